Context: an optimization exercise on an open-source flow, tuned for small area, a short achievable clock period and few clock cycles per item. The choices shown serve that exercise and are no tape-out recipe.
Where RTL was checked, it was by simulation tests only, not by an equivalence proof against the original.
Runs are listed by start time; runs that overlapped did not see each other's results, and the first one shown may already differ from the original design.
Some runs may be left out. An edit can pass the tests and still lose a function that they never use.
No functional check of the RTL was part of runs 3, 4, 6 and 8.
Power and IR drop assume default switching activity.

==> flow/design.v <==
    function automatic logic [4-1:0] gf_exp(logic [4-1:0] e);
        logic [4-1:0] v;
        case (e)  
            4'h0: v = 4'h1;
            4'h1: v = 4'h2;
            4'h2: v = 4'h4;
            4'h3: v = 4'h8;
            4'h4: v = 4'h3;
            4'h5: v = 4'h6;
            4'h6: v = 4'hC;
            4'h7: v = 4'hB;
            4'h8: v = 4'h5;
            4'h9: v = 4'hA;
            4'hA: v = 4'h7;
            4'hB: v = 4'hE;
            4'hC: v = 4'hF;
            4'hD: v = 4'hD;
            4'hE: v = 4'h9;
            4'hF: v = 4'h0;
            default: v = 4'h0;
        endcase
        gf_exp = v;
    endfunction
    function automatic logic [4-1:0] gf_log(logic [4-1:0] v);
        logic [4-1:0] k;
        case (v)
            4'h0: k = 4'hF;
            4'h1: k = 4'h0;
            4'h2: k = 4'h1;
            4'h3: k = 4'h4;
            4'h4: k = 4'h2;
            4'h5: k = 4'h8;
            4'h6: k = 4'h5;
            4'h7: k = 4'hA;
            4'h8: k = 4'h3;
            4'h9: k = 4'hE;
            4'hA: k = 4'h9;
            4'hB: k = 4'h7;
            4'hC: k = 4'h6;
            4'hD: k = 4'hD;
            4'hE: k = 4'hB;
            4'hF: k = 4'hC;
            default: k = 4'hF;
        endcase
        gf_log = k;
    endfunction
    function automatic logic [4-1:0] gf_mul(logic [4-1:0] a, logic [4-1:0] b);
        logic [4:0] sum;
        sum = a + b;
        if (sum >= 15) sum = sum - 15;
        if (a == 4'(15) || b == 4'(15)) begin
            gf_mul = 4'(15);
        end else begin
            gf_mul = sum[4-1:0];
        end
    endfunction
    function automatic logic [4-1:0] gf_add(logic [4-1:0] a, logic [4-1:0] b);
        gf_add = gf_log(gf_exp(a) ^ gf_exp(b));
    endfunction
    function automatic logic [4-1:0] gf_div(logic [4-1:0] a, logic [4-1:0] b);
        logic [4:0] diff;
        diff = a + 15 - b;
        if (diff >= 15) diff = diff - 15;
        if (a == 4'(15)) begin
            gf_div = 4'(15);
        end else begin
            gf_div = diff[4-1:0];
        end
    endfunction
    function automatic logic [2:0] poly_degree(logic [7-1:0][4-1:0] p);
        logic [2:0] deg;
        deg = '0;
        for (int i = 0; i < 7; i++) begin
            if (p[i] != 4'(15)) deg = 3'(i);
        end
        poly_degree = deg;
    endfunction
module bch_syndrome_load (
    input  logic              clk,
    input  logic              rst_n,
    input  logic              in_valid,
    input  logic [4-1:0]  in_syndrome,
    output logic              syn_valid,
    output logic [7-1:0][4-1:0]  syn_poly
);
    function automatic logic [4-1:0] gf_exp(logic [4-1:0] e);
        logic [4-1:0] v;
        case (e)  
            4'h0: v = 4'h1;
            4'h1: v = 4'h2;
            4'h2: v = 4'h4;
            4'h3: v = 4'h8;
            4'h4: v = 4'h3;
            4'h5: v = 4'h6;
            4'h6: v = 4'hC;
            4'h7: v = 4'hB;
            4'h8: v = 4'h5;
            4'h9: v = 4'hA;
            4'hA: v = 4'h7;
            4'hB: v = 4'hE;
            4'hC: v = 4'hF;
            4'hD: v = 4'hD;
            4'hE: v = 4'h9;
            4'hF: v = 4'h0;
            default: v = 4'h0;
        endcase
        gf_exp = v;
    endfunction
    function automatic logic [4-1:0] gf_log(logic [4-1:0] v);
        logic [4-1:0] k;
        case (v)
            4'h0: k = 4'hF;
            4'h1: k = 4'h0;
            4'h2: k = 4'h1;
            4'h3: k = 4'h4;
            4'h4: k = 4'h2;
            4'h5: k = 4'h8;
            4'h6: k = 4'h5;
            4'h7: k = 4'hA;
            4'h8: k = 4'h3;
            4'h9: k = 4'hE;
            4'hA: k = 4'h9;
            4'hB: k = 4'h7;
            4'hC: k = 4'h6;
            4'hD: k = 4'hD;
            4'hE: k = 4'hB;
            4'hF: k = 4'hC;
            default: k = 4'hF;
        endcase
        gf_log = k;
    endfunction
    function automatic logic [4-1:0] gf_mul(logic [4-1:0] a, logic [4-1:0] b);
        logic [4:0] sum;
        sum = a + b;
        if (sum >= 15) sum = sum - 15;
        if (a == 4'(15) || b == 4'(15)) begin
            gf_mul = 4'(15);
        end else begin
            gf_mul = sum[4-1:0];
        end
    endfunction
    function automatic logic [4-1:0] gf_add(logic [4-1:0] a, logic [4-1:0] b);
        gf_add = gf_log(gf_exp(a) ^ gf_exp(b));
    endfunction
    function automatic logic [4-1:0] gf_div(logic [4-1:0] a, logic [4-1:0] b);
        logic [4:0] diff;
        diff = a + 15 - b;
        if (diff >= 15) diff = diff - 15;
        if (a == 4'(15)) begin
            gf_div = 4'(15);
        end else begin
            gf_div = diff[4-1:0];
        end
    endfunction
    function automatic logic [2:0] poly_degree(logic [7-1:0][4-1:0] p);
        logic [2:0] deg;
        deg = '0;
        for (int i = 0; i < 7; i++) begin
            if (p[i] != 4'(15)) deg = 3'(i);
        end
        poly_degree = deg;
    endfunction
    localparam logic [4-1:0] ZERO_E = 4'(15);
    logic [2:0] cnt;
    logic [6-1:0][4-1:0] syn_shift;
    always_ff @(posedge clk or negedge rst_n) begin
        if (!rst_n) begin
            cnt       <= '0;
            syn_valid <= 1'b0;
        end else begin
            syn_valid <= 1'b0;
            if (in_valid) begin
                if (cnt == 3'(6 - 1)) begin
                    cnt       <= '0;
                    syn_valid <= 1'b1;
                end else begin
                    cnt <= cnt + 3'd1;
                end
            end
        end
    end
    always_ff @(posedge clk) begin
        if (in_valid) begin
            syn_shift <= {in_syndrome, syn_shift[6-1:1]};
        end
    end
    assign syn_poly = {ZERO_E, syn_shift};  
endmodule
module gf_poly_divider (
    input  logic              clk,
    input  logic              rst_n,
    input  logic              start,
    input  logic [7-1:0][4-1:0]  dividend,
    input  logic [7-1:0][4-1:0]  divisor,
    output logic              done,
    output logic [7-1:0][4-1:0]  quotient,
    output logic [7-1:0][4-1:0]  remainder
);
    function automatic logic [4-1:0] gf_exp(logic [4-1:0] e);
        logic [4-1:0] v;
        case (e)  
            4'h0: v = 4'h1;
            4'h1: v = 4'h2;
            4'h2: v = 4'h4;
            4'h3: v = 4'h8;
            4'h4: v = 4'h3;
            4'h5: v = 4'h6;
            4'h6: v = 4'hC;
            4'h7: v = 4'hB;
            4'h8: v = 4'h5;
            4'h9: v = 4'hA;
            4'hA: v = 4'h7;
            4'hB: v = 4'hE;
            4'hC: v = 4'hF;
            4'hD: v = 4'hD;
            4'hE: v = 4'h9;
            4'hF: v = 4'h0;
            default: v = 4'h0;
        endcase
        gf_exp = v;
    endfunction
    function automatic logic [4-1:0] gf_log(logic [4-1:0] v);
        logic [4-1:0] k;
        case (v)
            4'h0: k = 4'hF;
            4'h1: k = 4'h0;
            4'h2: k = 4'h1;
            4'h3: k = 4'h4;
            4'h4: k = 4'h2;
            4'h5: k = 4'h8;
            4'h6: k = 4'h5;
            4'h7: k = 4'hA;
            4'h8: k = 4'h3;
            4'h9: k = 4'hE;
            4'hA: k = 4'h9;
            4'hB: k = 4'h7;
            4'hC: k = 4'h6;
            4'hD: k = 4'hD;
            4'hE: k = 4'hB;
            4'hF: k = 4'hC;
            default: k = 4'hF;
        endcase
        gf_log = k;
    endfunction
    function automatic logic [4-1:0] gf_mul(logic [4-1:0] a, logic [4-1:0] b);
        logic [4:0] sum;
        sum = a + b;
        if (sum >= 15) sum = sum - 15;
        if (a == 4'(15) || b == 4'(15)) begin
            gf_mul = 4'(15);
        end else begin
            gf_mul = sum[4-1:0];
        end
    endfunction
    function automatic logic [4-1:0] gf_add(logic [4-1:0] a, logic [4-1:0] b);
        gf_add = gf_log(gf_exp(a) ^ gf_exp(b));
    endfunction
    function automatic logic [4-1:0] gf_div(logic [4-1:0] a, logic [4-1:0] b);
        logic [4:0] diff;
        diff = a + 15 - b;
        if (diff >= 15) diff = diff - 15;
        if (a == 4'(15)) begin
            gf_div = 4'(15);
        end else begin
            gf_div = diff[4-1:0];
        end
    endfunction
    function automatic logic [2:0] poly_degree(logic [7-1:0][4-1:0] p);
        logic [2:0] deg;
        deg = '0;
        for (int i = 0; i < 7; i++) begin
            if (p[i] != 4'(15)) deg = 3'(i);
        end
        poly_degree = deg;
    endfunction
    localparam logic [4-1:0] ZERO_E = 4'(15);
    logic       busy;
    logic [2:0] dsr_deg;   
    logic [7-1:0][4-1:0]   rem_q;
    logic [7-1:0][4-1:0]   quo_q;
    logic [7-1:0][4-1:0]   dsr_q;
    logic [2:0] rem_deg;
    logic [2:0] shift;
    logic [4-1:0]   coef;
    logic       finish;
    always_comb begin
        rem_deg = poly_degree(rem_q);
        finish  = (rem_q[rem_deg] == ZERO_E) || (rem_deg < dsr_deg);
        shift   = rem_deg - dsr_deg;
        coef    = gf_div(rem_q[rem_deg], dsr_q[dsr_deg]);
    end
    always_ff @(posedge clk or negedge rst_n) begin
        if (!rst_n) begin
            busy <= 1'b0;
            done <= 1'b0;
        end else begin
            done <= 1'b0;
            if (start) begin
                busy <= 1'b1;
            end else if (busy && finish) begin
                busy <= 1'b0;
                done <= 1'b1;
            end
        end
    end
    always_ff @(posedge clk) begin
        if (start) begin
            rem_q   <= dividend;
            dsr_q   <= divisor;
            dsr_deg <= poly_degree(divisor);
            quo_q   <= '1;  
        end else if (busy && !finish) begin
            quo_q[shift] <= coef;
            for (int i = 0; i < 7; i++) begin
                if (i >= int'(shift)) begin
                    rem_q[i] <= gf_add(rem_q[i], gf_mul(coef, dsr_q[i - int'(shift)]));
                end
            end
        end
    end
    assign quotient  = quo_q;
    assign remainder = rem_q;
endmodule
module bch_euclid_solver (
    input  logic              clk,
    input  logic              rst_n,
    input  logic              syn_valid,
    input  logic [7-1:0][4-1:0]  syn_poly,
    output logic              sigma_valid,
    output logic [4-1:0][4-1:0]   sigma
);
    function automatic logic [4-1:0] gf_exp(logic [4-1:0] e);
        logic [4-1:0] v;
        case (e)  
            4'h0: v = 4'h1;
            4'h1: v = 4'h2;
            4'h2: v = 4'h4;
            4'h3: v = 4'h8;
            4'h4: v = 4'h3;
            4'h5: v = 4'h6;
            4'h6: v = 4'hC;
            4'h7: v = 4'hB;
            4'h8: v = 4'h5;
            4'h9: v = 4'hA;
            4'hA: v = 4'h7;
            4'hB: v = 4'hE;
            4'hC: v = 4'hF;
            4'hD: v = 4'hD;
            4'hE: v = 4'h9;
            4'hF: v = 4'h0;
            default: v = 4'h0;
        endcase
        gf_exp = v;
    endfunction
    function automatic logic [4-1:0] gf_log(logic [4-1:0] v);
        logic [4-1:0] k;
        case (v)
            4'h0: k = 4'hF;
            4'h1: k = 4'h0;
            4'h2: k = 4'h1;
            4'h3: k = 4'h4;
            4'h4: k = 4'h2;
            4'h5: k = 4'h8;
            4'h6: k = 4'h5;
            4'h7: k = 4'hA;
            4'h8: k = 4'h3;
            4'h9: k = 4'hE;
            4'hA: k = 4'h9;
            4'hB: k = 4'h7;
            4'hC: k = 4'h6;
            4'hD: k = 4'hD;
            4'hE: k = 4'hB;
            4'hF: k = 4'hC;
            default: k = 4'hF;
        endcase
        gf_log = k;
    endfunction
    function automatic logic [4-1:0] gf_mul(logic [4-1:0] a, logic [4-1:0] b);
        logic [4:0] sum;
        sum = a + b;
        if (sum >= 15) sum = sum - 15;
        if (a == 4'(15) || b == 4'(15)) begin
            gf_mul = 4'(15);
        end else begin
            gf_mul = sum[4-1:0];
        end
    endfunction
    function automatic logic [4-1:0] gf_add(logic [4-1:0] a, logic [4-1:0] b);
        gf_add = gf_log(gf_exp(a) ^ gf_exp(b));
    endfunction
    function automatic logic [4-1:0] gf_div(logic [4-1:0] a, logic [4-1:0] b);
        logic [4:0] diff;
        diff = a + 15 - b;
        if (diff >= 15) diff = diff - 15;
        if (a == 4'(15)) begin
            gf_div = 4'(15);
        end else begin
            gf_div = diff[4-1:0];
        end
    endfunction
    function automatic logic [2:0] poly_degree(logic [7-1:0][4-1:0] p);
        logic [2:0] deg;
        deg = '0;
        for (int i = 0; i < 7; i++) begin
            if (p[i] != 4'(15)) deg = 3'(i);
        end
        poly_degree = deg;
    endfunction
    localparam logic [1:0] ST_IDLE   = 2'd0;  
    localparam logic [1:0] ST_DIVIDE = 2'd1;  
    localparam logic [1:0] ST_UPDATE = 2'd2;  
    localparam logic [1:0] ST_DONE   = 2'd3;  
    localparam logic [4-1:0] ZERO_E    = 4'(15);
    localparam logic [4-1:0] ONE_E     = '0;
    localparam logic [7*4-1:0] POLY_ZERO = '1;
    localparam logic [7*4-1:0] POLY_ONE  = {{(7-1){ZERO_E}}, ONE_E};
    localparam logic [7*4-1:0] POLY_X6   = {ONE_E, {(7-1){ZERO_E}}};
    logic [1:0]    state;
    logic [2:0]    k;           
    logic [2:0]    q_deg;
    logic          last_term;
    logic          stop;
    logic          early_stop;
    logic          div_start;
    logic          div_done;
    logic [7-1:0][4-1:0]      quotient;
    logic [7-1:0][4-1:0]      remainder;
    logic [7-1:0][4-1:0]      r_prev;
    logic [7-1:0][4-1:0]      r_cur;
    logic [7-1:0][4-1:0]      s_prev;
    logic [7-1:0][4-1:0]      s_cur;
    logic [7-1:0][4-1:0]      s_acc;
    logic [7-1:0][4-1:0]      s_next;
    gf_poly_divider u_divider (
        .clk       (clk),
        .rst_n     (rst_n),
        .start     (div_start),
        .dividend  (r_prev),
        .divisor   (r_cur),
        .done      (div_done),
        .quotient  (quotient),
        .remainder (remainder)
    );
    assign q_deg      = poly_degree(quotient);
    assign last_term  = (k == q_deg);
    assign stop       = poly_degree(remainder) < 3'(3);
    assign early_stop = poly_degree(syn_poly) < 3'(3);  
    always_comb begin
        s_next = s_acc;
        for (int i = 0; i < 7; i++) begin
            if (i >= int'(k)) begin
                s_next[i] = gf_add(s_acc[i], gf_mul(quotient[k], s_cur[i - int'(k)]));
            end
        end
    end
    always_ff @(posedge clk or negedge rst_n) begin
        if (!rst_n) begin
            state       <= ST_IDLE;
            k           <= '0;
            div_start   <= 1'b0;
            sigma_valid <= 1'b0;
        end else begin
            div_start   <= 1'b0;
            sigma_valid <= 1'b0;
            case (state)
                ST_IDLE: begin
                    if (syn_valid) begin
                        if (early_stop) begin
                            sigma_valid <= 1'b1;  
                        end else begin
                            state     <= ST_DIVIDE;
                            div_start <= 1'b1;
                        end
                    end
                end
                ST_DIVIDE: begin
                    if (div_done) begin
                        state <= ST_UPDATE;
                        k     <= '0;
                    end
                end
                ST_UPDATE: begin
                    k <= k + 3'd1;
                    if (last_term) begin
                        if (stop) begin
                            state <= ST_DONE;
                        end else begin
                            state     <= ST_DIVIDE;
                            div_start <= 1'b1;
                        end
                    end
                end
                ST_DONE: begin
                    sigma_valid <= 1'b1;
                    state       <= ST_IDLE;
                end
                default: state <= ST_IDLE;
            endcase
        end
    end
    always_ff @(posedge clk) begin
        case (state)
            ST_IDLE: begin
                if (syn_valid) begin
                    r_prev <= POLY_X6;
                    r_cur  <= syn_poly;
                    s_prev <= POLY_ZERO;
                    s_cur  <= POLY_ONE;
                    if (early_stop) sigma <= POLY_ONE[4*4-1:0];
                end
            end
            ST_DIVIDE: begin
                if (div_done) s_acc <= s_prev;
            end
            ST_UPDATE: begin
                s_acc <= s_next;
                if (last_term) begin  
                    s_prev <= s_cur;
                    s_cur  <= s_next;
                    r_prev <= r_cur;
                    r_cur  <= remainder;
                end
            end
            ST_DONE: sigma <= s_cur[4-1:0];
            default: ;
        endcase
    end
endmodule
module bch_chien_search (
    input  logic               clk,
    input  logic               rst_n,
    input  logic               sigma_valid,
    input  logic [4-1:0][4-1:0]    sigma,
    output logic               out_valid,
    output logic [4-1:0]  out_location
);
    function automatic logic [4-1:0] gf_exp(logic [4-1:0] e);
        logic [4-1:0] v;
        case (e)  
            4'h0: v = 4'h1;
            4'h1: v = 4'h2;
            4'h2: v = 4'h4;
            4'h3: v = 4'h8;
            4'h4: v = 4'h3;
            4'h5: v = 4'h6;
            4'h6: v = 4'hC;
            4'h7: v = 4'hB;
            4'h8: v = 4'h5;
            4'h9: v = 4'hA;
            4'hA: v = 4'h7;
            4'hB: v = 4'hE;
            4'hC: v = 4'hF;
            4'hD: v = 4'hD;
            4'hE: v = 4'h9;
            4'hF: v = 4'h0;
            default: v = 4'h0;
        endcase
        gf_exp = v;
    endfunction
    function automatic logic [4-1:0] gf_log(logic [4-1:0] v);
        logic [4-1:0] k;
        case (v)
            4'h0: k = 4'hF;
            4'h1: k = 4'h0;
            4'h2: k = 4'h1;
            4'h3: k = 4'h4;
            4'h4: k = 4'h2;
            4'h5: k = 4'h8;
            4'h6: k = 4'h5;
            4'h7: k = 4'hA;
            4'h8: k = 4'h3;
            4'h9: k = 4'hE;
            4'hA: k = 4'h9;
            4'hB: k = 4'h7;
            4'hC: k = 4'h6;
            4'hD: k = 4'hD;
            4'hE: k = 4'hB;
            4'hF: k = 4'hC;
            default: k = 4'hF;
        endcase
        gf_log = k;
    endfunction
    function automatic logic [4-1:0] gf_mul(logic [4-1:0] a, logic [4-1:0] b);
        logic [4:0] sum;
        sum = a + b;
        if (sum >= 15) sum = sum - 15;
        if (a == 4'(15) || b == 4'(15)) begin
            gf_mul = 4'(15);
        end else begin
            gf_mul = sum[4-1:0];
        end
    endfunction
    function automatic logic [4-1:0] gf_add(logic [4-1:0] a, logic [4-1:0] b);
        gf_add = gf_log(gf_exp(a) ^ gf_exp(b));
    endfunction
    function automatic logic [4-1:0] gf_div(logic [4-1:0] a, logic [4-1:0] b);
        logic [4:0] diff;
        diff = a + 15 - b;
        if (diff >= 15) diff = diff - 15;
        if (a == 4'(15)) begin
            gf_div = 4'(15);
        end else begin
            gf_div = diff[4-1:0];
        end
    endfunction
    function automatic logic [2:0] poly_degree(logic [7-1:0][4-1:0] p);
        logic [2:0] deg;
        deg = '0;
        for (int i = 0; i < 7; i++) begin
            if (p[i] != 4'(15)) deg = 3'(i);
        end
        poly_degree = deg;
    endfunction
    logic [4-1:0][4-1:0]           sig_q;
    logic [3-1:0][4-1:0]        list_q;
    logic [3-1:0][4-1:0]        list_next;
    logic             searching;
    logic [4-1:0]         pos;        
    logic [1:0]       hit_cnt;
    logic [1:0]       out_cnt;
    logic [4-1:0] eval_sum;   
    logic             hit;
    always_comb begin
        int e;
        eval_sum = '0;
        for (int i = 0; i < 4; i++) begin
            e = (i * (15 - int'(pos))) % 15;
            eval_sum = eval_sum ^ gf_exp(gf_mul(sig_q[i], 4'(e)));
        end
        hit = (eval_sum == '0);
        list_next = list_q;
        if (hit && hit_cnt < 2'(3)) list_next[hit_cnt] = pos;  
    end
    always_ff @(posedge clk or negedge rst_n) begin
        if (!rst_n) begin
            searching    <= 1'b0;
            pos          <= '0;
            hit_cnt      <= '0;
            out_cnt      <= '0;
            out_valid    <= 1'b0;
            out_location <= '0;
        end else if (sigma_valid) begin
            searching <= 1'b1;
            pos       <= '0;
            hit_cnt   <= '0;
        end else if (searching) begin
            pos <= pos + 4'd1;
            if (hit && hit_cnt < 2'(3)) hit_cnt <= hit_cnt + 2'd1;
            if (pos == 4'(15 - 1)) begin
                searching    <= 1'b0;
                out_valid    <= 1'b1;
                out_location <= list_next[0];  
                out_cnt      <= 2'd1;
            end
        end else if (out_valid) begin
            if (out_cnt == 2'(3)) begin
                out_valid    <= 1'b0;
                out_location <= '0;
            end else begin
                out_location <= list_q[out_cnt];
                out_cnt      <= out_cnt + 2'd1;
            end
        end
    end
    always_ff @(posedge clk) begin
        if (sigma_valid) begin
            sig_q  <= sigma;
            list_q <= '1;  
        end else if (searching) begin
            list_q <= list_next;
        end
    end
endmodule
module bch_decoder (
    input  logic               clk,
    input  logic               rst_n,
    input  logic               in_valid,
    input  logic [4-1:0] in_syndrome,
    output logic               out_valid,
    output logic [4-1:0]  out_location
);
    logic     syn_valid;
    logic [7-1:0][4-1:0] syn_poly;
    logic     sigma_valid;
    logic [4-1:0][4-1:0]   sigma;
    bch_syndrome_load u_syndrome_load (
        .clk         (clk),
        .rst_n       (rst_n),
        .in_valid    (in_valid),
        .in_syndrome (in_syndrome),
        .syn_valid   (syn_valid),
        .syn_poly    (syn_poly)
    );
    bch_euclid_solver u_solver (
        .clk         (clk),
        .rst_n       (rst_n),
        .syn_valid   (syn_valid),
        .syn_poly    (syn_poly),
        .sigma_valid (sigma_valid),
        .sigma       (sigma)
    );
    bch_chien_search u_chien (
        .clk          (clk),
        .rst_n        (rst_n),
        .sigma_valid  (sigma_valid),
        .sigma        (sigma),
        .out_valid    (out_valid),
        .out_location (out_location)
    );
endmodule
==> flow/run.sh <==
#!/bin/bash
# synth_recipe.tcl (not shown) runs the flow's synth.tcl, then flattens the netlist and writes it again
# the make line also repeats each setting of config.mk as NAME=value (left out here)
make -C /OpenROAD-flow-scripts/flow DESIGN_CONFIG=/design/flow/config.mk WORK_HOME=/design/flow/orfs CLKGATE_MAP_FILE= SYNTH_SCRIPT=/design/flow/synth_recipe.tcl finish
==> flow/config.mk <==
export PLATFORM = sky130hd
export DESIGN_NAME = bch_decoder
export DESIGN_NICKNAME = bch_decoder
export VERILOG_FILES = /design/flow/design.v
export SDC_FILE = /design/flow/constraint.sdc
export NUM_CORES = 4
export LEC_CHECK = 0
export CAP_MARGIN = 20
export CORE_MARGIN = 2
export CORE_UTILIZATION = 40
export SLEW_MARGIN = 20
==> flow/constraint.sdc <==
create_clock -name core_clock -period 10.0 [get_ports {clk}]
set_input_delay 2.0000 -clock core_clock [delete_from_list [all_inputs] [get_ports {clk}]]
set_output_delay 2.0000 -clock core_clock [all_outputs]
set_load 0.01 [all_outputs]
==> reports/metrics.cfg, run 1 <==
[die]
ios = 12
die_w_um = 308.3
start_util_pct = 40.42
dieHeight_um = 308.3
core_mm2 = 0.09166
rows = 111
die_area_mm2 = 0.09508

[worst_setup_path]
path_common_cell = ha_1
crit_fanout = 12
r2r-start = u_solver.u_divider.rem_q[17]
critPathKind = reg -> reg
crit_required_ns = 10.48
arrival_ns = 9.91
crit_slowest_cell = fa_1
start_kind = flop
crit_start = u_solver.u_divider.rem_q[17]
slowest_delay_ns = 0.56
worstSetupEndpointType = flop

[worst_hold_path]
worstHoldPathType = reg -> reg
min_from = u_solver.sigma[14]

[global_route]
grt_pass1_vias = 28000
grt_pass1_wl_um = 151600
gr-total-overflow = 0
grt_usage_pct = 19.56
grt_max_degree = 66
grt_antenna_before_repair = 1

[placement]
port_buffers = 11
gp_congestion = 0.9641
dp.final_hpwl_um = 70170
dp_slack_ns = 0.3555
dpl.cell_count = 5047

[yosys]
async_flop_share_pct = 7.143
synth-seq-area-share_pct = 27.68
synth_flop_cell = edfxtp_1
synth_area_mm2 = 0.03705
ys_warn_count = 4
ys_seq_elements = 378
synth_cell_types = 123
synth_edf_count = 255
syn_area_per_cell_um2 = 9.440
synth_cells = 3925
syn-num-nets = 4410

[timing]
fin_ws_ns = 0.5724
slew_headroom_pct = 25.83
finalCritPeriodShare_pct = 94.28
finalHoldViolCount = 0
fmax_mhz = 106.1
clock_skew_ns = 0.02646
timing.final.crit_period_ns = 9.428
finalMaxSlewViolations = 0
tightest_slew_ns = 1.113
report.final.setup_viol = 0

[detailed_routing]
ant_nets = 0
drt-total-wl_um = 94680
drt_iter0_drc = 2117
wire_per_inst_um = 18.44
drtPass1Iterations = 5
post-route-drc-count = 0
vias = 29450
post_drt_via_cell_ratio = 5.735

[cells_and_area]
antenna_cells = 0
nFillCells = 8868
drive_gt1_share_pct = 10.71
area_growth_pct = 8.436
stdcell_count = 5135
nNetsFinal = 4397

[clock_tree]
clock_latency_ns = 0.60
cts_tree = built
cts_buffer_depth = 3
path_clk_slew_ns = 0.06
ctsHoldBuffers = 0
clock_sinks = 378
cts_buffers = 46
cts-root-buf = clkbuf_16
htreeDepth = 2

[outcome]
status = finished clean

[flow_run]
cap_violations = 0

cell type report:
type                            instances  area, um2  share of cell area, %
Sequential cell                       378      10260                  25.54
Tap cell                             1186       1484                  3.694
Inverter                              321       1209                  3.008
Clock buffer                           54       1222                  3.043
Clock inverter                         31      369.1                 0.9187
Timing Repair Buffer                   73      575.6                  1.433
Multi-Input combinational cell       3092      25060                  62.37
cell usage in the layout (no fill, tap or decap), types with 46 or more instances in the layout:
cell | netlist | routed
xnor2_1 | 79 | 77
buf_4 | 2 | 61
ha_1 | 458 | 456
a21o_1 | 68 | 68
a21oi_1 | 193 | 193
o211ai_1 | 54 | 54
edfxtp_1 | 255 | 255
inv_1 | 311 | 311
mux2_2 | 110 | 110
dfxtp_1 | 96 | 96
o21ai_0 | 149 | 146
mux4_2 | 62 | 62
nor2_1 | 255 | 253
nand2b_1 | 114 | 114
nand3_1 | 78 | 78
clkbuf_16 | 0 | 47
mux2i_1 | 223 | 222
and2_1 | 52 | 52
nand2_1 | 289 | 289
a211oi_1 | 50 | 50
nor3_1 | 46 | 46
xor2_1 | 53 | 53
per-layer routing:
layer / routed length, um / GRT usage, % / up-vias
li1: - / - / 14450
met1: 43340 / 26.92 / 14040
met2: 43370 / 32.11 / 801
met3: 5315 / 2.439 / 162
met4: 2659 / 5.672 / 0
met5: 0 / 0 / -
cell families after synthesis:
group | share of synthesized area [%]
and+or+nand+nor | 14.49
xor gates and xnor gates | 3.603
buffers and inverters | 4.900
muxes | 13.42
adders and majority gates | 16.55
DFF | 27.68
AOI/OAI and AO/OA | 19.36
cell usage after synthesis (13+ instances only):
cell / number / area [um2]
nor2_1: 255 / 957.2
a22oi_1: 21 / 157.7
a221oi_1: 18 / 157.7
and2_1: 52 / 325.3
nand2b_1: 114 / 713.2
nand4_1: 39 / 244.0
and3_1: 28 / 175.2
edfxtp_1: 255 / 7657
nand2_1: 289 / 1085
xor2_1: 53 / 464.2
dfxtp_1: 96 / 1922
mux2_2: 110 / 1239
o21a_1: 40 / 300.3
inv_1: 311 / 1167
a22o_1: 17 / 148.9
o41ai_1: 13 / 113.9
a31oi_1: 33 / 206.5
a21oi_1: 193 / 965.9
mux4_2: 62 / 1396
o211ai_1: 54 / 405.4
mux2i_1: 223 / 2232
xnor2_1: 79 / 691.9
nor3_1: 46 / 230.2
nor3b_1: 23 / 172.7
nand3_1: 78 / 390.4
buf_2: 22 / 110.1
dfrtp_1: 27 / 675.7
o22ai_1: 33 / 206.5
o31ai_1: 19 / 142.6
a21o_1: 68 / 510.5
clkbuf_1: 88 / 330.3
o21ai_0: 149 / 745.7
a211o_1: 24 / 210.2
fa_1: 20 / 400.4
nor4_1: 14 / 87.58
o221ai_1: 26 / 227.7
or3_1: 24 / 150.1
ha_1: 458 / 5731
or2_2: 18 / 112.6
a221o_1: 31 / 310.3
a211oi_1: 50 / 375.4
nor2b_1: 44 / 275.3
what timing repair did:
| item | in CTS | in global routing |
|---|---|---|
| setup buffers | 0 | 2 |
| endpoints found under the setup margin | 0 | 18 |
| resized for setup | 0 | 10 |
critical path, delay by kind of cell, from the launching register on:
| family | cells | cell delay (ns) |
|---|---|---|
| compound gates | 8 | 1.30 |
| xor+xnor | 1 | 0.26 |
| fa+ha+maj | 9 | 3.06 |
| buf+inv | 6 | 0.97 |
| flops | 1 | 0.42 |
| mux | 5 | 1.52 |
| simple gates | 9 | 1.77 |
through the flow:
step                      instance area (um2)  hold WS (ns)     TNS (ns)  utilization, %
after global placement                  38510        0.4003            0           42.01
after floorplan                         37050        0.4003            0               -
after detailed placement                38510        0.4052            0           42.01
after CTS                               40100        0.4193            0           43.75
after global routing                    40180        0.4237  -0.00001243           43.83
final                                   40180        0.4193            0           43.83
final timing paths:
check | to | slack (ns) | depth (start not counted)
setup / recovery | flop | 0.57 | 38
hold / removal | u_chien.sig_q[14] | 0.42 | 0
setup reg to reg | flop | 0.57 | 38
hold reg to reg | u_chien.sig_q[14] | 0.42 | 0
max in group asynchronous | u_solver.div_start | 7.77 | 2
min in group asynchronous | u_solver.k[1] | 1.84 | 2
Testbench counts, summed over its fixed seeds: cycles 85,866, blocks 2,400.
Power of run 1 is not shown: default switching activity piles up to over one toggle a cycle in this logic, so the estimate is an artifact.
==> run 2, diff against run 1 <==
==> flow/design.v (replaced) <==
module bch_decoder (
    input  logic       clk,
    input  logic       rst_n,
    input  logic       in_valid,
    input  logic [3:0] in_syndrome,
    output logic       out_valid,
    output logic [3:0] out_location
);
    function automatic logic [8:0] pre_step(logic [7:0] x);
        logic [8:0] y;
        case (x)
            8'd0: y = 9'd0;
            8'd1: y = 9'd1;
            8'd2: y = 9'd2;
            8'd3: y = 9'd3;
            8'd4: y = 9'd4;
            8'd5: y = 9'd5;
            8'd6: y = 9'd6;
            8'd7: y = 9'd7;
            8'd8: y = 9'd8;
            8'd9: y = 9'd9;
            8'd10: y = 9'd10;
            8'd11: y = 9'd11;
            8'd12: y = 9'd12;
            8'd13: y = 9'd13;
            8'd14: y = 9'd14;
            8'd15: y = 9'd15;
            8'd16: y = 9'd28;
            8'd17: y = 9'd29;
            8'd18: y = 9'd30;
            8'd19: y = 9'd16;
            8'd20: y = 9'd17;
            8'd21: y = 9'd18;
            8'd22: y = 9'd19;
            8'd23: y = 9'd20;
            8'd24: y = 9'd21;
            8'd25: y = 9'd22;
            8'd26: y = 9'd23;
            8'd27: y = 9'd24;
            8'd28: y = 9'd25;
            8'd29: y = 9'd26;
            8'd30: y = 9'd27;
            8'd31: y = 9'd31;
            8'd32: y = 9'd41;
            8'd33: y = 9'd42;
            8'd34: y = 9'd43;
            8'd35: y = 9'd44;
            8'd36: y = 9'd45;
            8'd37: y = 9'd46;
            8'd38: y = 9'd32;
            8'd39: y = 9'd33;
            8'd40: y = 9'd34;
            8'd41: y = 9'd35;
            8'd42: y = 9'd36;
            8'd43: y = 9'd37;
            8'd44: y = 9'd38;
            8'd45: y = 9'd39;
            8'd46: y = 9'd40;
            8'd47: y = 9'd47;
            8'd48: y = 9'd54;
            8'd49: y = 9'd55;
            8'd50: y = 9'd56;
            8'd51: y = 9'd57;
            8'd52: y = 9'd58;
            8'd53: y = 9'd59;
            8'd54: y = 9'd60;
            8'd55: y = 9'd61;
            8'd56: y = 9'd62;
            8'd57: y = 9'd48;
            8'd58: y = 9'd49;
            8'd59: y = 9'd50;
            8'd60: y = 9'd51;
            8'd61: y = 9'd52;
            8'd62: y = 9'd53;
            8'd63: y = 9'd63;
            8'd64: y = 9'd67;
            8'd65: y = 9'd68;
            8'd66: y = 9'd69;
            8'd67: y = 9'd70;
            8'd68: y = 9'd71;
            8'd69: y = 9'd72;
            8'd70: y = 9'd73;
            8'd71: y = 9'd74;
            8'd72: y = 9'd75;
            8'd73: y = 9'd76;
            8'd74: y = 9'd77;
            8'd75: y = 9'd78;
            8'd76: y = 9'd64;
            8'd77: y = 9'd65;
            8'd78: y = 9'd66;
            8'd79: y = 9'd79;
            8'd80: y = 9'd80;
            8'd81: y = 9'd81;
            8'd82: y = 9'd82;
            8'd83: y = 9'd83;
            8'd84: y = 9'd84;
            8'd85: y = 9'd85;
            8'd86: y = 9'd86;
            8'd87: y = 9'd87;
            8'd88: y = 9'd88;
            8'd89: y = 9'd89;
            8'd90: y = 9'd90;
            8'd91: y = 9'd91;
            8'd92: y = 9'd92;
            8'd93: y = 9'd93;
            8'd94: y = 9'd94;
            8'd95: y = 9'd95;
            8'd96: y = 9'd108;
            8'd97: y = 9'd109;
            8'd98: y = 9'd110;
            8'd99: y = 9'd96;
            8'd100: y = 9'd97;
            8'd101: y = 9'd98;
            8'd102: y = 9'd99;
            8'd103: y = 9'd100;
            8'd104: y = 9'd101;
            8'd105: y = 9'd102;
            8'd106: y = 9'd103;
            8'd107: y = 9'd104;
            8'd108: y = 9'd105;
            8'd109: y = 9'd106;
            8'd110: y = 9'd107;
            8'd111: y = 9'd111;
            8'd112: y = 9'd121;
            8'd113: y = 9'd122;
            8'd114: y = 9'd123;
            8'd115: y = 9'd124;
            8'd116: y = 9'd125;
            8'd117: y = 9'd126;
            8'd118: y = 9'd112;
            8'd119: y = 9'd113;
            8'd120: y = 9'd114;
            8'd121: y = 9'd115;
            8'd122: y = 9'd116;
            8'd123: y = 9'd117;
            8'd124: y = 9'd118;
            8'd125: y = 9'd119;
            8'd126: y = 9'd120;
            8'd127: y = 9'd127;
            8'd128: y = 9'd134;
            8'd129: y = 9'd135;
            8'd130: y = 9'd136;
            8'd131: y = 9'd137;
            8'd132: y = 9'd138;
            8'd133: y = 9'd139;
            8'd134: y = 9'd140;
            8'd135: y = 9'd141;
            8'd136: y = 9'd142;
            8'd137: y = 9'd128;
            8'd138: y = 9'd129;
            8'd139: y = 9'd130;
            8'd140: y = 9'd131;
            8'd141: y = 9'd132;
            8'd142: y = 9'd133;
            8'd143: y = 9'd143;
            8'd144: y = 9'd147;
            8'd145: y = 9'd148;
            8'd146: y = 9'd149;
            8'd147: y = 9'd150;
            8'd148: y = 9'd151;
            8'd149: y = 9'd152;
            8'd150: y = 9'd153;
            8'd151: y = 9'd154;
            8'd152: y = 9'd155;
            8'd153: y = 9'd156;
            8'd154: y = 9'd157;
            8'd155: y = 9'd158;
            8'd156: y = 9'd144;
            8'd157: y = 9'd145;
            8'd158: y = 9'd146;
            8'd159: y = 9'd159;
            8'd160: y = 9'd160;
            8'd161: y = 9'd161;
            8'd162: y = 9'd162;
            8'd163: y = 9'd163;
            8'd164: y = 9'd164;
            8'd165: y = 9'd165;
            8'd166: y = 9'd166;
            8'd167: y = 9'd167;
            8'd168: y = 9'd168;
            8'd169: y = 9'd169;
            8'd170: y = 9'd170;
            8'd171: y = 9'd171;
            8'd172: y = 9'd172;
            8'd173: y = 9'd173;
            8'd174: y = 9'd174;
            8'd175: y = 9'd175;
            8'd176: y = 9'd188;
            8'd177: y = 9'd189;
            8'd178: y = 9'd190;
            8'd179: y = 9'd176;
            8'd180: y = 9'd177;
            8'd181: y = 9'd178;
            8'd182: y = 9'd179;
            8'd183: y = 9'd180;
            8'd184: y = 9'd181;
            8'd185: y = 9'd182;
            8'd186: y = 9'd183;
            8'd187: y = 9'd184;
            8'd188: y = 9'd185;
            8'd189: y = 9'd186;
            8'd190: y = 9'd187;
            8'd191: y = 9'd191;
            8'd192: y = 9'd201;
            8'd193: y = 9'd202;
            8'd194: y = 9'd203;
            8'd195: y = 9'd204;
            8'd196: y = 9'd205;
            8'd197: y = 9'd206;
            8'd198: y = 9'd192;
            8'd199: y = 9'd193;
            8'd200: y = 9'd194;
            8'd201: y = 9'd195;
            8'd202: y = 9'd196;
            8'd203: y = 9'd197;
            8'd204: y = 9'd198;
            8'd205: y = 9'd199;
            8'd206: y = 9'd200;
            8'd207: y = 9'd207;
            8'd208: y = 9'd214;
            8'd209: y = 9'd215;
            8'd210: y = 9'd216;
            8'd211: y = 9'd217;
            8'd212: y = 9'd218;
            8'd213: y = 9'd219;
            8'd214: y = 9'd220;
            8'd215: y = 9'd221;
            8'd216: y = 9'd222;
            8'd217: y = 9'd208;
            8'd218: y = 9'd209;
            8'd219: y = 9'd210;
            8'd220: y = 9'd211;
            8'd221: y = 9'd212;
            8'd222: y = 9'd213;
            8'd223: y = 9'd223;
            8'd224: y = 9'd227;
            8'd225: y = 9'd228;
            8'd226: y = 9'd229;
            8'd227: y = 9'd230;
            8'd228: y = 9'd231;
            8'd229: y = 9'd232;
            8'd230: y = 9'd233;
            8'd231: y = 9'd234;
            8'd232: y = 9'd235;
            8'd233: y = 9'd236;
            8'd234: y = 9'd237;
            8'd235: y = 9'd238;
            8'd236: y = 9'd224;
            8'd237: y = 9'd225;
            8'd238: y = 9'd226;
            8'd239: y = 9'd239;
            8'd240: y = 9'd256;
            8'd241: y = 9'd257;
            8'd242: y = 9'd258;
            8'd243: y = 9'd272;
            8'd244: y = 9'd273;
            8'd245: y = 9'd274;
            8'd246: y = 9'd288;
            8'd247: y = 9'd289;
            8'd248: y = 9'd290;
            8'd249: y = 9'd304;
            8'd250: y = 9'd305;
            8'd251: y = 9'd306;
            8'd252: y = 9'd320;
            8'd253: y = 9'd321;
            8'd254: y = 9'd322;
            8'd255: y = 9'd271;
            default: y = '0;
        endcase
        pre_step = y;
    endfunction
    function automatic logic [1:0] s5_norm(logic [5:0] x);
        logic [1:0] y;
        case (x)
            6'd0: y = 2'd0;
            6'd1: y = 2'd2;
            6'd2: y = 2'd1;
            6'd3: y = 2'd0;
            6'd4: y = 2'd2;
            6'd5: y = 2'd1;
            6'd6: y = 2'd0;
            6'd7: y = 2'd2;
            6'd8: y = 2'd1;
            6'd9: y = 2'd0;
            6'd10: y = 2'd2;
            6'd11: y = 2'd1;
            6'd12: y = 2'd0;
            6'd13: y = 2'd2;
            6'd14: y = 2'd1;
            6'd15: y = 2'd0;
            6'd16: y = 2'd1;
            6'd17: y = 2'd0;
            6'd18: y = 2'd2;
            6'd19: y = 2'd1;
            6'd20: y = 2'd0;
            6'd21: y = 2'd2;
            6'd22: y = 2'd1;
            6'd23: y = 2'd0;
            6'd24: y = 2'd2;
            6'd25: y = 2'd1;
            6'd26: y = 2'd0;
            6'd27: y = 2'd2;
            6'd28: y = 2'd1;
            6'd29: y = 2'd0;
            6'd30: y = 2'd2;
            6'd31: y = 2'd1;
            6'd32: y = 2'd2;
            6'd33: y = 2'd1;
            6'd34: y = 2'd0;
            6'd35: y = 2'd2;
            6'd36: y = 2'd1;
            6'd37: y = 2'd0;
            6'd38: y = 2'd2;
            6'd39: y = 2'd1;
            6'd40: y = 2'd0;
            6'd41: y = 2'd2;
            6'd42: y = 2'd1;
            6'd43: y = 2'd0;
            6'd44: y = 2'd2;
            6'd45: y = 2'd1;
            6'd46: y = 2'd0;
            6'd47: y = 2'd2;
            6'd48: y = 2'd3;
            6'd49: y = 2'd3;
            6'd50: y = 2'd3;
            6'd51: y = 2'd3;
            6'd52: y = 2'd3;
            6'd53: y = 2'd3;
            6'd54: y = 2'd3;
            6'd55: y = 2'd3;
            6'd56: y = 2'd3;
            6'd57: y = 2'd3;
            6'd58: y = 2'd3;
            6'd59: y = 2'd3;
            6'd60: y = 2'd3;
            6'd61: y = 2'd3;
            6'd62: y = 2'd3;
            6'd63: y = 2'd3;
            default: y = '0;
        endcase
        s5_norm = y;
    endfunction
    function automatic logic [11:0] rel_tab(logic [6:0] x);
        rel_tab[0] = (~x[4] & x[5]) | (x[1] & x[2] & x[3]) | (~x[2] & ~x[3] & x[4] & ~x[5]) | (~x[0] & ~x[1] & x[6]) | (x[0] & ~x[2] & ~x[4] & ~x[6]) | (x[2] & x[3] & x[5]) | (~x[0] & x[1] & x[2] & x[4]) | (~x[1] & ~x[2] & x[4] & ~x[5]);
        rel_tab[1] = (x[0] & x[2] & ~x[3] & ~x[6]) | (x[0] & ~x[1] & ~x[4] & ~x[6]) | (~x[0] & x[1] & x[2] & ~x[4] & ~x[5]) | (x[0] & x[1] & x[4] & ~x[5]) | (~x[0] & ~x[2] & ~x[3] & x[4]) | (x[4] & x[6]) | (x[2] & x[3] & x[4] & ~x[5]) | (~x[0] & x[1] & x[3] & x[5]);
        rel_tab[2] = (x[3] & x[4] & x[5]) | (x[0] & x[1] & ~x[3] & x[5]) | (~x[0] & x[1] & x[4] & ~x[5]) | (x[1] & ~x[2] & ~x[4] & ~x[5] & ~x[6]) | (x[0] & x[3] & x[6]) | (~x[1] & ~x[2] & x[3] & x[5]) | (x[0] & ~x[1] & x[2] & x[4]) | (~x[0] & ~x[1] & x[2] & x[6]) | (~x[0] & x[2] & ~x[3] & ~x[5] & ~x[6]);
        rel_tab[3] = (~x[1] & ~x[3] & x[4] & x[5]) | (x[4] & x[6]) | (~x[0] & ~x[1] & ~x[2] & x[6]) | (x[0] & x[1] & ~x[3] & ~x[4] & ~x[5] & ~x[6]) | (x[0] & ~x[1] & ~x[2] & ~x[4] & ~x[5] & ~x[6]);
        rel_tab[4] = (x[0] & x[6]) | (~x[0] & ~x[3] & x[4]) | (~x[1] & ~x[3] & x[4]) | (x[0] & x[1] & x[3] & ~x[5]) | (~x[0] & x[2] & ~x[4] & x[5]) | (~x[0] & ~x[3] & ~x[5] & ~x[6]) | (x[1] & ~x[2] & x[6]) | (~x[0] & x[1] & x[4]) | (x[0] & x[2] & x[3]) | (~x[0] & x[1] & x[3] & x[5]);
        rel_tab[5] = (~x[1] & x[2] & x[3]) | (~x[2] & ~x[3] & ~x[4] & ~x[6]) | (x[0] & x[3] & x[4]) | (~x[0] & x[3] & x[6]) | (x[0] & x[1] & ~x[2] & x[4]) | (x[0] & x[2] & x[6]) | (~x[0] & x[2] & x[3]) | (x[3] & x[4] & ~x[5]) | (~x[0] & x[2] & ~x[4] & x[5]) | (~x[1] & ~x[2] & ~x[4] & x[5]) | (~x[0] & x[2] & x[4] & ~x[5]);
        rel_tab[6] = (~x[3] & ~x[4] & ~x[5]) | (~x[1] & ~x[2] & x[4]) | (x[1] & x[3] & x[5]) | (~x[1] & x[3] & ~x[5] & ~x[6]) | (x[0] & ~x[2] & ~x[3] & x[5]) | (x[0] & x[6]) | (~x[1] & ~x[3] & ~x[4]) | (~x[0] & x[1] & x[3] & x[4]) | (~x[0] & x[2] & x[3] & ~x[5]);
        rel_tab[7] = (x[1] & x[2] & ~x[3] & ~x[6]) | (~x[1] & ~x[2] & x[5]) | (~x[2] & ~x[4] & ~x[5] & ~x[6]) | (x[2] & x[4] & x[5]) | (~x[0] & ~x[3] & x[4]) | (~x[0] & ~x[1] & x[6]) | (x[0] & x[2] & x[4]) | (x[0] & x[1] & x[2]) | (x[1] & ~x[3] & ~x[5] & ~x[6]);
        rel_tab[8] = (~x[1] & ~x[4] & ~x[6]) | (x[0] & x[1] & ~x[2] & ~x[6]) | (x[3] & x[4] & x[5]) | (~x[0] & x[2] & x[5]) | (x[0] & x[2] & x[6]) | (~x[0] & ~x[1] & ~x[2]) | (x[0] & x[1] & x[4]) | (~x[0] & ~x[2] & ~x[3] & ~x[5]) | (~x[0] & ~x[3] & ~x[4] & ~x[5] & ~x[6]);
        rel_tab[9] = (x[1] & ~x[3] & ~x[5]) | (x[2] & x[4]) | (~x[2] & ~x[3] & ~x[4]) | (~x[0] & x[1] & ~x[2] & ~x[5]) | (~x[0] & ~x[1] & x[2]) | (x[0] & x[4] & x[5]) | (x[0] & x[2] & x[3]) | (x[0] & x[1] & ~x[2] & x[5]) | (~x[1] & ~x[2] & ~x[4] & ~x[5] & ~x[6]);
        rel_tab[10] = (x[3] & x[5]) | (x[1] & x[2] & ~x[3] & ~x[6]) | (x[3] & x[4]) | (x[0] & ~x[2] & ~x[4] & ~x[6]) | (~x[0] & ~x[1] & ~x[4]) | (~x[0] & x[1] & x[4]) | (x[0] & x[1] & x[2]) | (~x[0] & x[3] & x[6]) | (~x[1] & ~x[2] & x[5]) | (~x[3] & ~x[4] & ~x[5] & ~x[6]);
        rel_tab[11] = (x[4]) | (x[3] & ~x[5]) | (~x[0] & ~x[3]) | (~x[2] & x[3]) | (x[6]) | (x[1] & x[2]) | (x[0] & ~x[1] & x[5]);
    endfunction
    function automatic logic [3:0] pick(logic [1:0] n, logic [1:0] w, logic [1:0] k);
        logic [3:0] y;
        if (k < w)      y = {1'b1, 1'b1, 2'(n - w + k)};
        else if (k < n) y = {1'b1, 1'b0, 2'(k - w)};
        else            y = 4'b0000;
        pick = y;
    endfunction
    logic [2:0] cnt;       
    logic [3:0] ra;        
    logic [3:0] rb;        
    logic       flag;      
    logic [1:0] s5n;       
    logic [1:0] ocnt;      
    logic       last;      
    assign last = in_valid && cnt == 3'd5;
    always_ff @(posedge clk or negedge rst_n) begin
        if (!rst_n) begin
            cnt <= '0;
        end else if (in_valid) begin
            case (cnt)
                3'd0: cnt <= 3'd1;
                3'd1: cnt <= 3'd2;
                3'd2: cnt <= 3'd3;
                3'd3: cnt <= 3'd4;
                3'd4: cnt <= 3'd5;
                default: cnt <= 3'd0;
            endcase
        end
    end
    always_ff @(posedge clk) begin
        if (in_valid) begin
            case (cnt)
                3'd0: ra <= in_syndrome;
                3'd2: rb <= in_syndrome;
                3'd3: {flag, ra, rb} <= pre_step({ra, rb});
                3'd4: s5n <= s5_norm({in_syndrome[1:0], ra});
                default: ;
            endcase
        end
    end
    logic [11:0] rel;
    logic [3:0]  r0, r1, r2, r;
    logic        v0, v1, v2, w0, w1, w2;
    logic [1:0]  n, w;
    logic [3:0]  pk;
    logic [3:0]  loc;
    function automatic logic wraps(logic [3:0] a, logic [3:0] b);
        logic c;
        c = 1'b1;
        for (int i = 0; i < 4; i++) c = (a[i] & b[i]) | ((a[i] | b[i]) & c);
        wraps = c;
    endfunction
    function automatic logic [3:0] add4(logic [3:0] a, logic [3:0] b, logic ci);
        logic c;
        logic [3:0] s;
        c = ci;
        for (int i = 0; i < 4; i++) begin
            s[i] = a[i] ^ b[i] ^ c;
            c = (a[i] & b[i]) | ((a[i] ^ b[i]) & c);
        end
        add4 = s;
    endfunction
    always_comb begin
        rel = rel_tab({flag, rb, s5n});
        r0 = rel[3:0];
        r1 = rel[7:4];
        r2 = rel[11:8];
        v0 = ~&r0;
        v1 = ~&r1;
        v2 = ~&r2;
        w0 = v0 & wraps(r0, ra);
        w1 = v1 & wraps(r1, ra);
        w2 = v2 & wraps(r2, ra);
        n = v2 ? 2'd3 : v1 ? 2'd2 : {1'b0, v0};
        w = w0 ? n : w1 ? {v2, ~v2} : {1'b0, w2};
        pk = pick(n, w, ocnt);
        r = pk[1] ? r2 : pk[0] ? r1 : r0;
        loc = pk[3] ? add4(r, ra, pk[2]) : 4'd15;
    end
    always_ff @(posedge clk or negedge rst_n) begin
        if (!rst_n) begin
            out_valid    <= 1'b0;
            out_location <= '0;
        end else if (last) begin
            out_valid    <= 1'b1;
            out_location <= loc;
        end else if (out_valid) begin
            if (ocnt == 2'd3) begin
                out_valid    <= 1'b0;
                out_location <= '0;
            end else begin
                out_location <= loc;
            end
        end
    end
    always_ff @(posedge clk or negedge rst_n) begin
        if (!rst_n) ocnt <= '0;
        else if (last) ocnt <= 2'd1;
        else if (out_valid) ocnt <= {ocnt[1] ^ ocnt[0], ~ocnt[0]};
    end
endmodule
==> run 2 against run 1 <==
Utilization fell by 0.83 points. Global-route usage grew 0.85 points. Non-clock buffer count shrank 55. Synthesized cell count shrank 88%. Die area down 90%. Register-to-register slack improved by 2.3 ns. Setup slack better by 2.3 ns. First-iteration DRC count decreased by 86%.
==> reports/metrics.cfg, run 2 <==
[global_route]
grt_pass1_wl_um = 16640  ; was 151600 um
grt_pass1_vias = 3333  ; was 28000
gr-total-overflow = 0  ; unchanged
grt_antenna_before_repair = 0  ; was 1
grt_max_degree = 53  ; was 66
grt_usage_pct = 20.42  ; was 19.56%

[clock_tree]
cts_buffer_depth = 2  ; was 3
cts_setup_buffers = 0  ; unchanged
clock_sinks = 21  ; was 378
htreeDepth = 1  ; was 2
cts-root-buf = clkbuf_8  ; was clkbuf_16
cts-resized-gates = 0  ; unchanged
clock_latency_ns = 0.26  ; was 0.60 ns
cts_tree = built  ; unchanged
ctsHoldBuffers = 0  ; unchanged
cts_buffers = 3  ; was 46
path_clk_slew_ns = 0.08  ; was 0.06 ns

[yosys]
synth_flop_cell = edfxtp_1  ; unchanged
yosys.area.top_type_share_pct = 9.395  ; was 20.67%
syn-num-nets = 527  ; was 4410
yosys.area_share.simple_pct = 22.65  ; was 14.49%
synth_comb_area_leader = compound AO/OA/AOI/OAI gates  ; unchanged
synth_xor_xnor_area_share_pct = 1.949  ; was 3.603%
synth_area_mm2 = 0.003596  ; was 0.03705 mm2
synth-adder-area-share_pct = 13.29  ; was 16.55%
ys_top_cells_by_count = nand2_1, nor2_1, a21oi_1  ; was ha_1, inv_1, nand2_1
synthTopCellsByArea = ha_1, edfxtp_1, dfrtp_1  ; was edfxtp_1, ha_1, mux2i_1
synth_cells = 489  ; was 3925
ys_seq_elements = 21  ; was 378
yosysTopAreaCell = ha_1  ; was edfxtp_1
post-synth-top-count-cell = nand2_1  ; was ha_1
synthMuxAreaShare_pct = 6.367  ; was 13.42%
async_flop_share_pct = 47.62  ; was 7.143%
synth_cell_types = 79  ; was 123
ys_warn_count = 1  ; was 4
synth_edf_count = 11  ; was 255
synth-compound-area-share_pct = 31.63  ; was 19.36%
syn_area_per_cell_um2 = 7.354  ; was 9.440 um2
synth-seq-area-share_pct = 16.14  ; was 27.68%

[timing]
finalHoldViolCount = 0  ; unchanged
slew_headroom_pct = 35.28  ; was 25.83%
rsz0062_at_grt = no
timing.final.crit_period_ns = 7.095  ; was 9.428 ns
clock_skew_ns = 0.004638  ; was 0.02646 ns
fmax_mhz = 141.0  ; was 106.1 MHz
finalCritPeriodShare_pct = 70.95  ; was 94.28%
tightest_slew_ns = 0.9708  ; was 1.113 ns
finalMaxSlewViolations = 0  ; unchanged
report.final.setup_viol = 0  ; unchanged
fin_setup_tns_ns = 0  ; unchanged

[die]
core_mm2 = 0.008721  ; was 0.09166 mm2
ios = 12  ; unchanged
dieHeight_um = 98.82  ; was 308.3 um
die_area_mm2 = 0.009764  ; was 0.09508 mm2
die_w_um = 98.82  ; was 308.3 um
rows = 34  ; was 111
start_util_pct = 41.23  ; was 40.42%

[worst_setup_path]
crit_required_ns = 10.15  ; was 10.48 ns
worstSetupEndpointType = flop  ; unchanged
crit_slowest_cell = a2111oi_1  ; was fa_1
crit_fanout = 34  ; was 12
start_kind = flop  ; unchanged
critPathKind = reg -> reg  ; unchanged
r2r_cells = 30  ; was 38
slowest_delay_ns = 0.64  ; was 0.56 ns
arrival_ns = 7.25  ; was 9.91 ns

[detailed_routing]
drtPass1Iterations = 5  ; unchanged
post-route-drc-count = 0  ; unchanged
drt_iter0_drc = 297  ; was 2117
post_drt_via_cell_ratio = 6.131  ; was 5.735
ant_nets = 0  ; unchanged
wire_per_inst_um = 16.88  ; was 18.44 um
vias = 3556  ; was 29450
drt-total-wl_um = 9790  ; was 94680 um

[cells_and_area]
final_common_cell = nand2_1  ; was ha_1
nNetsFinal = 511  ; was 4397
fin_util_pct = 43.00  ; was 43.83%
top_regs = out_location (4), ra (4), rb (4)
antenna_cells = 0  ; unchanged
mostFrequentLayoutCells = nand2_1, nor2_1, a21oi_1, o21ai_0, ha_1  ; was ha_1, inv_1, nand2_1, edfxtp_1, nor2_1
area_growth_pct = 4.280  ; was 8.436%
nFillCells = 903  ; was 8868
drive_gt1_share_pct = 6.356  ; was 10.71%

[worst_hold_path]
worstHoldPathType = reg -> reg  ; unchanged
whs_path_depth = 1  ; was 0

[flow_run]
cap_violations = 0  ; unchanged

[placement]
gp_congestion = 0.9067  ; was 0.9641
port_buffers = 11  ; unchanged
dp.final_hpwl_um = 7209  ; was 70170 um

[outcome]
status = finished clean  ; unchanged

run 2: area by class of cell:
cell class / instances / area, um2 / share of cell area (%)
Inverter: 25 / 93.84 / 2.503
Timing Repair Buffer: 18 / 162.7 / 4.338
Tap cell: 108 / 135.1 / 3.604
Clock inverter: 1 / 7.507 / 0.2002
Sequential cell: 21 / 580.6 / 15.48
Multi-Input combinational cell: 404 / 2729 / 72.77
Clock buffer: 3 / 41.29 / 1.101
run 2: worst paths after layout:
kind,startpoint,to,slack (ns)
max in group asynchronous,rst_n,cnt[2],7.62
max reg2reg,rb[1],out_location[3],2.91
min,out_location[1],out_location[1],0.48
min reg2reg,out_location[1],out_location[1],0.48
min in group asynchronous,rst_n,cnt[0],2.06
max,rb[1],out_location[3],2.91
run 2: cell families after synthesis:
family / after synthesis
compound gates: 170
xor+xnor: 8
fa+ha+maj: 37
buf+inv: 64
flops: 21
mux: 20
simple gates: 169
run 2: worst max-delay path: cells and delay by family, from the launching register on:
family	cells	cell delay [ns]
DFF	1	0.33
buffers and inverters	4	0.65
xor gates and xnor gates	4	0.69
adders and majority gates	8	2.42
and+or+nand+nor	5	0.71
AOI/OAI and AO/OA	9	2.15
run 2: metrics by stage:
stage,area [um2],cells,worst slack [ns],hold slack [ns]
floorplan,3596,489,3.659,0.5108
global route,3750,580,2.120,0.5052
detailed placement,3701,576,2.996,0.4699
finish,3750,580,2.905,0.4823
global placement,3701,576,3.157,0.4632
CTS,3750,580,2.949,0.4879
run 2: per-layer routing:
| metal | routed length (um) | track usage [%] |
|---|---|---|
| met1 | 4630 | 28.83 |
| met3 | 335 | 2.057 |
| met5 | 0 | 0 |
| met2 | 4578 | 33.00 |
| met4 | 246 | 6.112 |
Testbench counts for the RTL of run 2, summed over its fixed seeds: cycles 19,200, blocks 2,400.
Power of run 2 is not shown: the default activity estimate is doubtful for this run.
==> run 3, diff against run 2 <==
==> flow/design.v (replaced) <==
module bch_decoder (
    input  logic       clk,
    input  logic       rst_n,
    input  logic       in_valid,
    input  logic [3:0] in_syndrome,
    output logic       out_valid,
    output logic [3:0] out_location
);
    function automatic logic [11:0] rel_tab(logic [7:0] x);
        rel_tab[0] = (~x[2] & ~x[3] & x[5] & ~x[7]) | (x[2] & x[6]) | (x[4] & ~x[6]) | (x[1] & x[2] & x[3]) | (~x[0] & ~x[1] & x[7]) | (x[0] & x[3] & x[6]) | (x[5] & x[6]) | (~x[1] & x[2] & ~x[3] & ~x[5]) | (~x[0] & x[1] & ~x[2] & ~x[3] & ~x[7]);
        rel_tab[1] = (~x[0] & x[1] & x[5]) | (x[0] & ~x[2] & ~x[3] & ~x[5] & ~x[7]) | (x[2] & ~x[3] & x[5]) | (~x[1] & x[3] & x[6]) | (~x[0] & x[1] & x[3] & ~x[6]) | (~x[1] & ~x[2] & ~x[4] & x[5] & ~x[6] & ~x[7]) | (x[1] & x[5] & x[7]) | (x[0] & x[1] & x[4]) | (x[0] & ~x[1] & x[2] & x[3]) | (x[0] & x[1] & x[2] & ~x[3]);
        rel_tab[2] = (~x[0] & ~x[2] & x[6] & ~x[7]) | (x[0] & x[6] & x[7]) | (x[0] & x[1] & ~x[2] & x[3]) | (~x[0] & x[1] & x[2] & ~x[3]) | (x[0] & ~x[1] & ~x[2] & ~x[3] & ~x[4] & ~x[7]) | (~x[0] & x[4] & x[5]) | (x[0] & x[1] & x[2] & x[6]) | (x[0] & x[1] & x[4] & ~x[5]) | (~x[0] & ~x[1] & ~x[3] & x[5]);
        rel_tab[3] = (x[0] & ~x[1] & ~x[2] & x[3]) | (x[2] & x[3] & x[5]) | (x[1] & x[5] & x[6]) | (x[0] & x[1] & x[2] & x[5]) | (~x[0] & ~x[1] & ~x[5] & x[7]);
        rel_tab[4] = (~x[0] & ~x[3] & ~x[6] & ~x[7]) | (x[0] & x[7]) | (~x[0] & ~x[1] & x[2]) | (~x[1] & x[3] & ~x[5] & ~x[6]) | (~x[0] & x[1] & ~x[3] & ~x[5]) | (x[0] & x[1] & x[2] & ~x[5] & ~x[6]) | (~x[1] & x[4] & x[5]) | (x[0] & ~x[1] & ~x[3] & x[6]) | (~x[0] & ~x[2] & ~x[5] & ~x[6]) | (x[0] & x[1] & ~x[2] & x[3] & x[6]);
        rel_tab[5] = (~x[0] & ~x[3] & ~x[4] & ~x[5]) | (x[2] & x[6]) | (~x[1] & ~x[2] & ~x[4] & x[5] & ~x[7]) | (x[0] & x[5] & x[7]) | (x[2] & ~x[3] & ~x[5]) | (~x[0] & x[2] & ~x[5]) | (~x[1] & x[2] & ~x[5]) | (~x[0] & x[4] & ~x[5] & ~x[6]) | (x[0] & x[1] & x[4] & x[5]) | (x[0] & x[1] & ~x[2] & x[3] & ~x[6]);
        rel_tab[6] = (x[1] & ~x[4] & x[5]) | (~x[1] & ~x[5] & ~x[6]) | (x[0] & x[7]) | (~x[1] & x[4]) | (~x[1] & ~x[2] & x[3]) | (x[0] & ~x[1] & x[2]) | (~x[0] & ~x[3] & ~x[4] & ~x[6]) | (x[0] & x[2] & x[6]) | (x[0] & ~x[2] & x[3] & ~x[6]) | (~x[0] & x[2] & ~x[5] & ~x[6]);
        rel_tab[7] = (~x[2] & x[6] & ~x[7]) | (x[1] & x[4]) | (~x[0] & ~x[1] & ~x[2] & ~x[3]) | (x[1] & x[2] & x[5]) | (x[0] & ~x[1] & ~x[2] & ~x[4] & ~x[7]) | (x[5] & x[6]) | (~x[1] & x[3] & x[6]) | (x[2] & x[3] & x[5]) | (~x[0] & ~x[2] & x[3] & ~x[5]) | (x[0] & x[1] & x[2] & x[3] & ~x[6]);
        rel_tab[8] = (~x[0] & ~x[1] & x[6]) | (x[0] & x[1] & x[6]) | (~x[1] & x[2] & x[3]) | (x[0] & ~x[2] & ~x[4] & x[5]) | (~x[0] & x[4]) | (~x[1] & ~x[2] & ~x[3] & ~x[5] & ~x[6]) | (~x[1] & x[2] & x[5]) | (~x[1] & x[3] & x[6]) | (x[1] & x[4] & x[5]) | (~x[0] & x[2] & x[5]) | (x[0] & x[1] & ~x[2] & x[3]) | (x[0] & x[1] & x[2] & ~x[3] & ~x[5]);
        rel_tab[9] = (~x[1] & x[3]) | (~x[0] & ~x[4] & x[6] & ~x[7]) | (x[1] & x[7]) | (x[0] & x[1] & x[5]) | (~x[2] & ~x[3] & ~x[4] & ~x[5] & ~x[7]) | (x[0] & x[3] & ~x[6]) | (~x[0] & x[2] & ~x[3]) | (x[2] & x[6]) | (~x[0] & ~x[1] & x[5]) | (~x[0] & x[4] & x[5]);
        rel_tab[10] = (~x[0] & ~x[3] & ~x[7]) | (~x[3] & ~x[4] & ~x[6] & ~x[7]) | (x[0] & x[3] & x[6]) | (~x[0] & ~x[1] & ~x[2]) | (x[1] & ~x[3] & x[6]) | (~x[1] & ~x[2] & x[3]) | (x[0] & x[1] & x[2]) | (x[1] & x[4] & ~x[5]) | (~x[0] & ~x[2] & ~x[5] & ~x[6]);
        rel_tab[11] = (~x[2]) | (~x[5] & ~x[6]) | (~x[0] & ~x[6]) | (x[1] & ~x[3]) | (~x[0] & x[1]) | (~x[1] & x[3]);
    endfunction
    function automatic logic [1:0] mod3(logic [3:0] x);
        case (x)
            4'd0, 4'd3, 4'd6, 4'd9, 4'd12:  mod3 = 2'd0;
            4'd1, 4'd4, 4'd7, 4'd10, 4'd13: mod3 = 2'd1;
            4'd2, 4'd5, 4'd8, 4'd11, 4'd14: mod3 = 2'd2;
            default:                        mod3 = 2'd3;
        endcase
    endfunction
    function automatic logic [2:0] mod5(logic [3:0] x);
        case (x)
            4'd0, 4'd5, 4'd10: mod5 = 3'd0;
            4'd1, 4'd6, 4'd11: mod5 = 3'd1;
            4'd2, 4'd7, 4'd12: mod5 = 3'd2;
            4'd3, 4'd8, 4'd13: mod5 = 3'd3;
            default:           mod5 = 3'd4;
        endcase
    endfunction
    function automatic logic [3:0] div3(logic [3:0] x);
        case (x)
            4'd3, 4'd4, 4'd5:    div3 = 4'd1;
            4'd6, 4'd7, 4'd8:    div3 = 4'd2;
            4'd9, 4'd10, 4'd11:  div3 = 4'd3;
            4'd12, 4'd13, 4'd14: div3 = 4'd4;
            default:             div3 = 4'd0;
        endcase
    endfunction
    function automatic logic [2:0] add2x5(logic [2:0] a, logic [2:0] b);
        logic [2:0] t;
        case (b)
            3'd0: t = a;
            3'd1: t = (a == 3'd3) ? 3'd0 : (a == 3'd4) ? 3'd1 : a + 3'd2;
            3'd2: t = (a == 3'd0) ? 3'd4 : a - 3'd1;
            3'd3: t = (a == 3'd4) ? 3'd0 : a + 3'd1;
            default: t = (a <= 3'd1) ? a + 3'd3 : a - 3'd2;
        endcase
        add2x5 = t;
    endfunction
    function automatic logic [1:0] s5_norm(logic [1:0] i, logic [3:0] rot);
        logic [1:0] m;
        m = mod3(rot);
        if (i == 2'd3)      s5_norm = 2'd3;
        else if (m == 2'd0) s5_norm = i;
        else if (m == 2'd1) s5_norm = (i == 2'd0) ? 2'd2 : i - 2'd1;
        else                s5_norm = (i == 2'd2) ? 2'd0 : i + 2'd1;
    endfunction
    function automatic logic wraps(logic [3:0] a, logic [3:0] b);
        logic [3:0] g, p;
        g = a & b;
        p = a | b;
        wraps = g[3] | (p[3] & g[2]) | (p[3] & p[2] & g[1]) | (p[3] & p[2] & p[1] & g[0]) | (&p);
    endfunction
    function automatic logic [3:0] add4(logic [3:0] a, logic [3:0] b, logic ci);
        logic [3:0] g, p, c;
        g = a & b;
        p = a | b;
        c[0] = ci;
        c[1] = g[0] | (p[0] & ci);
        c[2] = g[1] | (p[1] & g[0]) | (p[1] & p[0] & ci);
        c[3] = g[2] | (p[2] & g[1]) | (p[2] & p[1] & g[0]) | (p[2] & p[1] & p[0] & ci);
        add4 = a ^ b ^ c;
    endfunction
    logic [2:0]  cnt;
    logic        last;      
    logic        show;      
    logic [1:0]  k;         
    assign last = in_valid && cnt == 3'd5;
    assign show = last || cnt[2:1] == 2'b11;
    assign k    = {cnt[1] & cnt[0], cnt[1] & ~cnt[0]};  
    always_ff @(posedge clk or negedge rst_n) begin
        if (!rst_n) begin
            cnt <= '0;
        end else begin
            case (cnt)
                3'd0: if (in_valid) cnt <= 3'd1;
                3'd1: if (in_valid) cnt <= 3'd2;
                3'd2: if (in_valid) cnt <= 3'd3;
                3'd3: if (in_valid) cnt <= 3'd4;
                3'd4: if (in_valid) cnt <= 3'd5;
                3'd5: if (in_valid) cnt <= 3'd6;
                3'd6: cnt <= 3'd7;
                default: cnt <= 3'd0;
            endcase
        end
    end
    logic [3:0]  ra;        
    logic [3:0]  rb;        
    logic        rc;        
    logic        flag;      
    logic [1:0]  s5n;
    logic [11:0] rel;       
    always_ff @(posedge clk) begin
        if (in_valid) begin
            case (cnt)
                3'd0: ra <= in_syndrome;
                3'd2: rb <= in_syndrome;
                3'd3: begin
                    flag <= &ra;
                    if (&ra) ra <= (&rb) ? 4'd0 : div3(rb);
                    rb <= {mod3(rb), 2'b00};
                    rc <= 1'b0;
                    if (!(&ra) && !(&rb)) {rb[1:0], rc} <= add2x5(mod5(rb), mod5(ra));
                end
                3'd4: s5n <= s5_norm(in_syndrome[1:0], ra);
                default: ;
            endcase
        end
    end
    assign rel = rel_tab({flag, rb, rc, s5n});
    logic [3:0]  r0, r1, r2, r;
    logic        v0, v1, v2, w0, w1, w2, ws, none;
    logic [2:0]  sel;      
    logic [3:0]  loc;
    always_comb begin
        r0 = rel[3:0];
        r1 = rel[7:4];
        r2 = rel[11:8];
        v0 = ~&r0;
        v1 = ~&r1;
        v2 = ~&r2;
        w0 = v0 & wraps(r0, ra);
        w1 = v1 & wraps(r1, ra);
        w2 = v2 & wraps(r2, ra);
        sel = 3'b000;
        case ({v2, v1, v0})
            3'b111: begin  
                case ({w2, w1, w0})
                    3'b111, 3'b000: sel = (k == 2'd0) ? 3'b001 : (k == 2'd1) ? 3'b010 : 3'b100;
                    3'b110:         sel = (k == 2'd0) ? 3'b010 : (k == 2'd1) ? 3'b100 : 3'b001;
                    default:        sel = (k == 2'd0) ? 3'b100 : (k == 2'd1) ? 3'b001 : 3'b010;
                endcase
            end
            3'b011: begin  
                if (w1 && !w0) sel = (k == 2'd0) ? 3'b010 : (k == 2'd1) ? 3'b001 : 3'b000;
                else           sel = (k == 2'd0) ? 3'b001 : (k == 2'd1) ? 3'b010 : 3'b000;
            end
            3'b001: sel = (k == 2'd0) ? 3'b001 : 3'b000;
            default: sel = 3'b000;
        endcase
        r    = ({4{sel[0]}} & r0) | ({4{sel[1]}} & r1) | ({4{sel[2]}} & r2);
        ws   = (sel[0] & w0) | (sel[1] & w1) | (sel[2] & w2);
        none = ~|sel;
        loc  = add4(r, ra, ws) | {4{none}};
    end
    always_ff @(posedge clk or negedge rst_n) begin
        if (!rst_n) begin
            out_valid    <= 1'b0;
            out_location <= '0;
        end else begin
            out_valid    <= show;
            out_location <= show ? loc : 4'd0;
        end
    end
endmodule
--- a/flow/config.mk
+++ b/flow/config.mk
@@ -6,4 +6,5 @@
 export NUM_CORES = 4
 export LEC_CHECK = 0
+export ABC_AREA = 1
 export CAP_MARGIN = 20
 export CORE_MARGIN = 2
==> run 3 against run 2 <==
Cell area increased by 3.5%. Clock skew increased by 0.0033 ns. Synthesized area increased by 0.24%. Utilization increased by 1.5 points. Worst hold slack improved by 0.069 ns. Non-clock buffer count decreased by 7. Setup slack improved by 2.6 ns. Fmax increased by 57%. Sequential share of layout area increased by 5.7 points. Critical path type is now in -> reg. Die area increased by 0.23%. Final cell count increased by 22%. Highest routed layer unchanged.
==> reports/metrics.cfg, run 3 <==
[die]
ios = 12  ; unchanged
start_util_pct = 41.33  ; was 41.23%
die_w_um = 98.93  ; was 98.82 um
die_area_mm2 = 0.009787  ; was 0.009764 mm2
core_mm2 = 0.008721  ; unchanged
dieHeight_um = 98.93  ; was 98.82 um
rows = 34  ; unchanged

[flow_run]
cap_violations = 0  ; unchanged

[placement]
dp.final_hpwl_um = 7856  ; was 7209 um
port_buffers = 11  ; unchanged
gp_congestion = 0.9220  ; was 0.9067

[yosys]
synth_cells = 589  ; was 489
yosysTopAreaCell = nand2_1  ; was ha_1
yosys.area.top_type_share_pct = 18.33  ; was 9.395%
ys_top_cells_by_count = nand2_1, nor2_1, inv_1  ; was nand2_1, nor2_1, a21oi_1
synth_flop_cell = dfxtp_1  ; was edfxtp_1
synthTopCellsByArea = nand2_1, edfxtp_1, ha_1  ; was ha_1, edfxtp_1, dfrtp_1
async_flop_share_pct = 24.24  ; was 47.62%
synth_cell_types = 41  ; was 79
synth-seq-area-share_pct = 22.77  ; was 16.14%
post-synth-top-count-cell = nand2_1  ; unchanged
synth_edf_count = 12  ; was 11
syn-num-nets = 624  ; was 527
syn_area_per_cell_um2 = 6.120  ; was 7.354 um2
ys_warn_count = 1  ; unchanged
synth_area_mm2 = 0.003605  ; was 0.003596 mm2
ys_seq_elements = 33  ; was 21

[detailed_routing]
ant_nets = 0  ; unchanged
post-route-drc-count = 0  ; unchanged
m1WireLength_um = 4424  ; was 4630 um
wl_met3_um = 683  ; was 335 um
post_drt_via_cell_ratio = 5.533  ; was 6.131
drt_iter0_drc = 179  ; was 297
drt-total-wl_um = 10010  ; was 9790 um
vias = 3906  ; was 3556
wl_met2_um = 4639  ; was 4578 um
dr.max_layer_used = met4  ; unchanged
wire_per_inst_um = 14.18  ; was 16.88 um
drtPass1Iterations = 5  ; unchanged

[global_route]
grt_pass1_vias = 3717  ; was 3333
grt_antenna_before_repair = 0  ; unchanged
gr-total-overflow = 0  ; unchanged
grt_pass1_wl_um = 17280  ; was 16640 um
grt_usage_pct = 21.48  ; was 20.42%
grt_max_degree = 20  ; was 53

[worst_setup_path]
crit_family = simple AND/OR/NAND/NOR gates  ; was adder cells
crit_required_ns = 10.14  ; was 10.15 ns
crit_slowest_cell = clkdlybuf4s50_1  ; was a2111oi_1
critPathKind = in -> reg  ; was reg -> reg
r2r-start = rb[2]  ; was rb[1]
critPathBufInv = 5  ; was 4
start_kind = input pin  ; was flop
arrival_ns = 4.66  ; was 7.25 ns
r2r_slack_ns = 5.74  ; was 2.91 ns
path_common_cell = inv_1
path_cells = clkdlybuf4s50_1 > inv_1 > nor2_1 > inv_1 > nor2_1 > inv_1 > or2_2 > o21ai_0 > inv_1 > ha_1 > nand2_1 > o21ai_0 > nand2_1 > o221ai_1
r2r_cells = 29  ; was 30
worstSetupEndpointType = flop  ; unchanged
timing.rr.end = out_location[3]  ; unchanged
slowest_delay_ns = 0.48  ; was 0.64 ns
crit_fanout = 9  ; was 34

[timing]
slew_headroom_pct = 52.86  ; was 35.28%
clock_skew_ns = 0.007958  ; was 0.004638 ns
timing.final.crit_period_ns = 4.519  ; was 7.095 ns
tightest_slew_ns = 0.7072  ; was 0.9708 ns
finalCritPeriodShare_pct = 45.19  ; was 70.95%
finalMaxSlewViolations = 0  ; unchanged
rsz0062_at_grt = no  ; unchanged
finalHoldViolCount = 0  ; unchanged
report.final.setup_viol = 0  ; unchanged
fin_setup_tns_ns = 0  ; unchanged
fmax_mhz = 221.3  ; was 141.0 MHz

[cells_and_area]
nFillCells = 919  ; was 903
drive_gt1_share_pct = 6.689  ; was 6.356%
antenna_cells = 0  ; unchanged
multi_input_area_mm2 = 0.002421  ; was 0.002729 mm2
final_common_cell = nand2_1  ; unchanged
fin_util_pct = 44.49  ; was 43.00%
regArea_um2 = 820.8  ; was 580.6 um2
nNetsFinal = 632  ; was 511
area_growth_pct = 7.636  ; was 4.280%
mostFrequentLayoutCells = nand2_1, nor2_1, inv_1, nand3_1, a21oi_1  ; was nand2_1, nor2_1, a21oi_1, o21ai_0, ha_1

[worst_hold_path]
min_from = cnt[0]  ; was out_location[1]
worstHoldPathType = reg -> reg  ; unchanged
hold-path-endpoint = cnt[0]  ; was out_location[1]
whs_path_depth = 1  ; unchanged

[clock_tree]
path_clk_slew_ns = 0.07  ; was 0.08 ns
clock_latency_ns = 0.28  ; was 0.26 ns
ctsHoldBuffers = 0  ; unchanged
cts-resized-gates = 0  ; unchanged
cts-root-buf = clkbuf_8  ; unchanged
clock_sinks = 33  ; was 21
cts_buffers = 5  ; was 3
htreeDepth = 2  ; was 1
cts_buffer_depth = 2  ; unchanged
cts_tree = built  ; unchanged
cts_setup_buffers = 0  ; unchanged

[outcome]
status = finished clean  ; unchanged

==> run 3: cell count changes in the layout (fill, tap and decap cells not counted), sizes merged, moves of 6 or more <==
cell    before  now
nand4        5   13
a211oi      15    0
dfxtp        0   13
nor2b        8    0
maj3         6    0
a31oi       10    3
nand2       53  183
inv         22   74
nand3        7   61
mux2i       15    0
a21oi       45   30
nor2        51   78
buf          7    0
nand2b      10    0
==> run 3: layer usage <==
layer | GRT usage, % | vias to the layer above
met3 | 2.908 | 24
met1 | 28.65 | 1791
met5 | 0 | -
li1 | - | 1943
met4 | 8.114 | 0
met2 | 35.34 | 148
==> run 3: layout make-up <==
cell class	instances	area share (%)
inverters	75	7.256
multi-input cells	471	62.40
well taps	108	3.483
repair buffers	11	2.838
flip-flops and latches	33	21.15
clock buffers	8	2.870
==> run 3: metrics by stage <==
stage | std cells | cell area [um2] | setup WS, ns | hold WS [ns]
after floorplan | 589 | 3605 | 6.083 | 0.4975
after global placement | 698 | 3769 | 5.307 | 0.5201
after detailed placement | 698 | 3769 | 5.220 | 0.5285
after CTS | 706 | 3880 | 5.508 | 0.5507
after global routing | 706 | 3880 | 5.184 | 0.5972
final | 706 | 3880 | 5.481 | 0.5514
==> run 3: how the worst max path moves through the flow <==
stage               slack [ns]     start  cells past startpoint              end
finish                    5.48  in_valid                     14             flop
global route              5.18     rb[2]                     29  out_location[3]
CTS                       5.51  in_valid                     14             flop
detailed placement        5.22  in_valid                     14             flop
global placement          5.31  in_valid                     14             flop
floorplan                 6.08  in_valid                     13             flop
==> run 3: logic make-up after synthesis <==
logic type                 count (synthesis)  share of synthesized area (%)
AOI/OAI and AO/OA                         82                          12.57
xor gates and xnor gates                   3                         0.7290
adders and majority gates                 28                          9.927
buffers and inverters                     85                          10.07
DFF                                       33                          22.77
muxes                                      1                         0.3124
and+or+nand+nor                          357                          43.63
Power of run 3 is not shown: the default activity estimate is doubtful for this run.
==> run 4, diff against run 3 <==
--- a/flow/design.v
+++ b/flow/design.v
@@ -7,17 +7,59 @@
     output logic [3:0] out_location
 );
-    function automatic logic [11:0] rel_tab(logic [7:0] x);
-        rel_tab[0] = (~x[2] & ~x[3] & x[5] & ~x[7]) | (x[2] & x[6]) | (x[4] & ~x[6]) | (x[1] & x[2] & x[3]) | (~x[0] & ~x[1] & x[7]) | (x[0] & x[3] & x[6]) | (x[5] & x[6]) | (~x[1] & x[2] & ~x[3] & ~x[5]) | (~x[0] & x[1] & ~x[2] & ~x[3] & ~x[7]);
-        rel_tab[1] = (~x[0] & x[1] & x[5]) | (x[0] & ~x[2] & ~x[3] & ~x[5] & ~x[7]) | (x[2] & ~x[3] & x[5]) | (~x[1] & x[3] & x[6]) | (~x[0] & x[1] & x[3] & ~x[6]) | (~x[1] & ~x[2] & ~x[4] & x[5] & ~x[6] & ~x[7]) | (x[1] & x[5] & x[7]) | (x[0] & x[1] & x[4]) | (x[0] & ~x[1] & x[2] & x[3]) | (x[0] & x[1] & x[2] & ~x[3]);
-        rel_tab[2] = (~x[0] & ~x[2] & x[6] & ~x[7]) | (x[0] & x[6] & x[7]) | (x[0] & x[1] & ~x[2] & x[3]) | (~x[0] & x[1] & x[2] & ~x[3]) | (x[0] & ~x[1] & ~x[2] & ~x[3] & ~x[4] & ~x[7]) | (~x[0] & x[4] & x[5]) | (x[0] & x[1] & x[2] & x[6]) | (x[0] & x[1] & x[4] & ~x[5]) | (~x[0] & ~x[1] & ~x[3] & x[5]);
-        rel_tab[3] = (x[0] & ~x[1] & ~x[2] & x[3]) | (x[2] & x[3] & x[5]) | (x[1] & x[5] & x[6]) | (x[0] & x[1] & x[2] & x[5]) | (~x[0] & ~x[1] & ~x[5] & x[7]);
-        rel_tab[4] = (~x[0] & ~x[3] & ~x[6] & ~x[7]) | (x[0] & x[7]) | (~x[0] & ~x[1] & x[2]) | (~x[1] & x[3] & ~x[5] & ~x[6]) | (~x[0] & x[1] & ~x[3] & ~x[5]) | (x[0] & x[1] & x[2] & ~x[5] & ~x[6]) | (~x[1] & x[4] & x[5]) | (x[0] & ~x[1] & ~x[3] & x[6]) | (~x[0] & ~x[2] & ~x[5] & ~x[6]) | (x[0] & x[1] & ~x[2] & x[3] & x[6]);
-        rel_tab[5] = (~x[0] & ~x[3] & ~x[4] & ~x[5]) | (x[2] & x[6]) | (~x[1] & ~x[2] & ~x[4] & x[5] & ~x[7]) | (x[0] & x[5] & x[7]) | (x[2] & ~x[3] & ~x[5]) | (~x[0] & x[2] & ~x[5]) | (~x[1] & x[2] & ~x[5]) | (~x[0] & x[4] & ~x[5] & ~x[6]) | (x[0] & x[1] & x[4] & x[5]) | (x[0] & x[1] & ~x[2] & x[3] & ~x[6]);
-        rel_tab[6] = (x[1] & ~x[4] & x[5]) | (~x[1] & ~x[5] & ~x[6]) | (x[0] & x[7]) | (~x[1] & x[4]) | (~x[1] & ~x[2] & x[3]) | (x[0] & ~x[1] & x[2]) | (~x[0] & ~x[3] & ~x[4] & ~x[6]) | (x[0] & x[2] & x[6]) | (x[0] & ~x[2] & x[3] & ~x[6]) | (~x[0] & x[2] & ~x[5] & ~x[6]);
-        rel_tab[7] = (~x[2] & x[6] & ~x[7]) | (x[1] & x[4]) | (~x[0] & ~x[1] & ~x[2] & ~x[3]) | (x[1] & x[2] & x[5]) | (x[0] & ~x[1] & ~x[2] & ~x[4] & ~x[7]) | (x[5] & x[6]) | (~x[1] & x[3] & x[6]) | (x[2] & x[3] & x[5]) | (~x[0] & ~x[2] & x[3] & ~x[5]) | (x[0] & x[1] & x[2] & x[3] & ~x[6]);
-        rel_tab[8] = (~x[0] & ~x[1] & x[6]) | (x[0] & x[1] & x[6]) | (~x[1] & x[2] & x[3]) | (x[0] & ~x[2] & ~x[4] & x[5]) | (~x[0] & x[4]) | (~x[1] & ~x[2] & ~x[3] & ~x[5] & ~x[6]) | (~x[1] & x[2] & x[5]) | (~x[1] & x[3] & x[6]) | (x[1] & x[4] & x[5]) | (~x[0] & x[2] & x[5]) | (x[0] & x[1] & ~x[2] & x[3]) | (x[0] & x[1] & x[2] & ~x[3] & ~x[5]);
-        rel_tab[9] = (~x[1] & x[3]) | (~x[0] & ~x[4] & x[6] & ~x[7]) | (x[1] & x[7]) | (x[0] & x[1] & x[5]) | (~x[2] & ~x[3] & ~x[4] & ~x[5] & ~x[7]) | (x[0] & x[3] & ~x[6]) | (~x[0] & x[2] & ~x[3]) | (x[2] & x[6]) | (~x[0] & ~x[1] & x[5]) | (~x[0] & x[4] & x[5]);
-        rel_tab[10] = (~x[0] & ~x[3] & ~x[7]) | (~x[3] & ~x[4] & ~x[6] & ~x[7]) | (x[0] & x[3] & x[6]) | (~x[0] & ~x[1] & ~x[2]) | (x[1] & ~x[3] & x[6]) | (~x[1] & ~x[2] & x[3]) | (x[0] & x[1] & x[2]) | (x[1] & x[4] & ~x[5]) | (~x[0] & ~x[2] & ~x[5] & ~x[6]);
-        rel_tab[11] = (~x[2]) | (~x[5] & ~x[6]) | (~x[0] & ~x[6]) | (x[1] & ~x[3]) | (~x[0] & x[1]) | (~x[1] & x[3]);
+    function automatic logic [11:0] rel_tab0(logic [5:0] x);
+        rel_tab0[0] = (~x[2] & x[4]) | (x[5]);
+        rel_tab0[1] = (~x[0] & x[1]);
+        rel_tab0[2] = (~x[1] & x[3]) | (x[2]);
+        rel_tab0[3] = (x[4] & x[5]) | (x[0] & x[3]);
+        rel_tab0[4] = (x[0]) | (~x[3] & ~x[4]);
+        rel_tab0[5] = (~x[2] & ~x[3]) | (~x[0] & ~x[2] & ~x[5]);
+        rel_tab0[6] = (~x[0] & ~x[4]) | (x[2]);
+        rel_tab0[7] = (~x[0] & ~x[1]) | (x[0] & x[3]);
+        rel_tab0[8] = (x[4]) | (x[0]) | (~x[3]);
+        rel_tab0[9] = (~x[2] & ~x[5]) | (~x[4]);
+        rel_tab0[10] = (~x[1]) | (~x[0]);
+        rel_tab0[11] = (~x[0]) | (~x[4]);
+    endfunction
+    function automatic logic [11:0] rel_tab1(logic [5:0] x);
+        rel_tab1[0] = (~x[0] & ~x[1] & ~x[4] & ~x[5]) | (x[1] & x[4]) | (x[0] & ~x[1] & ~x[3]);
+        rel_tab1[1] = (x[4] & ~x[5]) | (~x[2] & x[3] & ~x[5]) | (x[0] & x[1]) | (x[2] & ~x[3]);
+        rel_tab1[2] = (~x[1] & x[4]) | (~x[0] & ~x[2] & x[3] & ~x[5]);
+        rel_tab1[3] = (~x[0] & x[1]);
+        rel_tab1[4] = (x[5]) | (x[1] & ~x[4]) | (~x[1] & x[4]) | (x[2] & x[3]);
+        rel_tab1[5] = (x[0] & ~x[3]) | (~x[0] & ~x[2] & x[3]);
+        rel_tab1[6] = (x[0]) | (x[5]) | (x[2]) | (x[1]);
+        rel_tab1[7] = (~x[0] & ~x[2] & ~x[5]) | (x[0] & x[4]);
+        rel_tab1[8] = (~x[2] & x[3]) | (x[0] & x[1]) | (x[1] & x[4]) | (x[2] & ~x[3]);
+        rel_tab1[9] = (x[1]) | (x[4] & ~x[5]);
+        rel_tab1[10] = (~x[1] & ~x[2] & ~x[4] & ~x[5]) | (~x[0] & x[1]) | (x[0] & x[4]);
+        rel_tab1[11] = (~x[3]) | (~x[0]);
+    endfunction
+    function automatic logic [11:0] rel_tab2(logic [5:0] x);
+        rel_tab2[0] = (~x[0] & ~x[1] & ~x[5]) | (x[0] & x[1]);
+        rel_tab2[1] = (x[3]) | (x[1] & ~x[4]);
+        rel_tab2[2] = (x[0] & ~x[1]) | (~x[0] & x[4] & ~x[5]) | (x[2] & x[3]);
+        rel_tab2[3] = 1'b0;
+        rel_tab2[4] = (~x[1] & ~x[5]) | (x[4] & x[5]) | (~x[0] & ~x[3] & ~x[4]);
+        rel_tab2[5] = (~x[1] & ~x[3]) | (x[0] & x[1]);
+        rel_tab2[6] = (~x[1] & ~x[2] & ~x[4]) | (x[0] & ~x[4]);
+        rel_tab2[7] = (~x[0] & ~x[3] & ~x[5]) | (x[2]) | (x[0] & x[3]);
+        rel_tab2[8] = (x[2]) | (x[0] & x[3]);
+        rel_tab2[9] = (x[4]) | (x[0] & ~x[1]) | (x[5]) | (x[2] & x[3]);
+        rel_tab2[10] = (~x[1] & ~x[5]) | (x[4] & x[5]) | (~x[0] & ~x[3] & ~x[4]);
+        rel_tab2[11] = 1'b1;
+    endfunction
+    function automatic logic [11:0] rel_tab3(logic [5:0] x);
+        rel_tab3[0] = (~x[0] & x[3]) | (x[1] & x[4]) | (x[2]) | (x[0] & x[1]);
+        rel_tab3[1] = (~x[1] & ~x[3] & ~x[5]) | (x[2]) | (x[4] & x[5]) | (x[0] & ~x[1]);
+        rel_tab3[2] = (x[1] & x[4]) | (~x[0] & ~x[3] & ~x[4] & ~x[5]) | (x[4] & x[5]);
+        rel_tab3[3] = (x[4] & x[5]) | (x[0] & x[3]);
+        rel_tab3[4] = (x[5]) | (x[0] & ~x[3] & ~x[4]) | (~x[0] & x[1] & x[4]);
+        rel_tab3[5] = (x[4] & x[5]) | (x[0] & x[4]) | (x[2] & x[3]) | (x[0] & ~x[1] & ~x[3]) | (~x[0] & x[1] & ~x[4]);
+        rel_tab3[6] = (~x[2] & x[3]) | (~x[0] & ~x[2] & ~x[4]) | (x[0] & x[4]);
+        rel_tab3[7] = (~x[0] & x[4]) | (x[2]) | (x[0] & x[3]) | (x[0] & x[1] & ~x[4]);
+        rel_tab3[8] = (x[4]) | (~x[0] & x[3]) | (~x[0] & x[1]) | (x[0] & ~x[1] & ~x[3]);
+        rel_tab3[9] = (x[3]) | (x[1] & ~x[4]) | (~x[0] & ~x[1] & ~x[2]) | (x[0] & x[4]);
+        rel_tab3[10] = (x[0]) | (x[4]) | (x[2] & ~x[3]) | (~x[2] & x[3]);
+        rel_tab3[11] = (~x[4]) | (~x[0]);
     endfunction
     function automatic logic [1:0] mod3(logic [3:0] x);
@@ -109,6 +151,16 @@
     logic        rc;        
     logic        flag;      
-    logic [1:0]  s5n;
+    logic [3:0]  s5sel;     
     logic [11:0] rel;       
+    logic [11:0] relk;      
+    always_comb begin
+        logic [1:0] s5n;
+        s5n   = s5_norm(in_syndrome[1:0], ra);
+        s5sel = {s5n == 2'd3, s5n == 2'd2, s5n == 2'd1, s5n == 2'd0};
+        relk  = ({12{s5sel[0]}} & rel_tab0({flag, rb, rc}))
+              | ({12{s5sel[1]}} & rel_tab1({flag, rb, rc}))
+              | ({12{s5sel[2]}} & rel_tab2({flag, rb, rc}))
+              | ({12{s5sel[3]}} & rel_tab3({flag, rb, rc}));
+    end
     always_ff @(posedge clk) begin
         if (in_valid) begin
@@ -123,10 +175,9 @@
                     if (!(&ra) && !(&rb)) {rb[1:0], rc} <= add2x5(mod5(rb), mod5(ra));
                 end
-                3'd4: s5n <= s5_norm(in_syndrome[1:0], ra);
+                3'd4: rel <= relk;
                 default: ;
             endcase
         end
     end
-    assign rel = rel_tab({flag, rb, rc, s5n});
     logic [3:0]  r0, r1, r2, r;
     logic        v0, v1, v2, w0, w1, w2, ws, none;
==> run 4 against run 3 <==
Clock-buffer cell count decreased by 1. Still clean on timing, DRC and antenna. Synthesized cell count shrank 8.5%. First-iteration DRC count is 21% higher. Synthesized area is 2.2% higher. Cell area rose by 3.6%. Sequential cell count rose by 10. Worst hold slack worse by 0.015 ns. Wire length shrank 6.2%. Fmax rose by 2.4%. Sequential share of layout area increased by 6.7 points.
==> reports/metrics.cfg, run 4 <==
[worst_setup_path]
path_cells = clkdlybuf4s50_1 > inv_1 > nor2_1 > inv_1 > nor2_1 > inv_1 > or2_2 > o21ai_2 > inv_1 > ha_1 > nand2_1 > o21ai_0 > nor2_1 > a31oi_1  ; was clkdlybuf4s50_1 > inv_1 > nor2_1 > inv_1 > nor2_1 > inv_1 > or2_2 > o21ai_0 > inv_1 > ha_1 > nand2_1 > o21ai_0 > nand2_1 > o221ai_1
arrival_ns = 4.60  ; was 4.66 ns
crit_start = in_valid  ; unchanged
path_common_cell = inv_1  ; unchanged
critPathKind = in -> reg  ; unchanged
r2r_slack_ns = 6.86  ; was 5.74 ns
worstSetupEndpointType = flop  ; unchanged
crit_cells = 14  ; unchanged
r2r_cells = 24  ; was 29
slowest_delay_ns = 0.59  ; was 0.48 ns
crit_fanout = 10  ; was 9
critPathBufInv = 5  ; unchanged
crit_family = simple AND/OR/NAND/NOR gates  ; unchanged
start_kind = input pin  ; unchanged
timing.rr.end = out_location[3]  ; unchanged
crit_required_ns = 10.19  ; was 10.14 ns
r2r-start = ra[3]  ; was rb[2]
crit_slowest_cell = nor2_1  ; was clkdlybuf4s50_1

[yosys]
synthTopCellsByArea = edfxtp_1, nand2_1, ha_1  ; was nand2_1, edfxtp_1, ha_1
syn-num-nets = 574  ; was 624
syn_area_per_cell_um2 = 6.834  ; was 6.120 um2
ys_top_cells_by_count = nand2_1, inv_1, nor2_1  ; was nand2_1, nor2_1, inv_1
synth_edf_count = 22  ; was 12
synth_flop_cell = edfxtp_1  ; was dfxtp_1
synth-seq-area-share_pct = 30.43  ; was 22.77%
synth_cells = 539  ; was 589
synth_cell_types = 44  ; was 41
yosys.area.top_type_share_pct = 17.93  ; was 18.33%
yosysTopAreaCell = edfxtp_1  ; was nand2_1
async_flop_share_pct = 18.60  ; was 24.24%
synth_area_mm2 = 0.003684  ; was 0.003605 mm2
ys_warn_count = 1  ; unchanged
post-synth-top-count-cell = nand2_1  ; unchanged
ys_seq_elements = 43  ; was 33

[timing]
tightest_slew_ns = 0.7630  ; was 0.7072 ns
fin_setup_tns_ns = 0  ; unchanged
finalMaxSlewViolations = 0  ; unchanged
finalCritPeriodShare_pct = 44.14  ; was 45.19%
timing.final.crit_period_ns = 4.414  ; was 4.519 ns
finalHoldViolCount = 0  ; unchanged
clock_skew_ns = 0.01595  ; was 0.007958 ns
fmax_mhz = 226.6  ; was 221.3 MHz
hold_ws_ns = 0.5362  ; was 0.5514 ns
slew_headroom_pct = 48.94  ; was 52.86%
rsz0062_at_grt = no  ; unchanged
report.final.setup_viol = 0  ; unchanged

[detailed_routing]
vias = 3638  ; was 3906
post-route-drc-count = 0  ; unchanged
drt_iter0_drc = 217  ; was 179
post_drt_via_cell_ratio = 5.495  ; was 5.533
ant_nets = 0  ; unchanged
drt-total-wl_um = 9393  ; was 10010 um
wire_per_inst_um = 14.19  ; was 14.18 um
drtPass1Iterations = 4  ; was 5

[die]
die_w_um = 99.96  ; was 98.93 um
dieHeight_um = 99.96  ; was 98.93 um
core_mm2 = 0.009065  ; was 0.008721 mm2
ios = 12  ; unchanged
die_area_mm2 = 0.009992  ; was 0.009787 mm2
rows = 35  ; was 34
start_util_pct = 40.63  ; was 41.33%

[clock_tree]
htreeDepth = 2  ; unchanged
path_clk_slew_ns = 0.09  ; was 0.07 ns
cts-resized-gates = 0  ; unchanged
cts_tree = built  ; unchanged
cts_buffer_depth = 2  ; unchanged
clock_latency_ns = 0.31  ; was 0.28 ns
cts_buffers = 5  ; unchanged
cts-root-buf = clkbuf_8  ; unchanged
cts_setup_buffers = 0  ; unchanged
ctsHoldBuffers = 0  ; unchanged
clock_sinks = 43  ; was 33

[placement]
dp.final_hpwl_um = 7365  ; was 7856 um
dpl.cell_count = 654  ; was 698
place_area_mm2 = 0.003902  ; was 0.003769 mm2
port_buffers = 11  ; unchanged
gp_congestion = 0.9365  ; was 0.9220

[global_route]
grt_antenna_before_repair = 0  ; unchanged
grt_usage_pct = 19.69  ; was 21.48%
grt_max_degree = 16  ; was 20
gr-total-overflow = 0  ; unchanged
grt_pass1_vias = 3478  ; was 3717
grt_pass1_wl_um = 15900  ; was 17280 um

[cells_and_area]
nNetsFinal = 585  ; was 632
mostFrequentLayoutCells = nand2_1, inv_1, nor2_1, o21ai_0, ha_1  ; was nand2_1, nor2_1, inv_1, nand3_1, a21oi_1
drive_gt1_share_pct = 5.989  ; was 6.689%
area_growth_pct = 9.103  ; was 7.636%
final_common_cell = nand2_1  ; unchanged
antenna_cells = 0  ; unchanged
stdcell_count = 662  ; was 706
final_area_mm2 = 0.004019  ; was 0.003880 mm2

[worst_hold_path]
worstHoldPathType = reg -> reg  ; unchanged

[power]
power.total_uw = 1093
pwr_density_cell_mw_per_mm2 = 272.0
peakVddDrop_uv = 114.6
cellLeakagePower_uw = 0.001887

[outcome]
status = finished clean  ; unchanged

[flow_run]
cap_violations = 0  ; unchanged

[run 4: changes by cell type in the layout (fill, tap and decap cells not counted), moves of 5 or more]
cell and delta:
o21ai_0 +28, a21oi_1 -10, o2111ai_1 +8, nor2_1 -6, nand3_1 -28, nand2_2 -5
edfxtp_1 +10, nand2_1 -58, inv_1 +11
[run 4: how the worst min path moves through the flow]
| stage | start | end | slack [ns] | cells past startpoint |
|---|---|---|---|---|
| floorplan | cnt[0] | cnt[0] | 0.48 | 1 |
| CTS | cnt[0] | cnt[0] | 0.54 | 1 |
| detailed placement | flop | rb[2] | 0.52 | 2 |
| global placement | cnt[0] | cnt[0] | 0.51 | 1 |
| finish | flop | rb[2] | 0.54 | 2 |
| global route | cnt[0] | cnt[0] | 0.57 | 1 |
[run 4: metal layers]
layer	up-vias	track usage [%]	wire [um]
li1	1829	-	-
met1	1667	24.49	4208
met2	117	34.41	4507
met3	25	2.716	403
met4	0	8.008	272
met5	-	0	0
[run 4: cell families (layout without fill, tap and decap cells)]
logic type | after synthesis | after routing | share of synthesized area (%)
DFF | 43 | 43 | 30.43
and+or+nand+nor | 256 | 256 | 30.47
AOI/OAI and AO/OA | 114 | 114 | 18.68
buffers and inverters | 95 | 107 | 9.953
adders and majority gates | 28 | 28 | 9.715
muxes | 1 | 1 | 0.2717
xor gates and xnor gates | 2 | 2 | 0.4756
[run 4: report_power, final]
| part | leakage (uW) | internal [uW] | switching, uW | total [uW] |
|---|---|---|---|---|
| Sequential | 0.000414 | 257 | 60.7 | 318 |
| Combinational | 0.00141 | 220 | 421 | 641 |
| Clock | 0.0000600 | 72.1 | 62.5 | 135 |
| Total | 0.00189 | 549 | 544 | 1090 |
[run 4: tightest hold or removal path: cells and delay by family, from the launching register on]
kind,cells,cell delay [ns]
flip-flops,1,0.31
AND/OR/NAND/NOR,2,0.12
[run 4: cell type report]
cell class | instances | area (um2)
Clock buffer | 7 | 107.6
Timing Repair Buffer | 12 | 117.6
Fill cell | 926 | 5046
Tap cell | 111 | 138.9
Multi-Input combinational cell | 401 | 2196
Clock inverter | 1 | 8.758
Sequential cell | 43 | 1121
Inverter | 87 | 329.1
[run 4: through the flow]
step / setup slack [ns] / utilization, %
2_1_floorplan: 6.178 / -
3_3_place_gp: 5.396 / 43.05
3_5_place_dp: 5.306 / 43.05
4_1_cts: 5.646 / 44.33
5_1_grt: 5.399 / 44.33
6_report: 5.586 / 44.33
==> run 5, diff against run 4 <==
--- a/flow/design.v
+++ b/flow/design.v
@@ -7,4 +7,28 @@
     output logic [3:0] out_location
 );
+    function automatic logic [1:0] mod3(logic [3:0] x);
+        mod3[0] = (x[0] & x[2] & x[3]) | (x[0] & x[1] & x[2]) | (~x[0] & ~x[1] & x[2] & ~x[3]) | (~x[0] & x[1] & ~x[2] & x[3]) | (x[0] & ~x[1] & ~x[2] & ~x[3]);
+        mod3[1] = (x[1] & x[2] & x[3]) | (x[0] & x[1] & x[3]) | (x[0] & ~x[1] & x[2] & ~x[3]) | (~x[0] & x[1] & ~x[2] & ~x[3]) | (~x[0] & ~x[1] & ~x[2] & x[3]);
+    endfunction
+    function automatic logic [2:0] mod5(logic [3:0] x);
+        mod5[0] = (x[0] & x[1] & ~x[2]) | (x[0] & ~x[2] & ~x[3]) | (x[0] & x[2] & x[3]) | (~x[0] & x[1] & x[2] & ~x[3]) | (~x[0] & ~x[1] & ~x[2] & x[3]);
+        mod5[1] = (~x[1] & x[2] & x[3]) | (x[1] & ~x[2] & ~x[3]) | (~x[0] & ~x[1] & x[3]) | (x[0] & x[1] & ~x[3]);
+        mod5[2] = (x[1] & x[2] & x[3]) | (x[0] & ~x[1] & ~x[2] & x[3]) | (~x[0] & ~x[1] & x[2] & ~x[3]);
+    endfunction
+    function automatic logic [3:0] div3(logic [3:0] x);
+        div3[0] = (x[0] & x[1] & ~x[2]) | (~x[1] & x[2] & ~x[3]) | (x[1] & ~x[2] & x[3]) | (x[0] & ~x[2] & x[3]);
+        div3[1] = (~x[2] & x[3]) | (x[1] & x[2] & ~x[3]);
+        div3[2] = (x[2] & x[3]);
+        div3[3] = 1'b0;
+    endfunction
+    function automatic logic [2:0] add2x5(logic [5:0] x);
+        add2x5[0] = (x[1] & ~x[3] & x[4]) | (~x[1] & ~x[2] & x[3] & ~x[4]) | (~x[0] & ~x[1] & x[3] & x[4]) | (x[0] & ~x[1] & x[5]) | (~x[0] & x[1] & x[5]) | (x[2] & ~x[3] & ~x[4] & ~x[5]) | (x[0] & x[1] & ~x[3] & ~x[5]);
+        add2x5[1] = (x[2] & ~x[3] & ~x[4]) | (x[0] & x[3] & ~x[4]) | (~x[0] & ~x[1] & ~x[2] & x[4]) | (~x[0] & x[1] & x[5]) | (x[0] & ~x[1] & ~x[4] & ~x[5]) | (x[0] & x[1] & ~x[3] & x[4]) | (~x[0] & x[1] & x[3] & x[4]);
+        add2x5[2] = (x[2] & x[3] & ~x[4]) | (x[0] & ~x[1] & ~x[3] & x[4]) | (~x[0] & ~x[1] & ~x[2] & x[5]) | (x[0] & x[1] & x[3] & x[4]) | (~x[0] & x[1] & ~x[3] & ~x[4] & ~x[5]);
+    endfunction
+    function automatic logic [1:0] s5_norm(logic [5:0] x);
+        s5_norm[0] = (x[4] & x[5]) | (x[0] & x[1] & x[2] & x[5]) | (x[0] & x[2] & x[3] & x[5]) | (~x[0] & x[1] & ~x[2] & x[3] & x[5]) | (x[0] & ~x[1] & ~x[2] & x[3] & x[4]) | (x[0] & ~x[1] & ~x[2] & ~x[3] & x[5]) | (x[1] & x[2] & x[3] & ~x[4] & ~x[5]) | (~x[0] & ~x[1] & ~x[2] & ~x[3] & x[4]) | (~x[0] & ~x[1] & x[2] & x[3] & x[4]) | (~x[0] & ~x[1] & x[2] & ~x[3] & x[5]) | (x[0] & x[1] & ~x[2] & ~x[3] & x[4]) | (~x[0] & x[1] & x[2] & ~x[3] & x[4]) | (x[0] & x[1] & x[3] & ~x[4] & ~x[5]) | (~x[0] & x[1] & ~x[2] & ~x[3] & ~x[4] & ~x[5]) | (~x[0] & ~x[1] & ~x[2] & x[3] & ~x[4] & ~x[5]) | (x[0] & ~x[1] & x[2] & ~x[3] & ~x[4] & ~x[5]);
+        s5_norm[1] = (x[4] & x[5]) | (x[1] & x[2] & x[3] & x[4]) | (x[0] & x[1] & x[3] & x[4]) | (~x[0] & x[1] & x[2] & ~x[3] & x[5]) | (~x[0] & ~x[1] & x[2] & x[3] & x[5]) | (x[0] & ~x[1] & x[2] & ~x[3] & x[4]) | (x[0] & x[1] & ~x[2] & ~x[3] & x[5]) | (x[0] & ~x[1] & ~x[2] & x[3] & x[5]) | (~x[0] & x[1] & ~x[2] & ~x[3] & x[4]) | (x[0] & x[2] & x[3] & ~x[4] & ~x[5]) | (~x[0] & ~x[1] & ~x[2] & x[3] & x[4]) | (~x[0] & ~x[1] & ~x[2] & ~x[3] & x[5]) | (x[0] & x[1] & x[2] & ~x[4] & ~x[5]) | (~x[0] & ~x[1] & x[2] & ~x[3] & ~x[4] & ~x[5]) | (~x[0] & x[1] & ~x[2] & x[3] & ~x[4] & ~x[5]) | (x[0] & ~x[1] & ~x[2] & ~x[3] & ~x[4] & ~x[5]);
+    endfunction
     function automatic logic [11:0] rel_tab0(logic [5:0] x);
         rel_tab0[0] = (~x[2] & x[4]) | (x[5]);
@@ -62,49 +86,4 @@
         rel_tab3[10] = (x[0]) | (x[4]) | (x[2] & ~x[3]) | (~x[2] & x[3]);
         rel_tab3[11] = (~x[4]) | (~x[0]);
-    endfunction
-    function automatic logic [1:0] mod3(logic [3:0] x);
-        case (x)
-            4'd0, 4'd3, 4'd6, 4'd9, 4'd12:  mod3 = 2'd0;
-            4'd1, 4'd4, 4'd7, 4'd10, 4'd13: mod3 = 2'd1;
-            4'd2, 4'd5, 4'd8, 4'd11, 4'd14: mod3 = 2'd2;
-            default:                        mod3 = 2'd3;
-        endcase
-    endfunction
-    function automatic logic [2:0] mod5(logic [3:0] x);
-        case (x)
-            4'd0, 4'd5, 4'd10: mod5 = 3'd0;
-            4'd1, 4'd6, 4'd11: mod5 = 3'd1;
-            4'd2, 4'd7, 4'd12: mod5 = 3'd2;
-            4'd3, 4'd8, 4'd13: mod5 = 3'd3;
-            default:           mod5 = 3'd4;
-        endcase
-    endfunction
-    function automatic logic [3:0] div3(logic [3:0] x);
-        case (x)
-            4'd3, 4'd4, 4'd5:    div3 = 4'd1;
-            4'd6, 4'd7, 4'd8:    div3 = 4'd2;
-            4'd9, 4'd10, 4'd11:  div3 = 4'd3;
-            4'd12, 4'd13, 4'd14: div3 = 4'd4;
-            default:             div3 = 4'd0;
-        endcase
-    endfunction
-    function automatic logic [2:0] add2x5(logic [2:0] a, logic [2:0] b);
-        logic [2:0] t;
-        case (b)
-            3'd0: t = a;
-            3'd1: t = (a == 3'd3) ? 3'd0 : (a == 3'd4) ? 3'd1 : a + 3'd2;
-            3'd2: t = (a == 3'd0) ? 3'd4 : a - 3'd1;
-            3'd3: t = (a == 3'd4) ? 3'd0 : a + 3'd1;
-            default: t = (a <= 3'd1) ? a + 3'd3 : a - 3'd2;
-        endcase
-        add2x5 = t;
-    endfunction
-    function automatic logic [1:0] s5_norm(logic [1:0] i, logic [3:0] rot);
-        logic [1:0] m;
-        m = mod3(rot);
-        if (i == 2'd3)      s5_norm = 2'd3;
-        else if (m == 2'd0) s5_norm = i;
-        else if (m == 2'd1) s5_norm = (i == 2'd0) ? 2'd2 : i - 2'd1;
-        else                s5_norm = (i == 2'd2) ? 2'd0 : i + 2'd1;
     endfunction
     function automatic logic wraps(logic [3:0] a, logic [3:0] b);
@@ -156,5 +135,5 @@
     always_comb begin
         logic [1:0] s5n;
-        s5n   = s5_norm(in_syndrome[1:0], ra);
+        s5n   = s5_norm({in_syndrome[1:0], ra});
         s5sel = {s5n == 2'd3, s5n == 2'd2, s5n == 2'd1, s5n == 2'd0};
         relk  = ({12{s5sel[0]}} & rel_tab0({flag, rb, rc}))
@@ -162,4 +141,19 @@
               | ({12{s5sel[2]}} & rel_tab2({flag, rb, rc}))
               | ({12{s5sel[3]}} & rel_tab3({flag, rb, rc}));
+    end
+    logic [3:0]  ra4, rb4;
+    logic        rc4;
+    always_comb begin
+        logic [2:0] c;
+        c = add2x5({mod5(rb), mod5(ra)});
+        if (&ra) begin                        
+            ra4 = (&rb) ? 4'd0 : div3(rb);
+            c   = 3'd0;
+        end else begin
+            ra4 = ra;
+            if (&rb) c = 3'd0;
+        end
+        rb4  = {mod3(rb), c[2:1]};
+        rc4  = c[0];
     end
     always_ff @(posedge clk) begin
@@ -170,8 +164,7 @@
                 3'd3: begin
                     flag <= &ra;
-                    if (&ra) ra <= (&rb) ? 4'd0 : div3(rb);
-                    rb <= {mod3(rb), 2'b00};
-                    rc <= 1'b0;
-                    if (!(&ra) && !(&rb)) {rb[1:0], rc} <= add2x5(mod5(rb), mod5(ra));
+                    ra   <= ra4;
+                    rb   <= rb4;
+                    rc   <= rc4;
                 end
                 3'd4: rel <= relk;
==> run 5 against run 4 <==
Clock skew down 0.0085 ns. Total power down 23%. Cell area down 15%. Synthesized area down 14%. Setup slack better by 0.43 ns. Critical path type unchanged. Final cell count down 8.3%. Wire length down 8.0%. Fmax up 11%.
==> reports/metrics.cfg, run 5 <==
[outcome]
status = finished clean  ; unchanged

[detailed_routing]
post-route-drc-count = 0  ; unchanged
wl_met2_um = 4092  ; was 4507 um
wire_per_inst_um = 14.24  ; was 14.19 um
drt-total-wl_um = 8646  ; was 9393 um
dr.max_layer_used = met4  ; unchanged
vias = 3289  ; was 3638
drtPass1Iterations = 5  ; was 4
wl_met3_um = 462  ; was 403 um
ant_nets = 0  ; unchanged
drt_iter0_drc = 241  ; was 217
m1WireLength_um = 3898  ; was 4208 um
post_drt_via_cell_ratio = 5.418  ; was 5.495

[timing]
slew_headroom_pct = 39.73  ; was 48.94%
report.final.setup_viol = 0  ; unchanged
fmax_mhz = 251.1  ; was 226.6 MHz
hold_ws_ns = 0.6639  ; was 0.5362 ns
finalHoldViolCount = 0  ; unchanged
fin_setup_tns_ns = 0  ; unchanged
timing.final.crit_period_ns = 3.982  ; was 4.414 ns
tightest_slew_ns = 0.8924  ; was 0.7630 ns
finalMaxSlewViolations = 0  ; unchanged
clock_skew_ns = 0.007411  ; was 0.01595 ns
rsz0062_at_grt = no  ; unchanged
finalCritPeriodShare_pct = 39.82  ; was 44.14%

[yosys]
yosys.area.top_type_share_pct = 20.95  ; was 17.93%
synth_flop_cell = edfxtp_1  ; unchanged
ys_top_cells_by_count = nand2_1, inv_1, nor2_1  ; unchanged
synth_edf_count = 22  ; unchanged
syn-num-nets = 518  ; was 574
yosysTopAreaCell = edfxtp_1  ; unchanged
ys_warn_count = 1  ; unchanged
ys_seq_elements = 30  ; was 43
synth-seq-area-share_pct = 27.30  ; was 30.43%
post-synth-top-count-cell = nand2_1  ; unchanged
synthTopCellsByArea = edfxtp_1, nand2_1, inv_1  ; was edfxtp_1, nand2_1, ha_1
synth_area_mm2 = 0.003153  ; was 0.003684 mm2
synth_cell_types = 36  ; was 44
syn_area_per_cell_um2 = 6.331  ; was 6.834 um2
synth_cells = 498  ; was 539
async_flop_share_pct = 26.67  ; was 18.60%

[die]
start_util_pct = 41.02  ; was 40.63%
core_mm2 = 0.007687  ; was 0.009065 mm2
dieHeight_um = 92.79  ; was 99.96 um
die_area_mm2 = 0.008609  ; was 0.009992 mm2
die_w_um = 92.79  ; was 99.96 um
rows = 32  ; was 35
ios = 12  ; unchanged

[cells_and_area]
multi_input_area_mm2 = 0.001894  ; was 0.002196 mm2
final_common_cell = nand2_1  ; unchanged
nNetsFinal = 524  ; was 585
final_area_mm2 = 0.003412  ; was 0.004019 mm2
nFillCells = 823  ; was 926
largest_register_ffs = 12
area_growth_pct = 8.214  ; was 9.103%
largest_register = rel
regArea_um2 = 860.8  ; was 0.001121 mm2
fin_util_pct = 44.38  ; was 44.33%
antenna_cells = 0  ; unchanged
mostFrequentLayoutCells = nand2_1, inv_1, nor2_1, o21ai_0  ; was nand2_1, inv_1, nor2_1, o21ai_0, ha_1
drive_gt1_share_pct = 4.752  ; was 5.989%

[power]
power_frac_comb_pct = 62.5  ; was 58.6%
switchingPower_uw = 435.4  ; was 544.1 uW
peakVddDrop_uv = 113.9  ; was 114.6 uV
power.total_uw = 837.0  ; was 1093 uW
pwr-share-seq_pct = 26.3  ; was 29.1%
pwr_density_cell_mw_per_mm2 = 245.3  ; was 272.0 mW/mm2
intPower_uw = 401.6  ; was 549.2 uW
switching_share_pct = 52.02  ; was 49.77%
cellLeakagePower_uw = 0.001621  ; was 0.001887 uW
clock_power_share_pct = 11.2  ; was 12.3%

[flow_run]
cap_violations = 0  ; unchanged

[clock_tree]
cts_setup_buffers = 0  ; unchanged
cts-resized-gates = 0  ; unchanged
path_clk_slew_ns = 0.07  ; was 0.09 ns
cts_buffers = 5  ; unchanged
ctsHoldBuffers = 0  ; unchanged
cts_tree = built  ; unchanged
htreeDepth = 2  ; unchanged
cts_buffer_depth = 2  ; unchanged
clock_latency_ns = 0.28  ; was 0.31 ns
clock_sinks = 30  ; was 43
cts-root-buf = clkbuf_8  ; unchanged

[global_route]
grt_antenna_before_repair = 0  ; unchanged
gr-total-overflow = 0  ; unchanged
grt_pass1_vias = 3146  ; was 3478
grt_max_degree = 16  ; unchanged
grt_pass1_wl_um = 14790  ; was 15900 um
grt_usage_pct = 21.37  ; was 19.69%

[worst_setup_path]
slowest_delay_ns = 0.54  ; was 0.59 ns
crit_fanout = 12  ; was 10
critPathKind = in -> reg  ; unchanged
path_cells = clkdlybuf4s50_1 > nor2_1 > o2111ai_1 > o211ai_1 > and2_1 > inv_1 > nor2_1 > o31ai_1 > o21ai_0 > a21oi_1 > o21ai_0  ; was clkdlybuf4s50_1 > inv_1 > nor2_1 > inv_1 > nor2_1 > inv_1 > or2_2 > o21ai_2 > inv_1 > ha_1 > nand2_1 > o21ai_0 > nor2_1 > a31oi_1
start_kind = input pin  ; unchanged
arrival_ns = 4.10  ; was 4.60 ns
crit_required_ns = 10.12  ; was 10.19 ns
worstSetupEndpointType = flop  ; unchanged
r2r_slack_ns = 6.69  ; was 6.86 ns
crit_slowest_cell = nor2_1  ; unchanged

[placement]
gp_congestion = 0.9365  ; unchanged
port_buffers = 11  ; unchanged
dp.final_hpwl_um = 6874  ; was 7365 um
place_area_mm2 = 0.003327  ; was 0.003902 mm2

[worst_hold_path]
worstHoldPathType = reg -> reg  ; unchanged

==> run 5: cell types whose count changed after synthesis, moves of 5 or more <==
cell      before  now
ha_1          27   12
o211ai_1       2   10
nor3_1        14    9
nand3_1       26   14
nand2_1      118  107
nor2_1        66   80
inv_2          6    1
dfxtp_1       13    0
inv_1         80   86
==> run 5: final timing paths <==
check,startpoint,to,depth (start not counted)
min,cnt[2],cnt[2],2
min reg2reg,cnt[2],cnt[2],2
max in group asynchronous,rst_n,cnt[0],1
max,in_syndrome[0],rel[1],11
max reg2reg,ra[2],out_location[3],23
min in group asynchronous,rst_n,out_location[3],1
==> run 5: routing by layer <==
metal | GRT usage [%] | up-vias
met5 | 0 | -
met4 | 7.353 | 0
met3 | 2.766 | 23
met2 | 35.93 | 119
met1 | 28.23 | 1477
li1 | - | 1670
==> run 5: through the flow <==
stage                     cells  worst slack, ns
after floorplan             498            6.649
after global placement      599            5.835
after detailed placement    599            5.792
after CTS                   607            6.047
after global routing        607            5.792
final                       607            6.018
==> run 5: final cells by class <==
| class | count | share of cell area, % |
|---|---|---|
| clock buffer | 5 | 2.017 |
| clock inverter | 3 | 0.4767 |
| inverter | 87 | 9.571 |
| multi-input combinational | 368 | 55.52 |
| sequential | 30 | 25.23 |
| tap | 102 | 3.740 |
| timing repair buffer | 12 | 3.447 |
==> run 5: cells by family (layout without fill, tap and decap cells) <==
logic type               Yosys count  count (layout)  synth area share, %
AND/OR/NAND/NOR                  236             236                31.87
flip-flops                        30              30                27.30
adder cells (fa/ha/maj)           13              13                5.397
buffers and inverters            100             107                12.62
AO/OA/AOI/OAI                    118             118                22.54
XOR/XNOR                           1               1               0.2778
==> run 5: power groups by stage <==
stage          Clock [uW]  Sequential (uW)  Combinational (uW)
6_report             94.1              220                 523
5_1_grt               102              225                 604
4_1_cts              96.9              219                 517
3_5_place_dp            0              221                 514
3_3_place_gp            0              222                 513
2_1_floorplan           0              198                 406
==> run 5: critical path: cells and delay by family <==
family	cells	cell delay, ns
compound gates	6	0.65
buf+inv	2	0.56
simple gates	3	0.87
Testbench counts for the RTL of run 5, summed over its fixed seeds: cycles 19,200, blocks 2,400.
==> run 6, diff against run 5 <==
--- a/flow/design.v
+++ b/flow/design.v
@@ -31,59 +31,17 @@
         s5_norm[1] = (x[4] & x[5]) | (x[1] & x[2] & x[3] & x[4]) | (x[0] & x[1] & x[3] & x[4]) | (~x[0] & x[1] & x[2] & ~x[3] & x[5]) | (~x[0] & ~x[1] & x[2] & x[3] & x[5]) | (x[0] & ~x[1] & x[2] & ~x[3] & x[4]) | (x[0] & x[1] & ~x[2] & ~x[3] & x[5]) | (x[0] & ~x[1] & ~x[2] & x[3] & x[5]) | (~x[0] & x[1] & ~x[2] & ~x[3] & x[4]) | (x[0] & x[2] & x[3] & ~x[4] & ~x[5]) | (~x[0] & ~x[1] & ~x[2] & x[3] & x[4]) | (~x[0] & ~x[1] & ~x[2] & ~x[3] & x[5]) | (x[0] & x[1] & x[2] & ~x[4] & ~x[5]) | (~x[0] & ~x[1] & x[2] & ~x[3] & ~x[4] & ~x[5]) | (~x[0] & x[1] & ~x[2] & x[3] & ~x[4] & ~x[5]) | (x[0] & ~x[1] & ~x[2] & ~x[3] & ~x[4] & ~x[5]);
     endfunction
-    function automatic logic [11:0] rel_tab0(logic [5:0] x);
-        rel_tab0[0] = (~x[2] & x[4]) | (x[5]);
-        rel_tab0[1] = (~x[0] & x[1]);
-        rel_tab0[2] = (~x[1] & x[3]) | (x[2]);
-        rel_tab0[3] = (x[4] & x[5]) | (x[0] & x[3]);
-        rel_tab0[4] = (x[0]) | (~x[3] & ~x[4]);
-        rel_tab0[5] = (~x[2] & ~x[3]) | (~x[0] & ~x[2] & ~x[5]);
-        rel_tab0[6] = (~x[0] & ~x[4]) | (x[2]);
-        rel_tab0[7] = (~x[0] & ~x[1]) | (x[0] & x[3]);
-        rel_tab0[8] = (x[4]) | (x[0]) | (~x[3]);
-        rel_tab0[9] = (~x[2] & ~x[5]) | (~x[4]);
-        rel_tab0[10] = (~x[1]) | (~x[0]);
-        rel_tab0[11] = (~x[0]) | (~x[4]);
-    endfunction
-    function automatic logic [11:0] rel_tab1(logic [5:0] x);
-        rel_tab1[0] = (~x[0] & ~x[1] & ~x[4] & ~x[5]) | (x[1] & x[4]) | (x[0] & ~x[1] & ~x[3]);
-        rel_tab1[1] = (x[4] & ~x[5]) | (~x[2] & x[3] & ~x[5]) | (x[0] & x[1]) | (x[2] & ~x[3]);
-        rel_tab1[2] = (~x[1] & x[4]) | (~x[0] & ~x[2] & x[3] & ~x[5]);
-        rel_tab1[3] = (~x[0] & x[1]);
-        rel_tab1[4] = (x[5]) | (x[1] & ~x[4]) | (~x[1] & x[4]) | (x[2] & x[3]);
-        rel_tab1[5] = (x[0] & ~x[3]) | (~x[0] & ~x[2] & x[3]);
-        rel_tab1[6] = (x[0]) | (x[5]) | (x[2]) | (x[1]);
-        rel_tab1[7] = (~x[0] & ~x[2] & ~x[5]) | (x[0] & x[4]);
-        rel_tab1[8] = (~x[2] & x[3]) | (x[0] & x[1]) | (x[1] & x[4]) | (x[2] & ~x[3]);
-        rel_tab1[9] = (x[1]) | (x[4] & ~x[5]);
-        rel_tab1[10] = (~x[1] & ~x[2] & ~x[4] & ~x[5]) | (~x[0] & x[1]) | (x[0] & x[4]);
-        rel_tab1[11] = (~x[3]) | (~x[0]);
-    endfunction
-    function automatic logic [11:0] rel_tab2(logic [5:0] x);
-        rel_tab2[0] = (~x[0] & ~x[1] & ~x[5]) | (x[0] & x[1]);
-        rel_tab2[1] = (x[3]) | (x[1] & ~x[4]);
-        rel_tab2[2] = (x[0] & ~x[1]) | (~x[0] & x[4] & ~x[5]) | (x[2] & x[3]);
-        rel_tab2[3] = 1'b0;
-        rel_tab2[4] = (~x[1] & ~x[5]) | (x[4] & x[5]) | (~x[0] & ~x[3] & ~x[4]);
-        rel_tab2[5] = (~x[1] & ~x[3]) | (x[0] & x[1]);
-        rel_tab2[6] = (~x[1] & ~x[2] & ~x[4]) | (x[0] & ~x[4]);
-        rel_tab2[7] = (~x[0] & ~x[3] & ~x[5]) | (x[2]) | (x[0] & x[3]);
-        rel_tab2[8] = (x[2]) | (x[0] & x[3]);
-        rel_tab2[9] = (x[4]) | (x[0] & ~x[1]) | (x[5]) | (x[2] & x[3]);
-        rel_tab2[10] = (~x[1] & ~x[5]) | (x[4] & x[5]) | (~x[0] & ~x[3] & ~x[4]);
-        rel_tab2[11] = 1'b1;
-    endfunction
-    function automatic logic [11:0] rel_tab3(logic [5:0] x);
-        rel_tab3[0] = (~x[0] & x[3]) | (x[1] & x[4]) | (x[2]) | (x[0] & x[1]);
-        rel_tab3[1] = (~x[1] & ~x[3] & ~x[5]) | (x[2]) | (x[4] & x[5]) | (x[0] & ~x[1]);
-        rel_tab3[2] = (x[1] & x[4]) | (~x[0] & ~x[3] & ~x[4] & ~x[5]) | (x[4] & x[5]);
-        rel_tab3[3] = (x[4] & x[5]) | (x[0] & x[3]);
-        rel_tab3[4] = (x[5]) | (x[0] & ~x[3] & ~x[4]) | (~x[0] & x[1] & x[4]);
-        rel_tab3[5] = (x[4] & x[5]) | (x[0] & x[4]) | (x[2] & x[3]) | (x[0] & ~x[1] & ~x[3]) | (~x[0] & x[1] & ~x[4]);
-        rel_tab3[6] = (~x[2] & x[3]) | (~x[0] & ~x[2] & ~x[4]) | (x[0] & x[4]);
-        rel_tab3[7] = (~x[0] & x[4]) | (x[2]) | (x[0] & x[3]) | (x[0] & x[1] & ~x[4]);
-        rel_tab3[8] = (x[4]) | (~x[0] & x[3]) | (~x[0] & x[1]) | (x[0] & ~x[1] & ~x[3]);
-        rel_tab3[9] = (x[3]) | (x[1] & ~x[4]) | (~x[0] & ~x[1] & ~x[2]) | (x[0] & x[4]);
-        rel_tab3[10] = (x[0]) | (x[4]) | (x[2] & ~x[3]) | (~x[2] & x[3]);
-        rel_tab3[11] = (~x[4]) | (~x[0]);
+    function automatic logic [11:0] rel_tab(logic [7:0] x);
+        rel_tab[0] = (~x[2] & ~x[3] & x[5] & ~x[7]) | (x[2] & x[6]) | (x[4] & ~x[6]) | (x[1] & x[2] & x[3]) | (~x[0] & ~x[1] & x[7]) | (x[0] & x[3] & x[6]) | (x[5] & x[6]) | (~x[1] & x[2] & ~x[3] & ~x[5]) | (~x[0] & x[1] & ~x[2] & ~x[3] & ~x[7]);
+        rel_tab[1] = (~x[0] & x[1] & x[5]) | (x[0] & ~x[2] & ~x[3] & ~x[5] & ~x[7]) | (x[2] & ~x[3] & x[5]) | (~x[1] & x[3] & x[6]) | (~x[0] & x[1] & x[3] & ~x[6]) | (~x[1] & ~x[2] & ~x[4] & x[5] & ~x[6] & ~x[7]) | (x[1] & x[5] & x[7]) | (x[0] & x[1] & x[4]) | (x[0] & ~x[1] & x[2] & x[3]) | (x[0] & x[1] & x[2] & ~x[3]);
+        rel_tab[2] = (~x[0] & ~x[2] & x[6] & ~x[7]) | (x[0] & x[6] & x[7]) | (x[0] & x[1] & ~x[2] & x[3]) | (~x[0] & x[1] & x[2] & ~x[3]) | (x[0] & ~x[1] & ~x[2] & ~x[3] & ~x[4] & ~x[7]) | (~x[0] & x[4] & x[5]) | (x[0] & x[1] & x[2] & x[6]) | (x[0] & x[1] & x[4] & ~x[5]) | (~x[0] & ~x[1] & ~x[3] & x[5]);
+        rel_tab[3] = (x[0] & ~x[1] & ~x[2] & x[3]) | (x[2] & x[3] & x[5]) | (x[1] & x[5] & x[6]) | (x[0] & x[1] & x[2] & x[5]) | (~x[0] & ~x[1] & ~x[5] & x[7]);
+        rel_tab[4] = (~x[0] & ~x[3] & ~x[6] & ~x[7]) | (x[0] & x[7]) | (~x[0] & ~x[1] & x[2]) | (~x[1] & x[3] & ~x[5] & ~x[6]) | (~x[0] & x[1] & ~x[3] & ~x[5]) | (x[0] & x[1] & x[2] & ~x[5] & ~x[6]) | (~x[1] & x[4] & x[5]) | (x[0] & ~x[1] & ~x[3] & x[6]) | (~x[0] & ~x[2] & ~x[5] & ~x[6]) | (x[0] & x[1] & ~x[2] & x[3] & x[6]);
+        rel_tab[5] = (~x[0] & ~x[3] & ~x[4] & ~x[5]) | (x[2] & x[6]) | (~x[1] & ~x[2] & ~x[4] & x[5] & ~x[7]) | (x[0] & x[5] & x[7]) | (x[2] & ~x[3] & ~x[5]) | (~x[0] & x[2] & ~x[5]) | (~x[1] & x[2] & ~x[5]) | (~x[0] & x[4] & ~x[5] & ~x[6]) | (x[0] & x[1] & x[4] & x[5]) | (x[0] & x[1] & ~x[2] & x[3] & ~x[6]);
+        rel_tab[6] = (x[1] & ~x[4] & x[5]) | (~x[1] & ~x[5] & ~x[6]) | (x[0] & x[7]) | (~x[1] & x[4]) | (~x[1] & ~x[2] & x[3]) | (x[0] & ~x[1] & x[2]) | (~x[0] & ~x[3] & ~x[4] & ~x[6]) | (x[0] & x[2] & x[6]) | (x[0] & ~x[2] & x[3] & ~x[6]) | (~x[0] & x[2] & ~x[5] & ~x[6]);
+        rel_tab[7] = (~x[2] & x[6] & ~x[7]) | (x[1] & x[4]) | (~x[0] & ~x[1] & ~x[2] & ~x[3]) | (x[1] & x[2] & x[5]) | (x[0] & ~x[1] & ~x[2] & ~x[4] & ~x[7]) | (x[5] & x[6]) | (~x[1] & x[3] & x[6]) | (x[2] & x[3] & x[5]) | (~x[0] & ~x[2] & x[3] & ~x[5]) | (x[0] & x[1] & x[2] & x[3] & ~x[6]);
+        rel_tab[8] = (~x[0] & ~x[1] & x[6]) | (x[0] & x[1] & x[6]) | (~x[1] & x[2] & x[3]) | (x[0] & ~x[2] & ~x[4] & x[5]) | (~x[0] & x[4]) | (~x[1] & ~x[2] & ~x[3] & ~x[5] & ~x[6]) | (~x[1] & x[2] & x[5]) | (~x[1] & x[3] & x[6]) | (x[1] & x[4] & x[5]) | (~x[0] & x[2] & x[5]) | (x[0] & x[1] & ~x[2] & x[3]) | (x[0] & x[1] & x[2] & ~x[3] & ~x[5]);
+        rel_tab[9] = (~x[1] & x[3]) | (~x[0] & ~x[4] & x[6] & ~x[7]) | (x[1] & x[7]) | (x[0] & x[1] & x[5]) | (~x[2] & ~x[3] & ~x[4] & ~x[5] & ~x[7]) | (x[0] & x[3] & ~x[6]) | (~x[0] & x[2] & ~x[3]) | (x[2] & x[6]) | (~x[0] & ~x[1] & x[5]) | (~x[0] & x[4] & x[5]);
+        rel_tab[10] = (~x[0] & ~x[3] & ~x[7]) | (~x[3] & ~x[4] & ~x[6] & ~x[7]) | (x[0] & x[3] & x[6]) | (~x[0] & ~x[1] & ~x[2]) | (x[1] & ~x[3] & x[6]) | (~x[1] & ~x[2] & x[3]) | (x[0] & x[1] & x[2]) | (x[1] & x[4] & ~x[5]) | (~x[0] & ~x[2] & ~x[5] & ~x[6]);
+        rel_tab[11] = (~x[2]) | (~x[5] & ~x[6]) | (~x[0] & ~x[6]) | (x[1] & ~x[3]) | (~x[0] & x[1]) | (~x[1] & x[3]);
     endfunction
     function automatic logic wraps(logic [3:0] a, logic [3:0] b);
@@ -130,18 +88,9 @@
     logic        rc;        
     logic        flag;      
-    logic [3:0]  s5sel;     
+    logic [1:0]  s5n;
     logic [11:0] rel;       
-    logic [11:0] relk;      
-    always_comb begin
-        logic [1:0] s5n;
-        s5n   = s5_norm({in_syndrome[1:0], ra});
-        s5sel = {s5n == 2'd3, s5n == 2'd2, s5n == 2'd1, s5n == 2'd0};
-        relk  = ({12{s5sel[0]}} & rel_tab0({flag, rb, rc}))
-              | ({12{s5sel[1]}} & rel_tab1({flag, rb, rc}))
-              | ({12{s5sel[2]}} & rel_tab2({flag, rb, rc}))
-              | ({12{s5sel[3]}} & rel_tab3({flag, rb, rc}));
-    end
     logic [3:0]  ra4, rb4;
     logic        rc4;
+    logic [1:0]  s5n5;
     always_comb begin
         logic [2:0] c;
@@ -156,4 +105,5 @@
         rb4  = {mod3(rb), c[2:1]};
         rc4  = c[0];
+        s5n5 = s5_norm({in_syndrome[1:0], ra});
     end
     always_ff @(posedge clk) begin
@@ -168,9 +118,10 @@
                     rc   <= rc4;
                 end
-                3'd4: rel <= relk;
+                3'd4: s5n <= s5n5;
                 default: ;
             endcase
         end
     end
+    assign rel = rel_tab({flag, rb, rc, s5n});
     logic [3:0]  r0, r1, r2, r;
     logic        v0, v1, v2, w0, w1, w2, ws, none;
==> run 6 against run 5 <==
Still clean on timing, DRC and antenna. Cell area down 5.4%. Total power up 23%. Fmax shrank 6.1%. Synthesized cell count increased by 8.8%. Sequential share of layout area down 7.9 points. Sequential power decreased by 25%. Die area fell by 3.0%. Sequential cell count shrank 10. Combinational power increased by 52%. Clock power fell by 26%. Via count rose by 8.8%. Setup slack got worse by 0.26 ns. Critical endpoint is now out_location[3]. Largest power group unchanged.
==> reports/metrics.cfg, run 6 <==
[detailed_routing]
wire_per_inst_um = 14.22  ; was 14.24 um
ant_nets = 0  ; unchanged
drt_iter0_drc = 400  ; was 241
vias = 3580  ; was 3289
drt-total-wl_um = 9098  ; was 8646 um
post-route-drc-count = 0  ; unchanged
post_drt_via_cell_ratio = 5.594  ; was 5.418
drtPass1Iterations = 5  ; unchanged

[die]
start_util_pct = 41.68  ; was 41.02%
dieHeight_um = 91.40  ; was 92.79 um
ios = 12  ; unchanged
rows = 31  ; was 32
die_w_um = 91.40  ; was 92.79 um
die_area_mm2 = 0.008354  ; was 0.008609 mm2
core_mm2 = 0.007331  ; was 0.007687 mm2

[clock_tree]
path_clk_slew_ns = 0.07  ; about the same
cts-resized-gates = 0  ; unchanged
clock_sinks = 20  ; was 30
htreeDepth = 1  ; was 2
ctsHoldBuffers = 0  ; unchanged
cts-root-buf = clkbuf_8  ; unchanged
cts_buffer_depth = 2  ; unchanged
cts_buffers = 3  ; was 5
cts_setup_buffers = 0  ; unchanged
cts_tree = built  ; unchanged
clock_latency_ns = 0.26  ; was 0.28 ns

[timing]
slew_headroom_pct = 49.38  ; was 39.73%
report.final.setup_viol = 0  ; unchanged
finalHoldViolCount = 0  ; unchanged
fin_ws_ns = 5.761  ; was 6.018 ns
rsz0062_at_grt = no  ; unchanged
timing.final.crit_period_ns = 4.239  ; was 3.982 ns
finalCritPeriodShare_pct = 42.39  ; was 39.82%
clock_skew_ns = 0.004179  ; was 0.007411 ns
finalMaxSlewViolations = 0  ; unchanged
tightest_slew_ns = 0.7593  ; was 0.8924 ns
fin_setup_tns_ns = 0  ; unchanged
fmax_mhz = 235.9  ; was 251.1 MHz

[yosys]
synth-seq-area-share_pct = 18.35  ; was 27.30%
synth_area_mm2 = 0.003055  ; was 0.003153 mm2
synth-adder-area-share_pct = 3.112  ; was 5.397%
synth_edf_count = 12  ; was 22
yosys.area.top_type_share_pct = 21.01  ; was 20.95%
async_flop_share_pct = 40.00  ; was 26.67%
synth-compound-area-share_pct = 14.37  ; was 22.54%
post-synth-top-count-cell = nand2_1  ; unchanged
synth_comb_area_leader = simple AND/OR/NAND/NOR gates  ; unchanged
ys_seq_elements = 20  ; was 30
syn-num-nets = 556  ; was 518
syn_area_per_cell_um2 = 5.637  ; was 6.331 um2
yosys.area_share.simple_pct = 50.82  ; was 31.87%
synthTopCellsByArea = nand2_1, edfxtp_1, nor2_1  ; was edfxtp_1, nand2_1, inv_1
synth_cells = 542  ; was 498
ys_warn_count = 1  ; unchanged
synth_cell_types = 47  ; was 36
ys_top_cells_by_count = nand2_1, nor2_1, nand3_1  ; was nand2_1, inv_1, nor2_1
synth_flop_cell = edfxtp_1  ; unchanged
synth_xor_xnor_area_share_pct = 0.2867  ; was 0.2778%
yosysTopAreaCell = nand2_1  ; was edfxtp_1
synthMuxAreaShare_pct = 0  ; unchanged

[placement]
gp_congestion = 1.012  ; was 0.9365
dp.final_hpwl_um = 7176  ; was 6874 um
dpl.cell_count = 636  ; was 599
port_buffers = 11  ; unchanged
dp_slack_ns = 5.875  ; was 5.792 ns
place_area_mm2 = 0.003163  ; was 0.003327 mm2

[worst_setup_path]
crit_family = simple AND/OR/NAND/NOR gates  ; unchanged
start_kind = flop  ; was input pin
crit_fanout = 18  ; was 12
timing.rr.end = out_location[3]  ; unchanged
endpoint = out_location[3]  ; was rel[1]
crit_required_ns = 10.21  ; was 10.12 ns
worstSetupEndpointType = flop  ; unchanged
arrival_ns = 4.44  ; was 4.10 ns
critPathKind = reg -> reg  ; was in -> reg
r2r_cells = 28  ; was 23
path_common_cell = nand2_1
crit_slowest_cell = edfxtp_1  ; was nor2_1
r2r-start = s5n[0]  ; was ra[2]
crit_start = s5n[0]  ; was in_syndrome[0]
critPathBufInv = 6  ; was 2
slowest_delay_ns = 0.79  ; was 0.54 ns
crit_cells = 28  ; was 11
r2r_slack_ns = 5.76  ; was 6.69 ns

[power]
peakVddDrop_uv = 137.8  ; was 113.9 uV
cellLeakagePower_uw = 0.001640  ; was 0.001621 uW
pwr_density_cell_mw_per_mm2 = 318.4  ; was 245.3 mW/mm2
power.total_uw = 1028  ; was 837.0 uW

[cells_and_area]
drive_gt1_share_pct = 10.35  ; was 4.752%
stdcell_count = 640  ; was 607
final_common_cell = nand2_1  ; unchanged
regArea_um2 = 560.5  ; was 860.8 um2
top_regs = out_location (4), ra (4), rb (4)
area_growth_pct = 5.692  ; was 8.214%
multi_input_area_mm2 = 0.002096  ; was 0.001894 mm2
nNetsFinal = 556  ; was 524
mostFrequentLayoutCells = nand2_1, nor2_1, nand3_1, inv_1, a21oi_1  ; was nand2_1, inv_1, nor2_1, o21ai_0
antenna_cells = 0  ; unchanged
nFillCells = 789  ; was 823
final_area_mm2 = 0.003229  ; was 0.003412 mm2

[global_route]
grt_usage_pct = 22.15  ; was 21.37%
grt_pass1_vias = 3299  ; was 3146
grt_pass1_wl_um = 15440  ; was 14790 um
grt_max_degree = 19  ; was 16
gr-total-overflow = 0  ; unchanged
grt_antenna_before_repair = 0  ; unchanged

[flow_run]
cap_violations = 0  ; unchanged

[outcome]
status = finished clean  ; unchanged

[worst_hold_path]
worstHoldPathType = reg -> reg  ; unchanged

==> run 6: area by class of cell <==
| cell class | count | share of cell area, % |
|---|---|---|
| clock buffer | 4 | 2.053 |
| inverter | 72 | 8.446 |
| multi-input combinational | 434 | 64.90 |
| sequential | 20 | 17.36 |
| tap | 99 | 3.836 |
| timing repair buffer | 11 | 3.410 |
==> run 6: cells by family (layout without fill, tap and decap cells) <==
kind of cell	after synthesis	after routing
xor gates and xnor gates	1	1
buffers and inverters	88	87
AOI/OAI and AO/OA	68	68
and+or+nand+nor	358	358
adders and majority gates	7	7
DFF	20	20
==> run 6: worst min-delay path by stage <==
| stage | from | end | slack (ns) | depth (start not counted) |
|---|---|---|---|---|
| final | cnt[0] | cnt[0] | 0.54 | 1 |
| after global routing | cnt[0] | cnt[0] | 0.56 | 1 |
| after CTS | cnt[0] | cnt[0] | 0.54 | 1 |
| after detailed placement | cnt[0] | cnt[0] | 0.53 | 1 |
| after global placement | cnt[0] | cnt[0] | 0.52 | 1 |
| after floorplan | cnt[0] | cnt[0] | 0.49 | 1 |
==> run 6: through the flow <==
step                utilization [%]  hold slack (ns)
finish                        44.05           0.5391
global route                  44.05           0.5567
CTS                           44.05           0.5432
detailed placement            43.15           0.5259
global placement              43.15           0.5216
floorplan                         -           0.4888
==> run 6: worst register-to-register path, delay by kind of cell (launching register included) <==
kind / cells / cell delay [ns]
and+or+nand+nor: 16 / 1.53
DFF: 1 / 0.79
AOI/OAI and AO/OA: 5 / 1.02
adders and majority gates: 1 / 0.22
buffers and inverters: 6 / 0.62
==> run 6: power by group <==
part	total, uW	internal (uW)	switching [uW]
Sequential	165	118	46.5
Clock	70.0	43.4	26.7
Combinational	794	268	525
Total	1030	430	598
==> run 6: metal layers <==
layer / vias up / GRT usage [%] / share of wire, %
met5: - / 0 / 0
met4: 0 / 8.460 / 3.7
met3: 35 / 1.743 / 6.6
met2: 166 / 35.29 / 45
met1: 1618 / 31.01 / 45
li1: 1761 / - / -
==> run 7, diff against run 6 <==
==> flow/design.v: back to that of run 5 <==
==> flow/flow/run.sh (new file) <==
#!/bin/bash
# Own layout flow: the standard synthesis, then the combinational cells re-mapped by Yosys/ABC
# (every flip-flop kept as the standard synthesis made it: same instances, names and cell types),
# then the standard layout steps, with timing repair aimed past the 10 ns clock.
# Each tool's output goes to a log file of its own in the work folder.
set -euo pipefail
WORK=$(pwd)
R=$WORK/orfs/results/$FLOW_PLATFORM/bch_decoder/base
YOSYS=$FLOW_HOME/../tools/install/yosys/bin/yosys
LIB=$FLOW_HOME/platforms/$FLOW_PLATFORM/lib/sky130_fd_sc_hd__tt_025C_1v80.lib

# 1. standard synthesis
bash standard.sh synth > "$WORK/log_1_synth.txt" 2>&1

# 2. re-map the combinational logic
cp "$R/1_2_yosys.v" "$WORK/standard_synth.v"
sed -e "s#@LIB@#$LIB#g" -e "s#@IN@#$WORK/standard_synth.v#g" -e "s#@OUT@#$R/1_2_yosys.v#g" \
    -e "s#@ABC@#$WORK/flow/remap.abc#g" "$WORK/flow/remap.ys" > "$WORK/remap.ys"
"$YOSYS" -s "$WORK/remap.ys" > "$WORK/log_2_remap.txt" 2>&1
rm -f "$R/1_synth.odb" "$R/1_synth.sdc"
bash standard.sh synth > "$WORK/log_3_synth_odb.txt" 2>&1

# 3. standard layout steps
bash standard.sh SETUP_SLACK_MARGIN=7 "BUFFER_PORTS_ARGS=-buffer_cell sky130_fd_sc_hd__buf_2" finish \
    > "$WORK/log_4_layout.txt" 2>&1
==> flow/flow/remap.abc (new file) <==
strash
ifraig
dc2
dch -f
amap -F 100
topo
==> flow/flow/remap.ys (new file) <==
# Re-map the combinational cells of the standard synthesis; flip-flops stay as they are.
read_liberty -ignore_miss_func @LIB@
read_verilog @IN@
hierarchy -top bch_decoder
setattr -mod -set blackbox 1 sky130_fd_sc_hd__*df* sky130_fd_sc_hd__*dl* sky130_fd_sc_hd__*sdf*
flatten
opt_clean -purge
abc -liberty @LIB@ -script @ABC@ -dont_use sky130_fd_sc_hd__probe_p_8 -dont_use sky130_fd_sc_hd__probec_p_8 -dont_use *lpflow*
opt_clean -purge
setundef -zero
hilomap -singleton -hicell sky130_fd_sc_hd__conb_1 HI -locell sky130_fd_sc_hd__conb_1 LO
splitnets
opt_clean -purge
insbuf -buf sky130_fd_sc_hd__buf_4 A X
stat -liberty @LIB@
write_verilog -noattr -nohex -nodec @OUT@
==> flow/standard.sh (new file) <==
#!/bin/bash
# synth_recipe.tcl (not shown) runs the flow's synth.tcl, then flattens the netlist and writes it again
# the make line also repeats each setting of config.mk as NAME=value (left out here)
make -C /OpenROAD-flow-scripts/flow DESIGN_CONFIG=/design/flow/config.mk WORK_HOME=/design/flow/orfs CLKGATE_MAP_FILE= SYNTH_SCRIPT=/design/flow/synth_recipe.tcl "${@:-finish}"
removed: flow/run.sh
==> run 7 against run 6 <==
Utilization grew 17 points. Worst hold slack gained 0.028 ns. Sequential power grew about 30%. Synthesized cell count shrank 37%. Wire length shrank 3.2%. Clock power grew 33%. Sequential share of layout area grew 6.2 points. First-iteration DRC count shrank 36%. Critical path type unchanged.
==> reports/metrics.cfg, run 7 <==
[detailed_routing]
ant_nets = 0  ; unchanged
wire_per_inst_um = 17.93  ; was 14.22 um
drtPass1Iterations = 8  ; was 5
post_drt_via_cell_ratio = 6.458  ; was 5.594
vias = 3171  ; was 3580
drt-total-wl_um = 8803  ; was 9098 um
post-route-drc-count = 0  ; unchanged
drt_iter0_drc = 258  ; was 400

[die]
start_util_pct = 42.06  ; was 41.68%
ios = 12  ; unchanged
die_w_um = 83.37  ; was 91.40 um
die_area_mm2 = 0.006951  ; was 0.008354 mm2
rows = 28  ; was 31
core_mm2 = 0.005991  ; was 0.007331 mm2
dieHeight_um = 83.37  ; was 91.40 um

[cells_and_area]
fin_util_pct = 60.99  ; was 44.05%
area_growth_pct = 44.98  ; was 5.692%
antenna_cells = 0  ; unchanged
final_common_cell = nor2_1  ; was nand2_1
largest_register_ffs = 12
nNetsFinal = 422  ; was 556
mostFrequentLayoutCells = nor2_1, buf_4, clkinv_1, o21ai_0, edfxtp_1  ; was nand2_1, nor2_1, nand3_1, inv_1, a21oi_1
drive_gt1_share_pct = 34.38  ; was 10.35%
largest_register = rel

[worst_setup_path]
crit_required_ns = 10.17  ; was 10.21 ns
crit_start = ra[0]  ; was s5n[0]
critPathKind = reg -> reg  ; unchanged
path_cells = buf_4 > a211oi_1 > o32a_1 > nor2_1 > nor3_2 > nor2_1 > buf_4 > buf_6 > buf_6 > o22ai_4 > o32ai_4 > buf_4 > a222oi_1 > nor2_1 > nor2_2 > a21oi_2 > buf_4 > o21ai_0 > o31ai_1 > o21a_1
crit_fanout = 5  ; was 18
arrival_ns = 3.79  ; was 4.44 ns
worstSetupEndpointType = flop  ; unchanged
start_kind = flop  ; unchanged
slowest_delay_ns = 0.43  ; was 0.79 ns
crit_slowest_cell = edfxtp_1  ; unchanged
r2r-start = ra[0]  ; was s5n[0]
path_common_cell = buf_4  ; was nand2_1

[timing]
clock_skew_ns = 0.01034  ; was 0.004179 ns
fmax_mhz = 276.4  ; was 235.9 MHz
report.final.setup_viol = 0  ; unchanged
finalCritPeriodShare_pct = 36.18  ; was 42.39%
fin_ws_ns = 6.382  ; was 5.761 ns
finalMaxSlewViolations = 0  ; unchanged
timing.final.crit_period_ns = 3.618  ; was 4.239 ns
finalHoldViolCount = 0  ; unchanged
rsz0062_at_grt = yes  ; was no
slew_headroom_pct = 48.68  ; was 49.38%
tightest_slew_ns = 0.7618  ; was 0.7593 ns
fin_setup_tns_ns = 0  ; unchanged
hold_ws_ns = 0.5672  ; was 0.5391 ns

[clock_tree]
cts_buffers = 5  ; was 3
ctsHoldBuffers = 0  ; unchanged
htreeDepth = 2  ; was 1
cts_tree = built  ; unchanged
clock_sinks = 30  ; was 20
cts_buffer_depth = 2  ; unchanged
cts-root-buf = clkbuf_8  ; unchanged
path_clk_slew_ns = 0.07  ; about the same
clock_latency_ns = 0.29  ; was 0.26 ns

[global_route]
grt_antenna_before_repair = 0  ; unchanged
grt_max_degree = 15  ; was 19
gr-total-overflow = 0  ; unchanged
grt_usage_pct = 25.01  ; was 22.15%
grt_pass1_vias = 2919  ; was 3299
grt_pass1_wl_um = 14130  ; was 15440 um

[yosys]
syn-num-nets = 351  ; was 556
ys_warn_count = 1  ; unchanged
synth_cells = 344  ; was 542
synth_area_mm2 = 0.002520  ; was 0.003055 mm2
syn_area_per_cell_um2 = 7.325  ; was 5.637 um2

[power]
pwr_density_cell_mw_per_mm2 = 270.5  ; was 318.4 mW/mm2
peakVddDrop_uv = 177.6  ; was 137.8 uV
power.total_uw = 988.3  ; was 1028 uW
cellLeakagePower_uw = 0.001317  ; was 0.001640 uW

[placement]
port_buffers = 11  ; unchanged
gp_congestion = 0.9606  ; was 1.012
dp.final_hpwl_um = 5741  ; was 7176 um
dp_slack_ns = 6.055  ; was 5.875 ns

[worst_hold_path]
worstHoldPathType = reg -> reg  ; unchanged
min_from = cnt[0]  ; unchanged

[flow_run]
cap_violations = 0  ; unchanged

[outcome]
status = finished clean  ; unchanged

==> run 7: stage by stage <==
stage | instances | cell area, um2
after floorplan | 344 | 2630
after global placement | 430 | 2779
after detailed placement | 430 | 2779
after CTS | 483 | 3421
after global routing | 491 | 3654
final | 491 | 3654
==> run 7: repair_timing <==
item,in CTS,in global routing
resized for setup,57,39
pin swaps,33,30
setup buffers,44,8
cloned,1,0
endpoints found under the setup margin,26,33
==> run 7: critical path: cells and delay by family, from the launching register on <==
kind | cells | cell delay (ns)
DFF | 1 | 0.43
AOI/OAI and AO/OA | 9 | 1.45
and+or+nand+nor | 5 | 0.77
buffers and inverters | 6 | 0.85
==> run 7: final timing paths <==
path	cells after the start	slack [ns]	end
setup / recovery	20	6.38	out_location[2]
hold / removal	1	0.57	cnt[0]
setup reg to reg	20	6.38	out_location[2]
hold reg to reg	1	0.57	cnt[0]
max in group asynchronous	1	8.30	cnt[2]
min in group asynchronous	1	1.54	out_location[0]
==> run 7: area by class of cell <==
class	count	area, um2
multi-input combinational	259	1841
tap	75	93.84
sequential	30	860.8
timing repair buffer	63	508.0
inverter	56	265.3
clock buffer	5	68.82
fill	491	2337
clock inverter	3	16.27
==> run 7: report_power, final <==
| part | internal, uW | switching (uW) | leakage [uW] |
|---|---|---|---|
| Clock | 47.5 | 45.8 | 0.0000416 |
| Sequential | 178 | 35.5 | 0.000305 |
| Combinational | 291 | 390 | 0.000971 |
| Total | 517 | 472 | 0.00132 |
==> run 7: per-layer routing <==
layer	GRT usage, %	vias to the layer above	part of all wire [%]
met2	42.67	176	49
met4	11.92	0	4.9
met3	2.783	47	6.2
li1	-	1458	-
met1	31.43	1490	40
met5	0	-	0
Testbench counts for the RTL of run 7, summed over its fixed seeds: cycles 19,200, blocks 2,400.
==> run 8, diff against run 7 <==
==> flow/design.v: back to that of run 6 <==
==> run 8 against run 7 <==
Still clean on timing, DRC and antenna. Critical path depth up 4. Sequential share of layout area fell by 8.7 points. Via count is 15% higher. Clock skew fell by 0.0068 ns. Register-to-register slack lost 1.2 ns. Combinational power up about 60%. Highest routed layer unchanged.
==> reports/metrics.cfg, run 8 <==
[worst_hold_path]
min_from = cnt[0]  ; unchanged
worstHoldPathType = reg -> reg  ; unchanged

[die]
dieHeight_um = 79.47  ; was 83.37 um
ios = 12  ; unchanged
rows = 27  ; was 28
core_mm2 = 0.005507  ; was 0.005991 mm2
start_util_pct = 41.38  ; was 42.06%
die_w_um = 79.47  ; was 83.37 um
die_area_mm2 = 0.006315  ; was 0.006951 mm2

[placement]
place_area_mm2 = 0.002494  ; was 0.002779 mm2
port_buffers = 11  ; unchanged
dpl.cell_count = 429  ; was 430
gp_congestion = 1.060  ; was 0.9606
dp_slack_ns = 4.834  ; was 6.055 ns
dp.final_hpwl_um = 5874  ; was 5741 um

[power]
peakVddDrop_uv = 233.6  ; was 177.6 uV
switching_share_pct = 50.87  ; was 47.73%
switchingPower_uw = 666.2  ; was 471.7 uW
pwr-share-seq_pct = 11.1  ; was 21.6%
pwr_density_cell_mw_per_mm2 = 347.0  ; was 270.5 mW/mm2
power.total_uw = 1310  ; was 988.3 uW
clock_power_share_pct = 5.5  ; was 9.4%
power_frac_comb_pct = 83.4  ; was 68.9%
intPower_uw = 643.5  ; was 516.6 uW
cellLeakagePower_uw = 0.001431  ; was 0.001317 uW

[detailed_routing]
drt_iter0_drc = 669  ; was 258
wire_per_inst_um = 21.17  ; was 17.93 um
post-route-drc-count = 0  ; unchanged
drtPass1Iterations = 7  ; was 8
vias = 3649  ; was 3171
post_drt_via_cell_ratio = 6.885  ; was 6.458
drt-total-wl_um = 11220  ; was 8803 um
ant_nets = 0  ; unchanged

[timing]
finalMaxSlewViolations = 0  ; unchanged
fin_ws_ns = 5.152  ; was 6.382 ns
tightest_slew_ns = 0.7863  ; was 0.7618 ns
fmax_mhz = 206.3  ; was 276.4 MHz
timing.final.crit_period_ns = 4.848  ; was 3.618 ns
finalCritPeriodShare_pct = 48.48  ; was 36.18%
finalHoldViolCount = 0  ; unchanged
report.final.setup_viol = 0  ; unchanged
slew_headroom_pct = 46.89  ; was 48.68%
fin_setup_tns_ns = 0  ; unchanged
rsz0062_at_grt = yes  ; unchanged
clock_skew_ns = 0.003507  ; was 0.01034 ns

[cells_and_area]
antenna_cells = 0  ; unchanged
area_growth_pct = 65.68  ; was 44.98%
final_area_mm2 = 0.003775  ; was 0.003654 mm2
top_regs = out_location (4), ra (4), rb (4)
stdcell_count = 530  ; was 491
mostFrequentLayoutCells = buf_4, nor2_1, clkinv_1, nand2_1, o21ai_0  ; was nor2_1, buf_4, clkinv_1, o21ai_0, edfxtp_1
nFillCells = 405  ; was 491
nNetsFinal = 466  ; was 422
final_common_cell = buf_4  ; was nor2_1
drive_gt1_share_pct = 43.45  ; was 34.38%

[global_route]
grt_pass1_wl_um = 15310  ; was 14130 um
grt_max_degree = 17  ; was 15
grt_util_met3_pct = 5.204  ; was 2.783%
grt_pass1_vias = 3074  ; was 2919
met1_usage_pct = 40.01  ; was 31.43%
busiest_layer = met2  ; unchanged
grt_antenna_before_repair = 0  ; unchanged
grt_usage_pct = 30.63  ; was 25.01%
gr-total-overflow = 0  ; unchanged
grt_util_met2_pct = 49.50  ; was 42.67%

[worst_setup_path]
crit_required_ns = 10.16  ; was 10.17 ns
critPathKind = reg -> reg  ; unchanged
start_kind = flop  ; unchanged
worstSetupEndpointType = flop  ; unchanged
r2r-start = s5n[1]  ; was ra[0]
crit_start = s5n[1]  ; was ra[0]
crit_fanout = 5  ; unchanged
arrival_ns = 5.01  ; was 3.79 ns
r2r_slack_ns = 5.15  ; was 6.38 ns

[clock_tree]
path_clk_slew_ns = 0.08  ; was 0.07 ns
cts_tree = built  ; unchanged
cts-root-buf = clkbuf_8  ; unchanged
cts_buffer_depth = 2  ; unchanged
clock_sinks = 20  ; was 30
htreeDepth = 1  ; was 2
clock_latency_ns = 0.27  ; was 0.29 ns
cts_buffers = 3  ; was 5
ctsHoldBuffers = 0  ; unchanged

[outcome]
status = finished clean  ; unchanged

[yosys]
synth_area_mm2 = 0.002278  ; was 0.002520 mm2
ys_warn_count = 1  ; unchanged
syn-num-nets = 353  ; was 351
syn_area_per_cell_um2 = 6.585  ; was 7.325 um2
synth_cells = 346  ; was 344

[flow_run]
cap_violations = 0  ; unchanged

run 8: changes by cell type in the layout (fill, tap and decap cells not counted), moves of 7 or more:
cell	change
nor2_2	+8
nor2_1	-15
nor2_4	+8
edfxtp_1	-10
nor3_1	+7
buf_6	-7
buf_4	+50
a31oi_1	+7
run 8: path summary, 6_finish.rpt:
| path | depth (start not counted) | end |
|---|---|---|
| max in group asynchronous | 1 | cnt[0] |
| worst max-delay path | 24 | out_location[3] |
| worst max register to register | 24 | out_location[3] |
| worst min-delay path | 1 | cnt[0] |
| worst min register to register | 1 | cnt[0] |
| min in group asynchronous | 1 | out_location[1] |
run 8: critical path, stage by stage (launching register included):
cell and delay [ns]:
edfxtp_1 0.49, buf_6 0.19, inv_8 0.08, nor2_4 0.05, buf_4 0.13, a2111oi_1 0.56, o2111ai_2 0.33, a22oi_1 0.25
o21ai_1 0.11, o211ai_1 0.19, nor2_4 0.10, a221oi_4 0.27, nor2_2 0.07, nand4_1 0.11, o31ai_1 0.08, a21oi_1 0.17
o21ai_2 0.14, a222oi_1 0.53, nor2b_4 0.28, o22ai_4 0.08, nand2_1 0.08, o21ai_2 0.07, o21ai_2 0.15, a21oi_1 0.08
o21a_1 0.17
run 8: metal layers:
metal,vias up,routed length [um]
met3,97,1373
met4,0,767
li1,1561,-
met2,345,4830
met1,1646,4250
met5,-,0
run 8: final cells by class:
type | instances | area, um2 | area share [%]
Sequential cell | 20 | 560.5 | 14.85
Timing Repair Buffer | 108 | 809.5 | 21.45
Inverter | 59 | 279.0 | 7.391
Clock buffer | 4 | 66.31 | 1.757
Tap cell | 72 | 90.09 | 2.386
Multi-Input combinational cell | 267 | 1969 | 52.17
run 8: repair_timing:
action	CTS	global route
setup endpoints to repair	14	11
setup buffers	61	36
hold endpoints to repair	0	0
gates resized for setup	49	71
pin swaps	27	39
run 8: power groups by stage:
stage	clock [uW]	combinational, uW	sequential (uW)
finish	72.4	1090	146
detailed placement	0	566	159
global route	76.9	1140	148
CTS	73.6	805	142
floorplan	0	448	150
global placement	0	572	160
run 8: through the flow:
step / hold slack, ns / util, %
after CTS: 0.5948 / 58.42
after global routing: 0.6397 / 68.55
after global placement: 0.5724 / 45.29
final: 0.6122 / 68.55
after floorplan: 0.5044 / -
after detailed placement: 0.5810 / 45.29
==> run 9, diff against run 8 <==
==> flow/design.v (replaced) <==
module bch_decoder (
    input  logic       clk,
    input  logic       rst_n,
    input  logic       in_valid,
    input  logic [3:0] in_syndrome,
    output logic       out_valid,
    output logic [3:0] out_location
);
    function automatic logic [1:0] mod3(logic [3:0] x);
        mod3[0] = (x[0] & x[2] & x[3]) | (x[0] & x[1] & x[2]) | (~x[0] & ~x[1] & x[2] & ~x[3]) | (~x[0] & x[1] & ~x[2] & x[3]) | (x[0] & ~x[1] & ~x[2] & ~x[3]);
        mod3[1] = (x[1] & x[2] & x[3]) | (x[0] & x[1] & x[3]) | (x[0] & ~x[1] & x[2] & ~x[3]) | (~x[0] & x[1] & ~x[2] & ~x[3]) | (~x[0] & ~x[1] & ~x[2] & x[3]);
    endfunction
    function automatic logic [1:0] s5_norm(logic [3:0] x);
        s5_norm[0] = (x[2] & x[3]) | (x[0] & x[3]) | (x[1] & ~x[2] & ~x[3]) | (~x[0] & ~x[1] & x[2]);
        s5_norm[1] = (x[2] & x[3]) | (x[1] & x[2]) | (x[0] & ~x[2] & ~x[3]) | (~x[0] & ~x[1] & x[3]);
    endfunction
    function automatic logic [11:0] rel_tab0(logic [4:0] x);
        rel_tab0[0] = (x[0] & ~x[2] & x[3]);
        rel_tab0[1] = (x[0] & ~x[3]);
        rel_tab0[2] = (x[0] & ~x[1] & x[3]);
        rel_tab0[3] = (~x[0] & x[3]);
        rel_tab0[4] = (~x[0]) | (x[1] & ~x[2]);
        rel_tab0[5] = (x[1]) | (x[0] & ~x[2]);
        rel_tab0[6] = (~x[3] & ~x[4]) | (~x[1] & x[2]);
        rel_tab0[7] = (~x[1] & x[3]) | (~x[0] & x[2]);
        rel_tab0[8] = (x[3] & ~x[4]) | (~x[0] & x[2]);
        rel_tab0[9] = (~x[2] & ~x[4]) | (~x[0] & x[2]);
        rel_tab0[10] = (x[0] & ~x[4]) | (~x[3]);
        rel_tab0[11] = (~x[1] & ~x[4]) | (x[2]);
    endfunction
    function automatic logic [11:0] rel_tab1(logic [4:0] x);
        rel_tab1[0] = (x[1] & x[3]) | (x[2] & ~x[3]);
        rel_tab1[1] = (x[1]) | (~x[2]);
        rel_tab1[2] = (x[0] & x[3] & ~x[4]) | (~x[1] & ~x[2] & ~x[4]);
        rel_tab1[3] = (~x[3] & x[4]) | (~x[1] & x[3]) | (x[1] & x[2] & ~x[3]);
        rel_tab1[4] = (~x[0] & ~x[1]) | (x[0] & ~x[2]);
        rel_tab1[5] = (x[1] & x[2] & x[3]) | (x[4]) | (x[0] & ~x[1]) | (x[0] & ~x[2]);
        rel_tab1[6] = (~x[0] & x[2]) | (x[1] & ~x[2]) | (x[2] & ~x[3]);
        rel_tab1[7] = (x[1] & x[2]) | (~x[1] & ~x[2]) | (~x[1] & x[3]);
        rel_tab1[8] = (x[1] & ~x[4]);
        rel_tab1[9] = (~x[1] & ~x[2]) | (x[0] & x[1] & ~x[3]) | (~x[0] & x[2] & x[3]);
        rel_tab1[10] = (x[0] & x[2]) | (x[2] & x[3]) | (x[4]) | (~x[0] & x[1] & ~x[3]);
        rel_tab1[11] = (x[2]) | (~x[1]) | (x[3]) | (x[0]);
    endfunction
    function automatic logic [11:0] rel_tab2(logic [4:0] x);
        rel_tab2[0] = (x[1] & x[3]) | (~x[0] & ~x[1] & ~x[3]) | (x[0] & ~x[2]);
        rel_tab2[1] = (x[1] & ~x[2] & ~x[3]) | (~x[0] & ~x[1] & x[2]) | (x[0] & x[3] & ~x[4]);
        rel_tab2[2] = (~x[1] & ~x[3]) | (x[4]) | (x[2] & ~x[3]) | (~x[0] & ~x[3]);
        rel_tab2[3] = 1'b0;
        rel_tab2[4] = (~x[1] & ~x[4]) | (x[0] & x[3]) | (~x[0] & ~x[2] & ~x[4]);
        rel_tab2[5] = (x[4]) | (~x[0] & x[1] & x[3]) | (x[0] & ~x[1]) | (~x[1] & ~x[2]) | (x[0] & ~x[2]);
        rel_tab2[6] = (x[4]) | (x[1] & ~x[2] & ~x[3]) | (x[0] & ~x[1]) | (x[0] & x[3]);
        rel_tab2[7] = (~x[0] & ~x[2] & ~x[4]) | (~x[0] & ~x[1] & x[2]) | (x[1] & x[2] & ~x[3]);
        rel_tab2[8] = (x[4]) | (~x[0] & x[1] & ~x[2]) | (~x[0] & x[2] & ~x[3]);
        rel_tab2[9] = (x[2] & ~x[3]) | (~x[0] & ~x[3] & ~x[4]) | (~x[0] & x[1] & x[2]);
        rel_tab2[10] = (~x[1] & ~x[4]) | (x[0] & x[3]) | (~x[0] & ~x[2] & ~x[4]);
        rel_tab2[11] = 1'b1;
    endfunction
    function automatic logic [11:0] rel_tab3(logic [4:0] x);
        rel_tab3[0] = (x[1] & x[3]) | (x[0] & ~x[2]) | (x[0] & x[1]) | (~x[0] & ~x[1] & x[2] & ~x[3]);
        rel_tab3[1] = (~x[0] & ~x[2]) | (x[0] & ~x[1]) | (~x[1] & ~x[3]);
        rel_tab3[2] = (~x[0] & x[3]) | (x[0] & x[4]) | (x[1] & x[2] & ~x[3] & ~x[4]);
        rel_tab3[3] = (~x[2] & x[4]) | (~x[0] & x[1] & ~x[3] & ~x[4]);
        rel_tab3[4] = (x[0] & ~x[3]) | (x[4]);
        rel_tab3[5] = (~x[1] & x[2]) | (x[0] & ~x[1]) | (~x[0] & x[2] & ~x[4]);
        rel_tab3[6] = (x[2] & x[3]) | (x[4]) | (~x[0] & x[1] & ~x[3]);
        rel_tab3[7] = (~x[2]) | (~x[0] & ~x[1] & ~x[3]) | (x[0] & x[1] & ~x[3]);
        rel_tab3[8] = (x[2] & ~x[4]) | (~x[1]);
        rel_tab3[9] = (~x[0] & x[2]) | (~x[2] & ~x[3]) | (x[0] & x[3]);
        rel_tab3[10] = (x[1] & ~x[4]) | (x[0]) | (~x[2]);
        rel_tab3[11] = (~x[3]) | (~x[1]) | (x[0]) | (~x[2]);
    endfunction
    function automatic logic wraps(logic [3:0] a, logic [3:0] b);
        logic [3:0] g, p;
        g = a & b;
        p = a | b;
        wraps = g[3] | (p[3] & g[2]) | (p[3] & p[2] & g[1]) | (p[3] & p[2] & p[1] & g[0]) | (&p);
    endfunction
    function automatic logic [3:0] add4(logic [3:0] a, logic [3:0] b, logic ci);
        logic [3:0] g, p, c;
        g = a & b;
        p = a | b;
        c[0] = ci;
        c[1] = g[0] | (p[0] & ci);
        c[2] = g[1] | (p[1] & g[0]) | (p[1] & p[0] & ci);
        c[3] = g[2] | (p[2] & g[1]) | (p[2] & p[1] & g[0]) | (p[2] & p[1] & p[0] & ci);
        add4 = a ^ b ^ c;
    endfunction
    function automatic logic [3:0] addm15(logic [3:0] a, logic [3:0] b);
        logic [4:0] s;
        s = {1'b0, a} + {1'b0, b} + 5'd1;
        addm15 = s[4] ? s[3:0] : s[3:0] - 4'd1;
    endfunction
    logic [2:0]  cnt;
    logic        last;      
    logic        show;      
    logic [1:0]  k;         
    assign last = in_valid && cnt == 3'd5;
    assign show = last || cnt[2:1] == 2'b11;
    assign k    = {cnt[1] & cnt[0], cnt[1] & ~cnt[0]};  
    always_ff @(posedge clk or negedge rst_n) begin
        if (!rst_n) begin
            cnt <= '0;
        end else begin
            case (cnt)
                3'd0: if (in_valid) cnt <= 3'd1;
                3'd1: if (in_valid) cnt <= 3'd2;
                3'd2: if (in_valid) cnt <= 3'd3;
                3'd3: if (in_valid) cnt <= 3'd4;
                3'd4: if (in_valid) cnt <= 3'd5;
                3'd5: if (in_valid) cnt <= 3'd6;
                3'd6: cnt <= 3'd7;
                default: cnt <= 3'd0;
            endcase
        end
    end
    logic [3:0]  ra;        
    logic [3:0]  rb;        
    logic        flag;      
    logic [1:0]  rm;        
    logic [11:0] rel;       
    logic [3:0]  rot4, k3;
    logic [3:0]  s5sel;     
    logic [11:0] relk;      
    always_comb begin
        logic [3:0] k;
        rot4 = (&ra) ? {rb[2:0], rb[3]} : ra;
        k    = (&rb) ? 4'd15 : addm15(rb, ~addm15(rot4, {rot4[2:0], rot4[3]}));
        k3   = {k[3], ~k[0], ~k[2], k[1]};
    end
    always_comb begin
        logic [1:0] s5n;
        s5n   = s5_norm({in_syndrome[1:0], rm});
        s5sel = {s5n == 2'd3, s5n == 2'd2, s5n == 2'd1, s5n == 2'd0};
        relk  = ({12{s5sel[0]}} & rel_tab0({flag, rb}))
              | ({12{s5sel[1]}} & rel_tab1({flag, rb}))
              | ({12{s5sel[2]}} & rel_tab2({flag, rb}))
              | ({12{s5sel[3]}} & rel_tab3({flag, rb}));
    end
    always_ff @(posedge clk) begin
        if (in_valid) begin
            case (cnt)
                3'd0: ra <= in_syndrome;
                3'd2: rb <= in_syndrome;
                3'd3: begin
                    flag <= &ra;
                    ra   <= rot4;
                    rb   <= k3;
                    rm   <= mod3(rot4);
                end
                3'd4: rel <= relk;
                default: ;
            endcase
        end
    end
    logic [3:0]  r0, r1, r2, r;
    logic        v0, v1, v2, w0, w1, w2, ws, none;
    logic [2:0]  sel;      
    logic [3:0]  loc;
    always_comb begin
        r0 = rel[3:0];
        r1 = rel[7:4];
        r2 = rel[11:8];
        v0 = ~&r0;
        v1 = ~&r1;
        v2 = ~&r2;
        w0 = v0 & wraps(r0, ra);
        w1 = v1 & wraps(r1, ra);
        w2 = v2 & wraps(r2, ra);
        sel = 3'b000;
        case ({v2, v1, v0})
            3'b111: begin  
                case ({w2, w1, w0})
                    3'b111, 3'b000: sel = (k == 2'd0) ? 3'b001 : (k == 2'd1) ? 3'b010 : 3'b100;
                    3'b110:         sel = (k == 2'd0) ? 3'b010 : (k == 2'd1) ? 3'b100 : 3'b001;
                    default:        sel = (k == 2'd0) ? 3'b100 : (k == 2'd1) ? 3'b001 : 3'b010;
                endcase
            end
            3'b011: begin  
                if (w1 && !w0) sel = (k == 2'd0) ? 3'b010 : (k == 2'd1) ? 3'b001 : 3'b000;
                else           sel = (k == 2'd0) ? 3'b001 : (k == 2'd1) ? 3'b010 : 3'b000;
            end
            3'b001: sel = (k == 2'd0) ? 3'b001 : 3'b000;
            default: sel = 3'b000;
        endcase
        r    = ({4{sel[0]}} & r0) | ({4{sel[1]}} & r1) | ({4{sel[2]}} & r2);
        ws   = (sel[0] & w0) | (sel[1] & w1) | (sel[2] & w2);
        none = ~|sel;
        loc  = add4(r, ra, ws) | {4{none}};
    end
    always_ff @(posedge clk or negedge rst_n) begin
        if (!rst_n) begin
            out_valid    <= 1'b0;
            out_location <= '0;
        end else begin
            out_valid    <= show;
            out_location <= show ? loc : 4'd0;
        end
    end
endmodule
--- a/flow/flow/run.sh
+++ b/flow/flow/run.sh
@@ -22,4 +22,4 @@
 
 # 3. standard layout steps
-bash standard.sh SETUP_SLACK_MARGIN=7 "BUFFER_PORTS_ARGS=-buffer_cell sky130_fd_sc_hd__buf_2" finish \
+bash standard.sh SETUP_SLACK_MARGIN=6 "BUFFER_PORTS_ARGS=-buffer_cell sky130_fd_sc_hd__buf_2" finish \
     > "$WORK/log_4_layout.txt" 2>&1
==> flow/flow/remap.abc (replaced) <==
strash
&get -n
&fraig -x
&put
dc2
strash
&get -n
&dch -f
&nf -D 2500
&put
==> run 9 against run 8 <==
Still clean on timing, DRC and antenna. Highest routed layer unchanged. Utilization is 22 points lower. Combinational power is 47% lower. Synthesized cell count shrank 4.0%. Sequential cell count grew 11. Via count down 26%. Non-clock buffer count fell by 91. Largest power group unchanged.
==> reports/metrics.cfg, run 9 <==
[timing]
tightest_slew_ns = 0.7777  ; was 0.7863 ns
clock_skew_ns = 0.008697  ; was 0.003507 ns
slew_headroom_pct = 47.96  ; was 46.89%
fmax_mhz = 272.6  ; was 206.3 MHz
finalHoldViolCount = 0  ; unchanged
finalMaxSlewViolations = 0  ; unchanged
hold_ws_ns = 0.6198  ; was 0.6122 ns
finalCritPeriodShare_pct = 36.69  ; was 48.48%
rsz0062_at_grt = no  ; was yes
fin_setup_tns_ns = 0  ; unchanged
timing.final.crit_period_ns = 3.669  ; was 4.848 ns
report.final.setup_viol = 0  ; unchanged

[cells_and_area]
antenna_cells = 0  ; unchanged
largest_register = rel
final_common_cell = nand2_1  ; was buf_4
nNetsFinal = 363  ; was 466
mostFrequentLayoutCells = nand2_1, o21ai_0, nor2_1, edfxtp_1, a21oi_1  ; was buf_4, nor2_1, clkinv_1, nand2_1, o21ai_0
fin_util_pct = 46.23  ; was 68.55%
nFillCells = 637  ; was 405
drive_gt1_share_pct = 7.843  ; was 43.45%
largest_register_ffs = 12
area_growth_pct = 11.82  ; was 65.68%
final_area_mm2 = 0.002935  ; was 0.003775 mm2

[worst_hold_path]
min_from = cnt[2]  ; was cnt[0]
hold-path-endpoint = cnt[2]  ; was cnt[0]
whs_path_depth = 1  ; unchanged
worstHoldPathType = reg -> reg  ; unchanged

[clock_tree]
path_clk_slew_ns = 0.07  ; was 0.08 ns
clock_sinks = 31  ; was 20
clock_latency_ns = 0.29  ; was 0.27 ns
htreeDepth = 2  ; was 1
cts_buffers = 5  ; was 3
cts_buffer_depth = 2  ; unchanged
cts_tree = built  ; unchanged
ctsHoldBuffers = 0  ; unchanged
cts-root-buf = clkbuf_8  ; unchanged

[detailed_routing]
vias = 2699  ; was 3649
post_drt_via_cell_ratio = 6.219  ; was 6.885
wl_met3_um = 570  ; was 1373 um
drt-total-wl_um = 6984  ; was 11220 um
dr.max_layer_used = met4  ; unchanged
ant_nets = 0  ; unchanged
m1WireLength_um = 3171  ; was 4250 um
drtPass1Iterations = 5  ; was 7
wire_per_inst_um = 16.09  ; was 21.17 um
post-route-drc-count = 0  ; unchanged
wl_met2_um = 3108  ; was 4830 um
drt_iter0_drc = 160  ; was 669

[outcome]
status = finished clean  ; unchanged

[die]
ios = 12  ; unchanged
rows = 29  ; was 27
start_util_pct = 41.34  ; was 41.38%
die_area_mm2 = 0.007227  ; was 0.006315 mm2
dieHeight_um = 85.01  ; was 79.47 um
die_w_um = 85.01  ; was 79.47 um
core_mm2 = 0.006350  ; was 0.005507 mm2

[worst_setup_path]
crit_slowest_cell = nor2_1  ; was a2111oi_1
crit_required_ns = 10.15  ; was 10.16 ns
r2r_cells = 11  ; was 24
slowest_delay_ns = 0.47  ; was 0.56 ns
critPathKind = in -> reg  ; was reg -> reg
worstSetupEndpointType = flop  ; unchanged
r2r-start = rb[2]  ; was s5n[1]
start_kind = input pin  ; was flop
timing.rr.end = rb[1]  ; was out_location[3]
crit_fanout = 7  ; was 5
arrival_ns = 3.81  ; was 5.01 ns
path_cells = buf_2 > clkinv_1 > a21oi_1 > mux2_1 > nor2_1 > nand2_1 > nor2_1 > nand2_1 > nand3_1  ; was buf_6 > inv_8 > nor2_4 > buf_4 > a2111oi_1 > o2111ai_2 > a22oi_1 > o21ai_1 > o211ai_1 > nor2_4 > a221oi_4 > nor2_2 > nand4_1 > o31ai_1 > a21oi_1 > o21ai_2 > a222oi_1 > nor2b_4 > o22ai_4 > nand2_1 > o21ai_2 > o21ai_2 > a21oi_1 > o21a_1
r2r_slack_ns = 6.35  ; was 5.15 ns

[power]
cellLeakagePower_uw = 0.001066  ; was 0.001431 uW
power.total_uw = 916.5  ; was 1310 uW
pwr_density_cell_mw_per_mm2 = 312.2  ; was 347.0 mW/mm2
peakVddDrop_uv = 213.1  ; was 233.6 uV

[global_route]
gr-total-overflow = 0  ; unchanged
grt_pass1_vias = 2382  ; was 3074
grt_pass1_wl_um = 11530  ; was 15310 um
grt_antenna_before_repair = 0  ; unchanged
grt_usage_pct = 19.37  ; was 30.63%
grt_max_degree = 28  ; was 17

[placement]
place_area_mm2 = 0.002799  ; was 0.002494 mm2
gp_congestion = 0.8979  ; was 1.060
port_buffers = 11  ; unchanged
dp.final_hpwl_um = 4933  ; was 5874 um

[yosys]
synth_cells = 332  ; was 346
syn-num-nets = 339  ; was 353
ys_warn_count = 1  ; unchanged
syn_area_per_cell_um2 = 7.907  ; was 6.585 um2
synth_area_mm2 = 0.002625  ; was 0.002278 mm2

[flow_run]
cap_violations = 0  ; unchanged

## run 9: cell types whose count changed in the layout (fill, tap and decap cells not counted), moves of 18 or more
cell	delta
nor2_1	-18
clkinv_1	-28
nand2_1	+28
o21ai_0	+20
buf_4	-85
## run 9: per-layer routing
metal | up-vias | global-route usage [%]
met2 | 130 | 29.47
met5 | - | 0
met4 | 0 | 6.349
li1 | 1327 | -
met3 | 18 | 4.377
met1 | 1224 | 27.31
## run 9: cell type report
cell class / instances / area [um2] / share of cell area, %
clock buffer: 5 / 68.82 / 2.344
timing repair buffer: 17 / 100.1 / 3.410
inverter: 9 / 33.78 / 1.151
sequential: 31 / 890.9 / 30.35
multi-input combinational: 292 / 1730 / 58.95
tap: 77 / 96.34 / 3.282
clock inverter: 3 / 15.01 / 0.5115
## run 9: power by group
| part | total, uW | internal, uW | switching, uW |
|---|---|---|---|
| sequential | 242 | 187 | 55.8 |
| clock | 95.8 | 47.2 | 48.6 |
| combinational | 578 | 241 | 337 |
## run 9: timing repair
action | in CTS | in global routing
gates resized for setup | 1 | 7
endpoints found under the setup margin | 2 | 5
setup buffers | 0 | 3
## run 9: worst max-delay path by stage
stage,start,end,slack [ns],depth (start not counted)
after floorplan,in_syndrome[1],rel[7],6.45,7
after global placement,ra[1],rb[1],6.07,11
after detailed placement,ra[1],rb[1],5.90,11
after CTS,ra[1],out_location[3],6.05,10
after global routing,rb[2],rb[3],6.04,12
final,in_syndrome[1],rel[2],6.33,9
## run 9: per-stage QoR
stage | std cells | worst slack, ns
final | 434 | 6.331
after detailed placement | 423 | 5.903
after CTS | 431 | 6.052
after global routing | 434 | 6.037
after global placement | 423 | 6.071
after floorplan | 332 | 6.455
## run 9: worst max-delay path: cells and delay by family
kind	cells	cell delay (ns)
simple gates	5	0.94
mux	1	0.40
compound gates	1	0.25
buf+inv	2	0.22
Testbench counts for the RTL of run 9, summed over its fixed seeds: cycles 19,200, blocks 2,400.
==> run 10, diff against run 9 <==
==> flow/design.v: back to that of run 5 <==
==> run 10 against run 9 <==
Sequential share of layout area barely moved. Still clean. Non-clock buffer count fell by 6. Die area fell by 1.0%. Clock skew fell by 0.0051 ns. Global-route usage rose by 1.9 points. Critical endpoint unchanged. Largest cell class unchanged.
==> reports/metrics.cfg, run 10 <==
[detailed_routing]
wire_per_inst_um = 17.00  ; was 16.09 um
vias = 2824  ; was 2699
ant_nets = 0  ; unchanged
drtPass1Iterations = 7  ; was 5
drt-total-wl_um = 7430  ; was 6984 um
drt_iter0_drc = 224  ; was 160
post_drt_via_cell_ratio = 6.462  ; was 6.219
post-route-drc-count = 0  ; unchanged

[global_route]
grt_pass1_wl_um = 12540  ; was 11530 um
grt_usage_pct = 21.25  ; was 19.37%
grt_pass1_vias = 2563  ; was 2382
grt_max_degree = 24  ; was 28
grt_antenna_before_repair = 0  ; unchanged
gr-total-overflow = 0  ; unchanged

[die]
core_mm2 = 0.006314  ; was 0.006350 mm2
dieHeight_um = 84.59  ; was 85.01 um
ios = 12  ; unchanged
start_util_pct = 41.14  ; was 41.34%
die_w_um = 84.59  ; was 85.01 um
rows = 29  ; unchanged
die_area_mm2 = 0.007155  ; was 0.007227 mm2

[cells_and_area]
mostFrequentLayoutCells = nand2_1, nor2_1, o21ai_0, a21oi_1, edfxtp_1  ; was nand2_1, o21ai_0, nor2_1, edfxtp_1, a21oi_1
nNetsFinal = 366  ; was 363
largest_register = rel  ; unchanged
nFillCells = 652  ; was 637
final_common_cell = nand2_1  ; unchanged
drive_gt1_share_pct = 5.278  ; was 7.843%
largest_register_ffs = 12  ; unchanged
final_area_mm2 = 0.002836  ; was 0.002935 mm2
fin_util_pct = 44.93  ; was 46.23%
area_growth_pct = 9.200  ; was 11.82%
antenna_cells = 0  ; unchanged

[worst_setup_path]
crit_family = compound AO/OA/AOI/OAI gates  ; was simple AND/OR/NAND/NOR gates
crit_fanout = 10  ; was 7
crit_start = in_syndrome[0]  ; was in_syndrome[1]
r2r-start = ra[2]  ; was rb[2]
slowest_delay_ns = 0.38  ; was 0.47 ns
arrival_ns = 3.73  ; was 3.81 ns
critPathBufInv = 2  ; unchanged
crit_required_ns = 10.00  ; was 10.15 ns
path_cells = buf_2 > clkinv_1 > o221ai_1 > a31oi_1 > a21oi_1 > nor2_1 > a31oi_1 > nor2_1 > a222oi_1 > o21ai_0  ; was buf_2 > clkinv_1 > a21oi_1 > mux2_1 > nor2_1 > nand2_1 > nor2_1 > nand2_1 > nand3_1
critPathKind = in -> reg  ; unchanged
r2r_slack_ns = 6.27  ; was 6.35 ns
crit_slowest_cell = a222oi_1  ; was nor2_1
worstSetupEndpointType = flop  ; unchanged
start_kind = input pin  ; unchanged

[flow_run]
cap_violations = 0  ; unchanged

[power]
cellLeakagePower_uw = 0.001023  ; was 0.001066 uW
power.total_uw = 746.3  ; was 916.5 uW
pwr_density_cell_mw_per_mm2 = 263.1  ; was 312.2 mW/mm2
peakVddDrop_uv = 137.4  ; was 213.1 uV

[yosys]
ys_warn_count = 1  ; unchanged
synth_cells = 341  ; was 332
syn-num-nets = 348  ; was 339
syn_area_per_cell_um2 = 7.617  ; was 7.907 um2
synth_area_mm2 = 0.002597  ; was 0.002625 mm2

[placement]
dp.final_hpwl_um = 5454  ; was 4933 um
gp_congestion = 0.9856  ; was 0.8979
port_buffers = 11  ; unchanged
place_area_mm2 = 0.002749  ; was 0.002799 mm2

[worst_hold_path]
worstHoldPathType = reg -> reg  ; unchanged
min_from = cnt[0]  ; was cnt[2]

[timing]
finalMaxSlewViolations = 0  ; unchanged
fmax_mhz = 268.0  ; was 272.6 MHz
slew_headroom_pct = 49.56  ; was 47.96%
finalHoldViolCount = 0  ; unchanged
timing.final.crit_period_ns = 3.732  ; was 3.669 ns
tightest_slew_ns = 0.7566  ; was 0.7777 ns
fin_setup_tns_ns = 0  ; unchanged
report.final.setup_viol = 0  ; unchanged
finalCritPeriodShare_pct = 37.32  ; was 36.69%
clock_skew_ns = 0.003620  ; was 0.008697 ns
rsz0062_at_grt = no  ; unchanged

[clock_tree]
clock_sinks = 30  ; was 31
ctsHoldBuffers = 0  ; unchanged
cts_tree = built  ; unchanged
cts-root-buf = clkbuf_8  ; unchanged
cts_buffers = 5  ; unchanged
clock_latency_ns = 0.27  ; was 0.29 ns
htreeDepth = 2  ; unchanged
cts_buffer_depth = 2  ; unchanged
path_clk_slew_ns = 0.06  ; was 0.07 ns

[outcome]
status = finished clean  ; unchanged

-- run 10: path summary, 6_finish.rpt --
kind	endpoint	cells past startpoint
min in group asynchronous	out_location[3]	1
max	rel[2]	10
max reg2reg	out_location[3]	12
max in group asynchronous	cnt[2]	1
min	cnt[0]	1
min reg2reg	cnt[0]	1
-- run 10: power by group --
part / internal (uW) / leakage [uW] / switching (uW) / total (uW)
clock network: 47.5 / 0.0000416 / 44.5 / 92.0
registers: 175 / 0.000304 / 58.3 / 233
logic: 166 / 0.000678 / 255 / 421
-- run 10: metal layers --
| metal | part of all wire, % | track usage, % | vias up |
|---|---|---|---|
| li1 | - | - | 1356 |
| met1 | 44 | 29.56 | 1299 |
| met2 | 46 | 34.57 | 151 |
| met3 | 7.4 | 2.163 | 18 |
| met4 | 2.3 | 7.215 | 0 |
| met5 | 0 | 0 | - |
-- run 10: through the flow --
stage                     hold WS, ns  setup slack, ns  cells
after floorplan                0.5006            6.531    341
after global placement         0.5842            6.088    429
after detailed placement       0.5631            5.983    429
after CTS                      0.5769            6.263    437
after global routing           0.6150            6.037    437
final                          0.5689            6.268    437
-- run 10: area by class of cell --
type	count	area, um2	share of cell area, %
Multi-Input combinational cell	297	1687	59.46
Sequential cell	30	860.8	30.35
Tap cell	77	96.34	3.397
Clock buffer	5	68.82	2.426
Timing Repair Buffer	11	55.05	1.941
Inverter	14	52.55	1.853
Clock inverter	3	16.27	0.5734
-- run 10: timing repair --
item	CTS	global route
setup endpoints to repair	0	1
setup buffers	0	0
endpoints found under the hold margin	0	0
resized for setup	0	1
Testbench counts for the RTL of run 10, summed over its fixed seeds: cycles 19,200, blocks 2,400.
==> run 11, diff against run 10 <==
==> flow/design.v (replaced) <==
module bch_decoder (
    input  logic       clk,
    input  logic       rst_n,
    input  logic       in_valid,
    input  logic [3:0] in_syndrome,
    output logic       out_valid,
    output logic [3:0] out_location
);
    function automatic logic [1:0] mod3(logic [3:0] x);
        mod3[0] = (x[0] & x[2] & x[3]) | (x[0] & x[1] & x[2]) | (~x[0] & ~x[1] & x[2] & ~x[3]) | (~x[0] & x[1] & ~x[2] & x[3]) | (x[0] & ~x[1] & ~x[2] & ~x[3]);
        mod3[1] = (x[1] & x[2] & x[3]) | (x[0] & x[1] & x[3]) | (x[0] & ~x[1] & x[2] & ~x[3]) | (~x[0] & x[1] & ~x[2] & ~x[3]) | (~x[0] & ~x[1] & ~x[2] & x[3]);
    endfunction
    function automatic logic [1:0] s5_norm(logic [3:0] x);
        s5_norm[0] = (x[2] & x[3]) | (x[0] & x[3]) | (x[1] & ~x[2] & ~x[3]) | (~x[0] & ~x[1] & x[2]);
        s5_norm[1] = (x[2] & x[3]) | (x[1] & x[2]) | (x[0] & ~x[2] & ~x[3]) | (~x[0] & ~x[1] & x[3]);
    endfunction
    function automatic logic [11:0] rel_tab0(logic [4:0] x);
        rel_tab0[0] = (x[0] & ~x[2] & x[3]);
        rel_tab0[1] = (x[0] & ~x[3]);
        rel_tab0[2] = (x[0] & ~x[1] & x[3]);
        rel_tab0[3] = (~x[0] & x[3]);
        rel_tab0[4] = (~x[0]) | (x[1] & ~x[2]);
        rel_tab0[5] = (x[1]) | (x[0] & ~x[2]);
        rel_tab0[6] = (~x[3] & ~x[4]) | (~x[1] & x[2]);
        rel_tab0[7] = (~x[1] & x[3]) | (~x[0] & x[2]);
        rel_tab0[8] = (x[3] & ~x[4]) | (~x[0] & x[2]);
        rel_tab0[9] = (~x[2] & ~x[4]) | (~x[0] & x[2]);
        rel_tab0[10] = (x[0] & ~x[4]) | (~x[3]);
        rel_tab0[11] = (~x[1] & ~x[4]) | (x[2]);
    endfunction
    function automatic logic [11:0] rel_tab1(logic [4:0] x);
        rel_tab1[0] = (x[1] & x[3]) | (x[2] & ~x[3]);
        rel_tab1[1] = (x[1]) | (~x[2]);
        rel_tab1[2] = (x[0] & x[3] & ~x[4]) | (~x[1] & ~x[2] & ~x[4]);
        rel_tab1[3] = (~x[3] & x[4]) | (~x[1] & x[3]) | (x[1] & x[2] & ~x[3]);
        rel_tab1[4] = (~x[0] & ~x[1]) | (x[0] & ~x[2]);
        rel_tab1[5] = (x[1] & x[2] & x[3]) | (x[4]) | (x[0] & ~x[1]) | (x[0] & ~x[2]);
        rel_tab1[6] = (~x[0] & x[2]) | (x[1] & ~x[2]) | (x[2] & ~x[3]);
        rel_tab1[7] = (x[1] & x[2]) | (~x[1] & ~x[2]) | (~x[1] & x[3]);
        rel_tab1[8] = (x[1] & ~x[4]);
        rel_tab1[9] = (~x[1] & ~x[2]) | (x[0] & x[1] & ~x[3]) | (~x[0] & x[2] & x[3]);
        rel_tab1[10] = (x[0] & x[2]) | (x[2] & x[3]) | (x[4]) | (~x[0] & x[1] & ~x[3]);
        rel_tab1[11] = (x[2]) | (~x[1]) | (x[3]) | (x[0]);
    endfunction
    function automatic logic [11:0] rel_tab2(logic [4:0] x);
        rel_tab2[0] = (x[1] & x[3]) | (~x[0] & ~x[1] & ~x[3]) | (x[0] & ~x[2]);
        rel_tab2[1] = (x[1] & ~x[2] & ~x[3]) | (~x[0] & ~x[1] & x[2]) | (x[0] & x[3] & ~x[4]);
        rel_tab2[2] = (~x[1] & ~x[3]) | (x[4]) | (x[2] & ~x[3]) | (~x[0] & ~x[3]);
        rel_tab2[3] = 1'b0;
        rel_tab2[4] = (~x[1] & ~x[4]) | (x[0] & x[3]) | (~x[0] & ~x[2] & ~x[4]);
        rel_tab2[5] = (x[4]) | (~x[0] & x[1] & x[3]) | (x[0] & ~x[1]) | (~x[1] & ~x[2]) | (x[0] & ~x[2]);
        rel_tab2[6] = (x[4]) | (x[1] & ~x[2] & ~x[3]) | (x[0] & ~x[1]) | (x[0] & x[3]);
        rel_tab2[7] = (~x[0] & ~x[2] & ~x[4]) | (~x[0] & ~x[1] & x[2]) | (x[1] & x[2] & ~x[3]);
        rel_tab2[8] = (x[4]) | (~x[0] & x[1] & ~x[2]) | (~x[0] & x[2] & ~x[3]);
        rel_tab2[9] = (x[2] & ~x[3]) | (~x[0] & ~x[3] & ~x[4]) | (~x[0] & x[1] & x[2]);
        rel_tab2[10] = (~x[1] & ~x[4]) | (x[0] & x[3]) | (~x[0] & ~x[2] & ~x[4]);
        rel_tab2[11] = 1'b1;
    endfunction
    function automatic logic [11:0] rel_tab3(logic [4:0] x);
        rel_tab3[0] = (x[1] & x[3]) | (x[0] & ~x[2]) | (x[0] & x[1]) | (~x[0] & ~x[1] & x[2] & ~x[3]);
        rel_tab3[1] = (~x[0] & ~x[2]) | (x[0] & ~x[1]) | (~x[1] & ~x[3]);
        rel_tab3[2] = (~x[0] & x[3]) | (x[0] & x[4]) | (x[1] & x[2] & ~x[3] & ~x[4]);
        rel_tab3[3] = (~x[2] & x[4]) | (~x[0] & x[1] & ~x[3] & ~x[4]);
        rel_tab3[4] = (x[0] & ~x[3]) | (x[4]);
        rel_tab3[5] = (~x[1] & x[2]) | (x[0] & ~x[1]) | (~x[0] & x[2] & ~x[4]);
        rel_tab3[6] = (x[2] & x[3]) | (x[4]) | (~x[0] & x[1] & ~x[3]);
        rel_tab3[7] = (~x[2]) | (~x[0] & ~x[1] & ~x[3]) | (x[0] & x[1] & ~x[3]);
        rel_tab3[8] = (x[2] & ~x[4]) | (~x[1]);
        rel_tab3[9] = (~x[0] & x[2]) | (~x[2] & ~x[3]) | (x[0] & x[3]);
        rel_tab3[10] = (x[1] & ~x[4]) | (x[0]) | (~x[2]);
        rel_tab3[11] = (~x[3]) | (~x[1]) | (x[0]) | (~x[2]);
    endfunction
    function automatic logic wraps(logic [3:0] a, logic [3:0] b);
        logic [3:0] g, p;
        g = a & b;
        p = a | b;
        wraps = g[3] | (p[3] & g[2]) | (p[3] & p[2] & g[1]) | (p[3] & p[2] & p[1] & g[0]) | (&p);
    endfunction
    function automatic logic [3:0] add4(logic [3:0] a, logic [3:0] b, logic ci);
        logic [3:0] g, p, c;
        g = a & b;
        p = a | b;
        c[0] = ci;
        c[1] = g[0] | (p[0] & ci);
        c[2] = g[1] | (p[1] & g[0]) | (p[1] & p[0] & ci);
        c[3] = g[2] | (p[2] & g[1]) | (p[2] & p[1] & g[0]) | (p[2] & p[1] & p[0] & ci);
        add4 = a ^ b ^ c;
    endfunction
    function automatic logic [3:0] addm15(logic [3:0] a, logic [3:0] b);
        logic [4:0] s;
        s = {1'b0, a} + {1'b0, b} + 5'd1;
        addm15 = s[4] ? s[3:0] : s[3:0] - 4'd1;
    endfunction
    logic [2:0]  cnt;
    logic        last;      
    logic        show;      
    logic [1:0]  k;         
    assign last = in_valid && cnt == 3'd5;
    assign show = last || cnt[2:1] == 2'b11;
    assign k    = {cnt[1] & cnt[0], cnt[1] & ~cnt[0]};  
    always_ff @(posedge clk or negedge rst_n) begin
        if (!rst_n) begin
            cnt <= '0;
        end else begin
            case (cnt)
                3'd0: if (in_valid) cnt <= 3'd1;
                3'd1: if (in_valid) cnt <= 3'd2;
                3'd2: if (in_valid) cnt <= 3'd3;
                3'd3: if (in_valid) cnt <= 3'd4;
                3'd4: if (in_valid) cnt <= 3'd5;
                3'd5: if (in_valid) cnt <= 3'd6;
                3'd6: cnt <= 3'd7;
                default: cnt <= 3'd0;
            endcase
        end
    end
    logic [3:0]  ra;        
    logic [11:0] rel;       
    logic [3:0]  rb;        
    logic        flag;      
    logic [1:0]  rm;        
    logic [3:0]  rot4, k3;
    logic [3:0]  s5sel;     
    logic [11:0] relk;      
    assign rb   = rel[3:0];
    assign flag = rel[4];
    assign rm   = rel[6:5];
    always_comb begin
        logic [3:0] k;
        rot4 = (&ra) ? {rb[2:0], rb[3]} : ra;
        k    = (&rb) ? 4'd15 : addm15(rb, ~addm15(rot4, {rot4[2:0], rot4[3]}));
        k3   = {k[3], ~k[0], ~k[2], k[1]};
    end
    always_comb begin
        logic [1:0] s5n;
        s5n   = s5_norm({in_syndrome[1:0], rm});
        s5sel = {s5n == 2'd3, s5n == 2'd2, s5n == 2'd1, s5n == 2'd0};
        relk  = ({12{s5sel[0]}} & rel_tab0({flag, rb}))
              | ({12{s5sel[1]}} & rel_tab1({flag, rb}))
              | ({12{s5sel[2]}} & rel_tab2({flag, rb}))
              | ({12{s5sel[3]}} & rel_tab3({flag, rb}));
    end
    always_ff @(posedge clk) begin
        if (in_valid) begin
            case (cnt)
                3'd0: ra <= in_syndrome;
                3'd2: rel[3:0] <= in_syndrome;
                3'd3: begin
                    ra       <= rot4;
                    rel[3:0] <= k3;
                    rel[4]   <= &ra;
                    rel[6:5] <= mod3(rot4);
                end
                3'd4: rel <= relk;
                default: ;
            endcase
        end
    end
    logic [3:0]  r0, r1, r2, r;
    logic        v0, v1, v2, w0, w1, w2, ws, none;
    logic [2:0]  sel;      
    logic [3:0]  loc;
    always_comb begin
        r0 = rel[3:0];
        r1 = rel[7:4];
        r2 = rel[11:8];
        v0 = ~&r0;
        v1 = ~&r1;
        v2 = ~&r2;
        w0 = v0 & wraps(r0, ra);
        w1 = v1 & wraps(r1, ra);
        w2 = v2 & wraps(r2, ra);
        sel = 3'b000;
        case ({v2, v1, v0})
            3'b111: begin  
                case ({w2, w1, w0})
                    3'b111, 3'b000: sel = (k == 2'd0) ? 3'b001 : (k == 2'd1) ? 3'b010 : 3'b100;
                    3'b110:         sel = (k == 2'd0) ? 3'b010 : (k == 2'd1) ? 3'b100 : 3'b001;
                    default:        sel = (k == 2'd0) ? 3'b100 : (k == 2'd1) ? 3'b001 : 3'b010;
                endcase
            end
            3'b011: begin  
                if (w1 && !w0) sel = (k == 2'd0) ? 3'b010 : (k == 2'd1) ? 3'b001 : 3'b000;
                else           sel = (k == 2'd0) ? 3'b001 : (k == 2'd1) ? 3'b010 : 3'b000;
            end
            3'b001: sel = (k == 2'd0) ? 3'b001 : 3'b000;
            default: sel = 3'b000;
        endcase
        r    = ({4{sel[0]}} & r0) | ({4{sel[1]}} & r1) | ({4{sel[2]}} & r2);
        ws   = (sel[0] & w0) | (sel[1] & w1) | (sel[2] & w2);
        none = ~|sel;
        loc  = add4(r, ra, ws) | {4{none}};
    end
    always_ff @(posedge clk or negedge rst_n) begin
        if (!rst_n) begin
            out_valid    <= 1'b0;
            out_location <= '0;
        end else begin
            out_valid    <= show;
            out_location <= show ? loc : 4'd0;
        end
    end
endmodule
==> flow/flow/run.sh (replaced) <==
#!/bin/bash
# Own layout flow: the standard synthesis, then the combinational cells re-synthesised and
# re-mapped by Yosys/ABC (every flip-flop kept exactly as the standard synthesis made it: same
# instances, names and cell types; checked below), then the standard layout steps, with
# timing repair aimed past the 10 ns clock and buf_2 port buffers.
# Each tool's output goes to a log file of its own in the work folder.
set -euo pipefail
WORK=$(pwd)
R=$WORK/orfs/results/$FLOW_PLATFORM/bch_decoder/base
YOSYS=$FLOW_HOME/../tools/install/yosys/bin/yosys
LIB=$FLOW_HOME/platforms/$FLOW_PLATFORM/lib/sky130_fd_sc_hd__tt_025C_1v80.lib

# 1. standard synthesis
bash standard.sh synth > "$WORK/log_1_synth.txt" 2>&1

# 2. re-synthesise the combinational logic; keep the standard netlist if the flip-flops differ
cp "$R/1_2_yosys.v" "$WORK/standard_synth.v"
sed -e "s#@LIB@#$LIB#g" -e "s#@IN@#$WORK/standard_synth.v#g" -e "s#@OUT@#$WORK/remapped.v#g" \
    -e "s#@ABC@#$WORK/flow/remap.abc#g" "$WORK/flow/remap.ys" > "$WORK/remap.ys"
if "$YOSYS" -s "$WORK/remap.ys" > "$WORK/log_2_remap.txt" 2>&1 \
   && python3 "$WORK/flow/flops.py" "$WORK/standard_synth.v" "$WORK/remapped.v" > "$WORK/log_2_flops.txt" 2>&1; then
  cp "$WORK/remapped.v" "$R/1_2_yosys.v"
  rm -f "$R/1_synth.odb" "$R/1_synth.sdc"
  bash standard.sh synth > "$WORK/log_3_synth_odb.txt" 2>&1
fi

# 3. standard layout steps
bash standard.sh SETUP_SLACK_MARGIN=6 "BUFFER_PORTS_ARGS=-buffer_cell sky130_fd_sc_hd__buf_2" finish \
    > "$WORK/log_4_layout.txt" 2>&1
==> flow/flow/flops.py (new file) <==
# flops.py A.v B.v: exit 0 if both netlists hold the same flip-flops (instance name, cell type)
import re, sys
def flops(path):
    s = open(path).read()
    return sorted(re.findall(r"^\s*(sky130_fd_sc_hd__\w*df\w*)\s+(\S+)\s*\(", s, re.M))
a, b = flops(sys.argv[1]), flops(sys.argv[2])
print(len(a), len(b), "same" if a == b else "DIFFERENT")
sys.exit(0 if a == b and a else 1)
==> flow/flow/remap.abc (replaced) <==
strash
&get -n
&deepsyn -T 60
&put
strash
&get -n
&dch -f
&nf -D 2500
&put
==> run 11 against run 10 <==
Die area fell by 8.3%. Wire length barely moved. Final cell count fell by 5.0%. Critical endpoint is now rel[1]. Synthesized cell count fell by 5.9%. First-iteration DRC count rose by 7.1%. Fmax fell by 4.2%. Register-to-register slack barely moved. Clock-buffer cell count fell by 1. Global-route usage rose by 1.3 points. Clock skew rose by 0.0054 ns. Sequential cell count fell by 6. Largest cell class unchanged. Critical path type unchanged.
==> reports/metrics.cfg, run 11 <==
[die]
ios = 12  ; unchanged
dieHeight_um = 81.01  ; was 84.59 um
die_area_mm2 = 0.006563  ; was 0.007155 mm2
die_w_um = 81.01  ; was 84.59 um
core_mm2 = 0.005816  ; was 0.006314 mm2
rows = 28  ; was 29
start_util_pct = 40.79  ; was 41.14%

[timing]
slew_headroom_pct = 45.37  ; was 49.56%
hold_ws_ns = 0.5845  ; was 0.5689 ns
clock_skew_ns = 0.009053  ; was 0.003620 ns
report.final.setup_viol = 0  ; unchanged
fin_setup_tns_ns = 0  ; unchanged
tightest_slew_ns = 0.8164  ; was 0.7566 ns
finalHoldViolCount = 0  ; unchanged
fmax_mhz = 256.7  ; was 268.0 MHz
timing.final.crit_period_ns = 3.895  ; was 3.732 ns
finalMaxSlewViolations = 0  ; unchanged
finalCritPeriodShare_pct = 38.95  ; was 37.32%
rsz0062_at_grt = yes  ; was no

[cells_and_area]
largest_register_ffs = 12  ; unchanged
antenna_cells = 0  ; unchanged
multi_input_area_mm2 = 0.001667  ; was 0.001687 mm2
regArea_um2 = 680.7  ; was 860.8 um2
drive_gt1_share_pct = 6.765  ; was 5.278%
nFillCells = 600  ; was 652
final_area_mm2 = 0.002626  ; was 0.002836 mm2
final_common_cell = nand2_1  ; unchanged
top_regs = rel (12), out_location (4), ra (4)
mostFrequentLayoutCells = nand2_1, nor2_1, a21oi_1, o21ai_0, edfxtp_1  ; was nand2_1, nor2_1, o21ai_0, a21oi_1, edfxtp_1
nNetsFinal = 348  ; was 366
largest_register = rel  ; unchanged
area_growth_pct = 10.71  ; was 9.200%
stdcell_count = 415  ; was 437

[yosys]
ys_warn_count = 1  ; unchanged
syn-num-nets = 328  ; was 348
synth_cells = 321  ; was 341
syn_area_per_cell_um2 = 7.390  ; was 7.617 um2
synth_area_mm2 = 0.002372  ; was 0.002597 mm2

[outcome]
status = finished clean  ; unchanged

[global_route]
grt_pass1_vias = 2442  ; was 2563
grt_max_degree = 25  ; was 24
grt_usage_pct = 22.57  ; was 21.25%
grt_pass1_wl_um = 11620  ; was 12540 um
grt_antenna_before_repair = 0  ; unchanged
gr-total-overflow = 0  ; unchanged

[detailed_routing]
wire_per_inst_um = 17.91  ; was 17.00 um
drt-total-wl_um = 7431  ; was 7430 um
drtPass1Iterations = 5  ; was 7
vias = 2689  ; was 2824
ant_nets = 0  ; unchanged
post_drt_via_cell_ratio = 6.480  ; was 6.462
drt_iter0_drc = 240  ; was 224
post-route-drc-count = 0  ; unchanged

[worst_setup_path]
path_common_cell = nand2_1
path_cells = buf_2 > nor2b_1 > nand2_1 > nand2_1 > o21a_2 > nor3_1 > a21oi_1 > nor2_1 > a311oi_1 > o22ai_1  ; was buf_2 > clkinv_1 > o221ai_1 > a31oi_1 > a21oi_1 > nor2_1 > a31oi_1 > nor2_1 > a222oi_1 > o21ai_0
r2r_cells = 11  ; was 12
crit_required_ns = 10.02  ; was 10.00 ns
crit_slowest_cell = a311oi_1  ; was a222oi_1
critPathKind = in -> reg  ; unchanged
crit_fanout = 13  ; was 10
start_kind = input pin  ; unchanged
worstSetupEndpointType = flop  ; unchanged
slowest_delay_ns = 0.44  ; was 0.38 ns
arrival_ns = 3.91  ; was 3.73 ns

[clock_tree]
cts_buffer_depth = 2  ; unchanged
path_clk_slew_ns = 0.10  ; was 0.06 ns
htreeDepth = 1  ; was 2
clock_sinks = 24  ; was 30
cts_tree = built  ; unchanged
cts_buffers = 3  ; was 5
clock_latency_ns = 0.27  ; about the same
cts-root-buf = clkbuf_8  ; unchanged

[placement]
dp.final_hpwl_um = 5305  ; was 5454 um
port_buffers = 11  ; unchanged
place_area_mm2 = 0.002536  ; was 0.002749 mm2
gp_congestion = 0.9606  ; was 0.9856
dpl.cell_count = 409  ; was 429

[flow_run]
cap_violations = 0  ; unchanged

[worst_hold_path]
worstHoldPathType = reg -> reg  ; unchanged
whs_path_depth = 1  ; unchanged

run 11: metal layers:
metal | vias up | track usage (%) | wire [um]
met5 | - | 0 | 0
met4 | 0 | 10.17 | 221
met3 | 26 | 1.889 | 503
met2 | 135 | 37.19 | 3454
met1 | 1259 | 30.05 | 3253
li1 | 1269 | - | -
run 11: path summary, 6_finish.rpt:
path,from,to,slack (ns)
worst max-delay path,in_syndrome[0],rel[1],6.10
worst min-delay path,cnt[2],cnt[1],0.58
worst max register to register,rel[0],rel[3],6.28
worst min register to register,cnt[2],cnt[1],0.58
max in group asynchronous,rst_n,out_location[0],8.29
min in group asynchronous,rst_n,cnt[1],1.55
run 11: timing repair:
item / CTS / global route
resized for setup: 1 / 5
endpoints found under the setup margin: 2 / 6
setup buffers: 0 / 2
hold buffers: 0 / 0
pin swaps: 0 / 0
run 11: per-stage QoR:
step	worst slack (ns)	util, %
after floorplan	6.027	-
after global placement	5.729	43.61
after detailed placement	5.656	43.61
after CTS	6.087	44.58
after global routing	5.977	45.16
final	6.105	45.16
run 11: area by class of cell:
| type | instances | share of cell area (%) |
|---|---|---|
| multi-input cells | 286 | 63.46 |
| flip-flops and latches | 24 | 25.92 |
| well taps | 75 | 3.573 |
| repair buffers | 15 | 3.383 |
| clock buffers | 4 | 2.096 |
| inverters | 11 | 1.572 |
run 11: critical path, delay by kind of cell:
kind | cells | cell delay (ns)
buffers and inverters | 1 | 0.14
and+or+nand+nor | 5 | 0.61
AOI/OAI and AO/OA | 4 | 1.17
Testbench counts for the RTL of run 11, summed over its fixed seeds: cycles 19,200, blocks 2,400.
Power of run 11 is not shown: the default activity estimate is doubtful for this run.
==> run 12, diff against run 11 <==
--- a/flow/design.v
+++ b/flow/design.v
@@ -7,11 +7,8 @@
     output logic [3:0] out_location
 );
-    function automatic logic [1:0] mod3(logic [3:0] x);
-        mod3[0] = (x[0] & x[2] & x[3]) | (x[0] & x[1] & x[2]) | (~x[0] & ~x[1] & x[2] & ~x[3]) | (~x[0] & x[1] & ~x[2] & x[3]) | (x[0] & ~x[1] & ~x[2] & ~x[3]);
-        mod3[1] = (x[1] & x[2] & x[3]) | (x[0] & x[1] & x[3]) | (x[0] & ~x[1] & x[2] & ~x[3]) | (~x[0] & x[1] & ~x[2] & ~x[3]) | (~x[0] & ~x[1] & ~x[2] & x[3]);
-    endfunction
-    function automatic logic [1:0] s5_norm(logic [3:0] x);
-        s5_norm[0] = (x[2] & x[3]) | (x[0] & x[3]) | (x[1] & ~x[2] & ~x[3]) | (~x[0] & ~x[1] & x[2]);
-        s5_norm[1] = (x[2] & x[3]) | (x[1] & x[2]) | (x[0] & ~x[2] & ~x[3]) | (~x[0] & ~x[1] & x[3]);
+    function automatic logic [2:0] m3hot(logic [3:0] x);
+        m3hot[0] = (x[0] & ~x[1] & ~x[2] & x[3]) | (~x[0] & x[1] & x[2] & ~x[3]) | (~x[0] & ~x[1] & ~x[2] & ~x[3]) | (~x[0] & ~x[1] & x[2] & x[3]) | (x[0] & x[1] & ~x[2] & ~x[3]);
+        m3hot[1] = (x[0] & x[2] & x[3]) | (x[0] & x[1] & x[2]) | (~x[0] & ~x[1] & x[2] & ~x[3]) | (~x[0] & x[1] & ~x[2] & x[3]) | (x[0] & ~x[1] & ~x[2] & ~x[3]);
+        m3hot[2] = (x[1] & x[2] & x[3]) | (x[0] & x[1] & x[3]) | (x[0] & ~x[1] & x[2] & ~x[3]) | (~x[0] & x[1] & ~x[2] & ~x[3]) | (~x[0] & ~x[1] & ~x[2] & x[3]);
     endfunction
     function automatic logic [11:0] rel_tab0(logic [4:0] x);
@@ -119,5 +116,5 @@
     logic [3:0]  rb;        
     logic        flag;      
-    logic [1:0]  rm;        
+    logic [2:0]  rm;        
     logic [3:0]  rot4, k3;
     logic [3:0]  s5sel;     
@@ -125,5 +122,5 @@
     assign rb   = rel[3:0];
     assign flag = rel[4];
-    assign rm   = rel[6:5];
+    assign rm   = rel[7:5];
     always_comb begin
         logic [3:0] k;
@@ -132,12 +129,19 @@
         k3   = {k[3], ~k[0], ~k[2], k[1]};
     end
+    logic [11:0] relt0, relt1, relt2, relt3;
+    assign relt0 = rel_tab0({flag, rb});
+    assign relt1 = rel_tab1({flag, rb});
+    assign relt2 = rel_tab2({flag, rb});
+    assign relt3 = rel_tab3({flag, rb});
     always_comb begin
-        logic [1:0] s5n;
-        s5n   = s5_norm({in_syndrome[1:0], rm});
-        s5sel = {s5n == 2'd3, s5n == 2'd2, s5n == 2'd1, s5n == 2'd0};
-        relk  = ({12{s5sel[0]}} & rel_tab0({flag, rb}))
-              | ({12{s5sel[1]}} & rel_tab1({flag, rb}))
-              | ({12{s5sel[2]}} & rel_tab2({flag, rb}))
-              | ({12{s5sel[3]}} & rel_tab3({flag, rb}));
+        logic [3:0] d;      
+        d     = {in_syndrome[1:0] == 2'd3, in_syndrome[1:0] == 2'd2,
+                 in_syndrome[1:0] == 2'd1, in_syndrome[1:0] == 2'd0};
+        s5sel = {d[3],
+                 (rm[0] & d[2]) | (rm[1] & d[0]) | (rm[2] & d[1]),
+                 (rm[0] & d[1]) | (rm[1] & d[2]) | (rm[2] & d[0]),
+                 (rm[0] & d[0]) | (rm[1] & d[1]) | (rm[2] & d[2])};
+        relk  = ({12{s5sel[0]}} & relt0) | ({12{s5sel[1]}} & relt1)
+              | ({12{s5sel[2]}} & relt2) | ({12{s5sel[3]}} & relt3);
     end
     always_ff @(posedge clk) begin
@@ -150,5 +154,5 @@
                     rel[3:0] <= k3;
                     rel[4]   <= &ra;
-                    rel[6:5] <= mod3(rot4);
+                    rel[7:5] <= m3hot(rot4);
                 end
                 3'd4: rel <= relk;
==> run 12 against run 11 <==
Largest cell class unchanged. Final cell count rose by 0.96%. Clock skew fell by 0.0043 ns. Via count rose by 4.4%. Setup slack improved by 0.14 ns. Worst hold slack got worse by 0.027 ns. Utilization rose by 0.25 points. Cell area rose by 2.4%. Highest routed layer unchanged. Synthesized area rose by 2.8%.
==> reports/metrics.cfg, run 12 <==
[outcome]
status = finished clean  ; unchanged

[die]
dieHeight_um = 82.08  ; was 81.01 um
core_mm2 = 0.005921  ; was 0.005816 mm2
start_util_pct = 41.19  ; was 40.79%
ios = 12  ; unchanged
rows = 28  ; unchanged
die_area_mm2 = 0.006737  ; was 0.006563 mm2
die_w_um = 82.08  ; was 81.01 um

[timing]
tightest_slew_ns = 1.116  ; was 0.8164 ns
report.final.setup_viol = 0  ; unchanged
finalCritPeriodShare_pct = 37.59  ; was 38.95%
timing.final.crit_period_ns = 3.759  ; was 3.895 ns
finalMaxSlewViolations = 0  ; unchanged
fin_setup_tns_ns = 0  ; unchanged
finalHoldViolCount = 0  ; unchanged
rsz0062_at_grt = no  ; was yes
clock_skew_ns = 0.004798  ; was 0.009053 ns
slew_headroom_pct = 24.78  ; was 45.37%
fmax_mhz = 266.0  ; was 256.7 MHz

[clock_tree]
cts_buffers = 3  ; unchanged
htreeDepth = 1  ; unchanged
cts_setup_buffers = 0  ; unchanged
cts_tree = built  ; unchanged
clock_sinks = 24  ; unchanged
ctsHoldBuffers = 0  ; unchanged
clock_latency_ns = 0.27  ; about the same
cts-resized-gates = 0  ; was 1
cts-root-buf = clkbuf_8  ; unchanged
path_clk_slew_ns = 0.10  ; about the same
cts_buffer_depth = 2  ; unchanged

[worst_setup_path]
crit_family = compound AO/OA/AOI/OAI gates  ; unchanged
arrival_ns = 3.86  ; was 3.91 ns
timing.rr.end = out_location[3]  ; was rel[3]
crit_slowest_cell = o21ai_0  ; was a311oi_1
start_kind = input pin  ; unchanged
r2r_slack_ns = 6.25  ; was 6.28 ns
crit_required_ns = 10.10  ; was 10.02 ns
path_cells = buf_2 > nor2b_1 > a21oi_1 > o21ai_0 > nand2_1 > nor2_1 > nor4b_1 > a31oi_1 > nor3_1 > a211oi_1  ; was buf_2 > nor2b_1 > nand2_1 > nand2_1 > o21a_2 > nor3_1 > a21oi_1 > nor2_1 > a311oi_1 > o22ai_1
crit_fanout = 9  ; was 13
r2r_cells = 11  ; unchanged
critPathKind = in -> reg  ; unchanged
r2r-start = rel[3]  ; was rel[0]
worstSetupEndpointType = flop  ; unchanged
critPathBufInv = 1  ; unchanged
slowest_delay_ns = 0.58  ; was 0.44 ns

[detailed_routing]
drt_iter0_drc = 381  ; was 240
ant_nets = 0  ; unchanged
drt-total-wl_um = 7965  ; was 7431 um
post-route-drc-count = 0  ; unchanged
wire_per_inst_um = 19.01  ; was 17.91 um
drtPass1Iterations = 7  ; was 5
vias = 2808  ; was 2689
post_drt_via_cell_ratio = 6.702  ; was 6.480

[power]
pwr_density_cell_mw_per_mm2 = 358.4
peakVddDrop_uv = 194.9
power.total_uw = 963.8
cellLeakagePower_uw = 0.0009592

[cells_and_area]
nFillCells = 609  ; was 600
multi_input_area_mm2 = 0.001717  ; was 0.001667 mm2
largest_register_ffs = 12  ; unchanged
mostFrequentLayoutCells = o21ai_0, nand2_1, a21oi_1, nor2_1, edfxtp_1  ; was nand2_1, nor2_1, a21oi_1, o21ai_0, edfxtp_1
drive_gt1_share_pct = 5.523  ; was 6.765%
final_common_cell = o21ai_0  ; was nand2_1
top_regs = rel (12), out_location (4), ra (4)  ; unchanged
largest_register = rel  ; unchanged
fin_util_pct = 45.41  ; was 45.16%
regArea_um2 = 680.7  ; unchanged
nNetsFinal = 352  ; was 348
area_growth_pct = 10.26  ; was 10.71%
antenna_cells = 0  ; unchanged

[global_route]
grt_pass1_vias = 2488  ; was 2442
grt_max_degree = 25  ; unchanged
grt_usage_pct = 23.36  ; was 22.57%
gr-total-overflow = 0  ; unchanged
grt_pass1_wl_um = 12230  ; was 11620 um
grt_antenna_before_repair = 0  ; unchanged

[yosys]
ys_warn_count = 1  ; unchanged
synth_area_mm2 = 0.002439  ; was 0.002372 mm2
synth_cells = 325  ; was 321
syn-num-nets = 332  ; was 328
syn_area_per_cell_um2 = 7.503  ; was 7.390 um2

[worst_hold_path]
whs_path_depth = 1  ; unchanged
worstHoldPathType = reg -> reg  ; unchanged
min_from = cnt[0]  ; was cnt[2]
hold-path-endpoint = cnt[0]  ; was cnt[1]

[placement]
dp.final_hpwl_um = 5519  ; was 5305 um
port_buffers = 11  ; unchanged
gp_congestion = 0.9733  ; was 0.9606

[flow_run]
cap_violations = 0  ; unchanged

-- run 12: metal layers --
metal	GRT usage, %	wire length, um	up-vias
met5	0	0	-
met4	5.000	174	0
met3	3.516	829	25
met2	37.72	3613	189
met1	32.89	3348	1302
li1	-	-	1292
-- run 12: worst reg2reg max path: stages, from the launching register on --
cell      delay, ns
edfxtp_1       0.73
clkinv_1       0.31
o221a_1        0.39
a2bb2o_1       0.30
o21a_1         0.13
mux2_1         0.41
o21ai_0        0.44
o21a_1         0.21
maj3_1         0.24
o221ai_1       0.15
a21o_1         0.20
a31oi_1        0.15
-- run 12: per-stage QoR --
step | hold slack (ns) | std cells | setup WS [ns] | cell area (um2)
after floorplan | 0.5064 | 325 | 6.577 | 2439
after global placement | 0.5396 | 411 | 6.027 | 2587
after detailed placement | 0.5490 | 411 | 5.980 | 2587
after CTS | 0.5655 | 415 | 6.048 | 2659
after global routing | 0.6133 | 419 | 6.024 | 2689
final | 0.5571 | 419 | 6.241 | 2689
-- run 12: cell type report --
class,count,area share (%)
Clock buffer,3,1.536
Inverter,11,1.536
Multi-Input combinational cell,290,63.84
Sequential cell,24,25.31
Tap cell,75,3.490
Timing Repair Buffer,15,3.164
Clock inverter,1,1.117
-- run 12: worst max path at each step --
stage	startpoint	endpoint	slack (ns)	cells past startpoint
CTS	rel[3]	out_location[3]	6.05	11
detailed placement	in_syndrome[0]	rel[0]	5.98	10
floorplan	in_syndrome[0]	rel[0]	6.58	9
global placement	in_syndrome[0]	rel[0]	6.03	10
finish	in_syndrome[0]	rel[0]	6.24	10
global route	ra[1]	out_location[3]	6.02	11
-- run 12: report_power, final --
part	internal, uW	total, uW	switching (uW)
Sequential	153	231	78.0
Clock	53.6	89.6	36.0
Combinational	262	643	381
Testbench counts for the RTL of run 12, summed over its fixed seeds: cycles 19,200, blocks 2,400.
==> run 13, diff against run 12 <==
==> flow/design.v: back to that of run 11 <==
--- a/flow/config.mk
+++ b/flow/config.mk
@@ -10,3 +10,4 @@
 export CORE_MARGIN = 2
 export CORE_UTILIZATION = 40
+export PLACE_DENSITY = 0.75
 export SLEW_MARGIN = 20
==> run 13 against run 12 <==
Final cell count shrank 1.2%. Wire length shrank 9.3%. Fmax shrank 3.0%. Clock-buffer cell count is the same. Critical endpoint is now rel[1]. Clock skew grew 0.0070 ns. Critical path type unchanged. Synthesized cell count shrank 1.2%. Global-route usage shrank 1.4 points. Non-clock buffer count shrank 2. Still clean on timing, DRC and antenna. Register-to-register slack lost 0.12 ns.
==> reports/metrics.cfg, run 13 <==
[outcome]
status = finished clean  ; unchanged

[timing]
fmax_mhz = 258.1  ; was 266.0 MHz
tightest_slew_ns = 0.8159  ; was 1.116 ns
report.final.setup_viol = 0  ; unchanged
fin_setup_tns_ns = 0  ; unchanged
finalMaxSlewViolations = 0  ; unchanged
rsz0062_at_grt = yes  ; was no
finalCritPeriodShare_pct = 38.74  ; was 37.59%
hold_ws_ns = 0.5889  ; was 0.5571 ns
slew_headroom_pct = 45.41  ; was 24.78%
clock_skew_ns = 0.01179  ; was 0.004798 ns
timing.final.crit_period_ns = 3.874  ; was 3.759 ns
finalHoldViolCount = 0  ; unchanged

[worst_setup_path]
worstSetupEndpointType = flop  ; unchanged
r2r_slack_ns = 6.13  ; was 6.25 ns
slowest_delay_ns = 0.38  ; was 0.58 ns
start_kind = input pin  ; unchanged
path_common_cell = nor2b_1
r2r-start = rel[3]  ; unchanged
arrival_ns = 3.90  ; was 3.86 ns
crit_required_ns = 10.03  ; was 10.10 ns
crit_fanout = 7  ; was 9
critPathKind = in -> reg  ; unchanged
r2r_cells = 11  ; unchanged
timing.rr.end = rel[3]  ; was out_location[3]
path_cells = buf_2 > nor2b_1 > o22a_2 > nand2_1 > o21ai_0 > nor2_1 > nor2b_1 > o2111ai_1 > a311oi_1 > o22ai_1  ; was buf_2 > nor2b_1 > a21oi_1 > o21ai_0 > nand2_1 > nor2_1 > nor4b_1 > a31oi_1 > nor3_1 > a211oi_1
crit_slowest_cell = a311oi_1  ; was o21ai_0

[die]
die_area_mm2 = 0.006563  ; was 0.006737 mm2
die_w_um = 81.01  ; was 82.08 um
ios = 12  ; unchanged
dieHeight_um = 81.01  ; was 82.08 um
start_util_pct = 40.79  ; was 41.19%
core_mm2 = 0.005816  ; was 0.005921 mm2
rows = 28  ; unchanged

[clock_tree]
cts-root-buf = clkbuf_8  ; unchanged
cts_buffer_depth = 2  ; unchanged
cts_tree = built  ; unchanged
path_clk_slew_ns = 0.09  ; was 0.10 ns
clock_sinks = 24  ; unchanged
clock_latency_ns = 0.28  ; was 0.27 ns
cts_buffers = 3  ; unchanged
htreeDepth = 1  ; unchanged

[cells_and_area]
final_common_cell = nand2_1  ; was o21ai_0
mostFrequentLayoutCells = nand2_1, nor2_1, a21oi_1, o21ai_0, edfxtp_1  ; was o21ai_0, nand2_1, a21oi_1, nor2_1, edfxtp_1
area_growth_pct = 9.177  ; was 10.26%
nFillCells = 604  ; was 609
nNetsFinal = 346  ; was 352
largest_register = rel  ; unchanged
top_regs = rel (12), out_location (4), ra (4)  ; unchanged
drive_gt1_share_pct = 5.621  ; was 5.523%
largest_register_ffs = 12  ; unchanged

[yosys]
synth_cells = 321  ; was 325
syn-num-nets = 328  ; was 332
syn_area_per_cell_um2 = 7.390  ; was 7.503 um2
synth_area_mm2 = 0.002372  ; was 0.002439 mm2
ys_warn_count = 1  ; unchanged

[global_route]
gr-total-overflow = 0  ; unchanged
grt_pass1_vias = 2301  ; was 2488
grt_antenna_before_repair = 1  ; was 0
grt_pass1_wl_um = 11300  ; was 12230 um
grt_usage_pct = 21.92  ; was 23.36%
grt_max_degree = 25  ; unchanged

[detailed_routing]
ant_nets = 0  ; unchanged
post-route-drc-count = 0  ; unchanged
wl_met2_um = 3289  ; was 3613 um
wire_per_inst_um = 17.45  ; was 19.01 um
m1WireLength_um = 2881  ; was 3348 um
drt-total-wl_um = 7224  ; was 7965 um
wl_met3_um = 812  ; was 829 um
post_drt_via_cell_ratio = 6.543  ; was 6.702
drt_iter0_drc = 356  ; was 381
vias = 2709  ; was 2808
drtPass1Iterations = 5  ; was 7
dr.max_layer_used = met4  ; unchanged

[placement]
dp.final_hpwl_um = 5149  ; was 5519 um
port_buffers = 11  ; unchanged
gp_congestion = 0.9839  ; was 0.9733

[worst_hold_path]
hold-path-endpoint = cnt[1]  ; was cnt[0]
whs_path_depth = 1  ; unchanged
worstHoldPathType = reg -> reg  ; unchanged
min_from = cnt[2]  ; was cnt[0]

[flow_run]
cap_violations = 0  ; unchanged

-- run 13: changes by cell type in the layout (fill, tap and decap cells not counted), moves of 4 or more --
cell	before	now
nand3_1	11	3
o21a_1	10	3
o21ai_0	45	23
nand2_1	39	64
nor2_1	28	37
a31oi_1	4	9
nor3_1	10	5
a21o_1	4	0
o22a_1	5	1
-- run 13: cell type report --
class / count / area, um2 / share of cell area [%]
antenna: 1 / 2.502 / 0.09662
multi-input combinational: 286 / 1657 / 63.96
inverter: 11 / 41.29 / 1.594
clock buffer: 3 / 41.29 / 1.594
timing repair buffer: 13 / 70.07 / 2.705
tap: 75 / 93.84 / 3.623
sequential: 24 / 680.7 / 26.28
clock inverter: 1 / 3.754 / 0.1449
-- run 13: how the worst max path moves through the flow --
stage,from,endpoint,slack (ns)
final,in_syndrome[1],rel[1],6.13
after CTS,rel[1],rel[3],6.05
after global placement,in_syndrome[0],rel[5],5.74
after global routing,rel[3],rel[3],5.91
after detailed placement,in_syndrome[0],rel[5],5.63
after floorplan,in_syndrome[1],rel[5],6.03
-- run 13: timing repair --
item / in CTS / in global routing
endpoints found under the setup margin: 1 / 5
hold endpoints to repair: 0 / 0
setup buffers: 0 / 1
resized for setup: 1 / 4
hold buffers: 0 / 0
-- run 13: layer usage --
| layer | up-vias | track usage (%) |
|---|---|---|
| li1 | 1263 | - |
| met1 | 1227 | 30.36 |
| met2 | 193 | 34.30 |
| met3 | 26 | 2.667 |
| met4 | 0 | 9.492 |
| met5 | - | 0 |
-- run 13: through the flow --
step / worst slack (ns) / area [um2] / std cells / utilization, %
after floorplan: 6.027 / 2372 / 321 / -
after global placement: 5.740 / 2529 / 408 / 43.48
after detailed placement: 5.627 / 2529 / 408 / 43.48
after CTS: 6.049 / 2575 / 412 / 44.28
after global routing: 5.913 / 2590 / 414 / 44.54
final: 6.126 / 2590 / 414 / 44.54
-- run 13: critical path, delay by kind of cell --
kind            cells  cell delay [ns]
buf+inv             1             0.14
simple gates        4             0.61
compound gates      5             1.14
Testbench counts for the RTL of run 13, summed over its fixed seeds: cycles 19,200, blocks 2,400.
Power of run 13 is not shown: the default activity estimate is doubtful for this run.
==> run 14, diff against run 13 <==
--- a/flow/design.v
+++ b/flow/design.v
@@ -7,11 +7,20 @@
     output logic [3:0] out_location
 );
-    function automatic logic [1:0] mod3(logic [3:0] x);
-        mod3[0] = (x[0] & x[2] & x[3]) | (x[0] & x[1] & x[2]) | (~x[0] & ~x[1] & x[2] & ~x[3]) | (~x[0] & x[1] & ~x[2] & x[3]) | (x[0] & ~x[1] & ~x[2] & ~x[3]);
-        mod3[1] = (x[1] & x[2] & x[3]) | (x[0] & x[1] & x[3]) | (x[0] & ~x[1] & x[2] & ~x[3]) | (~x[0] & x[1] & ~x[2] & ~x[3]) | (~x[0] & ~x[1] & ~x[2] & x[3]);
-    endfunction
-    function automatic logic [1:0] s5_norm(logic [3:0] x);
-        s5_norm[0] = (x[2] & x[3]) | (x[0] & x[3]) | (x[1] & ~x[2] & ~x[3]) | (~x[0] & ~x[1] & x[2]);
-        s5_norm[1] = (x[2] & x[3]) | (x[1] & x[2]) | (x[0] & ~x[2] & ~x[3]) | (~x[0] & ~x[1] & x[3]);
+    function automatic logic [2:0] m3hot(logic [3:0] x);
+        m3hot[0] = (x[0] & ~x[1] & ~x[2] & x[3]) | (~x[0] & x[1] & x[2] & ~x[3]) | (~x[0] & ~x[1] & ~x[2] & ~x[3]) | (~x[0] & ~x[1] & x[2] & x[3]) | (x[0] & x[1] & ~x[2] & ~x[3]);
+        m3hot[1] = (x[0] & x[2] & x[3]) | (x[0] & x[1] & x[2]) | (~x[0] & ~x[1] & x[2] & ~x[3]) | (~x[0] & x[1] & ~x[2] & x[3]) | (x[0] & ~x[1] & ~x[2] & ~x[3]);
+        m3hot[2] = (x[1] & x[2] & x[3]) | (x[0] & x[1] & x[3]) | (x[0] & ~x[1] & x[2] & ~x[3]) | (~x[0] & x[1] & ~x[2] & ~x[3]) | (~x[0] & ~x[1] & ~x[2] & x[3]);
+    endfunction
+    function automatic logic [3:0] m3x(logic [3:0] x);
+        m3x[0] = (x[0] & x[1] & ~x[2]) | (x[0] & ~x[2] & ~x[3]) | (x[0] & x[2] & x[3]) | (~x[0] & x[1] & x[2] & ~x[3]) | (~x[0] & ~x[1] & ~x[2] & x[3]);
+        m3x[1] = (~x[0] & x[1] & ~x[3]) | (x[1] & x[2] & ~x[3]) | (x[0] & x[1] & x[3]) | (x[0] & ~x[1] & ~x[2] & ~x[3]) | (~x[0] & ~x[1] & x[2] & x[3]);
+        m3x[2] = (~x[0] & x[2] & x[3]) | (~x[0] & ~x[1] & x[2]) | (x[0] & x[1] & x[2]) | (x[0] & ~x[1] & ~x[2] & x[3]) | (~x[0] & x[1] & ~x[2] & ~x[3]);
+        m3x[3] = (~x[1] & ~x[2] & x[3]) | (x[0] & x[2] & x[3]) | (x[1] & x[2] & x[3]) | (~x[0] & ~x[1] & x[2] & ~x[3]) | (x[0] & x[1] & ~x[2] & ~x[3]);
+    endfunction
+    function automatic logic [3:0] m5x(logic [3:0] x);
+        m5x[0] = (x[1] & x[2] & x[3]) | (x[0] & x[1] & x[3]) | (x[0] & ~x[1] & x[2] & ~x[3]) | (~x[0] & x[1] & ~x[2] & ~x[3]) | (~x[0] & ~x[1] & ~x[2] & x[3]);
+        m5x[1] = (x[0] & x[2] & x[3]) | (x[0] & x[1] & x[2]) | (~x[0] & ~x[1] & x[2] & ~x[3]) | (~x[0] & x[1] & ~x[2] & x[3]) | (x[0] & ~x[1] & ~x[2] & ~x[3]);
+        m5x[2] = (x[1] & x[2] & x[3]) | (x[0] & x[1] & x[3]) | (x[0] & ~x[1] & x[2] & ~x[3]) | (~x[0] & x[1] & ~x[2] & ~x[3]) | (~x[0] & ~x[1] & ~x[2] & x[3]);
+        m5x[3] = (x[0] & x[2] & x[3]) | (x[0] & x[1] & x[2]) | (~x[0] & ~x[1] & x[2] & ~x[3]) | (~x[0] & x[1] & ~x[2] & x[3]) | (x[0] & ~x[1] & ~x[2] & ~x[3]);
     endfunction
     function automatic logic [11:0] rel_tab0(logic [4:0] x);
@@ -119,5 +128,5 @@
     logic [3:0]  rb;        
     logic        flag;      
-    logic [1:0]  rm;        
+    logic [2:0]  rm;        
     logic [3:0]  rot4, k3;
     logic [3:0]  s5sel;     
@@ -125,19 +134,28 @@
     assign rb   = rel[3:0];
     assign flag = rel[4];
-    assign rm   = rel[6:5];
+    assign rm   = rel[7:5];
     always_comb begin
         logic [3:0] k;
         rot4 = (&ra) ? {rb[2:0], rb[3]} : ra;
-        k    = (&rb) ? 4'd15 : addm15(rb, ~addm15(rot4, {rot4[2:0], rot4[3]}));
+        if (&rb)      k = 4'd15;
+        else if (&ra) k = m5x(rb);
+        else          k = addm15(rb, rel[11:8]);
         k3   = {k[3], ~k[0], ~k[2], k[1]};
     end
+    logic [11:0] relt0, relt1, relt2, relt3;
+    assign relt0 = rel_tab0({flag, rb});
+    assign relt1 = rel_tab1({flag, rb});
+    assign relt2 = rel_tab2({flag, rb});
+    assign relt3 = rel_tab3({flag, rb});
     always_comb begin
-        logic [1:0] s5n;
-        s5n   = s5_norm({in_syndrome[1:0], rm});
-        s5sel = {s5n == 2'd3, s5n == 2'd2, s5n == 2'd1, s5n == 2'd0};
-        relk  = ({12{s5sel[0]}} & rel_tab0({flag, rb}))
-              | ({12{s5sel[1]}} & rel_tab1({flag, rb}))
-              | ({12{s5sel[2]}} & rel_tab2({flag, rb}))
-              | ({12{s5sel[3]}} & rel_tab3({flag, rb}));
+        logic [3:0] d;      
+        d     = {in_syndrome[1:0] == 2'd3, in_syndrome[1:0] == 2'd2,
+                 in_syndrome[1:0] == 2'd1, in_syndrome[1:0] == 2'd0};
+        s5sel = {d[3],
+                 (rm[0] & d[2]) | (rm[1] & d[0]) | (rm[2] & d[1]),
+                 (rm[0] & d[1]) | (rm[1] & d[2]) | (rm[2] & d[0]),
+                 (rm[0] & d[0]) | (rm[1] & d[1]) | (rm[2] & d[2])};
+        relk  = ({12{s5sel[0]}} & relt0) | ({12{s5sel[1]}} & relt1)
+              | ({12{s5sel[2]}} & relt2) | ({12{s5sel[3]}} & relt3);
     end
     always_ff @(posedge clk) begin
@@ -145,4 +163,5 @@
             case (cnt)
                 3'd0: ra <= in_syndrome;
+                3'd1: rel[11:8] <= ~m3x(ra);
                 3'd2: rel[3:0] <= in_syndrome;
                 3'd3: begin
@@ -150,5 +169,5 @@
                     rel[3:0] <= k3;
                     rel[4]   <= &ra;
-                    rel[6:5] <= mod3(rot4);
+                    rel[7:5] <= m3hot(rot4);
                 end
                 3'd4: rel <= relk;
==> run 14 against run 13 <==
Clock-buffer cell count increased by 1. Clock skew decreased by 0.010 ns. Critical path depth up 1. Non-clock buffer count stayed put. Sequential share of layout area rose by 0.089 points. Synthesized area fell by 1.0%. First-iteration DRC count fell by 5.6%. Still clean. Setup slack better by 0.058 ns. Worst hold slack better by 0.029 ns. Cell area is 0.34% lower. Register-to-register slack better by 0.06 ns.
==> reports/metrics.cfg, run 14 <==
[yosys]
syn_area_per_cell_um2 = 7.503  ; was 7.390 um2
synth_cells = 313  ; was 321
synth_area_mm2 = 0.002349  ; was 0.002372 mm2
syn-num-nets = 320  ; was 328
ys_warn_count = 1  ; unchanged

[global_route]
gr-total-overflow = 0  ; unchanged
grt_pass1_wl_um = 11410  ; was 11300 um
grt_antenna_before_repair = 0  ; was 1
grt_max_degree = 28  ; was 25
grt_usage_pct = 22.56  ; was 21.92%
grt_util_met2_pct = 36.08  ; was 34.30%
grt_pass1_vias = 2368  ; was 2301
grt_util_met3_pct = 3.146  ; was 2.667%
met1_usage_pct = 29.85  ; was 30.36%
busiest_layer = met2  ; unchanged

[worst_setup_path]
crit_fanout = 22  ; was 7
crit_required_ns = 10.19  ; was 10.03 ns
worstSetupEndpointType = flop  ; unchanged
arrival_ns = 4.01  ; was 3.90 ns
critPathKind = reg -> reg  ; was in -> reg
start_kind = flop  ; was input pin
r2r_cells = 11  ; unchanged

[clock_tree]
ctsHoldBuffers = 0  ; unchanged
cts-resized-gates = 0  ; was 1
clock_sinks = 24  ; unchanged
path_clk_slew_ns = 0.09  ; about the same
cts_buffers = 3  ; unchanged
cts-root-buf = clkbuf_8  ; unchanged
cts_setup_buffers = 0  ; unchanged
cts_buffer_depth = 2  ; unchanged
cts_tree = built  ; unchanged
clock_latency_ns = 0.27  ; was 0.28 ns
htreeDepth = 1  ; unchanged

[cells_and_area]
largest_register = rel  ; unchanged
top_regs = rel (12), out_location (4), ra (4)  ; unchanged
final_common_cell = nand2_1  ; unchanged
nNetsFinal = 338  ; was 346
final_area_mm2 = 0.002581  ; was 0.002590 mm2
antenna_cells = 0  ; was 1
mostFrequentLayoutCells = nand2_1, a21oi_1, o21ai_0, nor2_1, edfxtp_1  ; was nand2_1, nor2_1, a21oi_1, o21ai_0, edfxtp_1
drive_gt1_share_pct = 5.455  ; was 5.621%
area_growth_pct = 9.910  ; was 9.177%
stdcell_count = 402  ; was 414
fin_util_pct = 46.31  ; was 44.54%
largest_register_ffs = 12  ; unchanged

[die]
die_w_um = 80.63  ; was 81.01 um
die_area_mm2 = 0.006500  ; was 0.006563 mm2
core_mm2 = 0.005574  ; was 0.005816 mm2
start_util_pct = 42.13  ; was 40.79%
ios = 12  ; unchanged
rows = 27  ; was 28
dieHeight_um = 80.63  ; was 81.01 um

[placement]
dp.final_hpwl_um = 5163  ; was 5149 um
port_buffers = 11  ; unchanged
gp_congestion = 0.9858  ; was 0.9839
place_area_mm2 = 0.002509  ; was 0.002529 mm2
dpl.cell_count = 398  ; was 408

[detailed_routing]
drt_iter0_drc = 336  ; was 356
post-route-drc-count = 0  ; unchanged
vias = 2733  ; was 2709
drtPass1Iterations = 5  ; unchanged
ant_nets = 0  ; unchanged
wire_per_inst_um = 18.14  ; was 17.45 um
post_drt_via_cell_ratio = 6.799  ; was 6.543
drt-total-wl_um = 7291  ; was 7224 um

[power]
switchingPower_uw = 462.7
peakVddDrop_uv = 163.7
pwr-share-seq_pct = 25.9
cellLeakagePower_uw = 0.0009229
clock_power_share_pct = 8.5
pwr_density_cell_mw_per_mm2 = 349.1
intPower_uw = 438.4
power_frac_comb_pct = 65.5
switching_share_pct = 51.35

[worst_hold_path]
whs_path_depth = 1  ; unchanged
worstHoldPathType = reg -> reg  ; unchanged

[timing]
slew_headroom_pct = 45.28  ; was 45.41%
fin_setup_tns_ns = 0  ; unchanged
report.final.setup_viol = 0  ; unchanged
finalMaxSlewViolations = 0  ; unchanged
finalHoldViolCount = 0  ; unchanged
tightest_slew_ns = 0.8208  ; was 0.8159 ns
rsz0062_at_grt = yes  ; unchanged
fmax_mhz = 262.0  ; was 258.1 MHz
finalCritPeriodShare_pct = 38.16  ; was 38.74%
clock_skew_ns = 0.001803  ; was 0.01179 ns
timing.final.crit_period_ns = 3.816  ; was 3.874 ns

[outcome]
status = finished clean  ; unchanged

[flow_run]
cap_violations = 0  ; unchanged

## run 14: cell type report
class / count / area, um2
well taps: 72 / 90.09
fillers: 560 / 2993
clock buffers: 4 / 66.31
multi-input cells: 280 / 1640
inverters: 9 / 33.78
repair buffers: 13 / 70.07
flip-flops and latches: 24 / 680.7
## run 14: routing by layer
layer  vias up  part of all wire, %
li1       1250                    -
met1      1240                   40
met2       205                   46
met3        38                   10
met4         0                  4.0
met5         -                    0
## run 14: final timing paths
check / from / end / slack (ns)
max in group asynchronous: rst_n / cnt[2] / 8.29
worst min-delay path: cnt[2] / cnt[2] / 0.62
worst max register to register: rel[2] / out_location[2] / 6.18
min in group asynchronous: rst_n / out_location[0] / 1.55
worst min register to register: cnt[2] / cnt[2] / 0.62
worst max-delay path: rel[2] / out_location[2] / 6.18
## run 14: stage by stage
step                power [uW]  hold slack [ns]  setup slack, ns
finish                   901.1           0.6180            6.184
CTS                      883.2           0.6142            6.171
global placement         794.1           0.5971            6.099
global route             973.6           0.6784            5.997
floorplan                661.6           0.5604            6.564
detailed placement       804.5           0.5947            6.000
## run 14: power by group through the flow
| stage | clock network (uW) | logic, uW | registers [uW] |
|---|---|---|---|
| 6_report | 77.0 | 590 | 234 |
| 5_1_grt | 82.2 | 651 | 241 |
| 4_1_cts | 77.8 | 575 | 231 |
| 3_5_place_dp | 0 | 571 | 233 |
| 3_3_place_gp | 0 | 563 | 231 |
| 2_1_floorplan | 0 | 438 | 224 |
## run 14: worst max-delay path, cell delays in order, from the launching register on
cell and delay [ns]:
edfxtp_1 0.90, o22ai_1 0.19, o211ai_1 0.38, a222oi_1 0.20, a311o_1 0.35, o221a_1 0.35, nor2_1 0.21, a21oi_1 0.14
maj3_1 0.43, or2_0 0.24, a21o_1 0.18, a31oi_1 0.18
Testbench counts for the RTL of run 14, summed over its fixed seeds: cycles 19,200, blocks 2,400.
==> run 15, diff against run 14 <==
--- a/flow/flow/run.sh
+++ b/flow/flow/run.sh
@@ -26,4 +26,4 @@
 
 # 3. standard layout steps
-bash standard.sh SETUP_SLACK_MARGIN=6 "BUFFER_PORTS_ARGS=-buffer_cell sky130_fd_sc_hd__buf_2" finish \
+bash standard.sh SETUP_SLACK_MARGIN=6.3 "BUFFER_PORTS_ARGS=-buffer_cell sky130_fd_sc_hd__buf_2" finish \
     > "$WORK/log_4_layout.txt" 2>&1
==> run 15 against run 14 <==
Still clean. Clock skew barely moved. Sequential share of layout area fell by 0.60 points. Register-to-register slack improved by 0.24 ns. Sequential power fell by 4%. Final cell count rose by 2.0%. Synthesized cell count did not move. Largest cell class unchanged. Highest routed layer unchanged.
==> reports/metrics.cfg, run 15 <==
[placement]
dp.final_hpwl_um = 5163  ; unchanged
gp_congestion = 0.9858  ; unchanged
dpl.cell_count = 398  ; unchanged
port_buffers = 11  ; unchanged

[detailed_routing]
vias = 2785  ; was 2733
drt_iter0_drc = 310  ; was 336
wire_per_inst_um = 18.32  ; was 18.14 um
drt-total-wl_um = 7513  ; was 7291 um
post_drt_via_cell_ratio = 6.793  ; was 6.799
post-route-drc-count = 0  ; unchanged
ant_nets = 0  ; unchanged
drtPass1Iterations = 5  ; unchanged

[timing]
finalHoldViolCount = 0  ; unchanged
clock_skew_ns = 0.002014  ; was 0.001803 ns
finalMaxSlewViolations = 0  ; unchanged
finalCritPeriodShare_pct = 36.40  ; was 38.16%
timing.final.crit_period_ns = 3.640  ; was 3.816 ns
fin_setup_tns_ns = 0  ; unchanged
fmax_mhz = 274.7  ; was 262.0 MHz
slew_headroom_pct = 49.17  ; was 45.28%
rsz0062_at_grt = yes  ; unchanged
report.final.setup_viol = 0  ; unchanged
tightest_slew_ns = 0.7557  ; was 0.8208 ns

[global_route]
grt_pass1_vias = 2466  ; was 2368
grt_pass1_wl_um = 11770  ; was 11410 um
grt_max_degree = 28  ; unchanged
gr-total-overflow = 0  ; unchanged
grt_usage_pct = 23.32  ; was 22.56%
grt_antenna_before_repair = 0  ; unchanged

[yosys]
syn-num-nets = 320  ; unchanged
synth_area_mm2 = 0.002349  ; unchanged
synth_cells = 313  ; unchanged
ys_warn_count = 1  ; unchanged
syn_area_per_cell_um2 = 7.503  ; unchanged

[clock_tree]
path_clk_slew_ns = 0.09  ; about the same
ctsHoldBuffers = 0  ; unchanged
cts_buffers = 3  ; unchanged
clock_latency_ns = 0.27  ; about the same
cts-root-buf = clkbuf_8  ; unchanged
htreeDepth = 1  ; unchanged
cts_buffer_depth = 2  ; unchanged
cts_tree = built  ; unchanged
clock_sinks = 24  ; unchanged

[cells_and_area]
stdcell_count = 410  ; was 402
fin_util_pct = 47.39  ; was 46.31%
drive_gt1_share_pct = 7.988  ; was 5.455%
largest_register = rel  ; unchanged
mostFrequentLayoutCells = nand2_1, a21oi_1, o21ai_0, nor2_1, edfxtp_1  ; unchanged
antenna_cells = 0  ; unchanged
top_regs = rel (12), out_location (4), ra (4)  ; unchanged
final_common_cell = nand2_1  ; unchanged
nFillCells = 561  ; was 560
area_growth_pct = 12.47  ; was 9.910%
nNetsFinal = 346  ; was 338
largest_register_ffs = 12  ; unchanged

[die]
start_util_pct = 42.13  ; unchanged
core_mm2 = 0.005574  ; unchanged
die_w_um = 80.63  ; unchanged
rows = 27  ; unchanged
dieHeight_um = 80.63  ; unchanged
ios = 12  ; unchanged
die_area_mm2 = 0.006500  ; unchanged

[worst_setup_path]
crit_required_ns = 10.01  ; was 10.19 ns
crit_fanout = 10  ; was 22
critPathKind = in -> reg  ; was reg -> reg
start_kind = input pin  ; was flop
worstSetupEndpointType = flop  ; unchanged
arrival_ns = 3.65  ; was 4.01 ns

[power]
peakVddDrop_uv = 164.5  ; was 163.7 uV
pwr_density_cell_mw_per_mm2 = 348.7  ; was 349.1 mW/mm2
cellLeakagePower_uw = 0.0009623  ; was 0.0009229 uW

[outcome]
status = finished clean  ; unchanged

[worst_hold_path]
worstHoldPathType = reg -> reg  ; unchanged

[flow_run]
cap_violations = 0  ; unchanged

-- run 15: cell count changes in the layout (fill, tap and decap cells not counted), sizes merged --
cell / before / now
buf: 13 / 21
-- run 15: critical path: stages --
cell       delay (ns)
buf_2            0.18
nor2b_1          0.08
a21oi_1          0.16
o21a_1           0.30
o21ai_0          0.11
a2111oi_0        0.66
a21oi_1          0.15
-- run 15: metrics by stage --
stage,setup WS [ns],area [um2],hold slack [ns],total power (uW)
floorplan,6.564,2349,0.5604,661.6
global placement,6.099,2509,0.5971,794.1
detailed placement,6.000,2509,0.5947,804.5
CTS,6.341,2626,0.6142,898.0
global route,6.210,2641,0.6785,991.4
finish,6.360,2641,0.6184,921.0
-- run 15: per-layer routing --
metal,track usage (%),vias up,wire length (um)
met5,0,-,0
met1,30.34,1294,3062
li1,-,1273,-
met2,37.00,184,3475
met4,12.20,0,272
met3,3.708,34,703
-- run 15: where the power goes --
group          leakage, uW  switching (uW)  internal (uW)
clock            0.0000339            34.1           43.6
combinational     0.000678             371            248
sequential        0.000250            66.5            158
-- run 15: final timing paths --
path	to	startpoint	cells past startpoint	slack [ns]
setup / recovery	rel[10]	in_syndrome[0]	7	6.36
hold / removal	cnt[2]	cnt[2]	1	0.62
setup reg to reg	out_location[2]	rel[0]	11	6.42
hold reg to reg	cnt[2]	cnt[2]	1	0.62
max in group asynchronous	out_valid	rst_n	1	8.29
min in group asynchronous	out_location[1]	rst_n	1	1.55
-- run 15: layout make-up --
type	count	area (um2)	share of cell area, %
timing repair buffer	21	130.1	4.927
tap	72	90.09	3.411
multi-input combinational	280	1640	62.10
sequential	24	680.7	25.77
clock buffer	4	66.31	2.511
inverter	9	33.78	1.279
-- run 15: what timing repair did --
action / 4_1_cts / 5_1_grt
setup buffers: 6 / 2
pin swaps: 0 / 0
gates resized for setup: 1 / 4
endpoints found under the setup margin: 3 / 11
==> run 16, diff against run 15 <==
--- a/flow/flow/run.sh
+++ b/flow/flow/run.sh
@@ -26,4 +26,4 @@
 
 # 3. standard layout steps
-bash standard.sh SETUP_SLACK_MARGIN=6.3 "BUFFER_PORTS_ARGS=-buffer_cell sky130_fd_sc_hd__buf_2" finish \
+bash standard.sh SETUP_SLACK_MARGIN=6.6 "BUFFER_PORTS_ARGS=-buffer_cell sky130_fd_sc_hd__buf_2" finish \
     > "$WORK/log_4_layout.txt" 2>&1
==> run 16 against run 15 <==
Clock skew is 0.0071 ns higher. Sequential power fell by 4%. Still clean. Critical path depth grew 4. First-iteration DRC count increased by 15%. Critical path type is now reg -> reg. Non-clock buffer count increased by 8. Critical endpoint is now out_location[2].
==> reports/metrics.cfg, run 16 <==
[cells_and_area]
stdcell_count = 419  ; was 410
area_growth_pct = 17.90  ; was 12.47%
mostFrequentLayoutCells = nand2_1, a21oi_1, o21ai_0, nor2_1, buf_4  ; was nand2_1, a21oi_1, o21ai_0, nor2_1, edfxtp_1
multi_input_area_mm2 = 0.001704  ; was 0.001640 mm2
largest_register_ffs = 12  ; unchanged
nNetsFinal = 355  ; was 346
final_common_cell = nand2_1  ; unchanged
regArea_um2 = 680.7  ; unchanged
nFillCells = 544  ; was 561
antenna_cells = 0  ; unchanged
top_regs = rel (12), out_location (4), ra (4)  ; unchanged
drive_gt1_share_pct = 14.12  ; was 7.988%
largest_register = rel  ; unchanged

[yosys]
synth_area_mm2 = 0.002349  ; unchanged
ys_warn_count = 1  ; unchanged
syn_area_per_cell_um2 = 7.503  ; unchanged
syn-num-nets = 320  ; unchanged
synth_cells = 313  ; unchanged

[global_route]
grt_antenna_before_repair = 0  ; unchanged
grt_pass1_vias = 2449  ; was 2466
grt_max_degree = 30  ; was 28
gr-total-overflow = 0  ; unchanged
grt_pass1_wl_um = 12050  ; was 11770 um
grt_usage_pct = 23.91  ; was 23.32%

[placement]
dp_slack_ns = 6.155  ; was 6.000 ns
gp_congestion = 1.013  ; was 0.9858
port_buffers = 11  ; unchanged
dpl.cell_count = 398  ; unchanged
dp.final_hpwl_um = 5138  ; was 5163 um

[detailed_routing]
dr.max_layer_used = met4  ; unchanged
drtPass1Iterations = 6  ; was 5
vias = 2848  ; was 2785
wl_met2_um = 3566  ; was 3475 um
ant_nets = 0  ; unchanged
drt-total-wl_um = 7849  ; was 7513 um
wire_per_inst_um = 18.73  ; was 18.32 um
wl_met3_um = 756  ; was 703 um
post_drt_via_cell_ratio = 6.797  ; was 6.793
post-route-drc-count = 0  ; unchanged
drt_iter0_drc = 357  ; was 310
m1WireLength_um = 3183  ; was 3062 um

[clock_tree]
clock_sinks = 24  ; unchanged
cts_buffer_depth = 2  ; unchanged
cts_buffers = 3  ; unchanged
clock_latency_ns = 0.28  ; was 0.27 ns
path_clk_slew_ns = 0.09  ; about the same
cts-root-buf = clkbuf_8  ; unchanged
cts_tree = built  ; unchanged
ctsHoldBuffers = 0  ; unchanged
htreeDepth = 1  ; unchanged

[worst_setup_path]
arrival_ns = 3.60  ; was 3.65 ns
start_kind = flop  ; was input pin
crit_required_ns = 10.20  ; was 10.01 ns
critPathKind = reg -> reg  ; was in -> reg
crit_fanout = 7  ; was 10
worstSetupEndpointType = flop  ; unchanged

[timing]
fmax_mhz = 294.1  ; was 274.7 MHz
hold_ws_ns = 0.6301  ; was 0.6184 ns
finalHoldViolCount = 0  ; unchanged
timing.final.crit_period_ns = 3.400  ; was 3.640 ns
clock_skew_ns = 0.009153  ; was 0.002014 ns
finalMaxSlewViolations = 0  ; unchanged
rsz0062_at_grt = yes  ; unchanged
report.final.setup_viol = 0  ; unchanged
slew_headroom_pct = 50.36  ; was 49.17%
fin_setup_tns_ns = 0  ; unchanged
fin_ws_ns = 6.600  ; was 6.360 ns
tightest_slew_ns = 0.7380  ; was 0.7557 ns
finalCritPeriodShare_pct = 34.00  ; was 36.40%

[power]
pwr_density_cell_mw_per_mm2 = 356.7  ; was 348.7 mW/mm2
power.total_uw = 987.6  ; was 921.0 uW
peakVddDrop_uv = 164.4  ; was 164.5 uV
cellLeakagePower_uw = 0.001015  ; was 0.0009623 uW

[die]
core_mm2 = 0.005574  ; unchanged
die_area_mm2 = 0.006500  ; unchanged
die_w_um = 80.63  ; unchanged
start_util_pct = 42.13  ; unchanged
dieHeight_um = 80.63  ; unchanged
ios = 12  ; unchanged
rows = 27  ; unchanged

[outcome]
status = finished clean  ; unchanged

[flow_run]
cap_violations = 0  ; unchanged

[worst_hold_path]
worstHoldPathType = reg -> reg  ; unchanged

-- run 16: cell count changes in the layout (fill, tap and decap cells not counted), moves of 2 or more --
| cell | previous run | this run |
|---|---|---|
| buf_4 | 10 | 17 |
| a21oi_1 | 37 | 34 |
| a21oi_2 | 0 | 3 |
| o21a_1 | 3 | 1 |
| o21a_2 | 0 | 2 |
| o21ai_0 | 33 | 31 |
| o21ai_2 | 0 | 2 |
-- run 16: worst paths after layout --
check / to / slack, ns / depth (start not counted) / start
worst min register to register: cnt[2] / 0.63 / 1 / cnt[2]
worst max-delay path: out_location[2] / 6.60 / 11 / ra[1]
worst min-delay path: cnt[2] / 0.63 / 1 / cnt[2]
min in group asynchronous: out_location[2] / 1.55 / 1 / rst_n
worst max register to register: out_location[2] / 6.60 / 11 / ra[1]
max in group asynchronous: cnt[0] / 8.28 / 1 / rst_n
-- run 16: layout make-up --
class | count | area share (%)
clock buffers | 4 | 2.395
inverters | 9 | 1.220
multi-input cells | 281 | 61.55
flip-flops and latches | 24 | 24.58
well taps | 72 | 3.253
repair buffers | 29 | 7.004
-- run 16: metrics by stage --
| step | util [%] | area [um2] |
|---|---|---|
| 5_1_grt | 49.67 | 2769 |
| 6_report | 49.67 | 2769 |
| 3_5_place_dp | 45.01 | 2509 |
| 2_1_floorplan | - | 2349 |
| 4_1_cts | 47.72 | 2660 |
| 3_3_place_gp | 45.01 | 2509 |
-- run 16: where the power goes --
group | switching [uW] | leakage (uW) | internal (uW)
Clock | 33.5 | 0.0000339 | 43.6
Combinational | 408 | 0.000731 | 285
Sequential | 59.5 | 0.000250 | 158
-- run 16: timing repair --
item                                    in CTS  in global routing
hold endpoints to repair                     0                  0
setup buffers                               10                  6
gates cloned                                 0                  1
pin swaps                                    0                 18
resized for setup                            4                 20
endpoints found under the setup margin       9                 10
-- run 16: metal layers --
metal | global-route usage, % | up-vias
met5 | 0 | -
met4 | 8.644 | 0
met3 | 2.921 | 51
met2 | 39.25 | 202
met1 | 32.16 | 1309
li1 | - | 1286
-- run 16: critical path, cell delays in order, from the launching register on --
cell	delay (ns)
edfxtp_1	0.53
buf_6	0.18
a211oi_2	0.17
o211ai_1	0.18
a222oi_1	0.50
a31oi_2	0.13
o221a_4	0.36
o311a_1	0.39
maj3_2	0.34
or2_0	0.23
a21o_1	0.19
a31oi_1	0.15

==> what the ideal ports hide <==
In the flow no input, the clock included, has a driving cell. The finished layouts below were timed again as built, in two steps.
Step 1 sets driving cells, clkbuf_16 on the clock port and buf_2 on the other inputs (assumed; they add their load-dependent delay and slew).
Step 2, shift: input delay + t, output delay - t, t = (earliest + latest rising clock arrival at the registers) / 2. This alone moves slack from input paths to output paths.
Slacks: no drivers / after step 1 / after step 2; pairs: no drivers / after step 1.
run | shift t [ns] | setup WS [ns] | worst slew at a driven data input, ns
run 1 | 0.657 | 0.572 / 0.572 / 0.572 | 0.04
run 2 | 0.282 | 2.905 / 2.905 / 2.905 | 0.03
run 3 | 0.307 | 5.481 / 5.488 / 5.181 | 0.04
run 4 | 0.331 | 5.586 / 5.594 / 5.264 | 0.03
run 5 | 0.309 | 6.018 / 6.026 / 5.716 | 0.03
run 6 | 0.282 | 5.761 / 5.761 / 5.761 | 0.03
run 7 | 0.312 | 6.382 / 6.382 / 6.382 | 0.06
run 8 | 0.288 | 5.152 / 5.152 / 5.152 | 0.05
run 9 | 0.310 | 6.331 / 6.340 / 6.030 | 0.03
run 10 | 0.299 | 6.268 / 6.270 / 5.970 | 0.03
run 11 | 0.297 | 6.105 / 6.116 / 5.818 | 0.03
run 12 | 0.299 | 6.241 / 6.243 / 5.944 | 0.03
run 13 | 0.303 | 6.126 / 6.119 / 5.816 | 0.06
run 14 | 0.300 | 6.184 / 6.184 / 6.032 | 0.03
run 15 | 0.303 | 6.360 / 6.370 / 6.067 | 0.03
run 16 | 0.302 | 6.600 / 6.600 / 6.327 | 0.03
After both steps setup and hold are still met in every run listed. For run 4, which loses most, drivers alone change the setup slack by +0.008 ns; drivers and shift together by -0.322 ns.
